This design comes from an exercise in tuning for small area, a short achievable clock period and few clock cycles per item on the open sky130 flow, not from production work. In this exercise RTL edits were held to simulation tests only and were not proved equivalent to the original. The runs stand in the order in which they began. Some may have run side by side, so a run need not build on the results above it, and the first need not be the original design. Not every run is shown, and edits may drop behaviour that the tests do not exercise. Power and IR drop assume default switching activity.

### flow/config.mk
export PLATFORM = sky130hd
export DESIGN_NAME = compass_calibrate_and_heading
export DESIGN_NICKNAME = compass_calibrate_and_heading
export VERILOG_FILES = /design/flow/design.v
export SDC_FILE = /design/flow/constraint.sdc
export NUM_CORES = 4
export LEC_CHECK = 0
export CAP_MARGIN = 20
export CORE_MARGIN = 2
export CORE_UTILIZATION = 40
export SLEW_MARGIN = 20
### flow/constraint.sdc
create_clock -name core_clock -period 12.0 [get_ports {i_clk}]
set_input_delay 2.4000 -clock core_clock [delete_from_list [all_inputs] [get_ports {i_clk}]]
set_output_delay 2.4000 -clock core_clock [all_outputs]
set_load 0.01 [all_outputs]
### flow/run.sh
#!/bin/bash
# synth_recipe.tcl (not shown) runs the flow's synth.tcl, then flattens the netlist and writes it again
# the make line also repeats each setting of config.mk as NAME=value (left out here)
make -C /OpenROAD-flow-scripts/flow DESIGN_CONFIG=/design/flow/config.mk WORK_HOME=/design/flow/orfs CLKGATE_MAP_FILE= SYNTH_SCRIPT=/design/flow/synth_recipe.tcl finish
### flow/design.v
package cah_pkg;
    localparam int DEF_SAMPLE_BITS  = 16;
    localparam int DEF_CORDIC_STEPS = 16;
    localparam int CFG_W     = 15;
    localparam int HEAD_W    = 17;
    localparam int HEAD_PAD  = 24;
    localparam int GAIN_W    = 27;
    localparam int ANG_FRAC  = 12;
    localparam int ANG_W     = 29;
    localparam int ANGLE_W   = 15;
    localparam int DIV_STEPS = 27;
    localparam int CNT_W     = 5;
    localparam logic [GAIN_W-1:0] GAIN_MAX   = {GAIN_W{1'b1}};
    localparam logic [GAIN_W-1:0] GAIN_RESET = 27'd65536;
    localparam logic [GAIN_W-1:0] GAIN_NUM   = 27'd67108864;
    localparam logic signed [ANG_W-1:0] FULL_TURN_Z = 29'sd94371840;
    localparam logic signed [ANG_W-1:0] HALF_TURN_Z = 29'sd47185920;
    localparam logic signed [ANG_W-1:0] ROUND_HALF  = 29'sd2048;
    localparam logic [ANGLE_W+1:0]      FULL_TURN   = 17'd23040;
    localparam logic signed [CFG_W-1:0] DECL_RESET = 15'sd704;
    localparam logic signed [CFG_W-1:0] OFF_RESET  = 15'sd2240;
    localparam logic [1:0] KIND_SAMPLE = 2'd0;
    localparam logic [1:0] KIND_START  = 2'd1;
    localparam logic [1:0] KIND_FINISH = 2'd2;
    localparam logic CFG_DECLINATION = 1'b0;
    localparam logic CFG_OFFSET      = 1'b1;
    typedef enum logic [2:0] {
        S_IDLE, S_DECODE, S_DIV, S_COMMIT, S_INIT, S_ROT, S_FIN, S_OUT
    } t_state;
    typedef struct packed {
        logic             load_in;
        logic             seed;
        logic             widen;
        logic             div_start;
        logic             div_step;
        logic             div_commit;
        logic             mul;
        logic             cordic_init;
        logic             cordic_step;
        logic             finish;
        logic             load_out;
        logic [CNT_W-1:0] step;
    } t_cmd;
    typedef struct packed {
        logic [1:0] kind;
        logic       calibrating;
        logic       out_busy;
    } t_sts;
    function automatic logic [ANG_W-1:0] atan_at(input logic [CNT_W-1:0] i);
        logic [ANG_W-1:0] v;
        case (i)
            5'd0:    v = 29'd11796480;
            5'd1:    v = 29'd6963869;
            5'd2:    v = 29'd3679517;
            5'd3:    v = 29'd1867780;
            5'd4:    v = 29'd937515;
            5'd5:    v = 29'd469214;
            5'd6:    v = 29'd234664;
            5'd7:    v = 29'd117339;
            5'd8:    v = 29'd58671;
            5'd9:    v = 29'd29335;
            5'd10:   v = 29'd14668;
            5'd11:   v = 29'd7334;
            5'd12:   v = 29'd3667;
            5'd13:   v = 29'd1833;
            5'd14:   v = 29'd917;
            5'd15:   v = 29'd458;
            5'd16:   v = 29'd229;
            5'd17:   v = 29'd115;
            5'd18:   v = 29'd57;
            5'd19:   v = 29'd29;
            5'd20:   v = 29'd14;
            5'd21:   v = 29'd7;
            5'd22:   v = 29'd4;
            5'd23:   v = 29'd2;
            default: v = 29'd0;
        endcase
        atan_at = v;
    endfunction
endpackage
module compass_calibrate_and_heading
#(
    parameter int SAMPLE_BITS  = cah_pkg::DEF_SAMPLE_BITS,
    parameter int CORDIC_STEPS = cah_pkg::DEF_CORDIC_STEPS
) (
    input  logic                                i_clk,
    input  logic                                i_rst_n,
    input  logic                                i_cfg_wen,
    input  logic                                i_cfg_idx,
    input  logic [cah_pkg::CFG_W-1:0]           i_cfg_wdata,
    input  logic                                s_axis_tvalid,
    output logic                                s_axis_tready,
    input  logic [((2*SAMPLE_BITS+7)/8)*8-1:0]  s_axis_tdata,
    input  logic [1:0]                          s_axis_tuser,
    output logic                                m_axis_tvalid,
    input  logic                                m_axis_tready,
    output logic [cah_pkg::HEAD_PAD-1:0]        m_axis_tdata
);
    localparam int S    = SAMPLE_BITS;      
    localparam int LO_W = S + 2;            
    localparam int HI_W = 30;               
    localparam int XW   = 45;               
    localparam int YW   = 45;               
    localparam int ZW   = 28;               
    localparam logic signed [ZW-1:0] Z0_POS  = 28'sd2048;
    localparam logic signed [ZW-1:0] Z0_NEG  = 28'sd47187968;
    localparam logic signed [ZW-1:0] Z0_ZERO = -28'sd26181213;
    localparam logic [2:0] M_IDLE = 3'd0;
    localparam logic [2:0] M_CAP  = 3'd1;
    localparam logic [2:0] M_MUL  = 3'd2;
    localparam logic [2:0] M_RDY  = 3'd3;
    localparam logic [2:0] M_DIV  = 3'd4;
    localparam logic [1:0] C_IDLE = 2'd0;
    localparam logic [1:0] C_BUSY = 2'd1;
    localparam logic [1:0] C_DONE = 2'd2;
    logic signed [cah_pkg::CFG_W-1:0] r_decl, r_off;
    logic                       r_calib;
    logic signed [S-1:0]        r_min [2];
    logic signed [S-1:0]        r_max [2];
    logic signed [S-1:0]        r_center [2];
    logic [cah_pkg::GAIN_W-1:0] r_gain [2];
    logic [2:0]                 r_mst;
    logic [4:0]                 r_mcnt;
    logic [1:0]                 r_kind;
    logic signed [LO_W-1:0]     r_lo [2];
    logic signed [HI_W-1:0]     r_hi [2];
    logic                       r_bm1 [2];    
    logic                       r_neg;
    logic                       r_zero;
    logic [1:0]                 r_cst;
    logic [3:0]                 r_ccnt;
    logic [XW-1:0]              r_x;
    logic signed [YW-1:0]       r_y;
    logic signed [ZW-1:0]       r_z;
    logic                       r_ovalid;
    logic [cah_pkg::HEAD_W-1:0] r_odata;
    logic w_cap_heading, w_cap_quick, w_accept, w_take, w_cstep, w_oload;
    logic signed [S-1:0] w_s [2];
    assign w_s[0] = r_lo[0][S-1:0];
    assign w_s[1] = r_lo[1][S-1:0];
    assign w_cap_heading = (r_kind == cah_pkg::KIND_SAMPLE) && !r_calib;
    assign w_cap_quick   = (r_kind != cah_pkg::KIND_FINISH) && !w_cap_heading;
    assign s_axis_tready = (r_mst == M_IDLE) || ((r_mst == M_CAP) && w_cap_quick);
    assign w_accept      = s_axis_tvalid && s_axis_tready;
    assign w_oload       = (r_cst == C_DONE) && !r_ovalid;
    assign w_take        = (r_mst == M_RDY) && ((r_cst == C_IDLE) || w_oload);
    assign w_cstep       = w_take || (r_cst == C_BUSY);
    always_ff @(posedge i_clk) begin
        if (!i_rst_n) begin
            r_decl <= cah_pkg::DECL_RESET;
            r_off  <= cah_pkg::OFF_RESET;
        end else if (i_cfg_wen) begin
            if (i_cfg_idx == cah_pkg::CFG_OFFSET) r_off  <= i_cfg_wdata;
            else                                  r_decl <= i_cfg_wdata;
        end
    end
    always_ff @(posedge i_clk) begin
        if (!i_rst_n) begin
            r_mst <= M_IDLE;
        end else begin
            unique case (r_mst)
                M_CAP: begin
                    if (w_cap_heading)                         r_mst <= M_MUL;
                    else if (r_kind == cah_pkg::KIND_FINISH)   r_mst <= M_DIV;
                    else if (!w_accept)                        r_mst <= M_IDLE;
                end
                M_MUL: if (r_mcnt == 5'd8)  r_mst <= M_RDY;
                M_DIV: if (r_mcnt == 5'd26) r_mst <= M_IDLE;
                M_RDY: if (w_take)          r_mst <= M_IDLE;
                default: ;
            endcase
            if (w_accept) r_mst <= M_CAP;
        end
    end
    always_ff @(posedge i_clk) begin
        if (r_mst == M_CAP) r_mcnt <= '0;
        else                r_mcnt <= r_mcnt + 1'b1;
        if (w_accept) r_kind <= s_axis_tuser;
    end
    always_ff @(posedge i_clk) begin
        logic signed [S:0] sum;
        if (!i_rst_n) begin
            r_calib <= 1'b0;
            for (int a = 0; a < 2; a++) begin
                r_min[a]    <= '0;
                r_max[a]    <= '0;
                r_center[a] <= '0;
            end
        end else if (r_mst == M_CAP) begin
            for (int a = 0; a < 2; a++) begin
                sum = (S+1)'(r_max[a]) + (S+1)'(r_min[a]);
                unique case (r_kind)
                    cah_pkg::KIND_START: begin
                        r_min[a] <= w_s[a];
                        r_max[a] <= w_s[a];
                    end
                    cah_pkg::KIND_SAMPLE: begin
                        if (r_calib) begin
                            if (w_s[a] < r_min[a]) r_min[a] <= w_s[a];
                            if (w_s[a] > r_max[a]) r_max[a] <= w_s[a];
                        end
                    end
                    cah_pkg::KIND_FINISH: r_center[a] <= sum[S:1];
                    default: ;
                endcase
            end
            if (r_kind == cah_pkg::KIND_START)  r_calib <= 1'b1;
            if (r_kind == cah_pkg::KIND_FINISH) r_calib <= 1'b0;
        end
    end
    always_ff @(posedge i_clk) begin
        logic signed [S:0]      span, d;
        logic [S:0]             rsh;
        logic [S:0]             rdif;
        logic [2:0]             bd;
        logic                   dneg;
        logic [HI_W-1:0]        mag;
        logic [HI_W:0]          acc;
        logic signed [HI_W+LO_W-1:0] sh;
        begin
            for (int a = 0; a < 2; a++) begin
                unique case (r_mst)
                    M_CAP: begin
                        if (r_kind == cah_pkg::KIND_FINISH) begin
                            span       = (S+1)'(r_max[a]) - (S+1)'(r_min[a]);
                            r_lo[a]    <= LO_W'(span[S-1:0]);
                            r_hi[a]    <= '0;
                            r_bm1[a]   <= (span <= 0);
                            r_gain[a]  <= cah_pkg::GAIN_NUM + cah_pkg::GAIN_W'(span[S:1]);
                        end else begin
                            d          = (S+1)'(w_s[a]) - (S+1)'(r_center[a]);
                            r_lo[a]    <= LO_W'(d);
                            r_hi[a]    <= '0;
                            r_bm1[a]   <= 1'b0;
                        end
                    end
                    M_MUL: begin
                        bd   = {r_lo[a][1:0], r_bm1[a]};
                        dneg = bd[2] ^ r_neg;
                        unique case (bd)
                            3'b001, 3'b010, 3'b101, 3'b110: mag = HI_W'(r_gain[a]);
                            3'b011, 3'b100:                 mag = HI_W'({r_gain[a], 1'b0});
                            default:                        mag = '0;
                        endcase
                        if (bd == 3'b000 || bd == 3'b111) dneg = 1'b0;
                        acc = {r_hi[a], 1'b1} + {mag ^ {HI_W{dneg}}, dneg};
                        sh  = {acc[HI_W:1], r_lo[a]};
                        {r_hi[a], r_lo[a]} <= sh >>> 2;
                        r_bm1[a] <= r_lo[a][1];
                    end
                    M_DIV: begin
                        rsh  = {r_hi[a][S-1:0], r_gain[a][cah_pkg::GAIN_W-1]};
                        rdif = rsh - {1'b0, r_lo[a][S-1:0]};
                        if (!rdif[S]) r_hi[a] <= HI_W'(rdif[S-1:0]);
                        else          r_hi[a] <= HI_W'(rsh[S-1:0]);
                        if (r_mcnt == 5'd26 && r_bm1[a])
                            r_gain[a] <= cah_pkg::GAIN_MAX;
                        else
                            r_gain[a] <= {r_gain[a][cah_pkg::GAIN_W-2:0], !rdif[S]};
                    end
                    default: ;
                endcase
                if (w_accept) r_lo[a] <= LO_W'($signed(s_axis_tdata[a*S +: S]));
            end
            if (r_mst == M_CAP) begin
                r_neg  <= w_s[0] < r_center[0];
                r_zero <= (w_s[0] == r_center[0]) && (w_s[1] == r_center[1]);
            end
        end
        if (!i_rst_n) begin
            for (int a = 0; a < 2; a++) r_gain[a] <= cah_pkg::GAIN_RESET;
        end
    end
    always_ff @(posedge i_clk) begin
        logic [XW-1:0]        xi, xs;
        logic signed [YW-1:0] yi, ys;
        logic signed [ZW-1:0] zi, t;
        logic                 dn;
        logic [XW:0]          ax;
        logic [YW:0]          ay;
        logic [ZW:0]          az;
        if (w_take) begin
            xi = XW'({r_hi[0], r_lo[0]});
            yi = YW'({r_hi[1], r_lo[1]});
            zi = r_zero ? Z0_ZERO : (r_neg ? Z0_NEG : Z0_POS);
        end else begin
            xi = r_x;
            yi = r_y;
            zi = r_z;
        end
        xs = xi >> r_ccnt;
        ys = yi >>> r_ccnt;
        t  = ZW'(cah_pkg::atan_at({1'b0, r_ccnt}));
        dn = yi[YW-1];
        ax = {xi, 1'b1} + {XW'(ys) ^ {XW{dn}}, dn};
        ay = {yi, 1'b1} + {YW'(xs) ^ {YW{!dn}}, !dn};
        az = {zi, 1'b1} + {t ^ {ZW{dn}}, dn};
        r_x <= ax[XW:1];
        r_y <= ay[YW:1];
        if (w_cstep) r_z <= az[ZW:1];
    end
    always_ff @(posedge i_clk) begin
        if (!i_rst_n) begin
            r_cst  <= C_IDLE;
            r_ccnt <= '0;
        end else begin
            if (w_cstep) begin
                r_ccnt <= r_ccnt + 1'b1;
                r_cst  <= (r_ccnt == 4'd15) ? C_DONE : C_BUSY;
            end else if (w_oload) begin
                r_cst  <= C_IDLE;
            end
        end
    end
    always_ff @(posedge i_clk) begin
        logic signed [cah_pkg::HEAD_W-1:0] a0;
        a0 = {r_z[ZW-1], r_z[ZW-1:cah_pkg::ANG_FRAC]};
        if (!i_rst_n) begin
            r_ovalid <= 1'b0;
        end else if (w_oload) begin
            r_ovalid <= 1'b1;
        end else if (m_axis_tready) begin
            r_ovalid <= 1'b0;
        end
        if (w_oload) begin
            r_odata <= a0 + (a0[cah_pkg::HEAD_W-1] ? cah_pkg::FULL_TURN : '0)
                     + cah_pkg::HEAD_W'(r_decl) + cah_pkg::HEAD_W'(r_off);
        end
    end
    assign m_axis_tvalid = r_ovalid;
    assign m_axis_tdata  = {{(cah_pkg::HEAD_PAD-cah_pkg::HEAD_W){1'b0}}, r_odata};
endmodule
==> out/results.ini, run 1 <==
[die]
ios=81
core_sq_um=99700
die_y_um=321
die_x_um=321
initial_core_util_pct=40.2
num_rows=116
dieArea_sq_um=103000

[global_routing]
grtUsageTotal_pct=22.8
grt_overflow_total=0
grt_pass1_vias=33200
grt_max_degree=95
antenna_found_initial=2
grt_first_pass_wirelength_um=188000

[finish]
seqCellArea_sq_um=10500
area_growth_pct=9.32
diodes=0
drive_gt1_share_pct=4.98
finish.net_count=5182
n_fill_cell=9891
multiInputGateArea_sq_um=27600

[worst_setup_path]
ff2ff_path_depth=23
critPathCaptureType=register
cp_data_arrival_time_ns=7.88
cp.required_ns=12.56
crit_fanout=94
startpoint_type=register
path_class=register to register

[synth]
avgSynthCellArea_sq_um=8.42
ys.flop_type=dfxtp_1
synthTopCellsByArea=dfxtp_1 15%, ha_1 13%, edfxtp_1 11%
synth-edff-count=143
ys_seq_area_share_pct=26.2
synth_top_cell_by_area=dfxtp_1
syn_inst=4759
syn-cell-area_sq_um=40100
async_flop_share_pct=0
synth.top_cell.area_share_pct=15.5
ys.warnings.count=9
synth_seq_cells=453
ys_types=91

[cts]
ctsResizeCount=0
post-cts-setup-buffers=0
clock-sinks=453
cts_tree=done
hold_buffers=0
clock_latency_ns=0.66
cts_buffer_depth=3
clkTransAtPathRegs_ns=0.06
cts_buffers=55
root_buffer=clkbuf_16
h-tree-depth=2

[routing]
post_drt_wl_per_cell_um=19.8
drt_iter0_markers=2467
routed_wl_um=119000
vias_per_cell=5.64
vias=34100
post-route-drc-count=0
drtAntennaViolNets=0
dr.pass1.iters=7

[sta]
hold_violations=0
setup_violations=0
timing.slew.headroom_pct=28.3
rsz0062_at_grt=false
worstMarginPinSlew_ns=1.08
fmax_mhz=137
period_needed_ns=7.31
slew_violations=0
setup_ws_ns=4.69
post-route-period-util_pct=61.0
tns_ns=0
clock_skew_ns=0.0295

[placement]
io_buffers=73
detailedPlace.worstSlack_ns=4.68
finalWeightedCongestion=0.912
dp_hpwl_um=90300

[run_status]
status=finished clean

[flow_run]
timing.max_cap.violations=0

[hold_path]
hold_class=register to register
min_path_cells=2

[placed cells by master, fill, tap and decap left out, drive strengths merged, types with 31 or more instances in the layout]
master	Yosys	final
xnor2	345	345
o21bai	50	50
buf	57	37
a21oi	415	415
and2	37	37
nand2b	57	57
a21o	152	152
a31oi	50	50
dfxtp	310	310
xor2	94	94
and3	42	42
clkbuf	181	77
a211oi	57	57
ha	404	404
nor2	381	381
o22ai	37	37
o21a	36	36
a22oi	53	53
mux2i	335	335
o21ai	283	283
nand3	74	74
nor3	90	90
nand2	318	318
nor2b	65	65
inv	324	324
clkdlybuf4s50	0	73
nand4	31	31
edfxtp	143	143
[routing by layer]
metal	wire, um	track usage [%]	vias up
met5	13	0	-
met4	3110	6.24	2
met3	5720	2.34	135
met2	53100	36.9	823
met1	57500	32.3	16200
li1	-	-	16900
[flip-flops by register name, summed over array words and instances, names as in the netlist, 17 cells and up, named ones only]
register / flops
r_hi: 56
r_gain: 54
r_x: 45
r_y: 45
r_lo: 36
r_center: 32
r_max: 32
r_min: 32
r_z: 28
r_odata: 17
[layout make-up]
type                       count  share of cell area, %
tap                         1298                   3.71
clock inverter                27                  0.623
clock buffer                  77                   3.68
sequential                   453                   24.0
timing repair buffer         110                   2.30
inverter                     324                   2.78
multi-input combinational   3750                   62.9
[worst paths after layout]
kind,startpoint,to,slack (ns)
max,r_mst[2],r_y[44],4.69
min,r_off[0],r_off[0],0.46
max reg2reg,r_mst[2],r_y[44],4.69
min reg2reg,r_off[0],r_off[0],0.46
[kinds of logic after synthesis]
logic type	Yosys count	share of synthesized area (%)
DFF	453	26.2
other	1	0.00936
xor gates and xnor gates	439	9.59
AOI/OAI and AO/OA	1321	20.7
muxes	384	10.5
adders and majority gates	433	14.1
buffers and inverters	562	5.36
and+or+nand+nor	1166	13.5
[cells in the mapped netlist (49+ instances only)]
library cell    n
nor3_1         90
mux2i_1       335
nor2_1        381
o21bai_1       50
nand2_1       317
nor2b_1        65
a21o_1        152
a211oi_1       57
a31oi_1        49
a22oi_1        53
ha_1          404
inv_1         321
edfxtp_1      143
xor2_1         94
dfxtp_1       310
xnor2_1       345
nand2b_1       57
a21oi_1       412
o21ai_0       265
clkbuf_1      181
nand3_1        74
[critical path, cell delays in order (launching register included)]
cell,delay [ns]
dfxtp_1,0.52
and3b_2,0.32
nand2_8,0.50
buf_4,0.82
mux2i_1,0.22
inv_1,0.12
nor2_1,0.04
a21oi_1,0.18
mux2i_1,0.16
mux4_2,0.58
xnor2_1,0.15
ha_1,0.39
and3_1,0.20
a221o_1,0.29
a31oi_1,0.28
a2bb2oi_1,0.49
a311o_1,0.34
o211a_1,0.18
nor3_1,0.08
a221o_1,0.34
a31oi_1,0.32
o21ai_1,0.17
a41oi_1,0.27
xor2_1,0.17
[metrics by stage]
| step | area, sq um | hold WS (ns) | util (%) | instances |
|---|---|---|---|---|
| after detailed placement | 41900 | 0.455 | 42.0 | 5935 |
| after floorplan | 40100 | 0.430 | - | 4765 |
| after global placement | 41900 | 0.442 | 42.0 | 5935 |
| after global routing | 43800 | 0.487 | 43.9 | 6039 |
| final | 43800 | 0.462 | 43.9 | 6039 |
| after CTS | 43800 | 0.466 | 43.9 | 6039 |
Testbench counts, summed over its fixed seeds: cycles 39,344, items 2,400.
Power of run 1 is not shown: the default activity estimate is doubtful for this run.
==> inputs of run 2 (changes only) <==
==> flow/design.v (replaced) <==
package cah_pkg;
    localparam int DEF_SAMPLE_BITS  = 16;
    localparam int DEF_CORDIC_STEPS = 16;
    localparam int CFG_W     = 15;
    localparam int HEAD_W    = 17;
    localparam int HEAD_PAD  = 24;
    localparam int GAIN_W    = 27;
    localparam int ANG_FRAC  = 12;
    localparam int ANG_W     = 29;
    localparam int ANGLE_W   = 15;
    localparam int DIV_STEPS = 27;
    localparam int CNT_W     = 5;
    localparam logic [GAIN_W-1:0] GAIN_MAX   = {GAIN_W{1'b1}};
    localparam logic [GAIN_W-1:0] GAIN_RESET = 27'd65536;
    localparam logic [GAIN_W-1:0] GAIN_NUM   = 27'd67108864;
    localparam logic signed [ANG_W-1:0] FULL_TURN_Z = 29'sd94371840;
    localparam logic signed [ANG_W-1:0] HALF_TURN_Z = 29'sd47185920;
    localparam logic signed [ANG_W-1:0] ROUND_HALF  = 29'sd2048;
    localparam logic [ANGLE_W+1:0]      FULL_TURN   = 17'd23040;
    localparam logic signed [CFG_W-1:0] DECL_RESET = 15'sd704;
    localparam logic signed [CFG_W-1:0] OFF_RESET  = 15'sd2240;
    localparam logic [1:0] KIND_SAMPLE = 2'd0;
    localparam logic [1:0] KIND_START  = 2'd1;
    localparam logic [1:0] KIND_FINISH = 2'd2;
    localparam logic CFG_DECLINATION = 1'b0;
    localparam logic CFG_OFFSET      = 1'b1;
    typedef enum logic [2:0] {
        S_IDLE, S_DECODE, S_DIV, S_COMMIT, S_INIT, S_ROT, S_FIN, S_OUT
    } t_state;
    typedef struct packed {
        logic             load_in;
        logic             seed;
        logic             widen;
        logic             div_start;
        logic             div_step;
        logic             div_commit;
        logic             mul;
        logic             cordic_init;
        logic             cordic_step;
        logic             finish;
        logic             load_out;
        logic [CNT_W-1:0] step;
    } t_cmd;
    typedef struct packed {
        logic [1:0] kind;
        logic       calibrating;
        logic       out_busy;
    } t_sts;
    function automatic logic [ANG_W-1:0] atan_at(input logic [CNT_W-1:0] i);
        logic [ANG_W-1:0] v;
        case (i)
            5'd0:    v = 29'd11796480;
            5'd1:    v = 29'd6963869;
            5'd2:    v = 29'd3679517;
            5'd3:    v = 29'd1867780;
            5'd4:    v = 29'd937515;
            5'd5:    v = 29'd469214;
            5'd6:    v = 29'd234664;
            5'd7:    v = 29'd117339;
            5'd8:    v = 29'd58671;
            5'd9:    v = 29'd29335;
            5'd10:   v = 29'd14668;
            5'd11:   v = 29'd7334;
            5'd12:   v = 29'd3667;
            5'd13:   v = 29'd1833;
            5'd14:   v = 29'd917;
            5'd15:   v = 29'd458;
            5'd16:   v = 29'd229;
            5'd17:   v = 29'd115;
            5'd18:   v = 29'd57;
            5'd19:   v = 29'd29;
            5'd20:   v = 29'd14;
            5'd21:   v = 29'd7;
            5'd22:   v = 29'd4;
            5'd23:   v = 29'd2;
            default: v = 29'd0;
        endcase
        atan_at = v;
    endfunction
endpackage
module cah_add
#(
    parameter int W = 16
) (
    input  logic [W-1:0] i_a,
    input  logic [W-1:0] i_b,
    input  logic         i_ci,
    output logic [W-1:0] o_s,
    output logic         o_co
);
    function automatic int levels(input int n);
        levels = 0;
        while ((1 << levels) < n) levels++;
    endfunction
    localparam int L = levels(W + 1);
    logic [W:0] g, p;
    always_comb begin
        g[0] = i_ci;
        p[0] = 1'b0;
        for (int i = 0; i < W; i++) begin
            g[i+1] = i_a[i] & i_b[i];
            p[i+1] = i_a[i] ^ i_b[i];
        end
        for (int lv = 0; lv < L; lv++) begin
            for (int i = W; i >= 0; i--) begin
                if ((i % (2 << lv)) == (2 << lv) - 1) begin
                    g[i] = g[i] | (p[i] & g[i - (1 << lv)]);
                    p[i] = p[i] & p[i - (1 << lv)];
                end
            end
        end
        for (int lv = L - 2; lv >= 0; lv--) begin
            for (int i = W; i >= 0; i--) begin
                if (i >= (3 << lv) - 1 && (i % (2 << lv)) == (1 << lv) - 1) begin
                    g[i] = g[i] | (p[i] & g[i - (1 << lv)]);
                    p[i] = p[i] & p[i - (1 << lv)];
                end
            end
        end
    end
    assign o_s  = (i_a ^ i_b) ^ g[W-1:0];
    assign o_co = g[W];
endmodule
module compass_calibrate_and_heading
#(
    parameter int SAMPLE_BITS  = cah_pkg::DEF_SAMPLE_BITS,
    parameter int CORDIC_STEPS = cah_pkg::DEF_CORDIC_STEPS
) (
    input  logic                                i_clk,
    input  logic                                i_rst_n,
    input  logic                                i_cfg_wen,
    input  logic                                i_cfg_idx,
    input  logic [cah_pkg::CFG_W-1:0]           i_cfg_wdata,
    input  logic                                s_axis_tvalid,
    output logic                                s_axis_tready,
    input  logic [((2*SAMPLE_BITS+7)/8)*8-1:0]  s_axis_tdata,
    input  logic [1:0]                          s_axis_tuser,
    output logic                                m_axis_tvalid,
    input  logic                                m_axis_tready,
    output logic [cah_pkg::HEAD_PAD-1:0]        m_axis_tdata
);
    localparam int S    = SAMPLE_BITS;      
    localparam int LO_W = S + 2;            
    localparam int HI_W = 30;               
    localparam int XW   = 45;               
    localparam int YW   = 45;               
    localparam int ZW   = 28;               
    localparam int HW   = cah_pkg::HEAD_W;  
    localparam logic [ZW-1:0] Z0_POS  = 28'd2048;
    localparam logic [ZW-1:0] Z0_NEG  = 28'd47187968;
    localparam logic [ZW-1:0] Z0_ZERO = 28'd242254243;    
    localparam logic [2:0] M_IDLE = 3'd0;
    localparam logic [2:0] M_CAP  = 3'd1;
    localparam logic [2:0] M_MUL  = 3'd2;
    localparam logic [2:0] M_RDY  = 3'd3;
    localparam logic [2:0] M_DIV  = 3'd4;
    localparam logic [4:0] C_DONE = 5'd16;
    logic signed [cah_pkg::CFG_W-1:0] r_decl, r_off;
    logic [HW-1:0]              r_k;           
    logic                       r_calib;
    logic signed [S-1:0]        r_min [2];
    logic signed [S-1:0]        r_max [2];
    logic signed [S-1:0]        r_center [2];
    logic [cah_pkg::GAIN_W-1:0] r_gain [2];
    logic [2:0]                 r_mst;
    logic [4:0]                 r_mcnt;
    logic [1:0]                 r_kind;
    logic                       r_rdy;
    logic [LO_W-1:0]            r_lo [2];
    logic [HI_W-1:0]            r_hi [2];
    logic                       r_bm1 [2];    
    logic                       r_b1 [2];     
    logic                       r_b2 [2];     
    logic                       r_bn [2];
    logic                       r_neg;
    logic                       r_zero;
    logic [XW-1:0]              r1_x;
    logic [YW-1:0]              r1_y;
    logic [ZW-1:0]              r1_z;
    logic [4:0]                 r1_c;
    logic                       r1_v;
    logic                       r1_g;          
    logic [XW-1:0]              r2_x, r2_xs;
    logic [YW-1:0]              r2_y, r2_ys;
    logic [ZW-1:0]              r2_z;
    logic                       r2_dn;
    logic [4:0]                 r2_c;
    logic                       r2_v;
    logic                       r2_g;
    logic                       r_ent;
    logic                       r_etag;        
    logic                       r_otag;        
    logic                       r_ovalid;
    logic [HW-1:0]              r_odata;
    logic        w_accept, w_oload, w_heading, w_quick;
    logic [2:0]  n_mst;
    logic [1:0]  n_kind;
    logic        n_calib, n_ovalid, n_r1v, n_oload;
    logic [4:0]  n_r1c;
    assign s_axis_tready = r_rdy;
    assign w_accept  = s_axis_tvalid && r_rdy;
    assign w_heading = (r_kind == cah_pkg::KIND_SAMPLE) && !r_calib;
    assign w_quick   = (r_kind != cah_pkg::KIND_FINISH) && !w_heading;
    assign w_oload   = r1_v && (r1_c == C_DONE) && !r_ovalid && (r1_g == r_otag);
    always_comb begin
        n_mst = r_mst;
        unique case (r_mst)
            M_CAP: begin
                if (w_heading)                          n_mst = M_MUL;
                else if (r_kind == cah_pkg::KIND_FINISH) n_mst = M_DIV;
                else                                     n_mst = M_IDLE;
            end
            M_MUL: if (r_mcnt == 5'd8)  n_mst = M_RDY;
            M_DIV: if (r_mcnt == 5'd26) n_mst = M_IDLE;
            M_RDY: if (r_ent)           n_mst = M_IDLE;
            default: ;
        endcase
        if (w_accept) n_mst = M_CAP;
        n_kind   = r_rdy ? s_axis_tuser : r_kind;
        n_calib  = r_calib;
        if (r_mst == M_CAP && r_kind == cah_pkg::KIND_START)  n_calib = 1'b1;
        if (r_mst == M_CAP && r_kind == cah_pkg::KIND_FINISH) n_calib = 1'b0;
        n_ovalid = w_oload || (r_ovalid && !m_axis_tready);
        n_r1v    = r2_v;
        n_r1c    = r2_c + {4'd0, !r2_c[4]};
        n_oload  = n_r1v && (n_r1c == C_DONE) && !n_ovalid && (r2_g == (r_otag ^ w_oload));
    end
    always_ff @(posedge i_clk) begin
        if (!i_rst_n) begin
            r_mst    <= M_IDLE;
            r_rdy    <= 1'b1;
            r_ent    <= 1'b0;
            r_ovalid <= 1'b0;
            r1_v     <= 1'b0;
            r2_v     <= 1'b0;
            r_etag   <= 1'b0;
            r_otag   <= 1'b0;
        end else begin
            r_etag   <= r_etag ^ r_ent;
            r_otag   <= r_otag ^ w_oload;
            r_mst    <= n_mst;
            r_rdy    <= (n_mst == M_IDLE) ||
                        ((n_mst == M_CAP) && (n_kind != cah_pkg::KIND_FINISH) &&
                         !((n_kind == cah_pkg::KIND_SAMPLE) && !n_calib));
            r_ent    <= (n_mst == M_RDY) && (!n_r1v || n_oload);
            r_ovalid <= n_ovalid;
            r1_v     <= n_r1v;
            r2_v     <= r_ent || (r1_v && !w_oload);
        end
    end
    always_ff @(posedge i_clk) begin
        if (r_mst == M_CAP) r_mcnt <= '0;
        else                r_mcnt <= r_mcnt + 1'b1;
        if (r_rdy) r_kind <= s_axis_tuser;
    end
    always_ff @(posedge i_clk) begin
        if (!i_rst_n) begin
            r_decl <= cah_pkg::DECL_RESET;
            r_off  <= cah_pkg::OFF_RESET;
        end else if (i_cfg_wen) begin
            if (i_cfg_idx == cah_pkg::CFG_OFFSET) r_off  <= i_cfg_wdata;
            else                                  r_decl <= i_cfg_wdata;
        end
    end
    logic [HW-1:0] w_k;
    cah_add #(.W(HW)) u_add_k (
        .i_a (HW'(r_decl)), .i_b (HW'(r_off)), .i_ci (1'b0), .o_s (w_k), .o_co ()
    );
    always_ff @(posedge i_clk) r_k <= w_k;
    logic signed [S-1:0] w_s [2];
    logic [S:0]          w_d [2];       
    logic [S:0]          w_span [2];    
    logic [S:0]          w_sum [2];     
    logic                w_ltmin [2], w_gtmax [2];
    logic [HI_W-1:0]     w_bacc [2];    
    logic [S:0]          w_rdif [2];    
    logic                w_rge [2];
    for (genvar a = 0; a < 2; a++) begin : g_ax
        logic [S:0]      sx, cx, mnx, mxx;
        logic            dneg;
        logic [HI_W-1:0] mag;
        logic [S:0]      rsh;
        logic            c_lt, c_gt;
        assign w_s[a] = r_lo[a][S-1:0];
        assign sx  = {w_s[a][S-1], w_s[a]};
        assign cx  = {r_center[a][S-1], r_center[a]};
        assign mnx = {r_min[a][S-1], r_min[a]};
        assign mxx = {r_max[a][S-1], r_max[a]};
        cah_add #(.W(S+1)) u_d (
            .i_a (sx), .i_b (~cx), .i_ci (1'b1), .o_s (w_d[a]), .o_co ()
        );
        cah_add #(.W(S+1)) u_span (
            .i_a (mxx), .i_b (~mnx), .i_ci (1'b1), .o_s (w_span[a]), .o_co ()
        );
        cah_add #(.W(S+1)) u_sum (
            .i_a (mxx), .i_b (mnx), .i_ci (1'b0), .o_s (w_sum[a]), .o_co ()
        );
        logic [S:0] lt_s, gt_s;
        cah_add #(.W(S+1)) u_lt (
            .i_a (sx), .i_b (~mnx), .i_ci (1'b1), .o_s (lt_s), .o_co ()
        );
        cah_add #(.W(S+1)) u_gt (
            .i_a (mxx), .i_b (~sx), .i_ci (1'b1), .o_s (gt_s), .o_co ()
        );
        assign w_ltmin[a] = lt_s[S];
        assign w_gtmax[a] = gt_s[S];
        always_comb begin
            mag  = r_b1[a] ? HI_W'(r_gain[a]) :
                   r_b2[a] ? HI_W'({r_gain[a], 1'b0}) : '0;
            dneg = r_bn[a];
        end
        cah_add #(.W(HI_W)) u_booth (
            .i_a (r_hi[a]), .i_b (mag ^ {HI_W{dneg}}), .i_ci (dneg),
            .o_s (w_bacc[a]), .o_co ()
        );
        assign rsh = {r_hi[a][S-1:0], r_gain[a][cah_pkg::GAIN_W-1]};
        cah_add #(.W(S+1)) u_div (
            .i_a (rsh), .i_b (~{1'b0, r_lo[a][S-1:0]}), .i_ci (1'b1),
            .o_s (w_rdif[a]), .o_co ()
        );
        assign w_rge[a] = !w_rdif[a][S];
    end
    always_ff @(posedge i_clk) begin
        if (!i_rst_n) begin
            r_calib <= 1'b0;
            for (int a = 0; a < 2; a++) begin
                r_min[a]    <= '0;
                r_max[a]    <= '0;
                r_center[a] <= '0;
            end
        end else begin
            r_calib <= n_calib;
            if (r_mst == M_CAP) begin
                for (int a = 0; a < 2; a++) begin
                    unique case (r_kind)
                        cah_pkg::KIND_START: begin
                            r_min[a] <= w_s[a];
                            r_max[a] <= w_s[a];
                        end
                        cah_pkg::KIND_SAMPLE: begin
                            if (r_calib) begin
                                if (w_ltmin[a]) r_min[a] <= w_s[a];
                                if (w_gtmax[a]) r_max[a] <= w_s[a];
                            end
                        end
                        cah_pkg::KIND_FINISH: r_center[a] <= w_sum[a][S:1];
                        default: ;
                    endcase
                end
            end
        end
    end
    always_ff @(posedge i_clk) begin
        logic [HI_W+LO_W-1:0] sh;
        for (int a = 0; a < 2; a++) begin
            unique case (r_mst)
                M_CAP: begin
                    r_hi[a] <= '0;
                    if (r_kind == cah_pkg::KIND_FINISH) begin
                        r_lo[a]   <= LO_W'(w_span[a][S-1:0]);
                        r_bm1[a]  <= w_span[a][S] || (w_span[a] == '0);
                        r_gain[a] <= {1'b1, 10'd0, w_span[a][S:1]};
                    end else begin
                        r_lo[a]   <= {w_d[a][S], w_d[a]};
                        {r_b1[a], r_b2[a], r_bn[a]} <= booth_dec({w_d[a][1:0], 1'b0}, w_d[0][S]);
                    end
                end
                M_MUL: begin
                    sh = {w_bacc[a], r_lo[a]};
                    {r_hi[a], r_lo[a]} <= {{2{sh[HI_W+LO_W-1]}}, sh[HI_W+LO_W-1:2]};
                    {r_b1[a], r_b2[a], r_bn[a]} <= booth_dec(r_lo[a][3:1], r_neg);
                end
                M_DIV: begin
                    r_hi[a] <= HI_W'(w_rge[a] ? w_rdif[a][S-1:0] : rsh_of(a));
                    if (r_mcnt == 5'd26 && r_bm1[a])
                        r_gain[a] <= cah_pkg::GAIN_MAX;
                    else
                        r_gain[a] <= {r_gain[a][cah_pkg::GAIN_W-2:0], w_rge[a]};
                end
                default: ;
            endcase
            if (r_rdy) r_lo[a] <= LO_W'($signed(s_axis_tdata[a*S +: S]));
        end
        if (r_mst == M_CAP) begin
            r_neg  <= w_d[0][S];
            r_zero <= (w_s[0] == r_center[0]) && (w_s[1] == r_center[1]);
        end
        if (!i_rst_n) begin
            for (int a = 0; a < 2; a++) r_gain[a] <= cah_pkg::GAIN_RESET;
        end
    end
    function automatic logic [2:0] booth_dec(input logic [2:0] bd, input logic neg);
        logic one, two;
        one = bd[1] ^ bd[0];
        two = (bd == 3'b011) || (bd == 3'b100);
        booth_dec = {one, two, (bd[2] ^ neg) && (one || two)};
    endfunction
    function automatic logic [S-1:0] rsh_of(input int a);
        rsh_of = {r_hi[a][S-2:0], r_gain[a][cah_pkg::GAIN_W-1]};
    endfunction
    always_ff @(posedge i_clk) begin
        logic [XW-1:0] xa;
        logic [YW-1:0] ya;
        logic [ZW-1:0] za;
        logic [4:0]    ca;
        logic          dn;
        if (r_ent) begin
            xa = XW'({r_hi[0], r_lo[0]});
            ya = YW'({r_hi[1], r_lo[1]});
            za = r_zero ? Z0_ZERO : (r_neg ? Z0_NEG : Z0_POS);
            ca = '0;
        end else begin
            xa = r1_x;
            ya = r1_y;
            za = r1_z;
            ca = r1_c;
        end
        dn    = ya[YW-1];
        r2_x  <= xa;
        r2_y  <= ya;
        r2_z  <= za;
        r2_c  <= ca;
        r2_g  <= r_ent ? r_etag : r1_g;
        r2_dn <= dn;
        r2_xs <= (xa >> ca[3:0]) ^ {XW{!dn}};
        r2_ys <= YW'($signed(ya) >>> ca[3:0]) ^ {YW{dn}};
    end
    logic [XW-1:0] w_x1;
    logic [YW-1:0] w_y1;
    logic [ZW-1:0] w_z1, w_t;
    localparam logic [16*ZW-1:0] T_ALL = {
        28'd458,     28'd917,     28'd1833,    28'd3667,
        28'd7334,    28'd14668,   28'd29335,   28'd58671,
        28'd117339,  28'd234664,  28'd469214,  28'd937515,
        28'd1867780, 28'd3679517, 28'd6963869, 28'd11796480
    };
    always_comb begin
        w_t = '0;
        for (int i = 0; i < 16; i++) begin
            w_t = w_t | ({ZW{r2_c == 5'(i)}} & T_ALL[i*ZW +: ZW]);
        end
    end
    cah_add #(.W(XW)) u_add_x (
        .i_a (r2_x), .i_b (r2_ys), .i_ci (r2_dn), .o_s (w_x1), .o_co ()
    );
    cah_add #(.W(YW)) u_add_y (
        .i_a (r2_y), .i_b (r2_xs), .i_ci (!r2_dn), .o_s (w_y1), .o_co ()
    );
    cah_add #(.W(ZW)) u_add_z (
        .i_a (r2_z), .i_b (w_t ^ {ZW{r2_dn}}), .i_ci (r2_dn), .o_s (w_z1), .o_co ()
    );
    always_ff @(posedge i_clk) begin
        r1_x <= w_x1;
        r1_y <= w_y1;
        r1_z <= w_z1;
        r1_c <= n_r1c;
        r1_g <= r2_g;
    end
    logic [HW-1:0] w_a0, w_wrap, w_cs, w_cc, w_head;
    assign w_a0   = {r1_z[ZW-1], r1_z[ZW-1:cah_pkg::ANG_FRAC]};
    assign w_wrap = w_a0[HW-1] ? cah_pkg::FULL_TURN : '0;
    assign w_cs   = w_a0 ^ w_wrap ^ r_k;
    assign w_cc   = ((w_a0 & w_wrap) | (w_a0 & r_k) | (w_wrap & r_k)) << 1;
    cah_add #(.W(HW)) u_add_h (
        .i_a (w_cs), .i_b (w_cc), .i_ci (1'b0), .o_s (w_head), .o_co ()
    );
    always_ff @(posedge i_clk) begin
        if (w_oload) r_odata <= w_head;
    end
    assign m_axis_tvalid = r_ovalid;
    assign m_axis_tdata  = {{(cah_pkg::HEAD_PAD-HW){1'b0}}, r_odata};
endmodule
==> flow/flow/run.sh (new file) <==
#!/bin/bash
set -euo pipefail
MARGIN=$(cat flow/margin.txt)
bash standard.sh SETUP_SLACK_MARGIN=$MARGIN finish > flow_make.log 2>&1
==> flow/flow/margin.txt (new file) <==
8.0
==> flow/standard.sh (new file) <==
#!/bin/bash
# synth_recipe.tcl (not shown) runs the flow's synth.tcl, then flattens the netlist and writes it again
# the make line also repeats each setting of config.mk as NAME=value (left out here)
make -C /OpenROAD-flow-scripts/flow DESIGN_CONFIG=/design/flow/config.mk WORK_HOME=/design/flow/orfs CLKGATE_MAP_FILE= SYNTH_SCRIPT=/design/flow/synth_recipe.tcl "${@:-finish}"
removed: flow/run.sh
==> out/results.ini, run 2 <==
[global_routing]
use_met2_pct=35.2  ; was 36.9%
antenna_found_initial=3  ; was 2
use_met1_pct=29.9  ; was 32.3%
top_usage_layer=met2  ; unchanged
grt_first_pass_wirelength_um=186000  ; was 188000 um
use_met3_pct=2.45  ; was 2.34%
grt_pass1_vias=31500  ; was 33.2k
grt_overflow_total=0  ; unchanged
grtUsageTotal_pct=21.5  ; was 22.8%
grt_max_degree=85  ; was 95

[placement]
dp_hpwl_um=86400  ; was 90300 um
detailedPlace.worstSlack_ns=7.26  ; was 4.68 ns
io_buffers=73  ; unchanged
finalWeightedCongestion=0.868  ; was 0.912

[sta]
fmax_mhz=250  ; was 137 MHz
clock_skew_ns=0.0314  ; was 0.0295 ns
tns_ns=0  ; unchanged
worstMarginPinSlew_ns=1.13  ; was 1.08 ns
setup_violations=0  ; unchanged
whs_ns=0.373  ; was 0.462 ns
slew_violations=0  ; unchanged
post-route-period-util_pct=33.3  ; was 61.0%
period_needed_ns=3.99  ; was 7.31 ns
hold_violations=0  ; unchanged
setup_ws_ns=8.01  ; was 4.69 ns
timing.slew.headroom_pct=24.5  ; was 28.3%
rsz0062_at_grt=true  ; was false

[finish]
n_fill_cell=10100  ; was 9891
top_register=r_hi  ; unchanged
finish.net_count=5147  ; was 5182
postLayoutCoreUtil_pct=46.0  ; was 43.9%
area_growth_pct=14.6  ; was 9.32%
diodes=0  ; unchanged
drive_gt1_share_pct=11.2  ; was 4.98%
multiInputGateArea_sq_um=26800  ; was 27600 sq um
reg.largest.list=r_hi: 56 flops, r_gain: 54 flops  ; unchanged
mostFrequentLayoutCells=542 x dfxtp_1, 475 x nand2_1, 394 x ha_1, 343 x mux2i_1, 319 x inv_1  ; was 410 x a21oi_1, 403 x ha_1, 380 x nor2_1, 343 x xnor2_1, 335 x mux2i_1
final_common_cell=dfxtp_1  ; was a21oi_1
largest_reg_flops=56  ; unchanged
seqCellArea_sq_um=14600  ; was 10500 sq um

[worst_setup_path]
cp_slowest_cell=edfxtp_1  ; was buf_4
path_class=register to register  ; unchanged
r2r_start=r_lo[1][2]  ; was r_mst[2]
cp_slowest_stage_delay_ns=0.46  ; was 0.82 ns
ff2ff_path_depth=17  ; was 23
path_cells=inv_1 -> ha_1 -> a21oi_2 -> o21bai_1 -> a21o_1 -> a21o_1 -> a41o_1 -> o41a_1 -> a21boi_2 -> o21ai_2 -> fa_2 -> xnor2_4 -> buf_12 -> buf_16 -> nor2_1 -> a21oi_1 -> o22ai_1  ; was and3b_2 -> nand2_8 -> buf_4 -> mux2i_1 -> inv_1 -> nor2_1 -> a21oi_1 -> mux2i_1 -> mux4_2 -> xnor2_1 -> ha_1 -> and3_1 -> a221o_1 -> a31oi_1 -> a2bb2oi_1 -> a311o_1 -> o211a_1 -> nor3_1 -> a221o_1 -> a31oi_1 -> o21ai_1 -> a41oi_1 -> xor2_1
critPathCaptureType=register  ; unchanged
rr_endpoint=r_hi[1][7]  ; was r_y[44]
cp_data_arrival_time_ns=4.31  ; was 7.88 ns
cp.required_ns=12.32  ; was 12.56 ns
r2r_setup_slack_ns=8.01  ; was 4.69 ns
cpMostUsedCell=a21o_1
cp_num_buf_inv=3  ; was 2
crit_fanout=14  ; was 94
startpoint_type=register  ; unchanged
crit_family=compound AO/OA/AOI/OAI gates  ; unchanged
path_depth=17  ; was 23

[die]
num_rows=120  ; was 116
die_x_um=331  ; was 321 um
die_y_um=331  ; was 321 um
core_sq_um=107000  ; was 99700 sq um
dieArea_sq_um=110000  ; was 103000 sq um
ios=81  ; unchanged
initial_core_util_pct=40.2  ; about the same

[synth]
avgSynthCellArea_sq_um=9.59  ; was 8.42 sq um
synthTopCellsByArea=dfxtp_1 26%, ha_1 12%, edfxtp_1 8.3%  ; was dfxtp_1 15%, ha_1 13%, edfxtp_1 11%
syn-cell-area_sq_um=42800  ; was 40100 sq um
ys_seq_area_share_pct=34.1  ; was 26.2%
ys_types=85  ; was 91
synth_seq_cells=671  ; was 453
synth_adder_area_share_pct=19.7  ; was 14.1%
synth.most_common_cell=dfxtp_1  ; was a21oi_1
synth-simple-area-share_pct=10.5  ; was 13.5%
syn_inst=4467  ; was 4759
ys.flop_type=dfxtp_1  ; unchanged
synth_compound_area_share_pct=12.8  ; was 20.7%
synth-edff-count=119  ; was 143
async_flop_share_pct=0  ; unchanged
synth_comb_area_leader=adder cells  ; was compound AO/OA/AOI/OAI gates
synth.top_cell.area_share_pct=25.8  ; was 15.5%
synth_top_cell_by_area=dfxtp_1  ; unchanged
synthMuxAreaShare_pct=10.6  ; was 10.5%
synth_xor_xnor_area_share_pct=7.10  ; was 9.59%
synthTopCellsByCount=552 x dfxtp_1, 483 x nand2_1, 397 x ha_1  ; was 412 x a21oi_1, 404 x ha_1, 381 x nor2_1
ys.warnings.count=38  ; was 9

[power]
power.total_w=0.0138
p_per_area_nw_per_um2=281
vdd.ir_drop.worst_uv=152
power_leakage_nw=21.5

[run_status]
status=finished clean  ; unchanged

[routing]
post_drt_wl_per_cell_um=20.2  ; was 19.8 um
vias_per_cell=5.33  ; was 5.64
post-route-drc-count=0  ; unchanged
routed_wl_um=121000  ; was 119000 um
vias=31900  ; was 34.1k
drt_iter0_markers=2459  ; was 2467
dr.pass1.iters=5  ; was 7
drtAntennaViolNets=0  ; unchanged

[cts]
clock_latency_ns=0.65  ; was 0.66 ns
cts_buffer_depth=3  ; unchanged
clkTransAtPathRegs_ns=0.06  ; about the same
cts_buffers=78  ; was 55
hold_buffers=0  ; unchanged
cts_tree=done  ; unchanged
root_buffer=clkbuf_16  ; unchanged
h-tree-depth=3  ; was 2
clock-sinks=671  ; was 453

[hold_path]
min_path_cells=0  ; was 2
hold_class=register to register  ; unchanged
min_from=r2_g  ; was r_off[0]
whs_endpoint=r1_g  ; was r_off[0]

[flow_run]
timing.max_cap.violations=0  ; unchanged

==> run 2: changes by cell type after synthesis, moves of 30 or more <==
cell | previous run | this run
clkbuf_1 | 181 | 145
a22oi_1 | 53 | 0
dfxtp_1 | 310 | 552
nand2_1 | 317 | 483
nand3_1 | 74 | 38
mux2_2 | 19 | 88
a21oi_1 | 412 | 269
xnor2_1 | 345 | 205
a31oi_1 | 49 | 17
fa_1 | 29 | 174
a21o_1 | 152 | 122
xor2_1 | 94 | 142
nor2_1 | 381 | 229
o21ai_0 | 265 | 198
==> run 2: area by class of cell <==
class	instances	share of cell area [%]
Multi-Input combinational cell	3246	54.5
Sequential cell	671	29.8
Clock buffer	116	4.69
Timing Repair Buffer	193	4.09
Tap cell	1403	3.58
Inverter	331	2.56
Clock inverter	27	0.701
==> run 2: repair_timing <==
item,in CTS,in global routing
pin swaps,12,76
setup buffers,25,38
gates resized for setup,46,160
setup endpoints to repair,146,131
cloned,5,6
==> run 2: worst max path at each step <==
stage	from	end	slack [ns]
after detailed placement	i_rst_n	r_rdy	7.26
after global placement	i_rst_n	r_rdy	7.38
after CTS	r_ent	r2_ys[1]	8.00
after global routing	r_lo[0][1]	r_hi[0][14]	7.89
after floorplan	r_lo[1][1]	r_hi[1][14]	7.99
final	r_lo[1][2]	r_hi[1][7]	8.01
==> run 2: metal layers <==
layer	wire, um	vias to the layer above
met2	55700	748
met3	5570	195
li1	-	15500
met1	56300	15500
met4	3340	0
met5	0	-
==> run 2: logic make-up (layout without fill, tap and decap cells) <==
group / count (synthesis) / in the layout
other cells: 1 / 7
simple gates: 1021 / 1021
xor+xnor: 347 / 347
fa+ha+maj: 571 / 571
flops: 671 / 671
compound gates: 863 / 863
mux: 437 / 437
buf+inv: 556 / 667
==> run 2: report_power, final <==
group | internal [W] | switching [W]
Clock | 0.00148 | 0.000996
Combinational | 0.00334 | 0.00422
Sequential | 0.00318 | 0.000553
Total | 0.00800 | 0.00577
==> run 2: per-stage QoR <==
step	cells	cell area, sq um
3_3_place_gp	5769	44800
4_1_cts	5943	48000
6_report	5987	49100
2_1_floorplan	4473	42900
3_5_place_dp	5770	44800
5_1_grt	5987	49100
Testbench counts for the RTL of run 2, summed over its fixed seeds: cycles 39,424, items 2,400.
==> inputs of run 3 (changes only) <==
==> flow/flow/margin.txt (replaced) <==
6.5
==> out/results.ini, run 3 <==
[run_status]
status=finished clean  ; unchanged

[finish]
n_fill_cell=10300  ; was 10.1k
largest_reg_flops=56  ; unchanged
seqCellArea_sq_um=14600  ; about the same
mostFrequentLayoutCells=550 x dfxtp_1, 476 x nand2_1, 397 x ha_1, 344 x mux2i_1, 323 x inv_1  ; was 542 x dfxtp_1, 475 x nand2_1, 394 x ha_1, 343 x mux2i_1, 319 x inv_1
reg.largest.list=r_hi: 56 flops, r_gain: 54 flops  ; unchanged
drive_gt1_share_pct=7.08  ; was 11.2%
top_register=r_hi  ; unchanged
final_common_cell=dfxtp_1  ; unchanged
finish.net_count=5069  ; was 5147
multiInputGateArea_sq_um=26100  ; was 26800 sq um
area_growth_pct=10.9  ; was 14.6%

[die]
ios=81  ; unchanged
num_rows=120  ; unchanged
die_x_um=331  ; unchanged
initial_core_util_pct=40.2  ; unchanged
dieArea_sq_um=110000  ; unchanged
die_y_um=331  ; unchanged
core_sq_um=107000  ; unchanged

[global_routing]
use_met2_pct=34.0  ; was 35.2%
use_met1_pct=29.2  ; was 29.9%
use_met3_pct=2.69  ; was 2.45%
grt_first_pass_wirelength_um=183000  ; was 186000 um
top_usage_layer=met2  ; unchanged
antenna_found_initial=2  ; was 3
grtUsageTotal_pct=21.1  ; was 21.5%
grt_max_degree=85  ; unchanged
grt_pass1_vias=31400  ; was 31.5k
grt_overflow_total=0  ; unchanged

[sta]
tns_ns=0  ; unchanged
setup_violations=0  ; unchanged
fmax_mhz=207  ; was 250 MHz
timing.slew.headroom_pct=22.0  ; was 24.5%
hold_violations=0  ; unchanged
slew_violations=0  ; unchanged
rsz0062_at_grt=false  ; was true
whs_ns=0.375  ; was 0.373 ns
period_needed_ns=4.83  ; was 3.99 ns
clock_skew_ns=0.0334  ; was 0.0314 ns
post-route-period-util_pct=40.3  ; was 33.3%
worstMarginPinSlew_ns=1.16  ; was 1.13 ns

[power]
vdd.ir_drop.worst_uv=152  ; about the same
p_per_area_nw_per_um2=282  ; was 281 nW/um^2
power_leakage_nw=20.9  ; was 21.5 nW

[routing]
vias=31200  ; was 31.9k
vias_per_cell=5.28  ; was 5.33
routed_wl_um=117000  ; was 121000 um
drtAntennaViolNets=0  ; unchanged
post-route-drc-count=0  ; unchanged
drt_iter0_markers=2128  ; was 2459
dr.pass1.iters=5  ; unchanged
post_drt_wl_per_cell_um=19.7  ; was 20.2 um

[worst_setup_path]
r2r_setup_slack_ns=7.17  ; was 8.01 ns
ff2ff_path_depth=16  ; was 17
cp_data_arrival_time_ns=5.17  ; was 4.31 ns
crit_start=r_lo[0][1]  ; was r_lo[1][2]
path_class=register to register  ; unchanged
cp.required_ns=12.34  ; was 12.32 ns
rr_endpoint=r_hi[0][15]  ; was r_hi[1][7]
r2r_start=r_lo[0][1]  ; was r_lo[1][2]
crit_fanout=23  ; was 14
critPathCaptureType=register  ; unchanged
startpoint_type=register  ; unchanged

[hold_path]
whs_endpoint=r1_g  ; unchanged
min_from=r2_g  ; unchanged
hold_class=register to register  ; unchanged
min_path_cells=0  ; unchanged

[cts]
cts_tree=done  ; unchanged
ctsResizeCount=0  ; was 46
h-tree-depth=3  ; unchanged
clkTransAtPathRegs_ns=0.06  ; about the same
clock_latency_ns=0.66  ; was 0.65 ns
post-cts-setup-buffers=0  ; was 25
hold_buffers=0  ; unchanged
clock-sinks=671  ; unchanged
cts_buffer_depth=3  ; unchanged
cts_buffers=77  ; was 78
root_buffer=clkbuf_16  ; unchanged

[synth]
syn_inst=4467  ; unchanged
synth_seq_cells=671  ; unchanged
synthTopCellsByCount=552 x dfxtp_1, 483 x nand2_1, 397 x ha_1  ; unchanged
async_flop_share_pct=0  ; unchanged
synth_top_cell_by_area=dfxtp_1  ; unchanged
synthTopCellsByArea=dfxtp_1 26%, ha_1 12%, edfxtp_1 8.3%  ; unchanged
syn-cell-area_sq_um=42800  ; unchanged
ys_types=85  ; unchanged
synth-edff-count=119  ; unchanged
ys.flop_type=dfxtp_1  ; unchanged
ys.warnings.count=38  ; unchanged
synth.most_common_cell=dfxtp_1  ; unchanged
avgSynthCellArea_sq_um=9.59  ; unchanged
ys_seq_area_share_pct=34.1  ; unchanged
synth.top_cell.area_share_pct=25.8  ; unchanged

[flow_run]
timing.max_cap.violations=0  ; unchanged

[placement]
dp_hpwl_um=86400  ; about the same
io_buffers=73  ; unchanged
finalWeightedCongestion=0.863  ; was 0.868

[run 3: cell types whose count changed in the layout (fill, tap and decap cells not counted), sizes merged, moves of 2 or more]
cell           before  now
buf               114   44
bufinv              7    9
clkbuf            122  103
clkdlybuf4s50      70   72
clkinv             19   23
dlygate4sd2         2    0
inv               329  335
[run 3: worst max-delay path, cell delays in order, from the launching register on]
cell and delay, ns:
edfxtp_1 0.55, inv_1 0.19, ha_1 0.34, a21o_1 0.18, a21oi_1 0.29, o21bai_1 0.10, a21o_1 0.22, a21o_1 0.20
a41o_1 0.24, o41a_1 0.32, a21boi_0 0.23, o21ai_0 0.17, fa_1 0.50, xnor2_2 0.34, buf_4 0.33, mux2i_1 0.24
o22ai_1 0.09
[run 3: cells by family (layout without fill, tap and decap cells)]
kind of cell    Yosys count  after routing  synth area share, %
xor+xnor                347            347                 7.10
fa+ha+maj               571            571                 19.7
other cells               1              8              0.00876
buf+inv                 556            590                 5.15
flops                   671            671                 34.1
simple gates           1021           1021                 10.5
compound gates          863            863                 12.8
mux                     437            437                 10.6
[run 3: per-stage QoR]
step	instances	area [sq um]	power [W]	setup WS (ns)	util [%]
after floorplan	4473	42900	0.00903	6.77	-
after detailed placement	5767	44800	0.0109	7.22	42.0
after CTS	5910	47500	0.0135	7.17	44.6
final	5911	47500	0.0134	7.17	44.6
after global placement	5767	44800	0.0108	7.31	42.0
after global routing	5910	47500	0.0145	6.87	44.6
[run 3: final cells by class]
cell class	instances	share of cell area (%)
Inverter	331	2.62
Sequential cell	671	30.8
Clock inverter	40	1.12
Antenna cell	1	0.00527
Tap cell	1403	3.70
Clock buffer	103	4.54
Timing Repair Buffer	116	2.21
Multi-Input combinational cell	3246	55.0
[run 3: report_power, final]
group | total, W | switching (W) | internal [W]
logic | 0.00717 | 0.00404 | 0.00313
registers | 0.00373 | 0.000562 | 0.00317
clock network | 0.00250 | 0.00102 | 0.00148
[run 3: worst max path at each step]
stage / end / slack, ns / depth (start not counted)
floorplan: r_hi[0][0] / 6.77 / 3
global placement: r_hi[0][15] / 7.31 / 16
detailed placement: r_hi[0][15] / 7.22 / 16
CTS: r_hi[0][15] / 7.17 / 16
global route: r_hi[0][15] / 6.87 / 16
finish: r_hi[0][15] / 7.17 / 16
[run 3: metal layers]
layer  up-vias  part of all wire [%]
li1      15300                     -
met1     15000                    47
met4         0                   3.4
met3       178                   4.3
met2       705                    45
met5         -                     0
==> inputs of run 4 (changes only) <==
--- a/flow/design.v
+++ b/flow/design.v
@@ -156,7 +156,6 @@
     localparam logic [2:0] M_DIV  = 3'd4;
     localparam logic [4:0] C_DONE = 5'd16;
     logic signed [cah_pkg::CFG_W-1:0] r_decl, r_off;
-    logic [HW-1:0]              r_k;           
     logic                       r_calib;
     logic signed [S-1:0]        r_min [2];
     logic signed [S-1:0]        r_max [2];
@@ -262,48 +261,34 @@
             else                                  r_decl <= i_cfg_wdata;
         end
     end
-    logic [HW-1:0] w_k;
-    cah_add #(.W(HW)) u_add_k (
-        .i_a (HW'(r_decl)), .i_b (HW'(r_off)), .i_ci (1'b0), .o_s (w_k), .o_co ()
-    );
-    always_ff @(posedge i_clk) r_k <= w_k;
     logic signed [S-1:0] w_s [2];
-    logic [S:0]          w_d [2];       
-    logic [S:0]          w_span [2];    
-    logic [S:0]          w_sum [2];     
-    logic                w_ltmin [2], w_gtmax [2];
+    logic [S:0]          w_sa [2];      
+    logic [S:0]          w_sb [2];      
     logic [HI_W-1:0]     w_bacc [2];    
-    logic [S:0]          w_rdif [2];    
-    logic                w_rge [2];
+    logic                w_dsel, w_bsel, w_bsub;
+    assign w_dsel = (r_mst == M_DIV);
+    assign w_bsel = (r_mst == M_CAP) && (r_kind == cah_pkg::KIND_SAMPLE);
+    assign w_bsub = (r_mst != M_DIV);
     for (genvar a = 0; a < 2; a++) begin : g_ax
-        logic [S:0]      sx, cx, mnx, mxx;
+        logic [S:0]      sx, cx, mnx, mxx, rsh, aa, ab, bb;
         logic            dneg;
         logic [HI_W-1:0] mag;
-        logic [S:0]      rsh;
-        logic            c_lt, c_gt;
         assign w_s[a] = r_lo[a][S-1:0];
         assign sx  = {w_s[a][S-1], w_s[a]};
         assign cx  = {r_center[a][S-1], r_center[a]};
         assign mnx = {r_min[a][S-1], r_min[a]};
         assign mxx = {r_max[a][S-1], r_max[a]};
-        cah_add #(.W(S+1)) u_d (
-            .i_a (sx), .i_b (~cx), .i_ci (1'b1), .o_s (w_d[a]), .o_co ()
-        );
-        cah_add #(.W(S+1)) u_span (
-            .i_a (mxx), .i_b (~mnx), .i_ci (1'b1), .o_s (w_span[a]), .o_co ()
-        );
-        cah_add #(.W(S+1)) u_sum (
-            .i_a (mxx), .i_b (mnx), .i_ci (1'b0), .o_s (w_sum[a]), .o_co ()
-        );
-        logic [S:0] lt_s, gt_s;
-        cah_add #(.W(S+1)) u_lt (
-            .i_a (sx), .i_b (~mnx), .i_ci (1'b1), .o_s (lt_s), .o_co ()
+        assign rsh = {r_hi[a][S-1:0], r_gain[a][cah_pkg::GAIN_W-1]};
+        assign aa = w_dsel ? rsh : sx;
+        assign ab = w_dsel ? {1'b0, r_lo[a][S-1:0]} : (r_calib ? mnx : cx);
+        cah_add #(.W(S+1)) u_a (
+            .i_a (aa), .i_b (~ab), .i_ci (1'b1), .o_s (w_sa[a]), .o_co ()
         );
-        cah_add #(.W(S+1)) u_gt (
-            .i_a (mxx), .i_b (~sx), .i_ci (1'b1), .o_s (gt_s), .o_co ()
+        assign bb = w_bsel ? sx : mnx;
+        cah_add #(.W(S+1)) u_b (
+            .i_a (mxx), .i_b (bb ^ {(S+1){w_bsub}}), .i_ci (w_bsub),
+            .o_s (w_sb[a]), .o_co ()
         );
-        assign w_ltmin[a] = lt_s[S];
-        assign w_gtmax[a] = gt_s[S];
         always_comb begin
             mag  = r_b1[a] ? HI_W'(r_gain[a]) :
                    r_b2[a] ? HI_W'({r_gain[a], 1'b0}) : '0;
@@ -313,12 +298,6 @@
             .i_a (r_hi[a]), .i_b (mag ^ {HI_W{dneg}}), .i_ci (dneg),
             .o_s (w_bacc[a]), .o_co ()
         );
-        assign rsh = {r_hi[a][S-1:0], r_gain[a][cah_pkg::GAIN_W-1]};
-        cah_add #(.W(S+1)) u_div (
-            .i_a (rsh), .i_b (~{1'b0, r_lo[a][S-1:0]}), .i_ci (1'b1),
-            .o_s (w_rdif[a]), .o_co ()
-        );
-        assign w_rge[a] = !w_rdif[a][S];
     end
     always_ff @(posedge i_clk) begin
         if (!i_rst_n) begin
@@ -339,15 +318,17 @@
                         end
                         cah_pkg::KIND_SAMPLE: begin
                             if (r_calib) begin
-                                if (w_ltmin[a]) r_min[a] <= w_s[a];
-                                if (w_gtmax[a]) r_max[a] <= w_s[a];
+                                if (w_sa[a][S]) r_min[a] <= w_s[a];
+                                if (w_sb[a][S]) r_max[a] <= w_s[a];
                             end
                         end
-                        cah_pkg::KIND_FINISH: r_center[a] <= w_sum[a][S:1];
                         default: ;
                     endcase
                 end
             end
+            if (r_mst == M_DIV && r_mcnt == 5'd0) begin
+                for (int a = 0; a < 2; a++) r_center[a] <= w_sb[a][S:1];
+            end
         end
     end
     always_ff @(posedge i_clk) begin
@@ -357,12 +338,12 @@
                 M_CAP: begin
                     r_hi[a] <= '0;
                     if (r_kind == cah_pkg::KIND_FINISH) begin
-                        r_lo[a]   <= LO_W'(w_span[a][S-1:0]);
-                        r_bm1[a]  <= w_span[a][S] || (w_span[a] == '0);
-                        r_gain[a] <= {1'b1, 10'd0, w_span[a][S:1]};
+                        r_lo[a]   <= LO_W'(w_sb[a][S-1:0]);
+                        r_bm1[a]  <= w_sb[a][S] || (w_sb[a] == '0);
+                        r_gain[a] <= {1'b1, 10'd0, w_sb[a][S:1]};
                     end else begin
-                        r_lo[a]   <= {w_d[a][S], w_d[a]};
-                        {r_b1[a], r_b2[a], r_bn[a]} <= booth_dec({w_d[a][1:0], 1'b0}, w_d[0][S]);
+                        r_lo[a]   <= {w_sa[a][S], w_sa[a]};
+                        {r_b1[a], r_b2[a], r_bn[a]} <= booth_dec({w_sa[a][1:0], 1'b0}, w_sa[0][S]);
                     end
                 end
                 M_MUL: begin
@@ -371,19 +352,19 @@
                     {r_b1[a], r_b2[a], r_bn[a]} <= booth_dec(r_lo[a][3:1], r_neg);
                 end
                 M_DIV: begin
-                    r_hi[a] <= HI_W'(w_rge[a] ? w_rdif[a][S-1:0] : rsh_of(a));
+                    r_hi[a] <= HI_W'(!w_sa[a][S] ? w_sa[a][S-1:0] : rsh_of(a));
                     if (r_mcnt == 5'd26 && r_bm1[a])
                         r_gain[a] <= cah_pkg::GAIN_MAX;
                     else
-                        r_gain[a] <= {r_gain[a][cah_pkg::GAIN_W-2:0], w_rge[a]};
+                        r_gain[a] <= {r_gain[a][cah_pkg::GAIN_W-2:0], !w_sa[a][S]};
                 end
                 default: ;
             endcase
             if (r_rdy) r_lo[a] <= LO_W'($signed(s_axis_tdata[a*S +: S]));
         end
         if (r_mst == M_CAP) begin
-            r_neg  <= w_d[0][S];
-            r_zero <= (w_s[0] == r_center[0]) && (w_s[1] == r_center[1]);
+            r_neg  <= w_sa[0][S];
+            r_zero <= (w_sa[0] == '0) && (w_sa[1] == '0);
         end
         if (!i_rst_n) begin
             for (int a = 0; a < 2; a++) r_gain[a] <= cah_pkg::GAIN_RESET;
@@ -456,11 +437,15 @@
         r1_c <= n_r1c;
         r1_g <= r2_g;
     end
-    logic [HW-1:0] w_a0, w_wrap, w_cs, w_cc, w_head;
+    logic [HW-1:0] w_a0, w_wrap, w_dc, w_of, w_s1, w_c1, w_cs, w_cc, w_head;
     assign w_a0   = {r1_z[ZW-1], r1_z[ZW-1:cah_pkg::ANG_FRAC]};
     assign w_wrap = w_a0[HW-1] ? cah_pkg::FULL_TURN : '0;
-    assign w_cs   = w_a0 ^ w_wrap ^ r_k;
-    assign w_cc   = ((w_a0 & w_wrap) | (w_a0 & r_k) | (w_wrap & r_k)) << 1;
+    assign w_dc   = HW'(r_decl);
+    assign w_of   = HW'(r_off);
+    assign w_s1   = w_a0 ^ w_wrap ^ w_dc;
+    assign w_c1   = ((w_a0 & w_wrap) | (w_a0 & w_dc) | (w_wrap & w_dc)) << 1;
+    assign w_cs   = w_s1 ^ w_c1 ^ w_of;
+    assign w_cc   = ((w_s1 & w_c1) | (w_s1 & w_of) | (w_c1 & w_of)) << 1;
     cah_add #(.W(HW)) u_add_h (
         .i_a (w_cs), .i_b (w_cc), .i_ci (1'b0), .o_s (w_head), .o_co ()
     );
==> flow/flow/margin.txt (replaced) <==
9.0
==> out/results.ini, run 4 <==
[run_status]
status=finished clean  ; unchanged

[worst_setup_path]
cp_slowest_stage_delay_ns=0.37  ; was 0.55 ns
cp_data_arrival_time_ns=5.02  ; was 5.17 ns
path_cells=nor2_4 -> and2_4 -> buf_12 -> buf_16 -> nor2_4 -> a21o_1 -> ha_1 -> nor2b_4 -> o21ai_2 -> a21boi_1 -> o21a_1 -> o21a_1 -> o21ai_2 -> a21oi_2 -> o41ai_4 -> o21a_1 -> o21a_1 -> fa_2 -> xor2_4 -> buf_6 -> buf_12 -> mux2i_4 -> o22ai_1  ; was inv_1 -> ha_1 -> a21o_1 -> a21oi_1 -> o21bai_1 -> a21o_1 -> a21o_1 -> a41o_1 -> o41a_1 -> a21boi_0 -> o21ai_0 -> fa_1 -> xnor2_2 -> buf_4 -> mux2i_1 -> o22ai_1
path_class=register to register  ; unchanged
crit_fanout=8  ; was 23
cpMostUsedCell=o21a_1  ; was a21o_1
cp_slowest_cell=dfxtp_4  ; was edfxtp_1
critPathCaptureType=register  ; unchanged
cp_num_buf_inv=4  ; was 2
cp.required_ns=12.35  ; was 12.34 ns
startpoint_type=register  ; unchanged
crit_family=compound AO/OA/AOI/OAI gates  ; unchanged

[flow_run]
timing.max_cap.violations=0  ; unchanged

[finish]
drive_gt1_share_pct=24.1  ; was 7.08%
postLayoutCoreUtil_pct=51.4  ; was 44.6%
mostFrequentLayoutCells=516 x dfxtp_1, 420 x nand2_1, 392 x mux2i_1, 249 x ha_1, 239 x inv_1  ; was 550 x dfxtp_1, 476 x nand2_1, 397 x ha_1, 344 x mux2i_1, 323 x inv_1
largest_reg_flops=56  ; unchanged
area_growth_pct=27.0  ; was 10.9%
final_common_cell=dfxtp_1  ; unchanged
stdcell_area_sq_um=51600  ; was 47500 sq um
top_register=r_hi  ; unchanged
fin_cells=6026  ; was 5911
reg.largest.list=r_hi: 56 flops, r_gain: 54 flops  ; unchanged
finish.net_count=5062  ; was 5069

[routing]
vias=32900  ; was 31.2k
dr.pass1.iters=7  ; was 5
drtAntennaViolNets=0  ; unchanged
post_drt_wl_per_cell_um=21.8  ; was 19.7 um
vias_per_cell=5.45  ; was 5.28
drt_iter0_markers=2686  ; was 2128
routed_wl_um=131000  ; was 117000 um
post-route-drc-count=0  ; unchanged

[die]
dieArea_sq_um=104000  ; was 110000 sq um
core_sq_um=100000  ; was 107000 sq um
die_y_um=323  ; was 331 um
initial_core_util_pct=40.5  ; was 40.2%
ios=81  ; unchanged
die_x_um=323  ; was 331 um
num_rows=116  ; was 120

[sta]
worstMarginPinSlew_ns=1.07  ; was 1.16 ns
whs_ns=0.363  ; was 0.375 ns
post-route-period-util_pct=38.9  ; was 40.3%
rsz0062_at_grt=true  ; was false
tns_ns=0  ; unchanged
timing.slew.headroom_pct=28.9  ; was 22.0%
hold_violations=0  ; unchanged
slew_violations=0  ; unchanged
fmax_mhz=214  ; was 207 MHz
setup_violations=0  ; unchanged
clock_skew_ns=0.0272  ; was 0.0334 ns
period_needed_ns=4.66  ; was 4.83 ns

[global_routing]
antenna_found_initial=8  ; was 2
grt_first_pass_wirelength_um=194000  ; was 183000 um
use_met3_pct=3.81  ; was 2.69%
grtUsageTotal_pct=24.3  ; was 21.1%
use_met1_pct=33.6  ; was 29.2%
grt_overflow_total=0  ; unchanged
grt_pass1_vias=31700  ; was 31.4k
top_usage_layer=met2  ; unchanged
grt_max_degree=78  ; was 85
use_met2_pct=38.3  ; was 34.0%

[synth]
synth_top_cell_by_area=dfxtp_1  ; unchanged
ys.warnings.count=30  ; was 38
synthTopCellsByArea=dfxtp_1 26%, mux2i_1 9.9%, edfxtp_1 8.8%  ; was dfxtp_1 26%, ha_1 12%, edfxtp_1 8.3%
ys.flop_type=dfxtp_1  ; unchanged
synth-edff-count=119  ; unchanged
avgSynthCellArea_sq_um=9.41  ; was 9.59 sq um
syn-cell-area_sq_um=40600  ; was 42800 sq um
synthTopCellsByCount=535 x dfxtp_1, 468 x nand2_1, 400 x mux2i_1  ; was 552 x dfxtp_1, 483 x nand2_1, 397 x ha_1
synth.top_cell.area_share_pct=26.4  ; was 25.8%
synth_seq_cells=654  ; was 671
synth.most_common_cell=dfxtp_1  ; unchanged
ys_seq_area_share_pct=35.2  ; was 34.1%
async_flop_share_pct=0  ; unchanged
ys_types=77  ; was 85
syn_inst=4313  ; was 4467

[cts]
clkTransAtPathRegs_ns=0.06  ; about the same
root_buffer=clkbuf_16  ; unchanged
hold_buffers=0  ; unchanged
clock-sinks=654  ; was 671
cts_buffer_depth=3  ; unchanged
cts_buffers=76  ; was 77
clock_latency_ns=0.65  ; was 0.66 ns
h-tree-depth=3  ; unchanged
cts_tree=done  ; unchanged

[power]
vdd.ir_drop.worst_uv=164  ; was 152 uV
p_per_area_nw_per_um2=295  ; was 282 nW/um^2
power_leakage_nw=22.1  ; was 20.9 nW

[placement]
placedCellCount=5535  ; was 5767
io_buffers=73  ; unchanged
finalWeightedCongestion=0.899  ; was 0.863
dp_hpwl_um=86400  ; about the same
place_area_sq_um=43000  ; was 44800 sq um

[hold_path]
hold_class=register to register  ; unchanged

## run 4: changes by cell type in the layout (fill, tap and decap cells not counted), sizes merged, moves of 37 or more
cell | before | now
a21boi | 8 | 45
a21oi | 270 | 211
buf | 44 | 373
ha | 397 | 259
inv | 335 | 255
mux2i | 345 | 400
nor2b | 38 | 104
nor3 | 81 | 44
o21ai | 209 | 259
## run 4: cell type report
type / instances / area, sq um
inverters: 257 / 1010
clock buffers: 106 / 2160
multi-input cells: 3174 / 27300
flip-flops and latches: 654 / 14300
repair buffers: 439 / 4680
fillers: 8927 / 48700
well taps: 1357 / 1700
diodes: 6 / 15.0
clock inverters: 33 / 388
## run 4: path summary, 6_finish.rpt
| check | depth (start not counted) | slack (ns) | endpoint | from |
|---|---|---|---|---|
| min | 0 | 0.36 | r1_g | r2_g |
| max | 23 | 7.34 | r_hi[0][14] | r_mst[1] |
| max reg2reg | 23 | 7.34 | r_hi[0][14] | r_mst[1] |
| min reg2reg | 0 | 0.36 | r1_g | r2_g |
## run 4: worst register-to-register path, cell delays in order (launching register included)
cell	delay (ns)
dfxtp_4	0.37
nor2_4	0.12
and2_4	0.18
buf_12	0.11
buf_16	0.11
nor2_4	0.04
a21o_1	0.19
ha_1	0.30
nor2b_4	0.13
o21ai_2	0.15
a21boi_1	0.09
o21a_1	0.18
o21a_1	0.20
o21ai_2	0.19
a21oi_2	0.10
o41ai_4	0.33
o21a_1	0.21
o21a_1	0.17
fa_2	0.29
xor2_4	0.25
buf_6	0.16
buf_12	0.16
mux2i_4	0.24
o22ai_1	0.09
## run 4: kinds of logic (layout without fill, tap and decap cells)
group,after synthesis,after routing,synth area share (%)
AO/OA/AOI/OAI,830,830,12.7
other,1,13,0.00924
adder cells (fa/ha/maj),405,405,15.2
flip-flops,654,654,35.2
XOR/XNOR,343,346,7.40
AND/OR/NAND/NOR,1082,1094,12.2
buffers and inverters,506,835,4.85
multiplexers,492,492,12.5
## run 4: per-layer routing
layer  part of all wire, %  vias to the layer above
li1                      -                    15500
met1                    44                    16000
met5                     0                        -
met4                   3.5                        0
met2                    45                     1191
met3                   6.9                      245
## run 4: repair_timing
| action | 4_1_cts | 5_1_grt |
|---|---|---|
| gates resized for setup | 450 | 334 |
| pin swaps | 165 | 223 |
| setup buffers | 178 | 130 |
| gates cloned | 28 | 8 |
| endpoints found under the setup margin | 475 | 351 |
## run 4: per-stage QoR
stage               setup WS, ns  total power (W)
floorplan                   7.30          0.00913
global placement            5.65           0.0109
detailed placement          5.53           0.0110
CTS                         7.52           0.0143
global route                7.20           0.0163
finish                      7.34           0.0152
## run 4: power by group
group	leakage [nW]	internal [W]	switching, W	total (W)
combinational	15.3	0.00430	0.00482	0.00913
sequential	5.62	0.00312	0.000576	0.00370
clock	1.25	0.00142	0.000994	0.00241
Testbench counts for the RTL of run 4, summed over its fixed seeds: cycles 39,424, items 2,400.
==> inputs of run 5 (changes only) <==
==> flow/design.v (replaced) <==
package cah_pkg;
    localparam int DEF_SAMPLE_BITS  = 16;
    localparam int DEF_CORDIC_STEPS = 16;
    localparam int CFG_W     = 15;
    localparam int HEAD_W    = 17;
    localparam int HEAD_PAD  = 24;
    localparam int GAIN_W    = 27;
    localparam int ANG_FRAC  = 12;
    localparam int ANG_W     = 29;
    localparam int ANGLE_W   = 15;
    localparam int DIV_STEPS = 27;
    localparam int CNT_W     = 5;
    localparam logic [GAIN_W-1:0] GAIN_MAX   = {GAIN_W{1'b1}};
    localparam logic [GAIN_W-1:0] GAIN_RESET = 27'd65536;
    localparam logic [GAIN_W-1:0] GAIN_NUM   = 27'd67108864;
    localparam logic signed [ANG_W-1:0] FULL_TURN_Z = 29'sd94371840;
    localparam logic signed [ANG_W-1:0] HALF_TURN_Z = 29'sd47185920;
    localparam logic signed [ANG_W-1:0] ROUND_HALF  = 29'sd2048;
    localparam logic [ANGLE_W+1:0]      FULL_TURN   = 17'd23040;
    localparam logic signed [CFG_W-1:0] DECL_RESET = 15'sd704;
    localparam logic signed [CFG_W-1:0] OFF_RESET  = 15'sd2240;
    localparam logic [1:0] KIND_SAMPLE = 2'd0;
    localparam logic [1:0] KIND_START  = 2'd1;
    localparam logic [1:0] KIND_FINISH = 2'd2;
    localparam logic CFG_DECLINATION = 1'b0;
    localparam logic CFG_OFFSET      = 1'b1;
    typedef enum logic [2:0] {
        S_IDLE, S_DECODE, S_DIV, S_COMMIT, S_INIT, S_ROT, S_FIN, S_OUT
    } t_state;
    typedef struct packed {
        logic             load_in;
        logic             seed;
        logic             widen;
        logic             div_start;
        logic             div_step;
        logic             div_commit;
        logic             mul;
        logic             cordic_init;
        logic             cordic_step;
        logic             finish;
        logic             load_out;
        logic [CNT_W-1:0] step;
    } t_cmd;
    typedef struct packed {
        logic [1:0] kind;
        logic       calibrating;
        logic       out_busy;
    } t_sts;
    function automatic logic [ANG_W-1:0] atan_at(input logic [CNT_W-1:0] i);
        logic [ANG_W-1:0] v;
        case (i)
            5'd0:    v = 29'd11796480;
            5'd1:    v = 29'd6963869;
            5'd2:    v = 29'd3679517;
            5'd3:    v = 29'd1867780;
            5'd4:    v = 29'd937515;
            5'd5:    v = 29'd469214;
            5'd6:    v = 29'd234664;
            5'd7:    v = 29'd117339;
            5'd8:    v = 29'd58671;
            5'd9:    v = 29'd29335;
            5'd10:   v = 29'd14668;
            5'd11:   v = 29'd7334;
            5'd12:   v = 29'd3667;
            5'd13:   v = 29'd1833;
            5'd14:   v = 29'd917;
            5'd15:   v = 29'd458;
            5'd16:   v = 29'd229;
            5'd17:   v = 29'd115;
            5'd18:   v = 29'd57;
            5'd19:   v = 29'd29;
            5'd20:   v = 29'd14;
            5'd21:   v = 29'd7;
            5'd22:   v = 29'd4;
            5'd23:   v = 29'd2;
            default: v = 29'd0;
        endcase
        atan_at = v;
    endfunction
endpackage
module cah_add
#(
    parameter int W = 16
) (
    input  logic [W-1:0] i_a,
    input  logic [W-1:0] i_b,
    input  logic         i_ci,
    output logic [W-1:0] o_s,
    output logic         o_co
);
    function automatic int levels(input int n);
        levels = 0;
        while ((1 << levels) < n) levels++;
    endfunction
    localparam int L = levels(W + 1);
    logic [W:0] g, p;
    always_comb begin
        g[0] = i_ci;
        p[0] = 1'b0;
        for (int i = 0; i < W; i++) begin
            g[i+1] = i_a[i] & i_b[i];
            p[i+1] = i_a[i] ^ i_b[i];
        end
        for (int lv = 0; lv < L; lv++) begin
            for (int i = W; i >= 0; i--) begin
                if ((i % (2 << lv)) == (2 << lv) - 1) begin
                    g[i] = g[i] | (p[i] & g[i - (1 << lv)]);
                    p[i] = p[i] & p[i - (1 << lv)];
                end
            end
        end
        for (int lv = L - 2; lv >= 0; lv--) begin
            for (int i = W; i >= 0; i--) begin
                if (i >= (3 << lv) - 1 && (i % (2 << lv)) == (1 << lv) - 1) begin
                    g[i] = g[i] | (p[i] & g[i - (1 << lv)]);
                    p[i] = p[i] & p[i - (1 << lv)];
                end
            end
        end
    end
    assign o_s  = (i_a ^ i_b) ^ g[W-1:0];
    assign o_co = g[W];
endmodule
module cah_csa
#(
    parameter int W = 16,
    parameter int N = 3
) (
    input  logic [N*W-1:0] i_rows,
    output logic [W-1:0]   o_s,
    output logic [W-1:0]   o_c
);
    function automatic int rows_at(input int lv);
        int n;
        n = N;
        for (int i = 0; i < lv; i++) n = 2 * (n / 3) + (n % 3);
        rows_at = n;
    endfunction
    function automatic int nlevels(input int dummy);
        int n, l;
        n = N;
        l = 0;
        for (int i = 0; i < 32; i++) begin
            if (n > 2) begin
                n = 2 * (n / 3) + (n % 3);
                l++;
            end
        end
        nlevels = l;
    endfunction
    localparam int NL = nlevels(0);
    logic [(NL+1)*N*W-1:0] lv;
    assign lv[N*W-1:0] = i_rows;
    for (genvar l = 0; l < NL; l++) begin : g_lv
        localparam int NI = rows_at(l);
        localparam int NG = NI / 3;
        for (genvar g = 0; g < NG; g++) begin : g_fa
            logic [W-1:0] a, b, c;
            assign a = lv[(l*N + 3*g)*W +: W];
            assign b = lv[(l*N + 3*g + 1)*W +: W];
            assign c = lv[(l*N + 3*g + 2)*W +: W];
            assign lv[((l+1)*N + 2*g)*W +: W]     = a ^ b ^ c;
            assign lv[((l+1)*N + 2*g + 1)*W +: W] = ((a & b) | (a & c) | (b & c)) << 1;
        end
        for (genvar r = 3 * NG; r < NI; r++) begin : g_pass
            assign lv[((l+1)*N + 2*NG + r - 3*NG)*W +: W] = lv[(l*N + r)*W +: W];
        end
        for (genvar r = 2 * NG + NI - 3 * NG; r < N; r++) begin : g_zero
            assign lv[((l+1)*N + r)*W +: W] = '0;
        end
    end
    assign o_s = lv[(NL*N)*W +: W];
    assign o_c = lv[(NL*N + 1)*W +: W];
endmodule
module compass_calibrate_and_heading
#(
    parameter int SAMPLE_BITS  = cah_pkg::DEF_SAMPLE_BITS,
    parameter int CORDIC_STEPS = cah_pkg::DEF_CORDIC_STEPS
) (
    input  logic                                i_clk,
    input  logic                                i_rst_n,
    input  logic                                i_cfg_wen,
    input  logic                                i_cfg_idx,
    input  logic [cah_pkg::CFG_W-1:0]           i_cfg_wdata,
    input  logic                                s_axis_tvalid,
    output logic                                s_axis_tready,
    input  logic [((2*SAMPLE_BITS+7)/8)*8-1:0]  s_axis_tdata,
    input  logic [1:0]                          s_axis_tuser,
    output logic                                m_axis_tvalid,
    input  logic                                m_axis_tready,
    output logic [cah_pkg::HEAD_PAD-1:0]        m_axis_tdata
);
    localparam int S    = SAMPLE_BITS;      
    localparam int GW   = cah_pkg::GAIN_W;  
    localparam int PW   = 45;               
    localparam int ZW   = 28;               
    localparam int HW   = cah_pkg::HEAD_W;  
    localparam int NST  = 8;                
    localparam int QD   = 14;               
    localparam int CAP  = QD + 1;           
    localparam int CW   = 5;                
    localparam logic [ZW-1:0] Z0_POS  = 28'd2048;
    localparam logic [ZW-1:0] Z0_NEG  = 28'd47187968;
    localparam logic [ZW-1:0] Z0_ZERO = 28'd242254243;    
    localparam logic [16*ZW-1:0] T_ALL = {
        28'd458,     28'd917,     28'd1833,    28'd3667,
        28'd7334,    28'd14668,   28'd29335,   28'd58671,
        28'd117339,  28'd234664,  28'd469214,  28'd937515,
        28'd1867780, 28'd3679517, 28'd6963869, 28'd11796480
    };
    logic signed [cah_pkg::CFG_W-1:0] r_decl, r_off;
    always_ff @(posedge i_clk) begin
        if (!i_rst_n) begin
            r_decl <= cah_pkg::DECL_RESET;
            r_off  <= cah_pkg::OFF_RESET;
        end else if (i_cfg_wen) begin
            if (i_cfg_idx == cah_pkg::CFG_OFFSET) r_off  <= i_cfg_wdata;
            else                                  r_decl <= i_cfg_wdata;
        end
    end
    logic                       r_ph;          
    logic                       r_rdy;
    logic                       r_iv;
    logic [1:0]                 r_ik;
    logic [S-1:0]               r_is [2];      
    logic                       r_calib;
    logic signed [S-1:0]        r_min [2];
    logic signed [S-1:0]        r_max [2];
    logic signed [S-1:0]        r_center [2];
    logic [GW-1:0]              r_gain [2];    
    logic                       r_div;         
    logic [4:0]                 r_dcnt;
    logic                       r_first;       
    logic [S:0]                 r_rem [2];     
    logic [CW-1:0]              r_cnt;         
    logic                       r_dv, r_dvy;   
    logic [S:0]                 r_d [2];
    logic                       r_dneg, r_dzero;
    logic w_accept, w_hin, w_hmove, w_finish, w_free, w_dstart, w_dlast, w_pop;
    logic signed [S-1:0] w_s [2];
    assign s_axis_tready = r_rdy;
    assign w_accept  = s_axis_tvalid && r_rdy;
    assign w_hin     = r_iv && (r_ik == cah_pkg::KIND_SAMPLE) && !r_calib;
    assign w_hmove   = w_hin && !r_ph;
    assign w_finish  = r_iv && (r_ik == cah_pkg::KIND_FINISH);
    assign w_dstart  = w_finish && !r_div && !r_dv && !r_dvy;
    assign w_dlast   = r_div && (r_dcnt == 5'd26);
    assign w_free    = !r_iv || (w_finish ? w_dlast : (!w_hin || !r_ph));
    logic [S:0] w_sa [2], w_sb [2];
    logic       w_bsub, w_bws;
    assign w_bws  = !r_div && !w_finish;
    assign w_bsub = !r_first;
    for (genvar a = 0; a < 2; a++) begin : g_ax
        logic [S:0] sx, cx, mnx, mxx, rsh, aa, ab, bb;
        assign w_s[a] = r_is[a];
        assign sx  = {w_s[a][S-1], w_s[a]};
        assign cx  = {r_center[a][S-1], r_center[a]};
        assign mnx = {r_min[a][S-1], r_min[a]};
        assign mxx = {r_max[a][S-1], r_max[a]};
        assign rsh = {r_rem[a][S-1:0], r_gain[a][GW-1]};
        assign aa  = r_div ? rsh : sx;
        assign ab  = r_div ? {1'b0, r_is[a]} : (r_calib ? mnx : cx);
        cah_add #(.W(S+1)) u_a (
            .i_a (aa), .i_b (~ab), .i_ci (1'b1), .o_s (w_sa[a]), .o_co ()
        );
        assign bb  = w_bws ? sx : mnx;
        cah_add #(.W(S+1)) u_b (
            .i_a (mxx), .i_b (bb ^ {(S+1){w_bsub}}), .i_ci (w_bsub),
            .o_s (w_sb[a]), .o_co ()
        );
    end
    logic [CW-1:0] n_cnt;
    logic          n_iv, n_calib, n_hacc, n_busy;
    logic [1:0]    n_ik;
    always_comb begin
        n_cnt   = r_cnt + CW'(w_hmove) - CW'(w_pop);
        n_iv    = w_accept || (r_iv && !w_free);
        n_ik    = w_accept ? s_axis_tuser : r_ik;
        n_calib = r_calib;
        if (r_iv && !r_div && r_ik == cah_pkg::KIND_START) n_calib = 1'b1;
        if (w_dstart) n_calib = 1'b0;
        n_hacc  = w_accept && (s_axis_tuser == cah_pkg::KIND_SAMPLE) && !n_calib;
        n_busy  = n_iv && ((n_ik == cah_pkg::KIND_FINISH) ? !(r_div && r_dcnt == 5'd25)
                                                          : ((n_ik == cah_pkg::KIND_SAMPLE) &&
                                                             !n_calib && !r_ph));
    end
    always_ff @(posedge i_clk) begin
        if (!i_rst_n) begin
            r_ph   <= 1'b0;
            r_rdy  <= 1'b1;
            r_iv   <= 1'b0;
            r_div  <= 1'b0;
            r_cnt  <= '0;
        end else begin
            r_ph   <= !r_ph;
            r_iv   <= n_iv;
            r_div  <= (r_div && !w_dlast) || w_dstart;
            r_cnt  <= n_cnt;
            r_rdy  <= !n_hacc && !n_busy && (32'(n_cnt) + 32'(n_iv) + 1 <= CAP);
        end
    end
    always_ff @(posedge i_clk) begin
        if (r_rdy) begin
            r_ik <= s_axis_tuser;
            for (int a = 0; a < 2; a++) r_is[a] <= s_axis_tdata[a*S +: S];
        end
        if (w_dstart) begin
            for (int a = 0; a < 2; a++) r_is[a] <= w_sb[a][S-1:0];
        end
    end
    logic w_big;
    assign w_big = !w_sb[0][S] && (w_sb[0][S-1:11] != '0) &&
                   !w_sb[1][S] && (w_sb[1][S-1:11] != '0);
    always_ff @(posedge i_clk) begin
        if (!i_rst_n) begin
            r_calib <= 1'b0;
            for (int a = 0; a < 2; a++) begin
                r_min[a]    <= '0;
                r_max[a]    <= '0;
                r_center[a] <= '0;
                r_gain[a]   <= cah_pkg::GAIN_RESET;
            end
            r_first <= 1'b0;
        end else begin
            r_first <= w_dstart;
            r_calib <= n_calib;
            if (r_iv && !r_div) begin
                unique case (r_ik)
                    cah_pkg::KIND_START: begin
                        for (int a = 0; a < 2; a++) begin
                            r_min[a] <= w_s[a];
                            r_max[a] <= w_s[a];
                        end
                    end
                    cah_pkg::KIND_SAMPLE: begin
                        if (r_calib) begin
                            for (int a = 0; a < 2; a++) begin
                                if (w_sa[a][S]) r_min[a] <= w_s[a];
                                if (w_sb[a][S]) r_max[a] <= w_s[a];
                            end
                        end
                    end
                    default: ;
                endcase
            end
            for (int a = 0; a < 2; a++) begin
                if (w_dstart) begin
                    r_gain[a] <= w_big ? {1'b0, w_sb[a][S-1:1], 11'd0}
                                       : {1'b1, 10'd0, w_sb[a][S:1]};
                    r_rem[a]  <= {w_sb[a][S] || (w_sb[a] == '0), w_big ? 16'd1024 : 16'd0};
                end else if (r_div) begin
                    if (!w_sa[a][S]) r_rem[a][S-1:0] <= w_sa[a][S-1:0];
                    else             r_rem[a][S-1:0] <= rsh_of(a);
                    if (w_dlast && r_rem[a][S])
                        r_gain[a] <= cah_pkg::GAIN_MAX;
                    else
                        r_gain[a] <= {r_gain[a][GW-2:0], !w_sa[a][S]};
                end
                if (r_first) r_center[a] <= w_sb[a][S:1];
            end
        end
    end
    always_ff @(posedge i_clk) begin
        if (w_dstart) r_dcnt <= w_big ? 5'd11 : 5'd0;
        else          r_dcnt <= r_dcnt + 1'b1;
    end
    function automatic logic [S-1:0] rsh_of(input int a);
        rsh_of = {r_rem[a][S-2:0], r_gain[a][GW-1]};
    endfunction
    always_ff @(posedge i_clk) begin
        if (!i_rst_n) begin
            r_dv  <= 1'b0;
            r_dvy <= 1'b0;
        end else begin
            r_dv  <= w_hmove;
            r_dvy <= r_dv;
        end
        if (w_hmove) begin
            for (int a = 0; a < 2; a++) r_d[a] <= w_sa[a];
            r_dneg  <= w_sa[0][S];
            r_dzero <= (w_sa[0] == '0) && (w_sa[1] == '0);
        end
    end
    localparam int NR = 10;
    localparam logic [PW-1:0] K_SE = PW'(-(64'h0000_0000_1000_0000 *
                                          64'd87381));    
    logic [PW-1:0] r_ms, r_mc;
    logic          r_mvx, r_mvy, r_mneg, r_mzero;
    logic [NR*PW-1:0] w_rows;
    logic [PW-1:0] w_ms, w_mc;
    always_comb begin
        logic [17:0] d;
        logic [GW-1:0] g;
        logic [2:0]  bd;
        logic        one, two, sg;
        logic [27:0] mag, v;
        logic [PW-1:0] ext;
        d   = r_dvy ? {r_d[1][S], r_d[1]} : {r_d[0][S], r_d[0]};
        g   = r_dvy ? r_gain[1] : r_gain[0];
        ext = K_SE;
        for (int j = 0; j < 9; j++) begin
            bd  = {d[2*j+1], d[2*j], (j == 0) ? 1'b0 : d[2*j-1]};
            one = bd[1] ^ bd[0];
            two = (bd == 3'b011) || (bd == 3'b100);
            sg  = bd[2] ^ r_dneg;
            mag = one ? {1'b0, g} : (two ? {g, 1'b0} : 28'd0);
            v   = mag ^ {28{sg}};
            w_rows[j*PW +: PW] = PW'({!sg, v}) << (2 * j);
            ext[2*j] = sg;
        end
        w_rows[9*PW +: PW] = ext;
    end
    cah_csa #(.W(PW), .N(NR)) u_csa (.i_rows (w_rows), .o_s (w_ms), .o_c (w_mc));
    always_ff @(posedge i_clk) begin
        if (!i_rst_n) begin
            r_mvx <= 1'b0;
            r_mvy <= 1'b0;
        end else begin
            r_mvx <= r_dv;
            r_mvy <= r_dvy;
        end
        r_ms <= w_ms;
        r_mc <= w_mc;
        if (r_dvy) begin
            r_mneg  <= r_dneg;
            r_mzero <= r_dzero;
        end
    end
    logic [PW-1:0] w_p, r_px;
    cah_add #(.W(PW)) u_p (
        .i_a (r_ms), .i_b (r_mc), .i_ci (1'b0), .o_s (w_p), .o_co ()
    );
    always_ff @(posedge i_clk) begin
        if (r_mvx) r_px <= w_p;
    end
    logic [PW-1:0] r_cx [NST+1];
    logic [PW-1:0] r_cy [NST+1];
    logic [ZW-1:0] r_cz [NST+1];
    logic          r_cv [NST+1];
    logic          r_cl [NST+1];    
    always_ff @(posedge i_clk) begin
        if (r_mvy) begin
            r_cx[0] <= r_px;
            r_cy[0] <= w_p;
            r_cz[0] <= r_mzero ? Z0_ZERO : (r_mneg ? Z0_NEG : Z0_POS);
            r_cl[0] <= 1'b0;
        end else begin
            r_cx[0] <= r_cx[NST];
            r_cy[0] <= r_cy[NST];
            r_cz[0] <= r_cz[NST];
            r_cl[0] <= 1'b1;
        end
        if (!i_rst_n) r_cv[0] <= 1'b0;
        else          r_cv[0] <= r_mvy || (r_cv[NST] && !r_cl[NST]);
    end
    for (genvar k = 0; k < NST; k++) begin : g_c
        logic          dn, l2;
        logic [PW-1:0] xs, ys, xn, yn;
        logic [ZW-1:0] t, zn;
        assign dn = r_cy[k][PW-1];
        assign l2 = r_cl[k];
        assign ys = l2 ? PW'($signed(r_cy[k]) >>> (k + NST)) : PW'($signed(r_cy[k]) >>> k);
        assign xs = l2 ? (r_cx[k] >> (k + NST)) : (r_cx[k] >> k);
        assign t  = l2 ? T_ALL[(k+NST)*ZW +: ZW] : T_ALL[k*ZW +: ZW];
        cah_add #(.W(ZW)) u_z (
            .i_a (r_cz[k]), .i_b (t ^ {ZW{dn}}), .i_ci (dn), .o_s (zn), .o_co ()
        );
        cah_add #(.W(PW)) u_x (
            .i_a (r_cx[k]), .i_b (ys ^ {PW{dn}}), .i_ci (dn), .o_s (xn), .o_co ()
        );
        cah_add #(.W(PW)) u_y (
            .i_a (r_cy[k]), .i_b (xs ^ {PW{!dn}}), .i_ci (!dn), .o_s (yn), .o_co ()
        );
        always_ff @(posedge i_clk) begin
            r_cx[k+1] <= xn;
            r_cy[k+1] <= yn;
            r_cz[k+1] <= zn;
            r_cl[k+1] <= r_cl[k];
            if (!i_rst_n) r_cv[k+1] <= 1'b0;
            else          r_cv[k+1] <= r_cv[k];
        end
    end
    logic [HW-1:0] w_a0, w_wrap, w_dc, w_of, w_s1, w_c1, w_cs, w_cc, w_head;
    assign w_a0   = {r_cz[NST][ZW-1], r_cz[NST][ZW-1:cah_pkg::ANG_FRAC]};
    assign w_wrap = w_a0[HW-1] ? cah_pkg::FULL_TURN : '0;
    assign w_dc   = HW'(r_decl);
    assign w_of   = HW'(r_off);
    assign w_s1   = w_a0 ^ w_wrap ^ w_dc;
    assign w_c1   = ((w_a0 & w_wrap) | (w_a0 & w_dc) | (w_wrap & w_dc)) << 1;
    assign w_cs   = w_s1 ^ w_c1 ^ w_of;
    assign w_cc   = ((w_s1 & w_c1) | (w_s1 & w_of) | (w_c1 & w_of)) << 1;
    cah_add #(.W(HW)) u_add_h (
        .i_a (w_cs), .i_b (w_cc), .i_ci (1'b0), .o_s (w_head), .o_co ()
    );
    logic          r_ovalid;
    logic [HW-1:0] r_odata;
    logic [HW-1:0] r_q [QD];
    logic [3:0]    r_wp, r_rp;
    logic [4:0]    r_qn;
    logic          w_push, w_qload, w_qempty, w_oload, w_bypass;
    assign w_push   = r_cv[NST] && r_cl[NST];
    assign w_pop    = r_ovalid && m_axis_tready;
    assign w_qempty = (r_qn == '0);
    assign w_oload  = !r_ovalid || m_axis_tready;
    assign w_qload  = w_oload && !w_qempty;
    assign w_bypass = w_oload && w_qempty && w_push;
    always_ff @(posedge i_clk) begin
        if (!i_rst_n) begin
            r_ovalid <= 1'b0;
            r_wp     <= '0;
            r_rp     <= '0;
            r_qn     <= '0;
        end else begin
            if (w_oload) r_ovalid <= !w_qempty || w_push;
            if (w_push && !w_bypass) r_wp <= (r_wp == 4'(QD - 1)) ? '0 : r_wp + 1'b1;
            if (w_qload)             r_rp <= (r_rp == 4'(QD - 1)) ? '0 : r_rp + 1'b1;
            r_qn <= r_qn + 5'(w_push && !w_bypass) - 5'(w_qload);
        end
        if (w_push && !w_bypass) r_q[r_wp] <= w_head;
        if (w_qload)       r_odata <= r_q[r_rp];
        else if (w_bypass) r_odata <= w_head;
    end
    assign m_axis_tvalid = r_ovalid;
    assign m_axis_tdata  = {{(cah_pkg::HEAD_PAD-HW){1'b0}}, r_odata};
endmodule
==> flow/flow/margin.txt (replaced) <==
8.0
==> out/results.ini, run 5 <==
[cts]
cts_buffers=204  ; was 76
cts_buffer_depth=4  ; was 3
h-tree-depth=4  ; was 3
clkTransAtPathRegs_ns=0.07  ; was 0.06 ns
clock-sinks=1788  ; was 654
hold_buffers=0  ; unchanged
root_buffer=clkbuf_16  ; unchanged
cts_tree=done  ; unchanged
clock_latency_ns=0.94  ; was 0.65 ns

[routing]
post_drt_wl_per_cell_um=23.5  ; was 21.8 um
vias_per_cell=5.33  ; was 5.45
routed_wl_um=390000  ; was 131000 um
drtAntennaViolNets=0  ; unchanged
vias=88400  ; was 32.9k
post-route-drc-count=0  ; unchanged
drt_iter0_markers=6537  ; was 2686
dr.pass1.iters=6  ; was 7

[global_routing]
antenna_found_initial=20  ; was 8
grt_pass1_vias=91100  ; was 31.7k
grtUsageTotal_pct=25.0  ; was 24.3%
grt_first_pass_wirelength_um=574000  ; was 194000 um
grt_overflow_total=0  ; unchanged
grt_max_degree=89  ; was 78

[finish]
n_fill_cell=26000  ; was 8927
seqCellArea_sq_um=40000  ; was 14300 sq um
area_growth_pct=26.5  ; was 27.0%
drive_gt1_share_pct=23.2  ; was 24.1%
finish.net_count=14300  ; was 5062
multiInputGateArea_sq_um=79200  ; was 27300 sq um
reg.largest.list=r_cx: 405 flops, r_cy: 405 flops, r_cz: 252 flops  ; was r_hi: 56 flops, r_gain: 54 flops
final_common_cell=inv_1  ; was dfxtp_1
mostFrequentLayoutCells=1599 x inv_1, 1350 x dfxtp_1, 1135 x xnor2_1, 1002 x ha_1, 625 x mux2i_1  ; was 516 x dfxtp_1, 420 x nand2_1, 392 x mux2i_1, 249 x ha_1, 239 x inv_1

[hold_path]
hold_class=register to register  ; unchanged
min_path_cells=1  ; was 0

[sta]
worstMarginPinSlew_ns=1.04  ; was 1.07 ns
post-route-period-util_pct=43.3  ; was 38.9%
hold_violations=0  ; unchanged
slew_violations=0  ; unchanged
period_needed_ns=5.20  ; was 4.66 ns
timing.slew.headroom_pct=30.7  ; was 28.9%
fmax_mhz=192  ; was 214 MHz
tns_ns=0  ; unchanged
rsz0062_at_grt=true  ; unchanged
clock_skew_ns=0.0967  ; was 0.0272 ns
setup_violations=0  ; unchanged

[synth]
synth_top_cell_by_area=dfxtp_1  ; unchanged
ys.flop_type=dfxtp_1  ; unchanged
syn-cell-area_sq_um=119000  ; was 40600 sq um
ys.warnings.count=32  ; was 30
synth_seq_cells=1788  ; was 654
syn_inst=11500  ; was 4313
avgSynthCellArea_sq_um=10.3  ; was 9.41 sq um
synth.top_cell.area_share_pct=23.3  ; was 26.4%
async_flop_share_pct=0  ; unchanged
synthTopCellsByArea=dfxtp_1 23%, fa_1 12%, ha_1 12%  ; was dfxtp_1 26%, mux2i_1 9.9%, edfxtp_1 8.8%
synth-edff-count=405  ; was 119
ys_types=82  ; was 77
ys_seq_area_share_pct=33.5  ; was 35.2%
synth.most_common_cell=inv_1  ; was dfxtp_1
synthTopCellsByCount=1728 x inv_1, 1383 x dfxtp_1, 1289 x xnor2_1  ; was 535 x dfxtp_1, 468 x nand2_1, 400 x mux2i_1

[placement]
dp_hpwl_um=267000  ; was 86400 um
io_buffers=73  ; unchanged
finalWeightedCongestion=0.918  ; was 0.899

[worst_setup_path]
cp.required_ns=12.82  ; was 12.35 ns
crit_fanout=6  ; was 8
critPathCaptureType=register  ; unchanged
cp_data_arrival_time_ns=6.02  ; was 5.02 ns
ff2ff_path_depth=25  ; was 23
path_class=register to register  ; unchanged
startpoint_type=register  ; unchanged

[die]
dieArea_sq_um=302000  ; was 104000 sq um
die_y_um=549  ; was 323 um
num_rows=200  ; was 116
initial_core_util_pct=40.1  ; was 40.5%
core_sq_um=296000  ; was 100000 sq um
die_x_um=549  ; was 323 um
ios=81  ; unchanged

[flow_run]
timing.max_cap.violations=0  ; unchanged

[run_status]
status=finished clean  ; unchanged

-- run 5: changes by cell type after synthesis, sizes merged, moves of 369 or more --
cell,previous run,this run
dfxtp,535,1383
fa,146,704
xnor2,217,1289
ha,259,1115
mux2i,400,769
inv,255,1738
-- run 5: area by class of cell --
class	count	share of cell area, %
Multi-Input combinational cell	7632	52.7
Sequential cell	1788	26.6
Timing Repair Buffer	1095	8.41
Inverter	1741	4.39
Clock buffer	281	3.86
Tap cell	3939	3.28
Clock inverter	95	0.791
Antenna cell	6	0.00999
-- run 5: path summary, 6_finish.rpt --
| kind | from | to | slack, ns |
|---|---|---|---|
| setup / recovery | r_ik[1] | r_gain[1][21] | 6.80 |
| hold reg to reg | r_px[25] | r_cx[0][25] | 0.43 |
| hold / removal | r_px[25] | r_cx[0][25] | 0.43 |
| setup reg to reg | r_ik[1] | r_gain[1][21] | 6.80 |
-- run 5: worst max-delay path, cell delays in order, from the launching register on --
cell      delay [ns]
edfxtp_1        0.49
and3b_2         0.28
nor2_4          0.10
buf_6           0.13
mux2i_1         0.20
xor2_1          0.21
ha_1            0.27
inv_2           0.07
o31ai_4         0.07
a21oi_2         0.20
o21ai_2         0.11
a211oi_2        0.23
o21ai_1         0.11
a31oi_2         0.24
nor2b_1         0.07
o21a_1          0.19
o41a_1          0.36
fa_2            0.50
or4_4           0.49
nand3_4         0.15
buf_4           0.12
buf_4           0.10
buf_6           0.08
o21ai_2         0.08
o211ai_1        0.17
nor2_1          0.05
-- run 5: timing repair --
action | in CTS | in global routing
setup endpoints to repair | 1104 | 625
resized for setup | 1154 | 799
gates cloned | 74 | 11
pin swaps | 516 | 591
setup buffers | 548 | 310
-- run 5: cells by family (layout without fill, tap and decap cells) --
| logic type | count (synthesis) | in the layout | share of synthesized area (%) |
|---|---|---|---|
| DFF | 1788 | 1788 | 33.5 |
| buffers and inverters | 2140 | 3212 | 6.79 |
| adders and majority gates | 1819 | 1819 | 23.6 |
| other | 1 | 13 | 0.00315 |
| xor gates and xnor gates | 1516 | 1517 | 11.2 |
| and+or+nand+nor | 1535 | 1550 | 6.08 |
| AOI/OAI and AO/OA | 1747 | 1748 | 9.62 |
| muxes | 990 | 991 | 9.23 |
-- run 5: metal layers --
layer,vias up,track usage [%],part of all wire (%)
li1,40300,-,-
met1,44100,32.0,42
met2,2920,41.8,47
met3,1029,3.41,5.8
met4,6,11.6,5.5
met5,-,0,0.011
-- run 5: per-stage QoR --
stage	instances	hold slack (ns)	cell area, sq um	utilization (%)	setup slack, ns
finish	16600	0.431	150000	50.7	6.80
CTS	16200	0.431	144000	48.6	6.90
global placement	15300	0.417	125000	42.2	5.52
detailed placement	15300	0.424	125000	42.2	5.37
floorplan	11500	0.326	121000	-	6.74
global route	16600	0.450	150000	50.7	6.57
Testbench counts for the RTL of run 5, summed over its fixed seeds: cycles 5,660, items 2,400.
Power of run 5 is left out: the tool's default activity adds up to more than one toggle a clock period on the data nets, which glitch-free logic cannot reach.
==> inputs of run 6 (changes only) <==
--- a/flow/design.v
+++ b/flow/design.v
@@ -196,7 +196,7 @@
     localparam int ZW   = 28;               
     localparam int HW   = cah_pkg::HEAD_W;  
     localparam int NST  = 8;                
-    localparam int QD   = 14;               
+    localparam int QD   = 12;               
     localparam int CAP  = QD + 1;           
     localparam int CW   = 5;                
     localparam logic [ZW-1:0] Z0_POS  = 28'd2048;
@@ -234,7 +234,8 @@
     logic [S:0]                 r_rem [2];     
     logic [CW-1:0]              r_cnt;         
     logic                       r_dv, r_dvy;   
-    logic [S:0]                 r_d [2];
+    logic [26:0]                r_bc, r_by;    
+    logic [GW-1:0]              r_gc;          
     logic                       r_dneg, r_dzero;
     logic w_accept, w_hin, w_hmove, w_finish, w_free, w_dstart, w_dlast, w_pop;
     logic signed [S-1:0] w_s [2];
@@ -244,11 +245,10 @@
     assign w_hmove   = w_hin && !r_ph;
     assign w_finish  = r_iv && (r_ik == cah_pkg::KIND_FINISH);
     assign w_dstart  = w_finish && !r_div && !r_dv && !r_dvy;
-    assign w_dlast   = r_div && (r_dcnt == 5'd26);
+    assign w_dlast   = r_div && !r_first && (r_dcnt == 5'd26);
     assign w_free    = !r_iv || (w_finish ? w_dlast : (!w_hin || !r_ph));
     logic [S:0] w_sa [2], w_sb [2];
-    logic       w_bsub, w_bws;
-    assign w_bws  = !r_div && !w_finish;
+    logic       w_bsub, r_bws;
     assign w_bsub = !r_first;
     for (genvar a = 0; a < 2; a++) begin : g_ax
         logic [S:0] sx, cx, mnx, mxx, rsh, aa, ab, bb;
@@ -263,7 +263,7 @@
         cah_add #(.W(S+1)) u_a (
             .i_a (aa), .i_b (~ab), .i_ci (1'b1), .o_s (w_sa[a]), .o_co ()
         );
-        assign bb  = w_bws ? sx : mnx;
+        assign bb  = r_bws ? sx : mnx;
         cah_add #(.W(S+1)) u_b (
             .i_a (mxx), .i_b (bb ^ {(S+1){w_bsub}}), .i_ci (w_bsub),
             .o_s (w_sb[a]), .o_co ()
@@ -280,7 +280,7 @@
         if (r_iv && !r_div && r_ik == cah_pkg::KIND_START) n_calib = 1'b1;
         if (w_dstart) n_calib = 1'b0;
         n_hacc  = w_accept && (s_axis_tuser == cah_pkg::KIND_SAMPLE) && !n_calib;
-        n_busy  = n_iv && ((n_ik == cah_pkg::KIND_FINISH) ? !(r_div && r_dcnt == 5'd25)
+        n_busy  = n_iv && ((n_ik == cah_pkg::KIND_FINISH) ? !(r_div && !r_first && r_dcnt == 5'd25)
                                                           : ((n_ik == cah_pkg::KIND_SAMPLE) &&
                                                              !n_calib && !r_ph));
     end
@@ -288,6 +288,7 @@
         if (!i_rst_n) begin
             r_ph   <= 1'b0;
             r_rdy  <= 1'b1;
+            r_bws  <= 1'b1;
             r_iv   <= 1'b0;
             r_div  <= 1'b0;
             r_cnt  <= '0;
@@ -297,6 +298,8 @@
             r_div  <= (r_div && !w_dlast) || w_dstart;
             r_cnt  <= n_cnt;
             r_rdy  <= !n_hacc && !n_busy && (32'(n_cnt) + 32'(n_iv) + 1 <= CAP);
+            r_bws  <= !((r_div && !w_dlast) || w_dstart) &&
+                      !(n_iv && n_ik == cah_pkg::KIND_FINISH);
         end
     end
     always_ff @(posedge i_clk) begin
@@ -309,8 +312,8 @@
         end
     end
     logic w_big;
-    assign w_big = !w_sb[0][S] && (w_sb[0][S-1:11] != '0) &&
-                   !w_sb[1][S] && (w_sb[1][S-1:11] != '0);
+    assign w_big = !r_rem[0][S] && (r_is[0][S-1:11] != '0) &&
+                   !r_rem[1][S] && (r_is[1][S-1:11] != '0);
     always_ff @(posedge i_clk) begin
         if (!i_rst_n) begin
             r_calib <= 1'b0;
@@ -345,9 +348,11 @@
             end
             for (int a = 0; a < 2; a++) begin
                 if (w_dstart) begin
-                    r_gain[a] <= w_big ? {1'b0, w_sb[a][S-1:1], 11'd0}
-                                       : {1'b1, 10'd0, w_sb[a][S:1]};
-                    r_rem[a]  <= {w_sb[a][S] || (w_sb[a] == '0), w_big ? 16'd1024 : 16'd0};
+                    r_rem[a][S] <= w_sb[a][S] || (w_sb[a] == '0);
+                end else if (r_first) begin
+                    r_gain[a] <= w_big ? {1'b0, r_is[a][S-1:1], 11'd0}
+                                       : {1'b1, 10'd0, 1'b0, r_is[a][S-1:1]};
+                    r_rem[a][S-1:0] <= w_big ? 16'd1024 : 16'd0;
                 end else if (r_div) begin
                     if (!w_sa[a][S]) r_rem[a][S-1:0] <= w_sa[a][S-1:0];
                     else             r_rem[a][S-1:0] <= rsh_of(a);
@@ -361,7 +366,7 @@
         end
     end
     always_ff @(posedge i_clk) begin
-        if (w_dstart) r_dcnt <= w_big ? 5'd11 : 5'd0;
+        if (r_first) r_dcnt <= w_big ? 5'd11 : 5'd0;
         else          r_dcnt <= r_dcnt + 1'b1;
     end
     function automatic logic [S-1:0] rsh_of(input int a);
@@ -376,11 +381,25 @@
             r_dvy <= r_dv;
         end
         if (w_hmove) begin
-            for (int a = 0; a < 2; a++) r_d[a] <= w_sa[a];
+            r_bc    <= booth_rec(w_sa[0], w_sa[0][S]);
+            r_by    <= booth_rec(w_sa[1], w_sa[0][S]);
+            r_gc    <= r_gain[0];
             r_dneg  <= w_sa[0][S];
             r_dzero <= (w_sa[0] == '0) && (w_sa[1] == '0);
+        end else if (r_dv) begin
+            r_bc    <= r_by;
+            r_gc    <= r_gain[1];
         end
     end
+    function automatic logic [26:0] booth_rec(input logic [S:0] dv, input logic neg);
+        logic [17:0] d;
+        logic [2:0]  bd;
+        d = {dv[S], dv};
+        for (int j = 0; j < 9; j++) begin
+            bd = {d[2*j+1], d[2*j], (j == 0) ? 1'b0 : d[2*j-1]};
+            booth_rec[3*j +: 3] = {bd[1] ^ bd[0], (bd == 3'b011) || (bd == 3'b100), bd[2] ^ neg};
+        end
+    endfunction
     localparam int NR = 10;
     localparam logic [PW-1:0] K_SE = PW'(-(64'h0000_0000_1000_0000 *
                                           64'd87381));    
@@ -389,21 +408,13 @@
     logic [NR*PW-1:0] w_rows;
     logic [PW-1:0] w_ms, w_mc;
     always_comb begin
-        logic [17:0] d;
-        logic [GW-1:0] g;
-        logic [2:0]  bd;
         logic        one, two, sg;
         logic [27:0] mag, v;
         logic [PW-1:0] ext;
-        d   = r_dvy ? {r_d[1][S], r_d[1]} : {r_d[0][S], r_d[0]};
-        g   = r_dvy ? r_gain[1] : r_gain[0];
         ext = K_SE;
         for (int j = 0; j < 9; j++) begin
-            bd  = {d[2*j+1], d[2*j], (j == 0) ? 1'b0 : d[2*j-1]};
-            one = bd[1] ^ bd[0];
-            two = (bd == 3'b011) || (bd == 3'b100);
-            sg  = bd[2] ^ r_dneg;
-            mag = one ? {1'b0, g} : (two ? {g, 1'b0} : 28'd0);
+            {one, two, sg} = r_bc[3*j +: 3];
+            mag = one ? {1'b0, r_gc} : (two ? {r_gc, 1'b0} : 28'd0);
             v   = mag ^ {28{sg}};
             w_rows[j*PW +: PW] = PW'({!sg, v}) << (2 * j);
             ext[2*j] = sg;
@@ -492,13 +503,20 @@
     cah_add #(.W(HW)) u_add_h (
         .i_a (w_cs), .i_b (w_cc), .i_ci (1'b0), .o_s (w_head), .o_co ()
     );
+    logic          r_hv;
+    logic [HW-1:0] r_h;
+    always_ff @(posedge i_clk) begin
+        if (!i_rst_n) r_hv <= 1'b0;
+        else          r_hv <= r_cv[NST] && r_cl[NST];
+        r_h <= w_head;
+    end
     logic          r_ovalid;
     logic [HW-1:0] r_odata;
     logic [HW-1:0] r_q [QD];
     logic [3:0]    r_wp, r_rp;
     logic [4:0]    r_qn;
     logic          w_push, w_qload, w_qempty, w_oload, w_bypass;
-    assign w_push   = r_cv[NST] && r_cl[NST];
+    assign w_push   = r_hv;
     assign w_pop    = r_ovalid && m_axis_tready;
     assign w_qempty = (r_qn == '0);
     assign w_oload  = !r_ovalid || m_axis_tready;
@@ -516,9 +534,9 @@
             if (w_qload)             r_rp <= (r_rp == 4'(QD - 1)) ? '0 : r_rp + 1'b1;
             r_qn <= r_qn + 5'(w_push && !w_bypass) - 5'(w_qload);
         end
-        if (w_push && !w_bypass) r_q[r_wp] <= w_head;
+        if (w_push && !w_bypass) r_q[r_wp] <= r_h;
         if (w_qload)       r_odata <= r_q[r_rp];
-        else if (w_bypass) r_odata <= w_head;
+        else if (w_bypass) r_odata <= r_h;
     end
     assign m_axis_tvalid = r_ovalid;
     assign m_axis_tdata  = {{(cah_pkg::HEAD_PAD-HW){1'b0}}, r_odata};
==> out/results.ini, run 6 <==
[routing]
drtAntennaViolNets=0  ; unchanged
routed_wl_um=383000  ; was 390000 um
vias_per_cell=5.34  ; was 5.33
dr.pass1.iters=5  ; was 6
drt_iter0_markers=6416  ; was 6537
post_drt_wl_per_cell_um=23.7  ; was 23.5 um
post-route-drc-count=0  ; unchanged
vias=86400  ; was 88.4k

[worst_setup_path]
cp_data_arrival_time_ns=5.02  ; was 6.02 ns
critPathCaptureType=register  ; unchanged
path_cells=buf_16 -> buf_6 -> buf_6 -> o21a_4 -> ha_4 -> nor2b_4 -> o21ai_2 -> a21boi_2 -> o21a_1 -> o21a_1 -> o21ai_2 -> a21oi_2 -> o41ai_4 -> o21a_1 -> o21ai_2 -> fa_2 -> xnor2_4 -> buf_6 -> o21ai_4 -> buf_12 -> mux2i_1 -> nor2_1
rr_endpoint=r_min[1][10]  ; was r_gain[1][21]
path_depth=22  ; was 25
crit_start=r_div  ; was r_ik[1]
crit_family=compound AO/OA/AOI/OAI gates  ; unchanged
r2r_start=r_div  ; was r_ik[1]
cp_slowest_stage_delay_ns=0.39  ; was 0.50 ns
cp_slowest_cell=fa_2  ; unchanged
r2r_setup_slack_ns=7.69  ; was 6.80 ns
ff2ff_path_depth=22  ; was 25
cp.required_ns=12.71  ; was 12.82 ns
path_class=register to register  ; unchanged
startpoint_type=register  ; unchanged
crit_fanout=8  ; was 6
endpoint=r_min[1][10]  ; was r_gain[1][21]
cp_num_buf_inv=5  ; unchanged

[global_routing]
grt_overflow_total=0  ; unchanged
grt_pass1_vias=88400  ; was 91.1k
antenna_found_initial=21  ; was 20
grt_max_degree=83  ; was 89
grtUsageTotal_pct=24.4  ; was 25.0%
grt_first_pass_wirelength_um=561000  ; was 574000 um

[die]
core_sq_um=297000  ; was 296000 sq um
num_rows=200  ; unchanged
ios=81  ; unchanged
dieArea_sq_um=303000  ; was 302000 sq um
initial_core_util_pct=40.2  ; was 40.1%
die_y_um=550  ; was 549 um
die_x_um=550  ; was 549 um

[cts]
clock_latency_ns=0.91  ; was 0.94 ns
cts_buffer_depth=4  ; unchanged
cts_buffers=205  ; was 204
clkTransAtPathRegs_ns=0.06  ; was 0.07 ns
cts_tree=done  ; unchanged
root_buffer=clkbuf_16  ; unchanged
clock-sinks=1819  ; was 1788
h-tree-depth=4  ; unchanged
hold_buffers=0  ; unchanged

[finish]
final_common_cell=dfxtp_1  ; was inv_1
mostFrequentLayoutCells=1374 x dfxtp_1, 1211 x inv_1, 1113 x ha_1, 1098 x xnor2_1, 665 x fa_1  ; was 1599 x inv_1, 1350 x dfxtp_1, 1135 x xnor2_1, 1002 x ha_1, 625 x mux2i_1
finish.net_count=13900  ; was 14.3k
area_growth_pct=19.3  ; was 26.5%
reg.largest.list=r_cx: 405 flops, r_cy: 405 flops, r_cz: 252 flops  ; unchanged
n_fill_cell=26900  ; was 26.0k
postLayoutCoreUtil_pct=48.0  ; was 50.7%
drive_gt1_share_pct=15.3  ; was 23.2%

[hold_path]
hold_class=register to register  ; unchanged

[sta]
worstMarginPinSlew_ns=1.23  ; was 1.04 ns
fmax_mhz=232  ; was 192 MHz
tns_ns=0  ; unchanged
setup_violations=0  ; unchanged
rsz0062_at_grt=true  ; unchanged
slew_violations=0  ; unchanged
hold_violations=0  ; unchanged
timing.slew.headroom_pct=17.5  ; was 30.7%
post-route-period-util_pct=35.9  ; was 43.3%
clock_skew_ns=0.108  ; was 0.0967 ns
period_needed_ns=4.31  ; was 5.20 ns

[synth]
avgSynthCellArea_sq_um=10.3  ; about the same
ys.flop_type=dfxtp_1  ; unchanged
ys_seq_area_share_pct=34.0  ; was 33.5%
ys.warnings.count=30  ; was 32
synth-edff-count=416  ; was 405
async_flop_share_pct=0  ; unchanged
ys_types=88  ; was 82
synthTopCellsByCount=1403 x dfxtp_1, 1236 x inv_1, 1174 x xnor2_1  ; was 1728 x inv_1, 1383 x dfxtp_1, 1289 x xnor2_1
synth.most_common_cell=dfxtp_1  ; was inv_1
synth_seq_cells=1819  ; was 1788
synth_top_cell_by_area=dfxtp_1  ; unchanged
syn-cell-area_sq_um=119000  ; about the same
syn_inst=11600  ; was 11.5k
synth.top_cell.area_share_pct=23.5  ; was 23.3%
synthTopCellsByArea=dfxtp_1 24%, ha_1 12%, fa_1 12%  ; was dfxtp_1 23%, fa_1 12%, ha_1 12%

[placement]
dp_hpwl_um=274000  ; was 267000 um
finalWeightedCongestion=0.922  ; was 0.918
io_buffers=73  ; unchanged

[flow_run]
timing.max_cap.violations=0  ; unchanged

[run_status]
status=finished clean  ; unchanged

==> run 6: cell type report <==
| type | count | area, sq um | share of cell area (%) |
|---|---|---|---|
| Clock buffer | 284 | 6000 | 4.22 |
| Antenna cell | 7 | 17.5 | 0.0123 |
| Tap cell | 3939 | 4930 | 3.46 |
| Inverter | 1261 | 4830 | 3.39 |
| Sequential cell | 1819 | 40700 | 28.6 |
| Timing Repair Buffer | 726 | 8540 | 6.00 |
| Clock inverter | 98 | 1240 | 0.869 |
| Multi-Input combinational cell | 8028 | 76100 | 53.5 |
==> run 6: worst register-to-register path, delay by kind of cell (launching register included) <==
family                   cells  cell delay, ns
AO/OA/AOI/OAI               11            1.89
XOR/XNOR                     1            0.17
adder cells (fa/ha/maj)      2            0.62
buffers and inverters        5            0.73
flip-flops                   1            0.37
multiplexers                 1            0.19
AND/OR/NAND/NOR              2            0.19
==> run 6: per-stage QoR <==
step / hold slack [ns] / cell area [sq um] / setup slack, ns / instances
CTS: 0.402 / 138000 / 7.72 / 15900
finish: 0.407 / 142000 / 7.69 / 16200
detailed placement: 0.419 / 124000 / 6.26 / 15200
floorplan: 0.326 / 120000 / 7.69 / 11600
global placement: 0.413 / 124000 / 6.23 / 15200
global route: 0.428 / 142000 / 7.54 / 16200
==> run 6: cell families after synthesis <==
group / synth area share (%)
and+or+nand+nor: 7.41
AOI/OAI and AO/OA: 10.0
adders and majority gates: 23.7
DFF: 34.0
buffers and inverters: 5.44
xor gates and xnor gates: 11.1
muxes: 8.28
other: 0.00314
==> run 6: repair_timing <==
item / in CTS / in global routing
setup buffers: 321 / 181
gates cloned: 36 / 25
gates resized for setup: 521 / 572
endpoints found under the hold margin: 0 / 0
setup endpoints to repair: 872 / 413
pin swaps: 183 / 264
==> run 6: how the worst min path moves through the flow <==
stage,startpoint,endpoint,cells past startpoint
after floorplan,r_cl[1],r_cl[2],0
after global placement,r_dneg,r_mneg,0
after detailed placement,r_cv[2],r_cv[3],1
after CTS,r_cx[8][2],r_cx[0][2],1
after global routing,r_cx[8][2],r_cx[0][2],1
final,r_cx[8][2],r_cx[0][2],1
==> run 6: per-layer routing <==
metal	global-route usage, %	vias to the layer above	share of wire, %
met5	0	-	0.0099
met4	10.1	6	5.0
met3	3.15	857	5.6
met2	41.5	2774	48
met1	31.3	42800	42
li1	-	39900	-
Testbench counts for the RTL of run 6, summed over its fixed seeds: cycles 5,692, items 2,400.
Power of run 6 is not shown: the default activity estimate is doubtful for this run.
==> inputs of run 7 (changes only) <==
==> flow/flow/margin.txt (replaced) <==
7.0
==> out/results.ini, run 7 <==
[die]
ios=81  ; unchanged
initial_core_util_pct=40.2  ; unchanged
die_y_um=550  ; unchanged
dieArea_sq_um=303000  ; unchanged
die_x_um=550  ; unchanged
core_sq_um=297000  ; unchanged
num_rows=200  ; unchanged

[hold_path]
min_from=r_cv[7]  ; was r_cx[8][2]
hold_class=register to register  ; unchanged

[global_routing]
grt_max_degree=89  ; was 83
grt_pass1_vias=85400  ; was 88.4k
grtUsageTotal_pct=23.0  ; was 24.4%
grt_first_pass_wirelength_um=533000  ; was 561000 um
antenna_found_initial=16  ; was 21
grt_overflow_total=0  ; unchanged

[synth]
synth.top_cell.area_share_pct=23.5  ; unchanged
avgSynthCellArea_sq_um=10.3  ; unchanged
ys_types=88  ; unchanged
synth.most_common_cell=dfxtp_1  ; unchanged
async_flop_share_pct=0  ; unchanged
synth_top_cell_by_area=dfxtp_1  ; unchanged
synthTopCellsByArea=dfxtp_1 24%, ha_1 12%, fa_1 12%  ; unchanged
ys_seq_area_share_pct=34.0  ; unchanged
synth_seq_cells=1819  ; unchanged
synthTopCellsByCount=1403 x dfxtp_1, 1236 x inv_1, 1174 x xnor2_1  ; unchanged
syn-cell-area_sq_um=119000  ; unchanged
syn_inst=11600  ; unchanged
ys.warnings.count=30  ; unchanged
ys.flop_type=dfxtp_1  ; unchanged
synth-edff-count=416  ; unchanged

[sta]
timing.slew.headroom_pct=26.8  ; was 17.5%
worstMarginPinSlew_ns=1.10  ; was 1.23 ns
slew_violations=0  ; unchanged
whs_ns=0.435  ; was 0.407 ns
setup_violations=0  ; unchanged
period_needed_ns=4.85  ; was 4.31 ns
post-route-period-util_pct=40.4  ; was 35.9%
tns_ns=0  ; unchanged
hold_violations=0  ; unchanged
fmax_mhz=206  ; was 232 MHz
rsz0062_at_grt=true  ; unchanged
clock_skew_ns=0.0507  ; was 0.108 ns

[routing]
drtAntennaViolNets=0  ; unchanged
post_drt_wl_per_cell_um=22.6  ; was 23.7 um
drt_iter0_markers=6756  ; was 6416
vias_per_cell=5.32  ; was 5.34
vias=83100  ; was 86.4k
routed_wl_um=353000  ; was 383000 um
dr.pass1.iters=6  ; was 5
post-route-drc-count=0  ; unchanged

[worst_setup_path]
r2r_start=r_cy[7][44]  ; was r_div
cp.required_ns=12.74  ; was 12.71 ns
cp_data_arrival_time_ns=5.59  ; was 5.02 ns
path_cells=clkinv_2 -> buf_4 -> xnor2_1 -> ha_1 -> and3_1 -> nand3_1 -> nor3_1 -> o31ai_1 -> o21ai_2 -> a31oi_2 -> o31ai_1 -> a21o_1 -> a21oi_1 -> fa_1 -> xnor2_1  ; was buf_16 -> buf_6 -> buf_6 -> o21a_4 -> ha_4 -> nor2b_4 -> o21ai_2 -> a21boi_2 -> o21a_1 -> o21a_1 -> o21ai_2 -> a21oi_2 -> o41ai_4 -> o21a_1 -> o21ai_2 -> fa_2 -> xnor2_4 -> buf_6 -> o21ai_4 -> buf_12 -> mux2i_1 -> nor2_1
crit_start=r_cy[7][44]  ; was r_div
cp_slowest_cell=buf_4  ; was fa_2
crit_family=compound AO/OA/AOI/OAI gates  ; unchanged
cp_num_buf_inv=2  ; was 5
startpoint_type=register  ; unchanged
crit_fanout=43  ; was 8
critPathCaptureType=register  ; unchanged
cp_slowest_stage_delay_ns=0.62  ; was 0.39 ns
path_class=register to register  ; unchanged

[finish]
final_common_cell=dfxtp_1  ; unchanged
mostFrequentLayoutCells=1379 x dfxtp_1, 1234 x inv_1, 1168 x xnor2_1, 1135 x ha_1, 708 x mux2i_1  ; was 1374 x dfxtp_1, 1211 x inv_1, 1113 x ha_1, 1098 x xnor2_1, 665 x fa_1
reg.largest.list=r_cx: 405 flops, r_cy: 405 flops, r_cz: 252 flops  ; unchanged
finish.net_count=13400  ; was 13.9k
drive_gt1_share_pct=6.69  ; was 15.3%
area_growth_pct=10.5  ; was 19.3%
n_fill_cell=27800  ; was 26.9k

[cts]
root_buffer=clkbuf_16  ; unchanged
hold_buffers=0  ; unchanged
cts_buffers=207  ; was 205
cts_tree=done  ; unchanged
cts_buffer_depth=4  ; unchanged
clock_latency_ns=0.92  ; was 0.91 ns
h-tree-depth=4  ; unchanged
clkTransAtPathRegs_ns=0.07  ; was 0.06 ns
clock-sinks=1819  ; unchanged

[placement]
dp_hpwl_um=268000  ; was 274000 um
io_buffers=73  ; unchanged
finalWeightedCongestion=0.915  ; was 0.922

[run_status]
status=finished clean  ; unchanged

[flow_run]
timing.max_cap.violations=0  ; unchanged

run 7: cell counts after synthesis:
No cell type changed its count.
run 7: final timing paths:
check | end | slack, ns | depth (start not counted)
hold reg to reg | r_cv[8] | 0.43 | 1
hold / removal | r_cv[8] | 0.43 | 1
setup reg to reg | r_cy[8][38] | 7.15 | 15
setup / recovery | r_cy[8][38] | 7.15 | 15
run 7: worst reg2reg max path, stage by stage, from the launching register on:
cell and delay [ns]:
dfxtp_4 0.34, clkinv_2 0.03, buf_4 0.62, xnor2_1 0.26, ha_1 0.39, and3_1 0.19, nand3_1 0.10, nor3_1 0.25
o31ai_1 0.17, o21ai_2 0.39, a31oi_2 0.32, o31ai_1 0.39, a21o_1 0.18, a21oi_1 0.10, fa_1 0.43, xnor2_1 0.52
run 7: layer usage:
layer | vias to the layer above | wire (um) | global-route usage, %
met5 | - | 184 | 0
li1 | 38800 | - | -
met4 | 6 | 10600 | 6.79
met1 | 41200 | 162000 | 32.4
met2 | 2519 | 157000 | 36.1
met3 | 610 | 23500 | 3.82
run 7: logic make-up after synthesis:
| group | after synthesis | share of synthesized area [%] |
|---|---|---|
| other cells | 1 | 0.00314 |
| fa+ha+maj | 1839 | 23.7 |
| xor+xnor | 1517 | 11.1 |
| buf+inv | 1720 | 5.44 |
| flops | 1819 | 34.0 |
| mux | 905 | 8.28 |
| simple gates | 1889 | 7.41 |
| compound gates | 1867 | 10.0 |
run 7: through the flow:
step           std cells  util, %  setup WS, ns  area, sq um
6_report           15600     44.4          7.15       132000
5_1_grt            15600     44.4          6.91       132000
3_5_place_dp       15200     41.8          6.04       124000
4_1_cts            15600     44.3          7.00       131000
2_1_floorplan      11600        -          7.02       119000
3_3_place_gp       15200     41.8          6.06       124000
run 7: final cells by class:
class	instances	area (sq um)	area share (%)
clock buffers	272	5750	4.36
inverters	1261	4740	3.60
flip-flops and latches	1819	40700	30.9
well taps	3939	4930	3.74
diodes	3	7.51	0.00570
repair buffers	193	2050	1.56
clock inverters	111	1120	0.852
multi-input cells	8024	72500	55.0
run 7: timing repair:
action                     in CTS  in global routing
resized for setup              40                 49
setup buffers                   9                 14
pin swaps                       1                  4
setup endpoints to repair     214                157
cloned                          0                  1
Power of run 7 is not shown: the default activity estimate is doubtful for this run.
==> inputs of run 8 (changes only) <==
--- a/flow/design.v
+++ b/flow/design.v
@@ -248,7 +248,8 @@
     assign w_dlast   = r_div && !r_first && (r_dcnt == 5'd26);
     assign w_free    = !r_iv || (w_finish ? w_dlast : (!w_hin || !r_ph));
     logic [S:0] w_sa [2], w_sb [2];
-    logic       w_bsub, r_bws;
+    logic       w_lt [2], w_gt [2];
+    logic       w_bsub;
     assign w_bsub = !r_first;
     for (genvar a = 0; a < 2; a++) begin : g_ax
         logic [S:0] sx, cx, mnx, mxx, rsh, aa, ab, bb;
@@ -259,36 +260,45 @@
         assign mxx = {r_max[a][S-1], r_max[a]};
         assign rsh = {r_rem[a][S-1:0], r_gain[a][GW-1]};
         assign aa  = r_div ? rsh : sx;
-        assign ab  = r_div ? {1'b0, r_is[a]} : (r_calib ? mnx : cx);
+        assign ab  = r_div ? {1'b0, r_is[a]} : cx;
         cah_add #(.W(S+1)) u_a (
             .i_a (aa), .i_b (~ab), .i_ci (1'b1), .o_s (w_sa[a]), .o_co ()
         );
-        assign bb  = r_bws ? sx : mnx;
         cah_add #(.W(S+1)) u_b (
-            .i_a (mxx), .i_b (bb ^ {(S+1){w_bsub}}), .i_ci (w_bsub),
+            .i_a (mxx), .i_b (mnx ^ {(S+1){w_bsub}}), .i_ci (w_bsub),
             .o_s (w_sb[a]), .o_co ()
         );
+        logic [S:0] lt_s, gt_s;
+        cah_add #(.W(S+1)) u_lt (
+            .i_a (sx), .i_b (~mnx), .i_ci (1'b1), .o_s (lt_s), .o_co ()
+        );
+        cah_add #(.W(S+1)) u_gt (
+            .i_a (mxx), .i_b (~sx), .i_ci (1'b1), .o_s (gt_s), .o_co ()
+        );
+        assign w_lt[a] = lt_s[S];
+        assign w_gt[a] = gt_s[S];
     end
-    logic [CW-1:0] n_cnt;
-    logic          n_iv, n_calib, n_hacc, n_busy;
-    logic [1:0]    n_ik;
+    logic [CW-1:0] n_cnt, c_cnt;
+    logic          n_iv, c_iv, n_calib, keep, dend, n_rdy;
     always_comb begin
         n_cnt   = r_cnt + CW'(w_hmove) - CW'(w_pop);
-        n_iv    = w_accept || (r_iv && !w_free);
-        n_ik    = w_accept ? s_axis_tuser : r_ik;
+        keep    = r_iv && !w_free;
+        n_iv    = w_accept || keep;
+        c_cnt   = r_cnt + CW'(w_hmove);
+        c_iv    = r_rdy || keep;
         n_calib = r_calib;
         if (r_iv && !r_div && r_ik == cah_pkg::KIND_START) n_calib = 1'b1;
         if (w_dstart) n_calib = 1'b0;
-        n_hacc  = w_accept && (s_axis_tuser == cah_pkg::KIND_SAMPLE) && !n_calib;
-        n_busy  = n_iv && ((n_ik == cah_pkg::KIND_FINISH) ? !(r_div && !r_first && r_dcnt == 5'd25)
-                                                          : ((n_ik == cah_pkg::KIND_SAMPLE) &&
-                                                             !n_calib && !r_ph));
+        dend    = r_div && !r_first && (r_dcnt == 5'd25);
+        n_rdy   = (32'(c_cnt) + 32'(c_iv) + 1 <= CAP);
+        if (keep && ((r_ik == cah_pkg::KIND_FINISH) ? !dend : !r_ph)) n_rdy = 1'b0;
+        if (r_rdy && (s_axis_tuser == cah_pkg::KIND_SAMPLE) && !n_calib) n_rdy = 1'b0;
+        if (r_rdy && (s_axis_tuser == cah_pkg::KIND_FINISH)) n_rdy = 1'b0;
     end
     always_ff @(posedge i_clk) begin
         if (!i_rst_n) begin
             r_ph   <= 1'b0;
             r_rdy  <= 1'b1;
-            r_bws  <= 1'b1;
             r_iv   <= 1'b0;
             r_div  <= 1'b0;
             r_cnt  <= '0;
@@ -297,9 +307,7 @@
             r_iv   <= n_iv;
             r_div  <= (r_div && !w_dlast) || w_dstart;
             r_cnt  <= n_cnt;
-            r_rdy  <= !n_hacc && !n_busy && (32'(n_cnt) + 32'(n_iv) + 1 <= CAP);
-            r_bws  <= !((r_div && !w_dlast) || w_dstart) &&
-                      !(n_iv && n_ik == cah_pkg::KIND_FINISH);
+            r_rdy  <= n_rdy;
         end
     end
     always_ff @(posedge i_clk) begin
@@ -338,8 +346,8 @@
                     cah_pkg::KIND_SAMPLE: begin
                         if (r_calib) begin
                             for (int a = 0; a < 2; a++) begin
-                                if (w_sa[a][S]) r_min[a] <= w_s[a];
-                                if (w_sb[a][S]) r_max[a] <= w_s[a];
+                                if (w_lt[a]) r_min[a] <= w_s[a];
+                                if (w_gt[a]) r_max[a] <= w_s[a];
                             end
                         end
                     end
@@ -348,8 +356,9 @@
             end
             for (int a = 0; a < 2; a++) begin
                 if (w_dstart) begin
-                    r_rem[a][S] <= w_sb[a][S] || (w_sb[a] == '0);
+                    r_rem[a][S] <= w_sb[a][S];
                 end else if (r_first) begin
+                    r_rem[a][S] <= r_rem[a][S] || (r_is[a] == '0);
                     r_gain[a] <= w_big ? {1'b0, r_is[a][S-1:1], 11'd0}
                                        : {1'b1, 10'd0, 1'b0, r_is[a][S-1:1]};
                     r_rem[a][S-1:0] <= w_big ? 16'd1024 : 16'd0;
==> flow/flow/margin.txt (replaced) <==
8.0
==> out/results.ini, run 8 <==
[run_status]
status=finished clean  ; unchanged

[synth]
synthTopCellsByCount=1402 x dfxtp_1, 1194 x ha_1, 1162 x xnor2_1  ; was 1403 x dfxtp_1, 1236 x inv_1, 1174 x xnor2_1
ys.warnings.count=34  ; was 30
avgSynthCellArea_sq_um=10.4  ; was 10.3 sq um
ys_types=84  ; was 88
syn_inst=11500  ; was 11.6k
syn-cell-area_sq_um=120000  ; was 119000 sq um
async_flop_share_pct=0  ; unchanged
synth-edff-count=416  ; unchanged
synth.most_common_cell=dfxtp_1  ; unchanged
synth_top_cell_by_area=dfxtp_1  ; unchanged
ys_seq_area_share_pct=33.9  ; was 34.0%
synth.top_cell.area_share_pct=23.5  ; about the same
synthTopCellsByArea=dfxtp_1 23%, ha_1 12%, fa_1 12%  ; was dfxtp_1 24%, ha_1 12%, fa_1 12%
ys.flop_type=dfxtp_1  ; unchanged
synth_seq_cells=1818  ; was 1819

[global_routing]
grt_first_pass_wirelength_um=549000  ; was 533000 um
grt_max_degree=83  ; was 89
grtUsageTotal_pct=23.6  ; was 23.0%
grt_overflow_total=0  ; unchanged
antenna_found_initial=10  ; was 16
grt_pass1_vias=88800  ; was 85.4k

[worst_setup_path]
cp_slowest_cell=dfxtp_4  ; was buf_4
crit_family=compound AO/OA/AOI/OAI gates  ; unchanged
path_cells=buf_12 -> buf_12 -> mux2i_4 -> ha_1 -> a21o_1 -> a21o_1 -> a21o_1 -> a21o_1 -> a21oi_2 -> o21ai_2 -> o41ai_4 -> o21a_1 -> o21bai_1 -> a21oi_2 -> fa_2 -> xor2_4 -> buf_6 -> buf_12 -> mux2i_2 -> nor2_1  ; was clkinv_2 -> buf_4 -> xnor2_1 -> ha_1 -> and3_1 -> nand3_1 -> nor3_1 -> o31ai_1 -> o21ai_2 -> a31oi_2 -> o31ai_1 -> a21o_1 -> a21oi_1 -> fa_1 -> xnor2_1
cp_slowest_stage_delay_ns=0.42  ; was 0.62 ns
cp_num_buf_inv=4  ; was 2
r2r_start=r_div  ; was r_cy[7][44]
path_class=register to register  ; unchanged
ff2ff_path_depth=20  ; was 15
crit_fanout=5  ; was 43
cpMostUsedCell=a21o_1
r2r_setup_slack_ns=7.77  ; was 7.15 ns
startpoint_type=register  ; unchanged
rr_endpoint=r_rem[0][2]  ; was r_cy[8][38]
cp_data_arrival_time_ns=4.86  ; was 5.59 ns
critPathCaptureType=register  ; unchanged
cp.required_ns=12.63  ; was 12.74 ns

[routing]
routed_wl_um=373000  ; was 353000 um
drt_iter0_markers=7177  ; was 6756
drtAntennaViolNets=0  ; unchanged
post-route-drc-count=0  ; unchanged
post_drt_wl_per_cell_um=23.0  ; was 22.6 um
vias_per_cell=5.39  ; was 5.32
vias=87600  ; was 83.1k
dr.pass1.iters=8  ; was 6

[cts]
cts_tree=done  ; unchanged
clock_latency_ns=0.95  ; was 0.92 ns
hold_buffers=0  ; unchanged
clkTransAtPathRegs_ns=0.07  ; about the same
clock-sinks=1818  ; was 1819
cts_buffers=201  ; was 207
root_buffer=clkbuf_16  ; unchanged
h-tree-depth=4  ; unchanged
cts_buffer_depth=4  ; unchanged

[hold_path]
whs_endpoint=r_cz[0][7]  ; was r_cv[8]
hold_class=register to register  ; unchanged
min_from=r_cz[8][7]  ; was r_cv[7]
min_path_cells=2  ; was 1

[die]
dieArea_sq_um=303000  ; about the same
core_sq_um=297000  ; about the same
ios=81  ; unchanged
num_rows=200  ; unchanged
die_y_um=551  ; was 550 um
initial_core_util_pct=40.2  ; about the same
die_x_um=551  ; was 550 um

[sta]
timing.slew.headroom_pct=25.7  ; was 26.8%
clock_skew_ns=0.122  ; was 0.0507 ns
fmax_mhz=236  ; was 206 MHz
slew_violations=0  ; unchanged
post-route-period-util_pct=35.3  ; was 40.4%
worstMarginPinSlew_ns=1.11  ; was 1.10 ns
tns_ns=0  ; unchanged
whs_ns=0.364  ; was 0.435 ns
hold_violations=0  ; unchanged
setup_violations=0  ; unchanged
rsz0062_at_grt=true  ; unchanged
period_needed_ns=4.23  ; was 4.85 ns

[finish]
finish.net_count=14100  ; was 13.4k
final_common_cell=dfxtp_1  ; unchanged
seqCellArea_sq_um=40700  ; about the same
reg.largest.list=r_cx: 405 flops, r_cy: 405 flops, r_cz: 252 flops  ; unchanged
postLayoutCoreUtil_pct=48.4  ; was 44.4%
area_growth_pct=20.4  ; was 10.5%
mostFrequentLayoutCells=1369 x dfxtp_1, 1146 x ha_1, 1114 x inv_1, 1070 x xnor2_1, 672 x nand2_1  ; was 1379 x dfxtp_1, 1234 x inv_1, 1168 x xnor2_1, 1135 x ha_1, 708 x mux2i_1
n_fill_cell=26600  ; was 27.8k
multiInputGateArea_sq_um=77300  ; was 72500 sq um
drive_gt1_share_pct=16.7  ; was 6.69%

[flow_run]
timing.max_cap.violations=0  ; unchanged

[placement]
finalWeightedCongestion=0.936  ; was 0.915
dp_hpwl_um=263000  ; was 268000 um
io_buffers=73  ; unchanged

run 8: changes by cell type in the layout (fill, tap and decap cells not counted), sizes merged, moves of 36 or more:
cell | previous run | this run
a21oi | 533 | 493
ha | 1135 | 1194
a21o | 412 | 474
o21ai | 373 | 411
buf | 118 | 724
mux2i | 708 | 669
nand2 | 645 | 681
inv | 1270 | 1175
run 8: through the flow:
step | setup slack, ns | cell area (sq um) | std cells
floorplan | 7.81 | 121000 | 11500
global placement | 6.47 | 125000 | 15200
detailed placement | 6.43 | 125000 | 15200
CTS | 7.61 | 138000 | 15900
global route | 7.55 | 144000 | 16200
finish | 7.77 | 144000 | 16300
run 8: layer usage:
layer / GRT usage (%) / part of all wire [%] / wire length (um) / up-vias
met5: 0 / 0.011 / 41 / -
met4: 10.6 / 5.3 / 19800 / 6
met3: 3.09 / 6.5 / 24100 / 902
met2: 38.5 / 46 / 172000 / 3144
met1: 31.3 / 42 / 157000 / 43300
li1: - / - / - / 40200
run 8: repair_timing:
action / CTS / global route
endpoints found under the setup margin: 850 / 374
gates cloned: 43 / 30
setup buffers: 332 / 265
pin swaps: 161 / 408
gates resized for setup: 531 / 676
run 8: cells by family (layout without fill, tap and decap cells):
family | after synthesis | in the layout | share of synthesized area [%]
other | 1 | 11 | 0.00314
and+or+nand+nor | 1929 | 1929 | 7.45
muxes | 833 | 833 | 7.63
DFF | 1818 | 1818 | 33.9
buffers and inverters | 1617 | 2376 | 5.12
adders and majority gates | 1899 | 1899 | 24.3
AOI/OAI and AO/OA | 1923 | 1923 | 10.4
xor gates and xnor gates | 1522 | 1522 | 11.2
run 8: tightest hold or removal path, delay by kind of cell, from the launching register on:
| kind | cells | cell delay, ns |
|---|---|---|
| flops | 1 | 0.30 |
| compound gates | 1 | 0.06 |
| buf+inv | 1 | 0.04 |
run 8: cell type report:
type	count	area share, %
multi-input cells	8113	53.7
flip-flops and latches	1818	28.3
repair buffers	839	6.77
clock buffers	266	3.97
well taps	3939	3.43
inverters	1164	3.09
clock inverters	107	0.739
diodes	4	0.00696
run 8: how the worst max path moves through the flow:
stage          slack, ns           to  cells past startpoint     startpoint
6_report            7.77  r_rem[0][2]                     20          r_div
5_1_grt             7.55  r_rem[0][2]                     20          r_div
4_1_cts             7.61      r_dzero                     21          r_div
3_5_place_dp        6.43  r_rem[1][4]                     18          r_div
3_3_place_gp        6.47  r_rem[1][2]                     19          r_div
2_1_floorplan       7.81      r_qn[4]                     14  m_axis_tready
Testbench counts for the RTL of run 8, summed over its fixed seeds: cycles 5,692, items 2,400.
Power of run 8 is not shown: the default activity estimate is doubtful for this run.
==> inputs of run 9 (changes only) <==
--- a/flow/config.mk
+++ b/flow/config.mk
@@ -7,5 +7,7 @@
 export LEC_CHECK = 0
 export CAP_MARGIN = 20
 export CORE_MARGIN = 2
-export CORE_UTILIZATION = 40
+export CORE_UTILIZATION = 50
+export CTS_CLUSTER_DIAMETER = 100
+export CTS_CLUSTER_SIZE = 30
 export SLEW_MARGIN = 20
==> out/results.ini, run 9 <==
[run_status]
status=finished clean  ; unchanged

[global_routing]
grt_overflow_total=0  ; unchanged
antenna_found_initial=30  ; was 10
grt_pass1_vias=86300  ; was 88.8k
grt_max_degree=86  ; was 83
grt_first_pass_wirelength_um=541000  ; was 549000 um
grtUsageTotal_pct=29.3  ; was 23.6%

[die]
die_x_um=493  ; was 551 um
dieArea_sq_um=243000  ; was 303000 sq um
die_y_um=493  ; was 551 um
core_sq_um=238000  ; was 297000 sq um
num_rows=179  ; was 200
ios=81  ; unchanged
initial_core_util_pct=50.3  ; was 40.2%

[synth]
synth.top_cell.area_share_pct=23.5  ; unchanged
synth.most_common_cell=dfxtp_1  ; unchanged
ys_seq_area_share_pct=33.9  ; unchanged
synth_top_cell_by_area=dfxtp_1  ; unchanged
async_flop_share_pct=0  ; unchanged
synthMuxAreaShare_pct=7.63  ; unchanged
synth_xor_xnor_area_share_pct=11.2  ; unchanged
synth_compound_area_share_pct=10.4  ; unchanged
synth_seq_cells=1818  ; unchanged
ys.warnings.count=34  ; unchanged
ys.flop_type=dfxtp_1  ; unchanged
syn_inst=11500  ; unchanged
avgSynthCellArea_sq_um=10.4  ; unchanged
synthTopCellsByArea=dfxtp_1 23%, ha_1 12%, fa_1 12%  ; unchanged
synth-edff-count=416  ; unchanged
synth-simple-area-share_pct=7.45  ; unchanged
synthTopCellsByCount=1402 x dfxtp_1, 1194 x ha_1, 1162 x xnor2_1  ; unchanged
synth_comb_area_leader=adder cells  ; unchanged
ys_types=84  ; unchanged
syn-cell-area_sq_um=120000  ; unchanged
synth_adder_area_share_pct=24.3  ; unchanged

[placement]
dp_hpwl_um=265000  ; was 263000 um
detailedPlace.worstSlack_ns=6.14  ; was 6.43 ns
finalWeightedCongestion=0.899  ; was 0.936
io_buffers=73  ; unchanged
place_area_sq_um=124000  ; was 125000 sq um

[worst_setup_path]
cp_data_arrival_time_ns=4.96  ; was 4.86 ns
ff2ff_path_depth=21  ; was 20
cp.required_ns=12.64  ; was 12.63 ns
path_class=register to register  ; unchanged
critPathCaptureType=register  ; unchanged
crit_fanout=6  ; was 5
startpoint_type=register  ; unchanged

[cts]
clock_latency_ns=0.79  ; was 0.95 ns
cts_tree=done  ; unchanged
cts_buffers=88  ; was 201
cts_buffer_depth=3  ; was 4
clock-sinks=1818  ; unchanged
root_buffer=clkbuf_16  ; unchanged
h-tree-depth=3  ; was 4
clkTransAtPathRegs_ns=0.12  ; was 0.07 ns
hold_buffers=0  ; unchanged

[finish]
drive_gt1_share_pct=15.2  ; was 16.7%
finish.net_count=13900  ; was 14.1k
reg.largest.list=r_cx: 405 flops, r_cy: 405 flops, r_cz: 252 flops  ; unchanged
final_common_cell=dfxtp_1  ; unchanged
stdcell_area_sq_um=139000  ; was 144000 sq um
mostFrequentLayoutCells=1368 x dfxtp_1, 1146 x ha_1, 1126 x inv_1, 1058 x xnor2_1, 671 x nand2_1  ; was 1369 x dfxtp_1, 1146 x ha_1, 1114 x inv_1, 1070 x xnor2_1, 672 x nand2_1
area_growth_pct=16.6  ; was 20.4%

[sta]
timing.slew.headroom_pct=30.1  ; was 25.7%
period_needed_ns=4.32  ; was 4.23 ns
tns_ns=0  ; unchanged
whs_ns=0.438  ; was 0.364 ns
fmax_mhz=231  ; was 236 MHz
hold_violations=0  ; unchanged
slew_violations=0  ; unchanged
post-route-period-util_pct=36.0  ; was 35.3%
worstMarginPinSlew_ns=1.05  ; was 1.11 ns
setup_ws_ns=7.68  ; was 7.77 ns
setup_violations=0  ; unchanged
clock_skew_ns=0.0351  ; was 0.122 ns
rsz0062_at_grt=true  ; unchanged

[flow_run]
timing.max_cap.violations=0  ; unchanged

[routing]
post_drt_wl_per_cell_um=24.1  ; was 23.0 um
post-route-drc-count=0  ; unchanged
drt_iter0_markers=6832  ; was 7177
vias_per_cell=5.67  ; was 5.39
drtAntennaViolNets=0  ; unchanged
routed_wl_um=367000  ; was 373000 um
dr.pass1.iters=27  ; was 8
vias=86200  ; was 87.6k

[hold_path]
hold_class=register to register  ; unchanged
min_path_cells=1  ; was 2

run 9: cell counts after synthesis:
Identical to the previous run, type by type.
run 9: kinds of logic (layout without fill, tap and decap cells):
logic type,Yosys count,in the layout
adders and majority gates,1899,1899
muxes,833,833
other,1,15
DFF,1818,1818
xor gates and xnor gates,1522,1522
and+or+nand+nor,1929,1930
AOI/OAI and AO/OA,1923,1923
buffers and inverters,1617,2111
run 9: through the flow:
step	std cells	utilization (%)
5_1_grt	15200	58.6
2_1_floorplan	11500	-
3_5_place_dp	14400	52.1
6_report	15200	58.6
4_1_cts	14900	56.1
3_3_place_gp	14400	52.0
run 9: worst paths after layout:
path                    from    endpoint  slack [ns]
setup / recovery       r_div     r_dzero        7.68
hold / removal    r_cz[2][0]  r_cz[3][0]        0.44
setup reg to reg       r_div     r_dzero        7.68
hold reg to reg   r_cz[2][0]  r_cz[3][0]        0.44
run 9: metal layers:
| layer | global-route usage [%] | vias up | routed length, um |
|---|---|---|---|
| li1 | - | 39800 | - |
| met1 | 42.3 | 43200 | 166000 |
| met2 | 45.8 | 2718 | 163000 |
| met3 | 4.59 | 555 | 27800 |
| met4 | 7.36 | 14 | 10300 |
| met5 | 0 | - | 92 |
run 9: worst max-delay path: stages (launching register included):
cell,delay [ns]
dfxtp_4,0.45
buf_16,0.15
buf_6,0.10
mux2i_1,0.19
ha_2,0.20
inv_2,0.04
buf_4,0.12
buf_4,0.12
buf_4,0.12
buf_4,0.12
buf_4,0.12
buf_4,0.12
buf_4,0.12
buf_4,0.13
buf_4,0.13
fa_1,0.46
xnor2_2,0.31
inv_1,0.10
or4_1,0.49
nor4_2,0.27
nand4_1,0.17
nor3_2,0.14
run 9: final cells by class:
cell class	instances	area (sq um)
Timing Repair inverter	1	8.76
Multi-Input combinational cell	8114	77800
Antenna cell	8	20.0
Timing Repair Buffer	785	9210
Clock inverter	50	848
Sequential cell	1818	40700
Inverter	1164	4480
Fill cell	20100	98500
Tap cell	3167	3960
Clock buffer	111	2370
run 9: timing repair:
item | 4_1_cts | 5_1_grt
setup endpoints to repair | 879 | 364
setup buffers | 300 | 258
gates resized for setup | 532 | 630
pin swaps | 164 | 326
endpoints found under the hold margin | 0 | 0
gates cloned | 43 | 23
Power of run 9 is not shown: the default activity estimate is doubtful for this run.
==> inputs of run 10 (changes only) <==
--- a/flow/design.v
+++ b/flow/design.v
@@ -231,7 +231,8 @@
     logic                       r_div;         
     logic [4:0]                 r_dcnt;
     logic                       r_first;       
-    logic [S:0]                 r_rem [2];     
+    logic [S-1:0]               r_rem [2];     
+    logic                       r_sat [2];     
     logic [CW-1:0]              r_cnt;         
     logic                       r_dv, r_dvy;   
     logic [26:0]                r_bc, r_by;    
@@ -247,7 +248,7 @@
     assign w_dstart  = w_finish && !r_div && !r_dv && !r_dvy;
     assign w_dlast   = r_div && !r_first && (r_dcnt == 5'd26);
     assign w_free    = !r_iv || (w_finish ? w_dlast : (!w_hin || !r_ph));
-    logic [S:0] w_sa [2], w_sb [2];
+    logic [S:0] w_sa [2], w_sb [2], w_sv [2];
     logic       w_lt [2], w_gt [2];
     logic       w_bsub;
     assign w_bsub = !r_first;
@@ -258,11 +259,12 @@
         assign cx  = {r_center[a][S-1], r_center[a]};
         assign mnx = {r_min[a][S-1], r_min[a]};
         assign mxx = {r_max[a][S-1], r_max[a]};
-        assign rsh = {r_rem[a][S-1:0], r_gain[a][GW-1]};
-        assign aa  = r_div ? rsh : sx;
-        assign ab  = r_div ? {1'b0, r_is[a]} : cx;
+        assign rsh = {r_rem[a], r_gain[a][GW-1]};
         cah_add #(.W(S+1)) u_a (
-            .i_a (aa), .i_b (~ab), .i_ci (1'b1), .o_s (w_sa[a]), .o_co ()
+            .i_a (sx), .i_b (~cx), .i_ci (1'b1), .o_s (w_sa[a]), .o_co ()
+        );
+        cah_add #(.W(S+1)) u_dv (
+            .i_a (rsh), .i_b (~{1'b0, r_is[a]}), .i_ci (1'b1), .o_s (w_sv[a]), .o_co ()
         );
         cah_add #(.W(S+1)) u_b (
             .i_a (mxx), .i_b (mnx ^ {(S+1){w_bsub}}), .i_ci (w_bsub),
@@ -320,8 +322,8 @@
         end
     end
     logic w_big;
-    assign w_big = !r_rem[0][S] && (r_is[0][S-1:11] != '0) &&
-                   !r_rem[1][S] && (r_is[1][S-1:11] != '0);
+    assign w_big = !r_sat[0] && (r_is[0][S-1:11] != '0) &&
+                   !r_sat[1] && (r_is[1][S-1:11] != '0);
     always_ff @(posedge i_clk) begin
         if (!i_rst_n) begin
             r_calib <= 1'b0;
@@ -356,25 +358,29 @@
             end
             for (int a = 0; a < 2; a++) begin
                 if (w_dstart) begin
-                    r_rem[a][S] <= w_sb[a][S];
+                    r_sat[a] <= w_sb[a][S];
                 end else if (r_first) begin
-                    r_rem[a][S] <= r_rem[a][S] || (r_is[a] == '0);
+                    r_sat[a] <= r_sat[a] || (r_is[a] == '0);
                     r_gain[a] <= w_big ? {1'b0, r_is[a][S-1:1], 11'd0}
                                        : {1'b1, 10'd0, 1'b0, r_is[a][S-1:1]};
-                    r_rem[a][S-1:0] <= w_big ? 16'd1024 : 16'd0;
                 end else if (r_div) begin
-                    if (!w_sa[a][S]) r_rem[a][S-1:0] <= w_sa[a][S-1:0];
-                    else             r_rem[a][S-1:0] <= rsh_of(a);
-                    if (w_dlast && r_rem[a][S])
+                    if (w_dlast && r_sat[a])
                         r_gain[a] <= cah_pkg::GAIN_MAX;
                     else
-                        r_gain[a] <= {r_gain[a][GW-2:0], !w_sa[a][S]};
+                        r_gain[a] <= {r_gain[a][GW-2:0], !w_sv[a][S]};
                 end
                 if (r_first) r_center[a] <= w_sb[a][S:1];
             end
         end
     end
     always_ff @(posedge i_clk) begin
+        for (int a = 0; a < 2; a++) begin
+            if (r_first)         r_rem[a] <= w_big ? 16'd1024 : 16'd0;
+            else if (!w_sv[a][S]) r_rem[a] <= w_sv[a][S-1:0];
+            else                 r_rem[a] <= rsh_of(a);
+        end
+    end
+    always_ff @(posedge i_clk) begin
         if (r_first) r_dcnt <= w_big ? 5'd11 : 5'd0;
         else          r_dcnt <= r_dcnt + 1'b1;
     end
@@ -389,15 +395,12 @@
             r_dv  <= w_hmove;
             r_dvy <= r_dv;
         end
+        r_bc <= w_hmove ? booth_rec(w_sa[0], w_sa[0][S]) : r_by;
+        r_by <= booth_rec(w_sa[1], w_sa[0][S]);
+        r_gc <= w_hmove ? r_gain[0] : r_gain[1];
         if (w_hmove) begin
-            r_bc    <= booth_rec(w_sa[0], w_sa[0][S]);
-            r_by    <= booth_rec(w_sa[1], w_sa[0][S]);
-            r_gc    <= r_gain[0];
             r_dneg  <= w_sa[0][S];
             r_dzero <= (w_sa[0] == '0) && (w_sa[1] == '0);
-        end else if (r_dv) begin
-            r_bc    <= r_by;
-            r_gc    <= r_gain[1];
         end
     end
     function automatic logic [26:0] booth_rec(input logic [S:0] dv, input logic neg);
@@ -451,7 +454,7 @@
         .i_a (r_ms), .i_b (r_mc), .i_ci (1'b0), .o_s (w_p), .o_co ()
     );
     always_ff @(posedge i_clk) begin
-        if (r_mvx) r_px <= w_p;
+        r_px <= w_p;
     end
     logic [PW-1:0] r_cx [NST+1];
     logic [PW-1:0] r_cy [NST+1];
--- a/flow/config.mk
+++ b/flow/config.mk
@@ -9,5 +9,5 @@
 export CORE_MARGIN = 2
 export CORE_UTILIZATION = 50
 export CTS_CLUSTER_DIAMETER = 100
-export CTS_CLUSTER_SIZE = 30
+export CTS_CLUSTER_SIZE = 24
 export SLEW_MARGIN = 20
==> out/results.ini, run 10 <==
[run_status]
status=finished clean  ; unchanged

[cts]
cts_buffer_depth=3  ; unchanged
cts_tree=done  ; unchanged
clkTransAtPathRegs_ns=0.11  ; was 0.12 ns
cts_buffers=98  ; was 88
clock_latency_ns=0.81  ; was 0.79 ns
h-tree-depth=3  ; unchanged
root_buffer=clkbuf_16  ; unchanged
hold_buffers=0  ; unchanged
clock-sinks=1818  ; unchanged

[sta]
worstMarginPinSlew_ns=1.11  ; was 1.05 ns
clock_skew_ns=0.0474  ; was 0.0351 ns
setup_ws_ns=7.75  ; was 7.68 ns
fmax_mhz=235  ; was 231 MHz
period_needed_ns=4.25  ; was 4.32 ns
tns_ns=0  ; unchanged
hold_violations=0  ; unchanged
timing.slew.headroom_pct=25.7  ; was 30.1%
setup_violations=0  ; unchanged
rsz0062_at_grt=true  ; unchanged
whs_ns=0.420  ; was 0.438 ns
slew_violations=0  ; unchanged
post-route-period-util_pct=35.4  ; was 36.0%

[routing]
routed-wl-met2_um=156000  ; was 163000 um
vias=87000  ; was 86.2k
top_layer=met5  ; unchanged
wl_met3_um=29200  ; was 27800 um
post-route-drc-count=0  ; unchanged
routed_wl_um=369000  ; was 367000 um
wl_met1_um=173000  ; was 166000 um
vias_per_cell=5.73  ; was 5.67
dr.pass1.iters=6  ; was 27
drtAntennaViolNets=0  ; unchanged
drt_iter0_markers=7553  ; was 6832
post_drt_wl_per_cell_um=24.3  ; was 24.1 um

[hold_path]
whs_endpoint=r_bc[17]  ; was r_cz[3][0]
min_from=r_by[17]  ; was r_cz[2][0]
min_path_cells=2  ; was 1
hold_class=register to register  ; unchanged

[finish]
multiInputGateArea_sq_um=77900  ; was 77800 sq um
mostFrequentLayoutCells=1493 x dfxtp_1, 1194 x ha_1, 1077 x xnor2_1, 1047 x inv_1, 682 x fa_1  ; was 1368 x dfxtp_1, 1146 x ha_1, 1126 x inv_1, 1058 x xnor2_1, 671 x nand2_1
n_fill_cell=20400  ; was 20.1k
seqCellArea_sq_um=39200  ; was 40700 sq um
reg.largest.list=r_cx: 405 flops, r_cy: 405 flops, r_cz: 252 flops  ; unchanged
finish.net_count=13900  ; about the same
final_common_cell=dfxtp_1  ; unchanged
area_growth_pct=13.9  ; was 16.6%
drive_gt1_share_pct=12.8  ; was 15.2%

[worst_setup_path]
path_class=register to register  ; unchanged
r2r_start=r_cl[0]  ; was r_div
crit_fanout=7  ; was 6
ff2ff_path_depth=16  ; was 21
cp_data_arrival_time_ns=4.94  ; was 4.96 ns
cp.required_ns=12.69  ; was 12.64 ns
startpoint_type=register  ; unchanged
r2r_setup_slack_ns=7.75  ; was 7.68 ns
rr_endpoint=r_cx[1][41]  ; was r_dzero
critPathCaptureType=register  ; unchanged

[global_routing]
grt_first_pass_wirelength_um=548000  ; was 541000 um
grt_max_degree=88  ; was 86
grt_overflow_total=0  ; unchanged
grtUsageTotal_pct=29.7  ; was 29.3%
grt_pass1_vias=86400  ; was 86.3k
antenna_found_initial=19  ; was 30

[synth]
synth-edff-count=261  ; was 416
synthTopCellsByArea=dfxtp_1 26%, ha_1 13%, fa_1 12%  ; was dfxtp_1 23%, ha_1 12%, fa_1 12%
syn_inst=11700  ; was 11.5k
avgSynthCellArea_sq_um=10.2  ; was 10.4 sq um
ys.warnings.count=37  ; was 34
synth_seq_cells=1818  ; unchanged
ys_seq_area_share_pct=32.7  ; was 33.9%
synth_top_cell_by_area=dfxtp_1  ; unchanged
synth.top_cell.area_share_pct=26.1  ; was 23.5%
syn-cell-area_sq_um=119000  ; was 120000 sq um
ys.flop_type=dfxtp_1  ; unchanged
synthTopCellsByCount=1557 x dfxtp_1, 1224 x ha_1, 1143 x xnor2_1  ; was 1402 x dfxtp_1, 1194 x ha_1, 1162 x xnor2_1
ys_types=87  ; was 84
async_flop_share_pct=0  ; unchanged
synth.most_common_cell=dfxtp_1  ; unchanged

[die]
die_x_um=492  ; was 493 um
dieArea_sq_um=242000  ; was 243000 sq um
num_rows=179  ; unchanged
core_sq_um=237000  ; was 238000 sq um
initial_core_util_pct=50.2  ; was 50.3%
die_y_um=492  ; was 493 um
ios=81  ; unchanged

[placement]
dp_hpwl_um=270000  ; was 265000 um
io_buffers=73  ; unchanged
finalWeightedCongestion=0.938  ; was 0.899
detailedPlace.worstSlack_ns=6.49  ; was 6.14 ns

[flow_run]
timing.max_cap.violations=0  ; unchanged

run 10: cell type report:
type	instances	area share (%)
flip-flops and latches	1818	28.8
repair inverters	1	0.00645
multi-input cells	8292	57.4
repair buffers	647	5.43
diodes	5	0.00921
well taps	3167	2.92
inverters	1086	3.10
clock inverters	42	0.412
clock buffers	127	1.89
run 10: cell families after synthesis:
logic type	synth area share [%]
AOI/OAI and AO/OA	11.2
xor gates and xnor gates	11.3
adders and majority gates	24.9
buffers and inverters	4.97
DFF	32.7
muxes	6.81
other	0.00314
and+or+nand+nor	8.07
run 10: worst max path at each step:
| stage | slack, ns | start | to | cells after the start |
|---|---|---|---|---|
| floorplan | 7.74 | r_cy[7][44] | r_cy[8][43] | 17 |
| global placement | 6.58 | r_cy[2][44] | r_cz[3][25] | 12 |
| detailed placement | 6.49 | r_cl[3] | r_cx[4][39] | 16 |
| CTS | 7.79 | r_cl[0] | r_cx[1][41] | 16 |
| global route | 7.65 | r_cl[0] | r_cx[1][41] | 16 |
| finish | 7.75 | r_cl[0] | r_cx[1][41] | 16 |
run 10: worst max-delay path: stages (launching register included):
cell and delay [ns]:
dfxtp_4 0.50, buf_12 0.18, mux2i_1 0.21, xnor2_1 0.10, ha_1 0.36, nand4_1 0.15, nor2_2 0.17, o2111ai_2 0.11
o211ai_1 0.45, a31o_2 0.30, a31oi_4 0.12, o31a_1 0.33, nor4_4 0.31, o41ai_4 0.10, buf_4 0.15, fa_2 0.53
inv_2 0.03
run 10: per-layer routing:
metal | up-vias | global-route usage (%)
met5 | - | 0
met4 | 10 | 7.51
met3 | 462 | 4.89
met2 | 2937 | 43.6
met1 | 43400 | 45.0
li1 | 40100 | -
run 10: through the flow:
step           utilization, %  area (sq um)  cells
2_1_floorplan               -        120000  11700
3_3_place_gp             51.9        123000  14500
3_5_place_dp             51.9        123000  14500
4_1_cts                  55.2        131000  15000
5_1_grt                  57.2        136000  15200
6_report                 57.2        136000  15200
run 10: timing repair:
| action | CTS | global route |
|---|---|---|
| cloned | 29 | 16 |
| resized for setup | 409 | 565 |
| endpoints found under the hold margin | 0 | 0 |
| pin swaps | 137 | 339 |
| setup buffers | 233 | 199 |
| setup endpoints to repair | 802 | 342 |
Testbench counts for the RTL of run 10, summed over its fixed seeds: cycles 5,692, items 2,400.
Power of run 10 is left out: the tool's default activity adds up to more than one toggle a clock period on the data nets, which glitch-free logic cannot reach.
==> inputs of run 11 (changes only) <==
==> flow/flow/margin.txt (replaced) <==
8.5
==> out/results.ini, run 11 <==
[worst_setup_path]
cpMostUsedCell=o21a_1
cp.required_ns=12.71  ; was 12.69 ns
cp_data_arrival_time_ns=4.96  ; was 4.94 ns
r2r_setup_slack_ns=7.75  ; about the same
cp_num_buf_inv=3  ; unchanged
crit_fanout=6  ; was 7
cp_slowest_stage_delay_ns=0.52  ; was 0.53 ns
ff2ff_path_depth=16  ; unchanged
startpoint_type=register  ; unchanged
rr_endpoint=r_cy[8][43]  ; was r_cx[1][41]
path_class=register to register  ; unchanged
path_cells=buf_4 -> buf_6 -> mux2i_1 -> xnor2_1 -> ha_1 -> and4_1 -> o211ai_1 -> and3_1 -> o21ai_2 -> a21oi_2 -> o21a_1 -> or4_4 -> a311o_1 -> o21a_1 -> fa_2 -> inv_1  ; was buf_12 -> mux2i_1 -> xnor2_1 -> ha_1 -> nand4_1 -> nor2_2 -> o2111ai_2 -> o211ai_1 -> a31o_2 -> a31oi_4 -> o31a_1 -> nor4_4 -> o41ai_4 -> buf_4 -> fa_2 -> inv_2
crit_family=compound AO/OA/AOI/OAI gates  ; unchanged
r2r_start=r_cl[7]  ; was r_cl[0]
critPathCaptureType=register  ; unchanged
cp_slowest_cell=fa_2  ; unchanged

[cts]
cts_tree=done  ; unchanged
cts_buffers=96  ; was 98
clock_latency_ns=0.84  ; was 0.81 ns
cts_buffer_depth=3  ; unchanged
clock-sinks=1818  ; unchanged
h-tree-depth=3  ; unchanged
clkTransAtPathRegs_ns=0.11  ; about the same
root_buffer=clkbuf_16  ; unchanged

[hold_path]
hold_class=register to register  ; unchanged
whs_endpoint=r_bc[8]  ; was r_bc[17]
min_from=r_by[8]  ; was r_by[17]
min_path_cells=2  ; unchanged

[synth]
synth_seq_cells=1818  ; unchanged
synthTopCellsByCount=1557 x dfxtp_1, 1224 x ha_1, 1143 x xnor2_1  ; unchanged
async_flop_share_pct=0  ; unchanged
avgSynthCellArea_sq_um=10.2  ; unchanged
syn-cell-area_sq_um=119000  ; unchanged
ys.warnings.count=37  ; unchanged
synth-edff-count=261  ; unchanged
synth_top_cell_by_area=dfxtp_1  ; unchanged
synth.top_cell.area_share_pct=26.1  ; unchanged
ys_seq_area_share_pct=32.7  ; unchanged
synth.most_common_cell=dfxtp_1  ; unchanged
ys.flop_type=dfxtp_1  ; unchanged
syn_inst=11700  ; unchanged
ys_types=87  ; unchanged
synthTopCellsByArea=dfxtp_1 26%, ha_1 13%, fa_1 12%  ; unchanged

[sta]
hold_violations=0  ; unchanged
fmax_mhz=235  ; about the same
worstMarginPinSlew_ns=1.06  ; was 1.11 ns
tns_ns=0  ; unchanged
post-route-period-util_pct=35.4  ; about the same
timing.slew.headroom_pct=29.2  ; was 25.7%
setup_violations=0  ; unchanged
period_needed_ns=4.25  ; about the same
clock_skew_ns=0.0690  ; was 0.0474 ns
slew_violations=0  ; unchanged
rsz0062_at_grt=true  ; unchanged

[global_routing]
use_met1_pct=45.6  ; was 45.0%
use_met2_pct=45.9  ; was 43.6%
antenna_found_initial=17  ; was 19
top_usage_layer=met2  ; was met1
grtUsageTotal_pct=30.9  ; was 29.7%
grt_max_degree=131  ; was 88
grt_first_pass_wirelength_um=569000  ; was 548000 um
grt_overflow_total=0  ; unchanged
use_met3_pct=5.53  ; was 4.89%
grt_pass1_vias=90300  ; was 86.4k

[finish]
n_fill_cell=18700  ; was 20.4k
final_common_cell=dfxtp_1  ; unchanged
finish.net_count=14600  ; was 13.9k
reg.largest.list=r_cx: 405 flops, r_cy: 405 flops, r_cz: 252 flops  ; unchanged
drive_gt1_share_pct=26.1  ; was 12.8%
area_growth_pct=25.4  ; was 13.9%
mostFrequentLayoutCells=1463 x dfxtp_1, 1074 x ha_1, 947 x xnor2_1, 943 x inv_1, 665 x buf_4  ; was 1493 x dfxtp_1, 1194 x ha_1, 1077 x xnor2_1, 1047 x inv_1, 682 x fa_1

[routing]
post-route-drc-count=0  ; unchanged
vias=90500  ; was 87.0k
drtAntennaViolNets=0  ; unchanged
vias_per_cell=5.72  ; was 5.73
routed_wl_um=389000  ; was 369000 um
post_drt_wl_per_cell_um=24.6  ; was 24.3 um
dr.pass1.iters=8  ; was 6
drt_iter0_markers=8025  ; was 7553

[placement]
dp_hpwl_um=267000  ; was 270000 um
finalWeightedCongestion=0.937  ; was 0.938
io_buffers=73  ; unchanged

[die]
dieArea_sq_um=242000  ; unchanged
core_sq_um=237000  ; unchanged
initial_core_util_pct=50.2  ; unchanged
die_x_um=492  ; unchanged
ios=81  ; unchanged
num_rows=179  ; unchanged
die_y_um=492  ; unchanged

[flow_run]
timing.max_cap.violations=0  ; unchanged

[run_status]
status=finished clean  ; unchanged

-- run 11: cell types whose count changed in the layout (fill, tap and decap cells not counted), sizes merged, moves of 5 or more --
cell	delta
buf	+640
inv	-7
dlygate4sd2	-18
bufbuf	+12
clkbuf	-12
clkinv	+5
-- run 11: worst max path at each step --
stage | start | to | slack (ns) | cells past startpoint
2_1_floorplan | r_cy[7][44] | r_cy[8][43] | 7.77 | 17
3_3_place_gp | r_cy[4][44] | r_cy[5][37] | 6.59 | 15
3_5_place_dp | r_cy[4][44] | r_cy[5][43] | 6.53 | 15
4_1_cts | r_cl[7] | r_cy[8][43] | 7.89 | 16
5_1_grt | r_cl[7] | r_cy[8][43] | 7.64 | 16
6_report | r_cl[7] | r_cy[8][43] | 7.75 | 16
-- run 11: worst min-delay path, delay by kind of cell (launching register included) --
kind,cells,cell delay (ns)
flip-flops,1,0.31
AND/OR/NAND/NOR,2,0.09
-- run 11: per-layer routing --
layer	wire length (um)	share of wire [%]
met5	30	0.0077
met4	12100	3.1
met3	31000	8.0
met2	168000	43
met1	177000	46
-- run 11: cell type report --
cell class	count	area [sq um]	area share, %
clock inverter	37	629	0.421
sequential	1818	39300	26.2
clock buffer	126	2600	1.74
multi-input combinational	8294	84500	56.5
tap	3167	3960	2.65
timing repair buffer	1270	14200	9.48
timing repair inverter	4	63.8	0.0427
antenna	7	17.5	0.0117
inverter	1086	4370	2.92
-- run 11: kinds of logic after synthesis --
family / Yosys count / synth area share, %
DFF: 1818 / 32.7
adders and majority gates: 1945 / 24.9
and+or+nand+nor: 2022 / 8.07
muxes: 734 / 6.81
buffers and inverters: 1565 / 4.97
AOI/OAI and AO/OA: 2051 / 11.2
other: 1 / 0.00314
xor gates and xnor gates: 1533 / 11.3
-- run 11: stage by stage --
step / setup WS, ns / area, sq um / cells / hold slack [ns] / util, %
CTS: 7.89 / 142000 / 15400 / 0.416 / 59.6
global placement: 6.59 / 124000 / 14500 / 0.405 / 52.4
detailed placement: 6.53 / 124000 / 14500 / 0.405 / 52.4
floorplan: 7.77 / 122000 / 11700 / 0.326 / -
global route: 7.64 / 150000 / 15800 / 0.450 / 63.0
finish: 7.75 / 150000 / 15800 / 0.417 / 63.0
-- run 11: repair_timing --
item                       in CTS  in global routing
setup buffers                 687                365
pin swaps                     742                748
gates resized for setup      1537               1093
hold buffers                    0                  0
cloned                         64                  5
setup endpoints to repair    1029                764
Power of run 11 is left out for the same reason.
==> inputs of run 12 (changes only) <==
--- a/flow/design.v
+++ b/flow/design.v
@@ -199,9 +199,9 @@
     localparam int QD   = 12;               
     localparam int CAP  = QD + 1;           
     localparam int CW   = 5;                
-    localparam logic [ZW-1:0] Z0_POS  = 28'd2048;
-    localparam logic [ZW-1:0] Z0_NEG  = 28'd47187968;
-    localparam logic [ZW-1:0] Z0_ZERO = 28'd242254243;    
+    localparam logic [ZW-1:0] Z0_POS  = 28'd242254243;    
+    localparam logic [ZW-1:0] Z0_NEG  = 28'd21004707;     
+    localparam logic [ZW-1:0] Z0_ZERO = 28'd216070982;    
     localparam logic [16*ZW-1:0] T_ALL = {
         28'd458,     28'd917,     28'd1833,    28'd3667,
         28'd7334,    28'd14668,   28'd29335,   28'd58671,
@@ -400,7 +400,7 @@
         r_gc <= w_hmove ? r_gain[0] : r_gain[1];
         if (w_hmove) begin
             r_dneg  <= w_sa[0][S];
-            r_dzero <= (w_sa[0] == '0) && (w_sa[1] == '0);
+            r_dzero <= (r_is[0] == r_center[0]) && (r_is[1] == r_center[1]);
         end
     end
     function automatic logic [26:0] booth_rec(input logic [S:0] dv, input logic neg);
@@ -484,9 +484,9 @@
         assign l2 = r_cl[k];
         assign ys = l2 ? PW'($signed(r_cy[k]) >>> (k + NST)) : PW'($signed(r_cy[k]) >>> k);
         assign xs = l2 ? (r_cx[k] >> (k + NST)) : (r_cx[k] >> k);
-        assign t  = l2 ? T_ALL[(k+NST)*ZW +: ZW] : T_ALL[k*ZW +: ZW];
+        assign t  = l2 ? {T_ALL[(k+NST)*ZW +: ZW-1], 1'b0} : {T_ALL[k*ZW +: ZW-1], 1'b0};
         cah_add #(.W(ZW)) u_z (
-            .i_a (r_cz[k]), .i_b (t ^ {ZW{dn}}), .i_ci (dn), .o_s (zn), .o_co ()
+            .i_a (r_cz[k]), .i_b (t & {ZW{!dn}}), .i_ci (1'b0), .o_s (zn), .o_co ()
         );
         cah_add #(.W(PW)) u_x (
             .i_a (r_cx[k]), .i_b (ys ^ {PW{dn}}), .i_ci (dn), .o_s (xn), .o_co ()
==> flow/flow/margin.txt (replaced) <==
8.0
--- a/flow/config.mk
+++ b/flow/config.mk
@@ -9,5 +9,5 @@
 export CORE_MARGIN = 2
 export CORE_UTILIZATION = 50
 export CTS_CLUSTER_DIAMETER = 100
-export CTS_CLUSTER_SIZE = 24
+export CTS_CLUSTER_SIZE = 20
 export SLEW_MARGIN = 20
==> out/results.ini, run 12 <==
[routing]
routed_wl_um=338000  ; was 389000 um
dr.pass1.iters=6  ; was 8
drtAntennaViolNets=0  ; unchanged
vias=80900  ; was 90.5k
post-route-drc-count=0  ; unchanged
vias_per_cell=5.62  ; was 5.72
drt_iter0_markers=6654  ; was 8025
post_drt_wl_per_cell_um=23.5  ; was 24.6 um

[synth]
syn_inst=11000  ; was 11.7k
syn-cell-area_sq_um=114000  ; was 119000 sq um
ys_types=85  ; was 87
synthTopCellsByArea=dfxtp_1 27%, ha_1 13%, fa_1 12%  ; was dfxtp_1 26%, ha_1 13%, fa_1 12%
synth_seq_cells=1809  ; was 1818
ys.flop_type=dfxtp_1  ; unchanged
avgSynthCellArea_sq_um=10.3  ; was 10.2 sq um
synth_top_cell_by_area=dfxtp_1  ; unchanged
ys_seq_area_share_pct=34.0  ; was 32.7%
synth.most_common_cell=dfxtp_1  ; unchanged
synthTopCellsByCount=1548 x dfxtp_1, 1166 x ha_1, 1092 x xnor2_1  ; was 1557 x dfxtp_1, 1224 x ha_1, 1143 x xnor2_1
ys.warnings.count=37  ; unchanged
async_flop_share_pct=0  ; unchanged
synth-edff-count=261  ; unchanged
synth.top_cell.area_share_pct=27.1  ; was 26.1%

[placement]
detailedPlace.worstSlack_ns=6.34  ; was 6.53 ns
dp_hpwl_um=249000  ; was 267000 um
placedCellCount=13800  ; was 14.5k
io_buffers=73  ; unchanged
finalWeightedCongestion=0.952  ; was 0.937

[finish]
final_common_cell=dfxtp_1  ; unchanged
drive_gt1_share_pct=13.3  ; was 26.1%
mostFrequentLayoutCells=1490 x dfxtp_1, 1135 x ha_1, 1014 x xnor2_1, 964 x inv_1, 676 x nand2_1  ; was 1463 x dfxtp_1, 1074 x ha_1, 947 x xnor2_1, 943 x inv_1, 665 x buf_4
fin_cells=14400  ; was 15.8k
area_growth_pct=14.2  ; was 25.4%
reg.largest.list=r_cx: 405 flops, r_cy: 405 flops, r_cz: 243 flops  ; was r_cx: 405 flops, r_cy: 405 flops, r_cz: 252 flops
n_fill_cell=19400  ; was 18.7k
finish.net_count=13200  ; was 14.6k

[sta]
rsz0062_at_grt=true  ; unchanged
setup_ws_ns=7.74  ; was 7.75 ns
slew_violations=0  ; unchanged
worstMarginPinSlew_ns=1.15  ; was 1.06 ns
tns_ns=0  ; unchanged
post-route-period-util_pct=35.5  ; was 35.4%
clock_skew_ns=0.0509  ; was 0.0690 ns
hold_violations=0  ; unchanged
setup_violations=0  ; unchanged
period_needed_ns=4.26  ; was 4.25 ns
timing.slew.headroom_pct=23.4  ; was 29.2%
fmax_mhz=235  ; about the same

[global_routing]
grt_pass1_vias=80900  ; was 90.3k
grtUsageTotal_pct=28.4  ; was 30.9%
antenna_found_initial=22  ; was 17
grt_max_degree=88  ; was 131
grt_overflow_total=0  ; unchanged
grt_first_pass_wirelength_um=504000  ; was 569000 um

[cts]
cts_tree=done  ; unchanged
h-tree-depth=3  ; unchanged
clock_latency_ns=0.82  ; was 0.84 ns
cts_buffers=106  ; was 96
cts_buffer_depth=3  ; unchanged
clock-sinks=1809  ; was 1818
clkTransAtPathRegs_ns=0.09  ; was 0.11 ns
hold_buffers=0  ; unchanged
root_buffer=clkbuf_16  ; unchanged

[worst_setup_path]
cp.required_ns=12.68  ; was 12.71 ns
crit_fanout=5  ; was 6
path_class=register to register  ; unchanged
cp_data_arrival_time_ns=4.94  ; was 4.96 ns
startpoint_type=register  ; unchanged
critPathCaptureType=register  ; unchanged

[flow_run]
timing.max_cap.violations=0  ; unchanged

[die]
die_y_um=482  ; was 492 um
core_sq_um=227000  ; was 237000 sq um
ios=81  ; unchanged
dieArea_sq_um=232000  ; was 242000 sq um
die_x_um=482  ; was 492 um
initial_core_util_pct=50.3  ; was 50.2%
num_rows=175  ; was 179

[run_status]
status=finished clean  ; unchanged

[hold_path]
hold_class=register to register  ; unchanged

==> run 12: changes by cell type after synthesis, moves of 22 or more <==
cell,before,now
nor3_1,107,69
o21bai_1,55,31
a31oi_1,61,32
a21o_1,524,466
and3_1,54,28
clkbuf_1,337,315
nand3_1,165,114
xnor2_1,1143,1092
fa_1,721,668
or4_1,31,5
o21ai_0,426,403
inv_1,1069,981
or3_1,57,16
ha_1,1224,1166
==> run 12: final cells by class <==
class                   count  area, sq um  area share (%)
flip-flops and latches   1809        39000            29.8
multi-input cells        7806        73900            56.6
clock buffers             140         2830            2.17
inverters                 999         3830            2.93
diodes                      6         15.0          0.0115
repair buffers            612         6940            5.31
well taps                3009         3760            2.88
clock inverters            23          329           0.252
==> run 12: critical path, stage by stage (launching register included) <==
cell       delay [ns]
dfxtp_4          0.40
buf_6            0.13
buf_6            0.11
buf_16           0.13
buf_6            0.11
buf_8            0.11
mux2i_1          0.12
xnor2_1          0.16
ha_2             0.33
o21a_1           0.16
nor2_4           0.05
a211oi_4         0.27
a221o_1          0.31
o2bb2ai_2        0.15
a21o_1           0.23
a211oi_4         0.10
o21ai_4          0.21
a32oi_2          0.16
a211o_1          0.35
fa_2             0.53
inv_1            0.03
==> run 12: cells by family (layout without fill, tap and decap cells) <==
| family | after synthesis | after routing | synth area share, % |
|---|---|---|---|
| other | 1 | 13 | 0.00328 |
| buffers and inverters | 1439 | 1774 | 4.76 |
| xor gates and xnor gates | 1496 | 1497 | 11.5 |
| and+or+nand+nor | 1874 | 1874 | 7.67 |
| DFF | 1809 | 1809 | 34.0 |
| muxes | 749 | 749 | 7.23 |
| adders and majority gates | 1834 | 1834 | 24.5 |
| AOI/OAI and AO/OA | 1845 | 1845 | 10.4 |
==> run 12: stage by stage <==
step                      instance area [sq um]  hold slack [ns]  utilization (%)
after global placement                   118000            0.366             51.9
after floorplan                          115000            0.310                -
final                                    131000            0.368             57.4
after CTS                                126000            0.367             55.3
after detailed placement                 118000            0.358             52.0
after global routing                     131000            0.368             57.4
==> run 12: routing by layer <==
| layer | GRT usage (%) | routed length [um] | vias to the layer above |
|---|---|---|---|
| li1 | - | - | 37800 |
| met1 | 41.3 | 156000 | 40200 |
| met2 | 44.4 | 151000 | 2401 |
| met3 | 3.77 | 21500 | 491 |
| met4 | 7.16 | 9840 | 8 |
| met5 | 0 | 132 | - |
==> run 12: final timing paths <==
check	end	slack, ns	start	cells after the start
max	r_cy[2][43]	7.74	r_cl[1]	20
min	r_cz[4][1]	0.37	r_cz[3][1]	0
max reg2reg	r_cy[2][43]	7.74	r_cl[1]	20
min reg2reg	r_cz[4][1]	0.37	r_cz[3][1]	0
==> run 12: what timing repair did <==
item,CTS,global route
gates cloned,31,15
gates resized for setup,444,569
pin swaps,131,320
setup buffers,171,233
endpoints found under the hold margin,0,0
endpoints found under the setup margin,842,392
Testbench counts for the RTL of run 12, summed over its fixed seeds: cycles 5,692, items 2,400.
Power of run 12 is left out for the same reason.
==> inputs of run 13 (changes only) <==
==> flow/flow/margin.txt (replaced) <==
7.5
==> out/results.ini, run 13 <==
[run_status]
status=finished clean  ; unchanged

[sta]
clock_skew_ns=0.0564  ; was 0.0509 ns
rsz0062_at_grt=true  ; unchanged
setup_violations=0  ; unchanged
fmax_mhz=229  ; was 235 MHz
slew_violations=0  ; unchanged
hold_violations=0  ; unchanged
timing.slew.headroom_pct=25.3  ; was 23.4%
worstMarginPinSlew_ns=1.12  ; was 1.15 ns
post-route-period-util_pct=36.4  ; was 35.5%
tns_ns=0  ; unchanged
period_needed_ns=4.37  ; was 4.26 ns

[synth]
async_flop_share_pct=0  ; unchanged
ys_types=85  ; unchanged
synth_top_cell_by_area=dfxtp_1  ; unchanged
ys_seq_area_share_pct=34.0  ; unchanged
synth-edff-count=261  ; unchanged
synthTopCellsByArea=dfxtp_1 27%, ha_1 13%, fa_1 12%  ; unchanged
synth.top_cell.area_share_pct=27.1  ; unchanged
syn_inst=11000  ; unchanged
avgSynthCellArea_sq_um=10.3  ; unchanged
synth_seq_cells=1809  ; unchanged
ys.warnings.count=37  ; unchanged
synthTopCellsByCount=1548 x dfxtp_1, 1166 x ha_1, 1092 x xnor2_1  ; unchanged
synth.most_common_cell=dfxtp_1  ; unchanged
ys.flop_type=dfxtp_1  ; unchanged
syn-cell-area_sq_um=114000  ; unchanged

[cts]
clock-sinks=1809  ; unchanged
cts_buffer_depth=3  ; unchanged
h-tree-depth=3  ; unchanged
clkTransAtPathRegs_ns=0.09  ; about the same
cts_buffers=107  ; was 106
cts_tree=done  ; unchanged
root_buffer=clkbuf_16  ; unchanged
clock_latency_ns=0.82  ; about the same

[die]
ios=81  ; unchanged
die_x_um=482  ; unchanged
die_y_um=482  ; unchanged
num_rows=175  ; unchanged
core_sq_um=227000  ; unchanged
dieArea_sq_um=232000  ; unchanged
initial_core_util_pct=50.3  ; unchanged

[worst_setup_path]
path_class=register to register  ; unchanged
ff2ff_path_depth=16  ; was 20
cpMostUsedCell=a21oi_1  ; was buf_6
cp_num_buf_inv=2  ; was 6
cp_slowest_cell=dfxtp_4  ; was fa_2
path_cells=buf_4 -> buf_16 -> mux2i_1 -> xnor2_1 -> ha_1 -> a21o_1 -> a21o_1 -> a21oi_1 -> o21ai_0 -> o2111a_1 -> o2111ai_1 -> a21oi_1 -> o31ai_1 -> a21oi_1 -> ha_1 -> xor2_1  ; was buf_6 -> buf_6 -> buf_16 -> buf_6 -> buf_8 -> mux2i_1 -> xnor2_1 -> ha_2 -> o21a_1 -> nor2_4 -> a211oi_4 -> a221o_1 -> o2bb2ai_2 -> a21o_1 -> a211oi_4 -> o21ai_4 -> a32oi_2 -> a211o_1 -> fa_2 -> inv_1
cp_slowest_stage_delay_ns=0.50  ; was 0.53 ns
r2r_setup_slack_ns=7.63  ; was 7.74 ns
startpoint_type=register  ; unchanged
cp_data_arrival_time_ns=5.03  ; was 4.94 ns
path_depth=16  ; was 20
crit_start=r_cl[2]  ; was r_cl[1]
cp.required_ns=12.66  ; was 12.68 ns
endpoint=r_cx[3][44]  ; was r_cy[2][43]
crit_fanout=28  ; was 5
r2r_start=r_cl[2]  ; was r_cl[1]
rr_endpoint=r_cx[3][44]  ; was r_cy[2][43]
critPathCaptureType=register  ; unchanged
crit_family=compound AO/OA/AOI/OAI gates  ; unchanged

[routing]
routed_wl_um=322000  ; was 338000 um
dr.pass1.iters=8  ; was 6
vias=78400  ; was 80.9k
post_drt_wl_per_cell_um=22.9  ; was 23.5 um
drtAntennaViolNets=0  ; unchanged
post-route-drc-count=0  ; unchanged
vias_per_cell=5.58  ; was 5.62
drt_iter0_markers=6093  ; was 6654

[global_routing]
grt_pass1_vias=78900  ; was 80.9k
grt_first_pass_wirelength_um=488000  ; was 504000 um
antenna_found_initial=20  ; was 22
grt_max_degree=88  ; unchanged
grt_overflow_total=0  ; unchanged
grtUsageTotal_pct=27.3  ; was 28.4%

[flow_run]
timing.max_cap.violations=0  ; unchanged

[finish]
n_fill_cell=20100  ; was 19.4k
mostFrequentLayoutCells=1524 x dfxtp_1, 1166 x ha_1, 1073 x xnor2_1, 978 x inv_1, 684 x nand2_1  ; was 1490 x dfxtp_1, 1135 x ha_1, 1014 x xnor2_1, 964 x inv_1, 676 x nand2_1
drive_gt1_share_pct=6.41  ; was 13.3%
final_common_cell=dfxtp_1  ; unchanged
finish.net_count=12900  ; was 13.2k
area_growth_pct=8.13  ; was 14.2%
reg.largest.list=r_cx: 405 flops, r_cy: 405 flops, r_cz: 243 flops  ; unchanged

[placement]
io_buffers=73  ; unchanged
dp_hpwl_um=246000  ; was 249000 um
finalWeightedCongestion=0.934  ; was 0.952

[hold_path]
min_from=r_cz[3][1]  ; unchanged
hold_class=register to register  ; unchanged

[run 13: cell count changes in the layout (fill, tap and decap cells not counted), moves of 33 or more]
cell,before,now
dfxtp_1,1490,1524
a21oi_1,398,444
o21ai_0,358,393
buf_12,43,10
fa_1,624,663
buf_4,365,143
xnor2_1,1014,1073
mux2i_4,47,0
xnor2_2,73,18
buf_6,52,4
mux2i_2,52,3
a21oi_2,49,9
mux2i_1,496,592
fa_2,44,5
[run 13: what timing repair did]
item	CTS	global route
cloned	4	12
setup endpoints to repair	458	218
pin swaps	4	30
setup buffers	32	51
hold buffers	0	0
gates resized for setup	109	124
[run 13: final cells by class]
cell class                 instances  area, sq um  area share (%)
antenna                            3         7.51         0.00608
clock buffer                     141         2870            2.32
clock inverter                    25          397           0.321
inverter                         999         3780            3.06
multi-input combinational       7805        70800            57.3
sequential                      1809        38900            31.5
tap                             3009         3760            3.05
timing repair buffer             270         3070            2.48
[run 13: worst min path at each step]
| stage | endpoint | cells after the start |
|---|---|---|
| 2_1_floorplan | r_cz[4][1] | 0 |
| 3_3_place_gp | r_cz[4][1] | 0 |
| 3_5_place_dp | r_cz[4][1] | 0 |
| 4_1_cts | r_cz[4][1] | 0 |
| 5_1_grt | r_cz[4][1] | 0 |
| 6_report | r_cz[4][1] | 0 |
[run 13: kinds of logic (layout without fill, tap and decap cells)]
kind of cell	count (synthesis)	count (layout)	synth area share, %
XOR/XNOR	1496	1496	11.5
multiplexers	749	749	7.23
adder cells (fa/ha/maj)	1834	1834	24.5
buffers and inverters	1439	1435	4.76
AO/OA/AOI/OAI	1845	1845	10.4
AND/OR/NAND/NOR	1874	1874	7.67
flip-flops	1809	1809	34.0
other	1	10	0.00328
[run 13: routing by layer]
metal | part of all wire [%] | routed length (um) | vias up | global-route usage [%]
met1 | 48 | 154000 | 38700 | 40.4
met3 | 5.6 | 17900 | 435 | 3.41
met4 | 2.6 | 8400 | 12 | 6.71
met2 | 44 | 142000 | 2136 | 42.4
li1 | - | - | 37100 | -
met5 | 0.025 | 80 | - | 0
[run 13: metrics by stage]
step	worst slack, ns	area, sq um	cells	util, %	hold WS, ns
finish	7.63	124000	14100	54.4	0.348
CTS	7.38	122000	14000	53.8	0.348
detailed placement	6.25	118000	13800	51.9	0.327
global placement	6.29	118000	13800	51.9	0.319
global route	7.47	124000	14100	54.4	0.356
floorplan	7.52	114000	11100	-	0.310
Power of run 13 is left out for the same reason.
==> inputs of run 14 (changes only) <==
==> flow/flow/margin.txt (replaced) <==
8.0
--- a/flow/config.mk
+++ b/flow/config.mk
@@ -7,7 +7,7 @@
 export LEC_CHECK = 0
 export CAP_MARGIN = 20
 export CORE_MARGIN = 2
-export CORE_UTILIZATION = 50
+export CORE_UTILIZATION = 60
 export CTS_CLUSTER_DIAMETER = 100
 export CTS_CLUSTER_SIZE = 20
 export SLEW_MARGIN = 20
==> out/results.ini, run 14 <==
[finish]
n_fill_cell=14800  ; was 20.1k
seqCellArea_sq_um=39000  ; was 38900 sq um
multiInputGateArea_sq_um=73400  ; was 70800 sq um
reg.largest.list=r_cx: 405 flops, r_cy: 405 flops, r_cz: 243 flops  ; unchanged
area_growth_pct=12.8  ; was 8.13%
drive_gt1_share_pct=12.6  ; was 6.41%
finish.net_count=13200  ; was 12.9k
final_common_cell=dfxtp_1  ; unchanged
mostFrequentLayoutCells=1487 x dfxtp_1, 1148 x ha_1, 1027 x xnor2_1, 965 x inv_1, 675 x nand2_1  ; was 1524 x dfxtp_1, 1166 x ha_1, 1073 x xnor2_1, 978 x inv_1, 684 x nand2_1

[routing]
post-route-drc-count=0  ; unchanged
routed_wl_um=335000  ; was 322000 um
post_drt_wl_per_cell_um=24.2  ; was 22.9 um
vias=81800  ; was 78.4k
drt_iter0_markers=6960  ; was 6093
drtAntennaViolNets=0  ; unchanged
dr.pass1.iters=8  ; unchanged
vias_per_cell=5.90  ; was 5.58

[global_routing]
antenna_found_initial=14  ; was 20
grt_pass1_vias=81600  ; was 78.9k
grt_max_degree=88  ; unchanged
grt_first_pass_wirelength_um=498000  ; was 488000 um
grt_overflow_total=0  ; unchanged
grtUsageTotal_pct=33.7  ; was 27.3%

[worst_setup_path]
path_class=register to register  ; unchanged
cp_slowest_stage_delay_ns=0.50  ; about the same
startpoint_type=register  ; unchanged
cp_data_arrival_time_ns=4.88  ; was 5.03 ns
cp_slowest_cell=fa_1  ; was dfxtp_4
crit_fanout=7  ; was 28
critPathCaptureType=register  ; unchanged
path_cells=buf_12 -> buf_16 -> buf_4 -> buf_8 -> mux2i_4 -> xnor2_2 -> ha_1 -> and4_4 -> nand2_1 -> nor2_2 -> o2111ai_2 -> a311oi_2 -> a41oi_2 -> o21ai_2 -> nand2_2 -> o21ai_2 -> a41oi_2 -> fa_1 -> inv_1  ; was buf_4 -> buf_16 -> mux2i_1 -> xnor2_1 -> ha_1 -> a21o_1 -> a21o_1 -> a21oi_1 -> o21ai_0 -> o2111a_1 -> o2111ai_1 -> a21oi_1 -> o31ai_1 -> a21oi_1 -> ha_1 -> xor2_1
cp.required_ns=12.75  ; was 12.66 ns

[synth]
synth_seq_cells=1809  ; unchanged
syn-cell-area_sq_um=114000  ; unchanged
synth_top_cell_by_area=dfxtp_1  ; unchanged
synthMuxAreaShare_pct=7.23  ; unchanged
synth-simple-area-share_pct=7.67  ; unchanged
async_flop_share_pct=0  ; unchanged
ys.warnings.count=37  ; unchanged
synthTopCellsByCount=1548 x dfxtp_1, 1166 x ha_1, 1092 x xnor2_1  ; unchanged
synth_xor_xnor_area_share_pct=11.5  ; unchanged
ys_types=85  ; unchanged
synth_comb_area_leader=adder cells  ; unchanged
synth-edff-count=261  ; unchanged
ys.flop_type=dfxtp_1  ; unchanged
synth.top_cell.area_share_pct=27.1  ; unchanged
synth.most_common_cell=dfxtp_1  ; unchanged
ys_seq_area_share_pct=34.0  ; unchanged
avgSynthCellArea_sq_um=10.3  ; unchanged
syn_inst=11000  ; unchanged
synth_compound_area_share_pct=10.4  ; unchanged
synth_adder_area_share_pct=24.5  ; unchanged
synthTopCellsByArea=dfxtp_1 27%, ha_1 13%, fa_1 12%  ; unchanged

[die]
die_y_um=440  ; was 482 um
ios=81  ; unchanged
num_rows=160  ; was 175
die_x_um=440  ; was 482 um
initial_core_util_pct=60.2  ; was 50.3%
core_sq_um=190000  ; was 227000 sq um
dieArea_sq_um=194000  ; was 232000 sq um

[hold_path]
hold_class=register to register  ; unchanged

[cts]
clock_latency_ns=0.85  ; was 0.82 ns
clock-sinks=1809  ; unchanged
cts_tree=done  ; unchanged
hold_buffers=0  ; unchanged
cts_buffers=105  ; was 107
h-tree-depth=3  ; unchanged
clkTransAtPathRegs_ns=0.09  ; about the same
root_buffer=clkbuf_16  ; unchanged
cts_buffer_depth=3  ; unchanged

[sta]
post-route-period-util_pct=34.4  ; was 36.4%
rsz0062_at_grt=true  ; unchanged
worstMarginPinSlew_ns=1.06  ; was 1.12 ns
tns_ns=0  ; unchanged
period_needed_ns=4.13  ; was 4.37 ns
clock_skew_ns=0.0678  ; was 0.0564 ns
slew_violations=0  ; unchanged
hold_violations=0  ; unchanged
timing.slew.headroom_pct=29.2  ; was 25.3%
setup_violations=0  ; unchanged
fmax_mhz=242  ; was 229 MHz

[run_status]
status=finished clean  ; unchanged

[placement]
io_buffers=73  ; unchanged
dp_hpwl_um=245000  ; was 246000 um
finalWeightedCongestion=0.945  ; was 0.934

[flow_run]
timing.max_cap.violations=0  ; unchanged

run 14: cell count changes in the layout (fill, tap and decap cells not counted), moves of 43 or more:
cell	delta
mux2i_2	+52
buf_4	+193
mux2i_1	-87
xnor2_1	-46
xnor2_2	+43
run 14: through the flow:
step | worst slack (ns) | hold slack, ns | instance area, sq um | utilization [%] | std cells
floorplan | 7.81 | 0.310 | 115000 | - | 11100
global placement | 6.60 | 0.318 | 117000 | 61.9 | 13300
detailed placement | 6.55 | 0.314 | 117000 | 61.9 | 13300
CTS | 7.83 | 0.334 | 125000 | 65.6 | 13600
global route | 7.73 | 0.353 | 129000 | 67.9 | 13900
finish | 7.87 | 0.333 | 129000 | 67.9 | 13900
run 14: repair_timing:
action	4_1_cts	5_1_grt
gates cloned	29	17
resized for setup	355	544
setup buffers	166	189
pin swaps	97	281
setup endpoints to repair	795	378
run 14: logic make-up after synthesis:
| logic type | Yosys count |
|---|---|
| buffers and inverters | 1439 |
| AOI/OAI and AO/OA | 1845 |
| adders and majority gates | 1834 |
| and+or+nand+nor | 1874 |
| DFF | 1809 |
| other | 1 |
| muxes | 749 |
| xor gates and xnor gates | 1496 |
run 14: worst max-delay path: cells and delay by family, from the launching register on:
kind / cells / cell delay, ns
buffers and inverters: 5 / 0.58
and+or+nand+nor: 4 / 0.57
muxes: 1 / 0.18
xor gates and xnor gates: 1 / 0.18
DFF: 1 / 0.36
AOI/OAI and AO/OA: 6 / 1.38
adders and majority gates: 2 / 0.80
run 14: final cells by class:
type	count	area share [%]
multi-input combinational	7807	56.9
clock inverter	19	0.299
antenna	3	0.00582
timing repair buffer	563	4.93
clock buffer	147	2.20
sequential	1809	30.2
inverter	999	2.98
tap	2511	2.44
run 14: final timing paths:
path | start | end | slack (ns) | cells past startpoint
max reg2reg | r_cl[5] | r_cy[6][43] | 7.87 | 19
min | r_cz[3][1] | r_cz[4][1] | 0.33 | 0
min reg2reg | r_cz[3][1] | r_cz[4][1] | 0.33 | 0
max | r_cl[5] | r_cy[6][43] | 7.87 | 19
run 14: layer usage:
layer	track usage [%]	routed length [um]
met1	48.3	149000
met2	51.4	146000
met3	6.25	27000
met4	10.6	12600
met5	0.819	272
Power of run 14 is left out for the same reason.
==> inputs of run 15 (changes only) <==
==> flow/flow/margin.txt (replaced) <==
7.0
--- a/flow/config.mk
+++ b/flow/config.mk
@@ -7,7 +7,7 @@
 export LEC_CHECK = 0
 export CAP_MARGIN = 20
 export CORE_MARGIN = 2
-export CORE_UTILIZATION = 60
+export CORE_UTILIZATION = 50
 export CTS_CLUSTER_DIAMETER = 100
 export CTS_CLUSTER_SIZE = 20
 export SLEW_MARGIN = 20
==> out/results.ini, run 15 <==
[run_status]
status=finished clean  ; unchanged

[worst_setup_path]
critPathCaptureType=register  ; unchanged
cp_slowest_stage_delay_ns=1.00  ; was 0.50 ns
crit_start=r_bc[10]  ; was r_cl[5]
path_cells=nor2b_2 -> a22oi_1 -> xnor2_1 -> fa_1 -> inv_1 -> fa_1 -> fa_1 -> inv_1 -> fa_1 -> inv_1 -> fa_1 -> inv_1  ; was buf_12 -> buf_16 -> buf_4 -> buf_8 -> mux2i_4 -> xnor2_2 -> ha_1 -> and4_4 -> nand2_1 -> nor2_2 -> o2111ai_2 -> a311oi_2 -> a41oi_2 -> o21ai_2 -> nand2_2 -> o21ai_2 -> a41oi_2 -> fa_1 -> inv_1
startpoint_type=register  ; unchanged
endpoint=r_ms[14]  ; was r_cy[6][43]
path_depth=12  ; was 19
cp_num_buf_inv=4  ; was 5
r2r_setup_slack_ns=7.12  ; was 7.87 ns
cp_slowest_cell=nor2b_2  ; was fa_1
path_class=register to register  ; unchanged
cp.required_ns=12.70  ; was 12.75 ns
crit_family=adder cells  ; was compound AO/OA/AOI/OAI gates
cpMostUsedCell=fa_1
rr_endpoint=r_ms[14]  ; was r_cy[6][43]
crit_fanout=17  ; was 7
cp_data_arrival_time_ns=5.59  ; was 4.88 ns
ff2ff_path_depth=12  ; was 19
r2r_start=r_bc[10]  ; was r_cl[5]

[synth]
ys_seq_area_share_pct=34.0  ; unchanged
syn-cell-area_sq_um=114000  ; unchanged
ys.warnings.count=37  ; unchanged
synthTopCellsByArea=dfxtp_1 27%, ha_1 13%, fa_1 12%  ; unchanged
async_flop_share_pct=0  ; unchanged
synthMuxAreaShare_pct=7.23  ; unchanged
synth_xor_xnor_area_share_pct=11.5  ; unchanged
synth-simple-area-share_pct=7.67  ; unchanged
ys_types=85  ; unchanged
synth.most_common_cell=dfxtp_1  ; unchanged
synth_compound_area_share_pct=10.4  ; unchanged
synth.top_cell.area_share_pct=27.1  ; unchanged
ys.flop_type=dfxtp_1  ; unchanged
synth_comb_area_leader=adder cells  ; unchanged
syn_inst=11000  ; unchanged
synth_adder_area_share_pct=24.5  ; unchanged
synth_top_cell_by_area=dfxtp_1  ; unchanged
synthTopCellsByCount=1548 x dfxtp_1, 1166 x ha_1, 1092 x xnor2_1  ; unchanged
synth_seq_cells=1809  ; unchanged
synth-edff-count=261  ; unchanged
avgSynthCellArea_sq_um=10.3  ; unchanged

[sta]
timing.slew.headroom_pct=25.4  ; was 29.2%
post-route-period-util_pct=40.7  ; was 34.4%
rsz0062_at_grt=true  ; unchanged
slew_violations=0  ; unchanged
fmax_mhz=205  ; was 242 MHz
period_needed_ns=4.88  ; was 4.13 ns
setup_ws_ns=7.12  ; was 7.87 ns
tns_ns=0  ; unchanged
worstMarginPinSlew_ns=1.12  ; was 1.06 ns
clock_skew_ns=0.0709  ; was 0.0678 ns
setup_violations=0  ; unchanged
hold_violations=0  ; unchanged

[routing]
post-route-drc-count=0  ; unchanged
dr.pass1.iters=5  ; was 8
vias_per_cell=5.57  ; was 5.90
vias=77900  ; was 81.8k
drt_iter0_markers=6143  ; was 6960
drtAntennaViolNets=0  ; unchanged
routed_wl_um=320000  ; was 335000 um
post_drt_wl_per_cell_um=22.9  ; was 24.2 um

[placement]
finalWeightedCongestion=0.932  ; was 0.945
detailedPlace.worstSlack_ns=6.22  ; was 6.55 ns
placedCellCount=13800  ; was 13.3k
dp_hpwl_um=248000  ; was 245000 um
io_buffers=73  ; unchanged
place_area_sq_um=118000  ; was 117000 sq um

[die]
ios=81  ; unchanged
die_y_um=482  ; was 440 um
core_sq_um=227000  ; was 190000 sq um
dieArea_sq_um=232000  ; was 194000 sq um
initial_core_util_pct=50.3  ; was 60.2%
die_x_um=482  ; was 440 um
num_rows=175  ; was 160

[hold_path]
hold_class=register to register  ; unchanged

[cts]
cts_tree=done  ; unchanged
clock-sinks=1809  ; unchanged
cts_buffer_depth=3  ; unchanged
h-tree-depth=3  ; unchanged
hold_buffers=0  ; unchanged
clkTransAtPathRegs_ns=0.09  ; about the same
cts_buffers=105  ; unchanged
clock_latency_ns=0.82  ; was 0.85 ns
root_buffer=clkbuf_16  ; unchanged

[global_routing]
grt_overflow_total=0  ; unchanged
grtUsageTotal_pct=27.4  ; was 33.7%
antenna_found_initial=26  ; was 14
grt_first_pass_wirelength_um=489000  ; was 498000 um
grt_pass1_vias=79600  ; was 81.6k
grt_max_degree=88  ; unchanged

[finish]
mostFrequentLayoutCells=1525 x dfxtp_1, 1166 x ha_1, 1090 x xnor2_1, 978 x inv_1, 684 x nand2_1  ; was 1487 x dfxtp_1, 1148 x ha_1, 1027 x xnor2_1, 965 x inv_1, 675 x nand2_1
fin_cells=14000  ; was 13.9k
stdcell_area_sq_um=122000  ; was 129000 sq um
finish.net_count=12800  ; was 13.2k
n_fill_cell=20200  ; was 14.8k
reg.largest.list=r_cx: 405 flops, r_cy: 405 flops, r_cz: 243 flops  ; unchanged
drive_gt1_share_pct=4.95  ; was 12.6%
final_common_cell=dfxtp_1  ; unchanged
area_growth_pct=6.57  ; was 12.8%

[flow_run]
timing.max_cap.violations=0  ; unchanged

## run 15: worst register-to-register path: stages, from the launching register on
cell and delay [ns]:
dfxtp_1 0.78, nor2b_2 1.00, a22oi_1 0.22, xnor2_1 0.21, fa_1 0.50, inv_1 0.06, fa_1 0.44, fa_1 0.51
inv_1 0.05, fa_1 0.47, inv_1 0.05, fa_1 0.48, inv_1 0.04
## run 15: worst min path at each step
stage / startpoint / to / cells after the start
6_report: r_cz[3][1] / r_cz[4][1] / 0
5_1_grt: r_cz[3][1] / r_cz[4][1] / 0
4_1_cts: r_cz[3][1] / r_cz[4][1] / 0
3_5_place_dp: r_cz[3][1] / r_cz[4][1] / 0
3_3_place_gp: r_cz[3][1] / r_cz[4][1] / 0
2_1_floorplan: r_cz[3][1] / r_cz[4][1] / 0
## run 15: what timing repair did
item / in CTS / in global routing
setup buffers: 2 / 8
pin swaps: 0 / 4
endpoints found under the setup margin: 115 / 117
cloned: 0 / 1
gates resized for setup: 34 / 39
## run 15: cell families after synthesis
logic type | count (synthesis)
compound gates | 1845
xor+xnor | 1496
fa+ha+maj | 1834
buf+inv | 1439
flops | 1809
mux | 749
other cells | 1
simple gates | 1874
## run 15: through the flow
step / hold WS, ns / utilization (%)
global route: 0.355 / 53.6
finish: 0.345 / 53.6
floorplan: 0.310 / -
global placement: 0.318 / 51.9
CTS: 0.350 / 53.4
detailed placement: 0.330 / 51.9
## run 15: final cells by class
cell class	instances	area (sq um)	area share (%)
antenna	3	7.51	0.00616
clock buffer	141	2800	2.30
clock inverter	24	473	0.388
inverter	999	3760	3.09
multi-input combinational	7805	70300	57.7
sequential	1809	38900	31.9
tap	3009	3760	3.09
timing repair buffer	184	1820	1.49
## run 15: per-layer routing
metal	track usage, %	up-vias	wire length (um)
met5	0.123	-	36
met4	6.53	6	8050
met3	3.12	401	16900
met2	42.6	2046	140000
met1	40.7	38500	155000
li1	-	36900	-
Power of run 15 is left out for the same reason.
==> inputs of run 16 (changes only) <==
==> flow/flow/margin.txt (replaced) <==
7.5
--- a/flow/config.mk
+++ b/flow/config.mk
@@ -7,7 +7,7 @@
 export LEC_CHECK = 0
 export CAP_MARGIN = 20
 export CORE_MARGIN = 2
-export CORE_UTILIZATION = 50
+export CORE_UTILIZATION = 60
 export CTS_CLUSTER_DIAMETER = 100
 export CTS_CLUSTER_SIZE = 20
 export SLEW_MARGIN = 20
==> out/results.ini, run 16 <==
[global_routing]
grt_overflow_total=0  ; unchanged
antenna_found_initial=17  ; was 26
grt_first_pass_wirelength_um=489000  ; about the same
grt_pass1_vias=80100  ; was 79.6k
grtUsageTotal_pct=33.0  ; was 27.4%
grt_max_degree=105  ; was 88

[sta]
period_needed_ns=4.36  ; was 4.88 ns
fmax_mhz=229  ; was 205 MHz
slew_violations=0  ; unchanged
post-route-period-util_pct=36.3  ; was 40.7%
worstMarginPinSlew_ns=1.16  ; was 1.12 ns
tns_ns=0  ; unchanged
rsz0062_at_grt=true  ; unchanged
clock_skew_ns=0.0596  ; was 0.0709 ns
timing.slew.headroom_pct=22.5  ; was 25.4%
setup_violations=0  ; unchanged
hold_violations=0  ; unchanged

[synth]
ys.flop_type=dfxtp_1  ; unchanged
ys.warnings.count=37  ; unchanged
avgSynthCellArea_sq_um=10.3  ; unchanged
ys_seq_area_share_pct=34.0  ; unchanged
synth.most_common_cell=dfxtp_1  ; unchanged
synthTopCellsByArea=dfxtp_1 27%, ha_1 13%, fa_1 12%  ; unchanged
ys_types=85  ; unchanged
synth_seq_cells=1809  ; unchanged
synthTopCellsByCount=1548 x dfxtp_1, 1166 x ha_1, 1092 x xnor2_1  ; unchanged
synth_top_cell_by_area=dfxtp_1  ; unchanged
synth-edff-count=261  ; unchanged
syn_inst=11000  ; unchanged
async_flop_share_pct=0  ; unchanged
syn-cell-area_sq_um=114000  ; unchanged
synth.top_cell.area_share_pct=27.1  ; unchanged

[routing]
dr.pass1.iters=6  ; was 5
drt_iter0_markers=7145  ; was 6143
post-route-drc-count=0  ; unchanged
vias=79900  ; was 77.9k
routed_wl_um=322000  ; was 320000 um
post_drt_wl_per_cell_um=23.7  ; was 22.9 um
vias_per_cell=5.89  ; was 5.57
drtAntennaViolNets=0  ; unchanged

[placement]
dp_hpwl_um=244000  ; was 248000 um
finalWeightedCongestion=0.963  ; was 0.932
io_buffers=73  ; unchanged

[cts]
cts_tree=done  ; unchanged
clock-sinks=1809  ; unchanged
clkTransAtPathRegs_ns=0.09  ; about the same
h-tree-depth=3  ; unchanged
clock_latency_ns=0.82  ; about the same
cts_buffer_depth=3  ; unchanged
cts_buffers=106  ; was 105
hold_buffers=0  ; unchanged
root_buffer=clkbuf_16  ; unchanged

[die]
ios=81  ; unchanged
dieArea_sq_um=194000  ; was 232000 sq um
core_sq_um=190000  ; was 227000 sq um
initial_core_util_pct=60.2  ; was 50.3%
die_x_um=440  ; was 482 um
num_rows=160  ; was 175
die_y_um=440  ; was 482 um

[worst_setup_path]
r2r_start=r_cy[5][44]  ; was r_bc[10]
cp_data_arrival_time_ns=5.07  ; was 5.59 ns
critPathCaptureType=register  ; unchanged
crit_start=r_cy[5][44]  ; was r_bc[10]
rr_endpoint=r_cx[6][30]  ; was r_ms[14]
path_class=register to register  ; unchanged
ff2ff_path_depth=16  ; was 12
startpoint_type=register  ; unchanged
r2r_setup_slack_ns=7.64  ; was 7.12 ns
crit_fanout=26  ; was 17
cp.required_ns=12.72  ; was 12.70 ns
endpoint=r_cx[6][30]  ; was r_ms[14]

[finish]
seqCellArea_sq_um=38900  ; about the same
final_common_cell=dfxtp_1  ; unchanged
reg.largest.list=r_cx: 405 flops, r_cy: 405 flops, r_cz: 243 flops  ; unchanged
n_fill_cell=15300  ; was 20.2k
mostFrequentLayoutCells=1523 x dfxtp_1, 1166 x ha_1, 1078 x xnor2_1, 977 x inv_1, 684 x nand2_1  ; was 1525 x dfxtp_1, 1166 x ha_1, 1090 x xnor2_1, 978 x inv_1, 684 x nand2_1
drive_gt1_share_pct=6.16  ; was 4.95%
multiInputGateArea_sq_um=70700  ; was 70300 sq um
area_growth_pct=7.28  ; was 6.57%
finish.net_count=12900  ; was 12.8k

[flow_run]
timing.max_cap.violations=0  ; unchanged

[run_status]
status=finished clean  ; unchanged

[hold_path]
hold_class=register to register  ; unchanged

## run 16: cell counts after synthesis
Identical to the previous run, type by type.
## run 16: kinds of logic after synthesis
kind of cell             count (synthesis)  share of synthesized area (%)
flip-flops                            1809                           34.0
other                                    1                        0.00328
XOR/XNOR                              1496                           11.5
multiplexers                           749                           7.23
AND/OR/NAND/NOR                       1874                           7.67
buffers and inverters                 1439                           4.76
adder cells (fa/ha/maj)               1834                           24.5
AO/OA/AOI/OAI                         1845                           10.4
## run 16: worst max-delay path: stages, from the launching register on
cell and delay (ns):
dfxtp_2 0.35, buf_12 0.23, buf_16 0.23, xnor2_1 0.10, ha_1 0.36, a21o_1 0.22, a21o_1 0.19, a41o_1 0.25
o311ai_4 0.28, o211ai_1 0.23, a221o_2 0.49, a21o_1 0.26, a21boi_2 0.21, o21bai_1 0.08, a21o_1 0.19, fa_1 0.40
xor2_1 0.15
## run 16: final cells by class
class                           count  share of cell area [%]
Antenna cell                        5                  0.0102
Tap cell                         2511                    2.56
Timing Repair Buffer              264                    2.36
Sequential cell                  1809                    31.7
Clock inverter                     20                   0.301
Inverter                          999                    3.08
Clock buffer                      146                    2.31
Multi-Input combinational cell   7805                    57.6
## run 16: what timing repair did
action / 4_1_cts / 5_1_grt
pin swaps: 7 / 14
gates resized for setup: 99 / 92
gates cloned: 5 / 7
setup buffers: 38 / 50
setup endpoints to repair: 386 / 189
## run 16: how the worst min path moves through the flow
| stage | startpoint | end | slack, ns | depth (start not counted) |
|---|---|---|---|---|
| 2_1_floorplan | r_cz[3][1] | r_cz[4][1] | 0.31 | 0 |
| 3_3_place_gp | r_cz[3][1] | r_cz[4][1] | 0.35 | 0 |
| 3_5_place_dp | r_cz[3][1] | r_cz[4][1] | 0.34 | 0 |
| 4_1_cts | r_cz[3][1] | r_cz[4][1] | 0.36 | 0 |
| 5_1_grt | r_cz[3][1] | r_cz[4][1] | 0.37 | 0 |
| 6_report | r_cz[3][1] | r_cz[4][1] | 0.36 | 0 |
## run 16: stage by stage
stage               instance area, sq um  setup slack, ns  hold WS, ns  utilization (%)  cells
floorplan                         114000             7.52        0.310                -  11100
global placement                  117000             6.49        0.350             61.8  13300
detailed placement                117000             6.38        0.344             61.8  13300
CTS                               122000             7.41        0.361             64.1  13500
global route                      123000             7.47        0.365             64.6  13600
finish                            123000             7.64        0.363             64.6  13600
## run 16: layer usage
metal  track usage, %  part of all wire [%]  wire length, um
met3             5.01                   8.0            25700
met4             8.64                   3.1             9830
met5                0                 0.012               39
met1             49.2                    46           148000
met2             50.0                    43           138000
Power of run 16 is left out for the same reason.

[what the ideal ports hide]
No port has a modelled driver above. Below, the same layouts with a new extraction and two added sets of constraints.
Step 1: set_driving_cell puts a clkbuf_16 on i_clk and a buf_2 on each other input, an assumption about the parent block.
Step 2 moves the port delays by t, midway between the first and last clock arrival at a register: inputs arrive t later, outputs are due t later. That takes back most of the time a late clock gives input paths.
Three values: ideal ports, drivers, drivers and shift; two values: the first two.
| run | shift t [ns] | setup slack, ns | worst hold slack (ns) |
|---|---|---|---|
| run 1 | 0.716 | 4.686 / 4.686 / 4.686 | 0.462 / 0.462 / 0.462 |
| run 2 | 0.705 | 8.006 / 7.976 / 7.548 | 0.373 / 0.373 / 0.373 |
| run 3 | 0.708 | 7.168 / 7.168 / 7.168 | 0.375 / 0.375 / 0.375 |
| run 4 | 0.708 | 7.337 / 7.337 / 7.337 | 0.363 / 0.363 / 0.363 |
| run 5 | 0.989 | 6.801 / 6.801 / 6.801 | 0.431 / 0.431 / 0.431 |
| run 6 | 0.957 | 7.688 / 7.688 / 7.183 | 0.407 / 0.407 / 0.407 |
| run 7 | 0.986 | 7.153 / 7.153 / 6.625 | 0.435 / 0.435 / 0.435 |
| run 8 | 0.981 | 7.770 / 7.770 / 7.344 | 0.364 / 0.364 / 0.364 |
| run 9 | 0.869 | 7.677 / 7.677 / 7.326 | 0.438 / 0.438 / 0.438 |
| run 10 | 0.865 | 7.753 / 7.753 / 7.379 | 0.420 / 0.420 / 0.420 |
| run 11 | 0.902 | 7.750 / 7.750 / 7.651 | 0.417 / 0.417 / 0.417 |
| run 12 | 0.881 | 7.744 / 7.744 / 7.318 | 0.368 / 0.368 / 0.368 |
| run 13 | 0.877 | 7.630 / 7.630 / 6.908 | 0.348 / 0.348 / 0.348 |
| run 14 | 0.892 | 7.872 / 7.872 / 7.399 | 0.333 / 0.333 / 0.333 |
| run 15 | 0.867 | 7.118 / 7.118 / 6.667 | 0.345 / 0.345 / 0.345 |
| run 16 | 0.874 | 7.641 / 7.640 / 6.889 | 0.363 / 0.363 / 0.363 |
After both steps every run listed still meets setup and hold. For run 16, which loses most, drivers alone change the setup slack by -0.001 ns; drivers and shift together by -0.752 ns.
